Source: an optimization exercise on an open RTL-to-GDS flow (aim: small area). Production flows keep margins and buffers that such runs may drop.
In this exercise RTL edits were held to simulation tests only and were not proved equivalent to the original.
Order is by start time. A run may have started before the one above it ended, and the first run may already hold edits.
Some runs may be left out. An edit can pass the tests and still lose a function that they never use.
Power is estimated from default activity; no workload was simulated.

### design/flow/design.v
`default_nettype none
package c6502_pkg;
  typedef enum logic [10:0] {
    PH_IDLE   = 11'b000_0000_0001,
    PH_FETCH  = 11'b000_0000_0010,
    PH_OPLO   = 11'b000_0000_0100,
    PH_OPHI   = 11'b000_0000_1000,
    PH_PTRLO  = 11'b000_0001_0000,
    PH_PTRHI  = 11'b000_0010_0000,
    PH_DATA   = 11'b000_0100_0000,
    PH_WDONE  = 11'b000_1000_0000,
    PH_PULLLO = 11'b001_0000_0000,
    PH_PULLHI = 11'b010_0000_0000,
    PH_PUSH2  = 11'b100_0000_0000
  } phase_t;
  typedef enum logic [4:0] {
    M_BAD, M_IMP, M_IMM, M_ZP, M_ZPX, M_ZPY, M_ABS, M_ABX, M_ABY,
    M_INX, M_INY, M_REL, M_JMPA, M_JMPI, M_JSR, M_RTS, M_PUSH, M_PULL
  } mode_t;
  localparam int FB_C = 0;
  localparam int FB_Z = 1;
  localparam int FB_D = 3;
  localparam int FB_V = 6;
  localparam int FB_N = 7;
  localparam logic [7:0] OP_PHA = 8'h48;
  localparam logic [7:0] OP_PLA = 8'h68;
  localparam logic [7:0] OP_PLP = 8'h28;
endpackage
`default_nettype wire
`default_nettype none
module c6502_decode
(
  input  logic [7:0] op,
  output c6502_pkg::mode_t mode
);
  always_comb begin
    mode = c6502_pkg::M_BAD;
    if (op[1:0] == 2'b01) begin
      if (op == 8'h89) mode = c6502_pkg::M_BAD;
      else begin
        case (op[4:2])
          3'd0: mode = c6502_pkg::M_INX;
          3'd1: mode = c6502_pkg::M_ZP;
          3'd2: mode = c6502_pkg::M_IMM;
          3'd3: mode = c6502_pkg::M_ABS;
          3'd4: mode = c6502_pkg::M_INY;
          3'd5: mode = c6502_pkg::M_ZPX;
          3'd6: mode = c6502_pkg::M_ABY;
          default: mode = c6502_pkg::M_ABX;
        endcase
      end
    end else begin
      case (op)
        8'hA2, 8'hA0, 8'hE0, 8'hC0: mode = c6502_pkg::M_IMM;
        8'hA6, 8'hA4, 8'h86, 8'h84, 8'hE4, 8'hC4, 8'h24, 8'h06, 8'h46, 8'h26,
        8'h66, 8'hE6, 8'hC6: mode = c6502_pkg::M_ZP;
        8'hB4, 8'h94, 8'h16, 8'h56, 8'h36, 8'h76, 8'hF6, 8'hD6: mode = c6502_pkg::M_ZPX;
        8'hB6, 8'h96: mode = c6502_pkg::M_ZPY;
        8'hAE, 8'hAC, 8'h8E, 8'h8C, 8'hEC, 8'hCC, 8'h2C, 8'h0E, 8'h4E, 8'h2E,
        8'h6E, 8'hEE, 8'hCE: mode = c6502_pkg::M_ABS;
        8'hBC, 8'h1E, 8'h5E, 8'h3E, 8'h7E, 8'hFE, 8'hDE: mode = c6502_pkg::M_ABX;
        8'hBE: mode = c6502_pkg::M_ABY;
        8'h8A, 8'hAA, 8'h98, 8'hA8, 8'h9A, 8'hBA, 8'hE8, 8'hCA, 8'hC8, 8'h88,
        8'h38, 8'hF8, 8'h18, 8'hD8, 8'hB8, 8'h0A, 8'h4A, 8'h2A, 8'h6A: mode = c6502_pkg::M_IMP;
        8'h48, 8'h08: mode = c6502_pkg::M_PUSH;
        8'h68, 8'h28: mode = c6502_pkg::M_PULL;
        8'h60: mode = c6502_pkg::M_RTS;
        8'h20: mode = c6502_pkg::M_JSR;
        8'h4C: mode = c6502_pkg::M_JMPA;
        8'h6C: mode = c6502_pkg::M_JMPI;
        8'h90, 8'hB0, 8'hF0, 8'hD0, 8'h50, 8'h70, 8'h30, 8'h10: mode = c6502_pkg::M_REL;
        default: mode = c6502_pkg::M_BAD;
      endcase
    end
  end
endmodule
`default_nettype wire
`default_nettype none
module cpu_6502_instruction_execute
(
  input  logic        clk,
  input  logic        rst_n,
  input  logic        cfg_we,
  input  logic [15:0] cfg_wdata,
  input  logic        in_valid,
  output logic             in_stall,
  input  logic        in_req_type,
  input  logic [7:0]  in_read_data,
  output logic             out_valid,
  input  logic        out_stall,
  output logic [15:0]      out_bus_addr,
  output logic             out_bus_write,
  output logic [7:0]       out_bus_wdata,
  output logic             out_opcode_fetch,
  output logic             out_bad_opcode
);
  logic [15:0] start_r;
  logic [7:0]  a_r, x_r, y_r, s_r, p_r, op_r, lat_r;
  logic [15:0] pc_r, ea_r;
  c6502_pkg::phase_t      ph_r;
  logic [7:0]  a_nxt, x_nxt, y_nxt, s_nxt, p_nxt, op_nxt, lat_nxt;
  logic [15:0] pc_nxt, ea_nxt;
  c6502_pkg::phase_t      ph_nxt;
  logic        ov_r;
  logic [15:0] addr_r, addr_nxt;
  logic        wr_r, wr_nxt, fe_r, fe_nxt, bad_r, bad_nxt;
  logic [7:0]  wd_r, wd_nxt;
  logic        take;
  c6502_pkg::mode_t       mode_cur, mode_new, m;
  logic [7:0]  op, d;
  assign in_stall = ov_r & out_stall;
  assign take     = in_valid & ~in_stall;
  assign d        = in_read_data;
  c6502_decode u_dec_cur (.op(op_r), .mode(mode_cur));
  c6502_decode u_dec_new (.op(d),    .mode(mode_new));
  logic [7:0] f;
  function automatic logic [7:0] nz(input logic [7:0] fl, input logic [7:0] v);
    logic [7:0] r;
    r = fl;
    r[c6502_pkg::FB_Z] = (v == 8'h00);
    r[c6502_pkg::FB_N] = v[7];
    nz = r;
  endfunction
  function automatic logic [7:0] shres(input logic [7:0] o, input logic [7:0] v,
                                       input logic c);
    case (o[7:5])
      3'd0: shres = {v[6:0], 1'b0};
      3'd1: shres = {v[6:0], c};
      3'd2: shres = {1'b0, v[7:1]};
      3'd3: shres = {c, v[7:1]};
      3'd6: shres = v - 8'd1;
      default: shres = v + 8'd1;
    endcase
  endfunction
  function automatic logic shc(input logic [7:0] o, input logic [7:0] v, input logic c);
    case (o[7:5])
      3'd0, 3'd1: shc = v[7];
      3'd2, 3'd3: shc = v[0];
      default: shc = c;
    endcase
  endfunction
  logic [8:0] sum;
  logic [7:0] addv, sh_r;
  logic [8:0] cmp_d;
  logic [7:0] cmp_reg;
  logic [15:0] abs_a, ptr_a;
  logic        taken;
  logic [15:0] pcm1;
  always_comb begin
    a_nxt = a_r; x_nxt = x_r; y_nxt = y_r; s_nxt = s_r; p_nxt = p_r;
    op_nxt = op_r; lat_nxt = lat_r; pc_nxt = pc_r; ea_nxt = ea_r; ph_nxt = ph_r;
    addr_nxt = pc_r; wr_nxt = 1'b0; wd_nxt = 8'h00; fe_nxt = 1'b0; bad_nxt = 1'b0;
    op = op_r;
    m  = mode_cur;
    f  = p_r;
    addv = 8'h00; sum = 9'h000; sh_r = 8'h00; cmp_reg = 8'h00;
    cmp_d = 9'h000; taken = 1'b0;
    abs_a = {d, lat_r};
    ptr_a = {d, lat_r};
    pcm1  = pc_r;
    if (!in_req_type) begin
      pc_nxt = start_r; addr_nxt = start_r; fe_nxt = 1'b1; ph_nxt = c6502_pkg::PH_FETCH;
    end else begin
      case (ph_r)
        c6502_pkg::PH_FETCH: begin
          op_nxt = d; op = d; m = mode_new;
          pc_nxt = pc_r + 16'd1;
          case (mode_new)
            c6502_pkg::M_BAD: begin
              addr_nxt = pc_nxt; fe_nxt = 1'b1; bad_nxt = 1'b1; ph_nxt = c6502_pkg::PH_FETCH;
            end
            c6502_pkg::M_IMP: begin
              case (d)
                8'h8A: begin a_nxt = x_r; f = nz(f, x_r); end
                8'hAA: begin x_nxt = a_r; f = nz(f, a_r); end
                8'h98: begin a_nxt = y_r; f = nz(f, y_r); end
                8'hA8: begin y_nxt = a_r; f = nz(f, a_r); end
                8'h9A: s_nxt = x_r;
                8'hBA: begin x_nxt = s_r; f = nz(f, s_r); end
                8'hE8: begin x_nxt = x_r + 8'd1; f = nz(f, x_nxt); end
                8'hCA: begin x_nxt = x_r - 8'd1; f = nz(f, x_nxt); end
                8'hC8: begin y_nxt = y_r + 8'd1; f = nz(f, y_nxt); end
                8'h88: begin y_nxt = y_r - 8'd1; f = nz(f, y_nxt); end
                8'h38: f[c6502_pkg::FB_C] = 1'b1;
                8'hF8: f[c6502_pkg::FB_D] = 1'b1;
                8'h18: f[c6502_pkg::FB_C] = 1'b0;
                8'hD8: f[c6502_pkg::FB_D] = 1'b0;
                8'hB8: f[c6502_pkg::FB_V] = 1'b0;
                default: begin
                  sh_r = shres(d, a_r, p_r[c6502_pkg::FB_C]);
                  f[c6502_pkg::FB_C] = shc(d, a_r, p_r[c6502_pkg::FB_C]);
                  f = nz(f, sh_r);
                  a_nxt = sh_r;
                end
              endcase
              p_nxt = f;
              addr_nxt = pc_nxt; fe_nxt = 1'b1; ph_nxt = c6502_pkg::PH_FETCH;
            end
            c6502_pkg::M_PUSH: begin
              addr_nxt = {8'h01, s_r}; wr_nxt = 1'b1;
              wd_nxt = (d == c6502_pkg::OP_PHA) ? a_r : (p_r | 8'h30);
              s_nxt = s_r - 8'd1; ph_nxt = c6502_pkg::PH_WDONE;
            end
            c6502_pkg::M_PULL, c6502_pkg::M_RTS: begin
              s_nxt = s_r + 8'd1; addr_nxt = {8'h01, s_nxt}; ph_nxt = c6502_pkg::PH_PULLLO;
            end
            default: begin
              addr_nxt = pc_nxt; ph_nxt = c6502_pkg::PH_OPLO;
            end
          endcase
        end
        c6502_pkg::PH_OPLO: begin
          pc_nxt = pc_r + 16'd1;
          case (m)
            c6502_pkg::M_IMM: begin
              addr_nxt = pc_nxt; fe_nxt = 1'b1; ph_nxt = c6502_pkg::PH_FETCH;
            end
            c6502_pkg::M_REL: begin
              taken = 1'b0;
              case (op[7:6])
                2'd0: taken = p_r[c6502_pkg::FB_N];
                2'd1: taken = p_r[c6502_pkg::FB_V];
                2'd2: taken = p_r[c6502_pkg::FB_C];
                default: taken = p_r[c6502_pkg::FB_Z];
              endcase
              if (taken == op[5]) pc_nxt = pc_r + 16'd1 + {{8{d[7]}}, d};
              addr_nxt = pc_nxt; fe_nxt = 1'b1; ph_nxt = c6502_pkg::PH_FETCH;
            end
            c6502_pkg::M_ZP:  ea_nxt = {8'h00, d};
            c6502_pkg::M_ZPX: ea_nxt = {8'h00, d + x_r};
            c6502_pkg::M_ZPY: ea_nxt = {8'h00, d + y_r};
            c6502_pkg::M_INX: begin
              ea_nxt = {8'h00, d + x_r}; addr_nxt = ea_nxt; ph_nxt = c6502_pkg::PH_PTRLO;
            end
            c6502_pkg::M_INY: begin
              ea_nxt = {8'h00, d}; addr_nxt = ea_nxt; ph_nxt = c6502_pkg::PH_PTRLO;
            end
            default: begin
              lat_nxt = d; addr_nxt = pc_nxt; ph_nxt = c6502_pkg::PH_OPHI;
            end
          endcase
        end
        c6502_pkg::PH_OPHI: begin
          pc_nxt = pc_r + 16'd1;
          case (m)
            c6502_pkg::M_ABS: ea_nxt = abs_a;
            c6502_pkg::M_ABX: ea_nxt = abs_a + {8'h00, x_r};
            c6502_pkg::M_ABY: ea_nxt = abs_a + {8'h00, y_r};
            c6502_pkg::M_JMPA: begin
              pc_nxt = abs_a; addr_nxt = abs_a; fe_nxt = 1'b1; ph_nxt = c6502_pkg::PH_FETCH;
            end
            c6502_pkg::M_JMPI: begin
              ea_nxt = abs_a; addr_nxt = abs_a; ph_nxt = c6502_pkg::PH_PTRLO;
            end
            default: begin
              ea_nxt = abs_a;
              addr_nxt = {8'h01, s_r}; wr_nxt = 1'b1; wd_nxt = pc_r[15:8];
              s_nxt = s_r - 8'd1; ph_nxt = c6502_pkg::PH_PUSH2;
            end
          endcase
        end
        c6502_pkg::PH_PTRLO: begin
          lat_nxt = d;
          addr_nxt = {ea_r[15:8], ea_r[7:0] + 8'd1};
          ph_nxt = c6502_pkg::PH_PTRHI;
        end
        c6502_pkg::PH_PTRHI: begin
          if (m == c6502_pkg::M_JMPI) begin
            pc_nxt = ptr_a; addr_nxt = ptr_a; fe_nxt = 1'b1; ph_nxt = c6502_pkg::PH_FETCH;
          end else begin
            ea_nxt = (m == c6502_pkg::M_INY) ? ptr_a + {8'h00, y_r} : ptr_a;
          end
        end
        c6502_pkg::PH_DATA: begin
          if (op[1:0] == 2'b10 && op[7:5] != 3'd4 && op[7:5] != 3'd5) begin
            sh_r = shres(op, d, p_r[c6502_pkg::FB_C]);
            f[c6502_pkg::FB_C] = shc(op, d, p_r[c6502_pkg::FB_C]);
            p_nxt = nz(f, sh_r);
            addr_nxt = ea_r; wr_nxt = 1'b1; wd_nxt = sh_r; ph_nxt = c6502_pkg::PH_WDONE;
          end else begin
            addr_nxt = pc_r; fe_nxt = 1'b1; ph_nxt = c6502_pkg::PH_FETCH;
          end
        end
        c6502_pkg::PH_PUSH2: begin
          pcm1 = pc_r - 16'd1;
          addr_nxt = {8'h01, s_r}; wr_nxt = 1'b1; wd_nxt = pcm1[7:0];
          s_nxt = s_r - 8'd1; pc_nxt = ea_r; ph_nxt = c6502_pkg::PH_WDONE;
        end
        c6502_pkg::PH_WDONE: begin
          addr_nxt = pc_r; fe_nxt = 1'b1; ph_nxt = c6502_pkg::PH_FETCH;
        end
        c6502_pkg::PH_PULLLO: begin
          if (op == c6502_pkg::OP_PLA) begin
            a_nxt = d; p_nxt = nz(p_r, d);
            addr_nxt = pc_r; fe_nxt = 1'b1; ph_nxt = c6502_pkg::PH_FETCH;
          end else if (op == c6502_pkg::OP_PLP) begin
            p_nxt = d & 8'hCF;
            addr_nxt = pc_r; fe_nxt = 1'b1; ph_nxt = c6502_pkg::PH_FETCH;
          end else begin
            lat_nxt = d; s_nxt = s_r + 8'd1; addr_nxt = {8'h01, s_nxt};
            ph_nxt = c6502_pkg::PH_PULLHI;
          end
        end
        c6502_pkg::PH_PULLHI: begin
          pc_nxt = ptr_a + 16'd1; addr_nxt = pc_nxt; fe_nxt = 1'b1; ph_nxt = c6502_pkg::PH_FETCH;
        end
        default: begin
          addr_nxt = pc_r; ph_nxt = c6502_pkg::PH_IDLE;
        end
      endcase
      if ((ph_r == c6502_pkg::PH_OPLO && (m == c6502_pkg::M_ZP || m == c6502_pkg::M_ZPX || m == c6502_pkg::M_ZPY)) ||
          (ph_r == c6502_pkg::PH_OPHI && (m == c6502_pkg::M_ABS || m == c6502_pkg::M_ABX || m == c6502_pkg::M_ABY)) ||
          (ph_r == c6502_pkg::PH_PTRHI && m != c6502_pkg::M_JMPI)) begin
        addr_nxt = ea_nxt; ph_nxt = c6502_pkg::PH_DATA;
        if (op[1:0] == 2'b01 && op[7:5] == 3'd4) begin
          wr_nxt = 1'b1; wd_nxt = a_r; ph_nxt = c6502_pkg::PH_WDONE;
        end else if (op == 8'h86 || op == 8'h96 || op == 8'h8E) begin
          wr_nxt = 1'b1; wd_nxt = x_r; ph_nxt = c6502_pkg::PH_WDONE;
        end else if (op == 8'h84 || op == 8'h94 || op == 8'h8C) begin
          wr_nxt = 1'b1; wd_nxt = y_r; ph_nxt = c6502_pkg::PH_WDONE;
        end
      end
      if ((ph_r == c6502_pkg::PH_OPLO && m == c6502_pkg::M_IMM) ||
          (ph_r == c6502_pkg::PH_DATA && !(op[1:0] == 2'b10 && op[7:5] != 3'd4 &&
                                op[7:5] != 3'd5))) begin
        f = p_r;
        if (op[1:0] == 2'b01) begin
          addv = (op[7:5] == 3'd7) ? ~d : d;
          sum  = {1'b0, a_r} + {1'b0, addv} + {8'h00, p_r[c6502_pkg::FB_C]};
          cmp_d = {1'b0, a_r} - {1'b0, d};
          case (op[7:5])
            3'd0: begin a_nxt = a_r | d; f = nz(f, a_nxt); end
            3'd1: begin a_nxt = a_r & d; f = nz(f, a_nxt); end
            3'd2: begin a_nxt = a_r ^ d; f = nz(f, a_nxt); end
            3'd3, 3'd7: begin
              a_nxt = sum[7:0];
              f[c6502_pkg::FB_C] = sum[8];
              f[c6502_pkg::FB_V] = ~(a_r[7] ^ addv[7]) & (a_r[7] ^ sum[7]);
              f = nz(f, sum[7:0]);
            end
            3'd5: begin a_nxt = d; f = nz(f, d); end
            3'd6: begin f[c6502_pkg::FB_C] = ~cmp_d[8]; f = nz(f, cmp_d[7:0]); end
            default: ;
          endcase
        end else if (op[1:0] == 2'b10) begin
          x_nxt = d; f = nz(f, d);
        end else begin
          cmp_reg = (op[7:5] == 3'd6) ? y_r : x_r;
          cmp_d = {1'b0, cmp_reg} - {1'b0, d};
          case (op[7:5])
            3'd1: begin
              f[c6502_pkg::FB_Z] = ((a_r & d) == 8'h00); f[c6502_pkg::FB_N] = d[7]; f[c6502_pkg::FB_V] = d[6];
            end
            3'd5: begin y_nxt = d; f = nz(f, d); end
            default: begin f[c6502_pkg::FB_C] = ~cmp_d[8]; f = nz(f, cmp_d[7:0]); end
          endcase
        end
        p_nxt = f;
      end
    end
  end
  always_ff @(posedge clk) begin
    if (!rst_n) begin
      start_r <= 16'h0000;
      a_r <= 8'h00; x_r <= 8'h00; y_r <= 8'h00; s_r <= 8'hFF; p_r <= 8'h00;
      op_r <= 8'h00; lat_r <= 8'h00; pc_r <= 16'h0000; ea_r <= 16'h0000;
      ph_r <= c6502_pkg::PH_IDLE; ov_r <= 1'b0;
    end else begin
      if (cfg_we) start_r <= cfg_wdata;
      if (take) begin
        a_r <= a_nxt; x_r <= x_nxt; y_r <= y_nxt; s_r <= s_nxt; p_r <= p_nxt;
        op_r <= op_nxt; lat_r <= lat_nxt; pc_r <= pc_nxt; ea_r <= ea_nxt;
        ph_r <= ph_nxt;
        ov_r <= 1'b1;
      end else if (!out_stall) begin
        ov_r <= 1'b0;
      end
    end
  end
  always_ff @(posedge clk) begin
    if (take) begin
      addr_r <= addr_nxt; wr_r <= wr_nxt; wd_r <= wd_nxt;
      fe_r <= fe_nxt; bad_r <= bad_nxt;
    end
  end
  assign out_valid        = ov_r;
  assign out_bus_addr     = addr_r;
  assign out_bus_write    = wr_r;
  assign out_bus_wdata    = wd_r;
  assign out_opcode_fetch = fe_r;
  assign out_bad_opcode   = bad_r;
endmodule
`default_nettype wire
### design/flow/run.sh
#!/bin/bash
# synth_recipe.tcl (not shown) runs the flow's synth.tcl, then flattens the netlist and writes it again
# the make line also repeats each setting of config.mk as NAME=value (left out here)
make -C /OpenROAD-flow-scripts/flow DESIGN_CONFIG=/design/flow/config.mk WORK_HOME=/design/flow/orfs CLKGATE_MAP_FILE= SYNTH_SCRIPT=/design/flow/synth_recipe.tcl finish
### design/flow/config.mk
export PLATFORM = sky130hd
export DESIGN_NAME = cpu_6502_instruction_execute
export DESIGN_NICKNAME = cpu_6502_instruction_execute
export VERILOG_FILES = /design/flow/design.v
export SDC_FILE = /design/flow/constraint.sdc
export NUM_CORES = 4
export LEC_CHECK = 0
export CAP_MARGIN = 20
export CORE_MARGIN = 2
export CORE_UTILIZATION = 40
export SLEW_MARGIN = 20
### design/flow/constraint.sdc
create_clock -name core_clock -period 8.0 [get_ports {clk}]
set_input_delay 1.6000 -clock core_clock [delete_from_list [all_inputs] [get_ports {clk}]]
set_output_delay 1.6000 -clock core_clock [all_outputs]
set_load 0.01 [all_outputs]
==> results of run 1 <==
-- logic make-up (layout without fill, tap and decap cells) --
family	Yosys count	count (layout)	share of synthesized area
DFF	146	146	0.156
buffers and inverters	309	263	0.0614
xor gates and xnor gates	146	146	0.0623
muxes	79	79	0.0405
adders and majority gates	124	124	0.0792
other	0	5	0
AOI/OAI and AO/OA	994	994	0.340
and+or+nand+nor	1065	1065	0.261
-- state kept, by name (all words and copies together), names as in the netlist, 8 cells and up, named ones only --
register	count
op_r	8
ea_r	16
pc_r	16
s_r	8
x_r	8
ph_r	11
a_r	8
y_r	8
start_r	16
lat_r	8
wd_r	8
addr_r	16
-- final timing paths --
kind	start	to	slack [ns]	depth (start not counted)
setup / recovery	in_read_data[7]	p_r[1]	2.22	14
hold / removal	p_r[2]	p_r[2]	0.49	2
setup reg to reg	ph_r[4]	p_r[1]	2.31	16
hold reg to reg	p_r[2]	p_r[2]	0.49	2
-- critical path, cell delays in order --
cell and delay, ns:
buf_2 0.69, mux2i_1 0.21, or3_1 0.64, xnor2_1 0.22
fa_1 0.43, fa_1 0.42, a211oi_1 0.32, o21bai_1 0.13
a21oi_1 0.23, xnor2_1 0.12, or4_1 0.52, a31oi_1 0.19
nor3_1 0.08, o41ai_1 0.30
-- final cells by class --
class / count / area share
Tap cell: 680 / 0.0380
Clock buffer: 17 / 0.0190
Antenna cell: 5 / 0.000559
Clock inverter: 15 / 0.00660
Inverter: 66 / 0.0111
Timing Repair Buffer: 165 / 0.0596
Multi-Input combinational cell: 2408 / 0.722
Sequential cell: 146 / 0.143
-- cells in the final DEF (no fill, tap or decap), drive strengths merged, types with 26 or more instances in the layout --
cell type      netlist  final
xnor2               98     98
a31oi               50     50
a211oi              56     56
nand2b              34     34
edfxtp              27     27
and3                29     29
nor2               299    299
ha                 114    114
inv                 62     69
a21oi              197    197
nand2              245    245
a221oi              47     47
nor3                96     96
a22oi               36     36
xor2                48     48
o221ai              27     27
buf                 72    116
o22ai               32     32
o211ai              52     52
o21ai              191    191
nor2b               30     30
dfxtp              119    119
mux2i               64     64
a21o                26     26
nand3              100    100
nand4               48     48
clkdlybuf4s50        0     49
nor4                39     39
-- per-layer routing --
metal | vias to the layer above | global-route usage | wire length [µm]
li1 | 10900 | - | -
met1 | 12200 | 0.523 | 43500
met2 | 1957 | 0.639 | 49000
met3 | 543 | 0.116 | 12900
met4 | 2 | 0.322 | 10700
met5 | - | 0 | 14
-- power groups by stage --
stage	Sequential (mW)	Clock, mW	Combinational [mW]
final	0.836	0.854	0.701
after global routing	0.836	0.894	0.732
after CTS	0.832	0.860	0.667
after detailed placement	0.848	0	0.664
after global placement	0.849	0	0.658
after floorplan	0.816	0	0.421
==> summary.md, run 1 <==
| Metric | Value |
|---|---|
| Overall die height | 231 µm |
| Routability cong. | 1.06 |
| Final #Nets | 2958 |
| Net Sw Frac | 0.398 |
| YS warnings | 2 |
| First-pass GRT wire length | 167000 µm |
| Io pins | 59 |
| Via/cell ratio | 7.30 |
| Post_cts resized | 0 |
| HP Class | flip-flop to flip-flop |
| Max Cap Viol | 0 |
| Fin worst setup slack | 2.22 ns |
| CTS tree | done |
| Actual slew at the worst max-slew pin | 1.21 ns |
| Area Growth Syn to Fin | 9.05% |
| Reg area | 3190 µm² |
| DRT Wirelength | 116000 µm |
| Final setup violation count | 0 |
| Post-synthesis async set-or-reset flop share | 0 |
| Finished Layout Cells | 3502 |
| Most frequent cells after synthesis | 298 x nor2_1, 244 x nand2_1, 196 x a21oi_1 |
| Post-CTS setup buffer count | 0 |
| DR pass1 iterations | 9 |
| Synth top area share | 0.116 |
| Post-synth EDFFs | 27 |
| WHS | 0.495 ns |
| Synthesized area | 20500 µm² |
| CP Capture Type | flip-flop |
| Site row count | 83 |
| #FFs+latches synth | 146 |
| Seq/Total Area, Yosys | 0.156 |
| Leak Pwr | 8.04 nW |
| DR DRC count | 0 |
| Post-Route Utilization | 0.439 |
| Multi-input logic area | 16200 µm² |
| Final ANT Viol Nets | 0 |
| Synth top area cells | dfxtp_1 12%, ha_1 6.9%, nor2_1 5.4% |
| RSZ-0062 raised after global routing | no |
| Clk slew on worst S/H paths | 0.08 ns |
| GRT Util Overall | 0.427 |
| Clk_skew | 0.0265 ns |
| Initial antenna violation count | 3 |
| Die Wd | 231 µm |
| Post-synth cell types | 109 |
| CP Max Fanout | 37 |
| Clk buf depth | 2 |
| Crit path DAT | 6.18 ns |
| Max H-tree Level | 4 |
| P_sw | 952 µW |
| Status | timing/DRC/antenna clean |
| Vias in the first global route | 23500 |
| Max-slew violation count | 0 |
| Largest net degree at the start of global routing | 48 |
| PwrDens | 107 nW/µm² |
| Cell with the most instances after synthesis | nor2_1 |
| P_int | 1.44 mW |
| Hpwl dp | 84500 µm |
| CTS Hold Buffers Added | 0 |
| Root buffer cell | clkbuf_16 |
| Vias | 25600 |
| Setup TNS | 0 ns |
| FILL cells | 5249 |
| Max transition margin | 0.187 |
| Placed cell count | 3463 |
| Clock share of power | 0.357 |
| DP Worst Slack | 1.80 ns |
| Pwr Total | 2.39 mW |
| Max VDD drop | 176 µV |
| CORE AREA | 51000 µm² |
| Synth area leader | dfxtp_1 |
| Layout cell share with drive strength beyond 1 | 0.0834 |
| Fin. Hold Viols | 0 |
| Full die area | 53100 µm² |
| Clk Latency, worst-skew pair | 0.51 ns |
| Crit Path Category | input port to flip-flop |
| Fin area | 22400 µm² |
| Commonest register cell after synthesis | dfxtp_1 |
| FMAX | 0.173 GHz |
| Initial DRC count | 4012 |
| Crit path required time | 8.40 ns |
| Clock sinks | 146 |
| Cells after Synth | 2863 |
| Initial Util | 0.403 |
| Period Utilization, post-route | 0.723 |
| Combinational share of power | 0.293 |
| Final min period | 5.78 ns |
| Overflow after GRT | 0 |
| Startpoint types | input port |
| WL per Instance | 33.2 µm |
| Port Buf Inserts | 58 |
| Placed cell area | 21800 µm² |
| Sequential share of power | 0.350 |
| Syn avg cell area | 7.17 µm² |
| Syn_nets | 3017 |
| TritonCTS Buffers | 17 |
==> run 2: changes to the inputs <==
==> design/flow/design.v (replaced) <==
`default_nettype none
package c6502_pkg;
  localparam logic [3:0] PH_IDLE   = 4'd0;
  localparam logic [3:0] PH_FETCH  = 4'd1;    
  localparam logic [3:0] PH_FETCHB = 4'd2;    
  localparam logic [3:0] PH_OPLO   = 4'd3;    
  localparam logic [3:0] PH_OPHI   = 4'd4;    
  localparam logic [3:0] PH_PTRLO  = 4'd5;    
  localparam logic [3:0] PH_PTRHI  = 4'd6;    
  localparam logic [3:0] PH_DATA   = 4'd7;    
  localparam logic [3:0] PH_WDONE  = 4'd8;    
  localparam logic [3:0] PH_PUSH2  = 4'd9;    
  localparam logic [3:0] PH_WDJ    = 4'd10;   
  localparam logic [3:0] PH_PULLLO = 4'd11;   
  localparam logic [3:0] PH_PULLHI = 4'd12;   
endpackage
`default_nettype wire
`default_nettype none
module c6502_decode
(
  input  logic [7:0] op,
  output logic       bad,
  output logic       imp,
  output logic       push,
  output logic       pull
);
  always_comb begin
    bad = 1'b0; imp = 1'b0; push = 1'b0; pull = 1'b0;
    if (op[1:0] == 2'b01) begin
      bad = (op == 8'h89);
    end else begin
      case (op)
        8'hA2, 8'hA0, 8'hE0, 8'hC0,
        8'hA6, 8'hA4, 8'h86, 8'h84, 8'hE4, 8'hC4, 8'h24, 8'h06, 8'h46, 8'h26,
        8'h66, 8'hE6, 8'hC6,
        8'hB4, 8'h94, 8'h16, 8'h56, 8'h36, 8'h76, 8'hF6, 8'hD6,
        8'hB6, 8'h96,
        8'hAE, 8'hAC, 8'h8E, 8'h8C, 8'hEC, 8'hCC, 8'h2C, 8'h0E, 8'h4E, 8'h2E,
        8'h6E, 8'hEE, 8'hCE,
        8'hBC, 8'h1E, 8'h5E, 8'h3E, 8'h7E, 8'hFE, 8'hDE,
        8'hBE,
        8'h20, 8'h4C, 8'h6C,
        8'h90, 8'hB0, 8'hF0, 8'hD0, 8'h50, 8'h70, 8'h30, 8'h10: ;
        8'h8A, 8'hAA, 8'h98, 8'hA8, 8'h9A, 8'hBA, 8'hE8, 8'hCA, 8'hC8, 8'h88,
        8'h38, 8'hF8, 8'h18, 8'hD8, 8'hB8, 8'h0A, 8'h4A, 8'h2A, 8'h6A: imp = 1'b1;
        8'h48, 8'h08: push = 1'b1;
        8'h68, 8'h28, 8'h60: pull = 1'b1;
        default: bad = 1'b1;
      endcase
    end
  end
endmodule
`default_nettype wire
`default_nettype none
module cpu_6502_instruction_execute
(
  input  logic        clk,
  input  logic        rst_n,
  input  logic        cfg_we,
  input  logic [15:0] cfg_wdata,
  input  logic        in_valid,
  output logic             in_stall,
  input  logic        in_req_type,
  input  logic [7:0]  in_read_data,
  output logic             out_valid,
  input  logic        out_stall,
  output logic [15:0]      out_bus_addr,
  output logic             out_bus_write,
  output logic [7:0]       out_bus_wdata,
  output logic             out_opcode_fetch,
  output logic             out_bad_opcode
);
  logic [15:0] start_r, pc_r;
  logic [7:0]  a_r, x_r, y_r, s_r;
  logic        n_r, v_r, d_r, i_r, z_r, c_r;
  logic [7:0]  op_r;
  logic [15:0] ad_r;
  logic [3:0]  ph_r;
  logic        ov_r;
  logic        take;
  logic [7:0]  d;
  assign in_stall = ov_r & out_stall;
  assign take     = in_valid & ~in_stall;
  assign d        = in_read_data;
  logic [7:0] p_val;
  assign p_val = {n_r, v_r, 2'b00, d_r, i_r, z_r, c_r};
  logic ph_pcaddr, ph_stk, ph_wr;
  always_comb begin
    ph_pcaddr = (ph_r == c6502_pkg::PH_IDLE) | (ph_r == c6502_pkg::PH_FETCH) |
                (ph_r == c6502_pkg::PH_FETCHB) | (ph_r == c6502_pkg::PH_OPLO) |
                (ph_r == c6502_pkg::PH_OPHI);
    ph_stk    = (ph_r == c6502_pkg::PH_PUSH2) | (ph_r == c6502_pkg::PH_WDJ);
    ph_wr     = (ph_r == c6502_pkg::PH_WDONE) | ph_stk;
    if (ph_pcaddr)
      out_bus_addr = pc_r;
    else if (ph_stk)
      out_bus_addr = {8'h01, s_r};
    else if (ph_r == c6502_pkg::PH_PTRHI)
      out_bus_addr = {(op_r[0] ? 8'h00 : pc_r[15:8]), ad_r[7:0]};
    else
      out_bus_addr = ad_r;
    if (ph_r == c6502_pkg::PH_PUSH2)      out_bus_wdata = pc_r[15:8];
    else if (ph_r == c6502_pkg::PH_WDJ)   out_bus_wdata = pc_r[7:0];
    else if (ph_r == c6502_pkg::PH_WDONE) out_bus_wdata = op_r;
    else                                  out_bus_wdata = 8'h00;
  end
  assign out_valid        = ov_r;
  assign out_bus_write    = ph_wr;
  assign out_opcode_fetch = (ph_r == c6502_pkg::PH_FETCH) | (ph_r == c6502_pkg::PH_FETCHB);
  assign out_bad_opcode   = (ph_r == c6502_pkg::PH_FETCHB);
  logic f_bad, f_imp, f_push, f_pull;
  c6502_decode u_dec (.op(d), .bad(f_bad), .imp(f_imp), .push(f_push), .pull(f_pull));
  localparam logic [2:0] L_ZERO = 3'd0, L_A = 3'd1, L_X = 3'd2, L_Y = 3'd3, L_S = 3'd4,
                         L_PC = 3'd5, L_FF = 3'd6;
  localparam logic [1:0] R_ZERO = 2'd0, R_D = 2'd1, R_AL = 2'd2, R_AH = 2'd3;
  localparam logic [1:0] LOP_ADD = 2'd0, LOP_AND = 2'd1, LOP_OR = 2'd2, LOP_XOR = 2'd3;
  logic [2:0] lsel;
  logic [1:0] rsel, lop;
  logic       rinv, ci, shsel;
  logic       wa, wx, wy, ws;
  logic       f_nz, f_bit, f_cal, f_csh, f_vov, f_plp;
  logic       f_cset, f_cval, f_dset, f_dval, f_vclr;
  logic       rmw, store, rd_op, memstart;
  logic [7:0] aop;        
  logic       taken;
  logic [1:0] idx;        
  logic o_g01, o_g10, o_g00;
  assign o_g01 = (op_r[1:0] == 2'b01);
  assign o_g10 = (op_r[1:0] == 2'b10);
  assign o_g00 = (op_r[1:0] == 2'b00);
  always_comb begin
    lsel = L_ZERO; rsel = R_ZERO; rinv = 1'b0; ci = 1'b0; lop = LOP_ADD; shsel = 1'b0;
    wa = 1'b0; wx = 1'b0; wy = 1'b0; ws = 1'b0;
    f_nz = 1'b0; f_bit = 1'b0; f_cal = 1'b0; f_csh = 1'b0; f_vov = 1'b0; f_plp = 1'b0;
    f_cset = 1'b0; f_cval = 1'b0; f_dset = 1'b0; f_dval = 1'b0; f_vclr = 1'b0;
    rmw = 1'b0; rd_op = 1'b0; memstart = 1'b0; idx = 2'd0;
    store = (op_r[7:5] == 3'b100);
    aop = op_r;
    taken = 1'b0;
    case (op_r[7:6])
      2'd0: taken = n_r;
      2'd1: taken = v_r;
      2'd2: taken = c_r;
      default: taken = z_r;
    endcase
    taken = (taken == op_r[5]);
    if (!in_req_type) begin
      if (ph_r == c6502_pkg::PH_PUSH2 || ph_r == c6502_pkg::PH_WDJ) begin
        lsel = L_S; rinv = 1'b1; ws = 1'b1;
      end
    end else begin
      case (ph_r)
        c6502_pkg::PH_FETCH, c6502_pkg::PH_FETCHB: begin
          aop = d;
          if (f_imp) begin
            case (d)
              8'h8A: begin lsel = L_X; wa = 1'b1; f_nz = 1'b1; end
              8'hAA: begin lsel = L_A; wx = 1'b1; f_nz = 1'b1; end
              8'h98: begin lsel = L_Y; wa = 1'b1; f_nz = 1'b1; end
              8'hA8: begin lsel = L_A; wy = 1'b1; f_nz = 1'b1; end
              8'h9A: begin lsel = L_X; ws = 1'b1; end
              8'hBA: begin lsel = L_S; wx = 1'b1; f_nz = 1'b1; end
              8'hE8: begin lsel = L_X; ci = 1'b1; wx = 1'b1; f_nz = 1'b1; end
              8'hCA: begin lsel = L_X; rinv = 1'b1; wx = 1'b1; f_nz = 1'b1; end
              8'hC8: begin lsel = L_Y; ci = 1'b1; wy = 1'b1; f_nz = 1'b1; end
              8'h88: begin lsel = L_Y; rinv = 1'b1; wy = 1'b1; f_nz = 1'b1; end
              8'h38: begin f_cset = 1'b1; f_cval = 1'b1; end
              8'h18: begin f_cset = 1'b1; f_cval = 1'b0; end
              8'hF8: begin f_dset = 1'b1; f_dval = 1'b1; end
              8'hD8: begin f_dset = 1'b1; f_dval = 1'b0; end
              8'hB8: f_vclr = 1'b1;
              default: begin shsel = 1'b1; wa = 1'b1; f_nz = 1'b1; f_csh = 1'b1; end
            endcase
          end else if (f_push) begin
            lsel = L_S; rinv = 1'b1; ws = 1'b1;
          end else if (f_pull) begin
            lsel = L_S; ci = 1'b1; ws = 1'b1;
          end
        end
        c6502_pkg::PH_OPLO: begin
          case (op_r[4:2])
            3'b000: begin
              if (op_r[0]) begin idx = 2'd1; memstart = 1'b0; end   
              else if (op_r[7]) rd_op = 1'b1;                       
            end
            3'b010: rd_op = 1'b1;                                   
            3'b100: begin
              if (!op_r[0]) begin                                   
                lsel = L_PC; rsel = R_D; ci = 1'b1;
              end
            end
            3'b101: begin
              idx = (o_g10 && op_r[7:6] == 2'b10) ? 2'd2 : 2'd1;
              memstart = 1'b1;
            end
            3'b001: memstart = 1'b1;
            default: ;
          endcase
          if (!rd_op && !(op_r[4:2] == 3'b100 && !op_r[0])) begin
            rsel = R_D;
            lsel = (idx == 2'd1) ? L_X : (idx == 2'd2) ? L_Y : L_ZERO;
          end
        end
        c6502_pkg::PH_OPHI: begin
          case (op_r[4:2])
            3'b111: idx = (op_r == 8'hBE) ? 2'd2 : 2'd1;
            3'b110: idx = 2'd2;
            default: idx = 2'd0;
          endcase
          rsel = R_AL;
          lsel = (idx == 2'd1) ? L_X : (idx == 2'd2) ? L_Y : L_ZERO;
          memstart = 1'b1;
        end
        c6502_pkg::PH_PTRLO: begin
          rsel = R_AL; ci = 1'b1;
        end
        c6502_pkg::PH_PTRHI: begin
          rsel = R_AH;
          lsel = (op_r[4] && op_r[0]) ? L_Y : L_ZERO;
          memstart = op_r[0];
        end
        c6502_pkg::PH_DATA: begin
          if (o_g10 && op_r[7:6] != 2'b10) begin
            rmw = 1'b1; f_nz = 1'b1;
            if (op_r[7]) begin
              rsel = R_D; lsel = op_r[5] ? L_ZERO : L_FF; ci = op_r[5];
            end else begin
              shsel = 1'b1; f_csh = 1'b1;
            end
          end else begin
            rd_op = 1'b1;
          end
        end
        c6502_pkg::PH_PUSH2, c6502_pkg::PH_WDJ: begin
          lsel = L_S; rinv = 1'b1; ws = 1'b1;
        end
        c6502_pkg::PH_PULLLO: begin
          if (op_r[3]) begin
            if (op_r[6]) begin rsel = R_D; wa = 1'b1; f_nz = 1'b1; end    
            else f_plp = 1'b1;                                           
          end else begin
            lsel = L_S; ci = 1'b1; ws = 1'b1;                            
          end
        end
        c6502_pkg::PH_PULLHI: begin
          lsel = L_PC; ci = 1'b1;
        end
        default: ;
      endcase
      if (rd_op) begin
        rsel = R_D;
        f_nz = 1'b1;
        if (o_g01) begin
          lsel = L_A;
          case (op_r[7:5])
            3'd0: begin lop = LOP_OR;  wa = 1'b1; end
            3'd1: begin lop = LOP_AND; wa = 1'b1; end
            3'd2: begin lop = LOP_XOR; wa = 1'b1; end
            3'd3: begin ci = c_r; wa = 1'b1; f_cal = 1'b1; f_vov = 1'b1; end
            3'd5: begin lsel = L_ZERO; wa = 1'b1; end
            3'd6: begin rinv = 1'b1; ci = 1'b1; f_cal = 1'b1; end
            default: begin rinv = 1'b1; ci = c_r; wa = 1'b1; f_cal = 1'b1; f_vov = 1'b1; end
          endcase
        end else if (o_g10) begin
          lsel = L_ZERO; wx = 1'b1;
        end else begin
          case (op_r[7:5])
            3'd1: begin lsel = L_A; lop = LOP_AND; f_bit = 1'b1; end
            3'd5: begin lsel = L_ZERO; wy = 1'b1; end
            3'd6: begin lsel = L_Y; rinv = 1'b1; ci = 1'b1; f_cal = 1'b1; end
            default: begin lsel = L_X; rinv = 1'b1; ci = 1'b1; f_cal = 1'b1; end
          endcase
        end
      end
    end
  end
  logic [7:0] aL, aR, ap, ag, alu;
  logic [8:0] cy;
  logic       alu_co, alu_v;
  always_comb begin
    case (lsel)
      L_A:  aL = a_r;
      L_X:  aL = x_r;
      L_Y:  aL = y_r;
      L_S:  aL = s_r;
      L_PC: aL = pc_r[7:0];
      L_FF: aL = 8'hFF;
      default: aL = 8'h00;
    endcase
    case (rsel)
      R_D:  aR = d;
      R_AL: aR = ad_r[7:0];
      R_AH: aR = ad_r[15:8];
      default: aR = 8'h00;
    endcase
    aR = aR ^ {8{rinv}};
    ap = aL ^ aR;
    ag = aL & aR;
    cy[0] = ci;
    for (int i = 0; i < 8; i++) cy[i+1] = ag[i] | (ap[i] & cy[i]);
    case (lop)
      LOP_AND: alu = ag;
      LOP_OR:  alu = ap | ag;
      LOP_XOR: alu = ap;
      default: alu = ap ^ cy[7:0];
    endcase
    alu_co = cy[8];
    alu_v  = ~(aL[7] ^ aR[7]) & (aL[7] ^ alu[7]);
  end
  logic [7:0] sh_in, sh_out;
  logic       sh_c;
  always_comb begin
    sh_in = (ph_r == c6502_pkg::PH_DATA) ? d : a_r;
    if (!aop[6]) begin
      sh_out = {sh_in[6:0], aop[5] & c_r};
      sh_c   = sh_in[7];
    end else begin
      sh_out = {aop[5] & c_r, sh_in[7:1]};
      sh_c   = sh_in[0];
    end
  end
  logic [7:0] res;
  assign res = shsel ? sh_out : alu;
  logic [7:0] hinc, bhi;
  logic [15:0] pci;
  assign hinc = d + {7'd0, alu_co};
  assign bhi  = pc_r[15:8] + {8{d[7]}} + {7'd0, alu_co};
  assign pci  = pc_r + 16'd1;
  logic [7:0]  a_nxt, x_nxt, y_nxt, s_nxt, op_nxt;
  logic [15:0] pc_nxt, ad_nxt;
  logic [3:0]  ph_nxt;
  logic        n_nxt, v_nxt, d_nxt, i_nxt, z_nxt, c_nxt;
  always_comb begin
    a_nxt = wa ? res : a_r;
    x_nxt = wx ? res : x_r;
    y_nxt = wy ? res : y_r;
    s_nxt = ws ? res : s_r;
    n_nxt = n_r; v_nxt = v_r; d_nxt = d_r; i_nxt = i_r; z_nxt = z_r; c_nxt = c_r;
    if (f_nz) begin
      n_nxt = f_bit ? d[7] : res[7];
      z_nxt = (res == 8'h00);
    end
    if (f_bit) v_nxt = d[6];
    if (f_cal) c_nxt = alu_co;
    if (f_csh) c_nxt = sh_c;
    if (f_vov) v_nxt = alu_v;
    if (f_cset) c_nxt = f_cval;
    if (f_dset) d_nxt = f_dval;
    if (f_vclr) v_nxt = 1'b0;
    if (f_plp) begin
      n_nxt = d[7]; v_nxt = d[6]; d_nxt = d[3]; i_nxt = d[2]; z_nxt = d[1]; c_nxt = d[0];
    end
    op_nxt = op_r; pc_nxt = pc_r; ad_nxt = ad_r; ph_nxt = ph_r;
    if (!in_req_type) begin
      pc_nxt = start_r; ph_nxt = c6502_pkg::PH_FETCH;
    end else begin
      case (ph_r)
        c6502_pkg::PH_FETCH, c6502_pkg::PH_FETCHB: begin
          pc_nxt = pci;
          op_nxt = d;
          if (f_bad) ph_nxt = c6502_pkg::PH_FETCHB;
          else if (f_imp) ph_nxt = c6502_pkg::PH_FETCH;
          else if (f_push) begin
            op_nxt = d[6] ? a_r : (p_val | 8'h30);
            ad_nxt = {8'h01, s_r};
            ph_nxt = c6502_pkg::PH_WDONE;
          end else if (f_pull) begin
            ad_nxt = {8'h01, res};
            ph_nxt = c6502_pkg::PH_PULLLO;
          end else ph_nxt = c6502_pkg::PH_OPLO;
        end
        c6502_pkg::PH_OPLO: begin
          pc_nxt = pci;
          ad_nxt = {8'h00, res};
          case (op_r[4:2])
            3'b000: ph_nxt = op_r[0] ? c6502_pkg::PH_PTRLO :
                             op_r[7] ? c6502_pkg::PH_FETCH : c6502_pkg::PH_OPHI;
            3'b010: ph_nxt = c6502_pkg::PH_FETCH;
            3'b100: begin
              if (op_r[0]) ph_nxt = c6502_pkg::PH_PTRLO;
              else begin
                if (taken) pc_nxt = {bhi, res};
                ph_nxt = c6502_pkg::PH_FETCH;
              end
            end
            3'b001, 3'b101: ph_nxt = c6502_pkg::PH_DATA;
            default: ph_nxt = c6502_pkg::PH_OPHI;
          endcase
        end
        c6502_pkg::PH_OPHI: begin
          pc_nxt = pci;
          ad_nxt = {hinc, res};
          if (op_r[4:2] == 3'b000) begin
            pc_nxt = pc_r;
            ph_nxt = c6502_pkg::PH_PUSH2;
          end else if (o_g00 && op_r[7:6] == 2'b01) begin
            if (op_r[5]) begin
              pc_nxt[15:8] = d;
              ph_nxt = c6502_pkg::PH_PTRLO;
            end else begin
              pc_nxt = {hinc, res};
              ph_nxt = c6502_pkg::PH_FETCH;
            end
          end else ph_nxt = c6502_pkg::PH_DATA;
        end
        c6502_pkg::PH_PTRLO: begin
          ad_nxt = {d, res};
          ph_nxt = c6502_pkg::PH_PTRHI;
        end
        c6502_pkg::PH_PTRHI: begin
          if (!op_r[0]) begin
            pc_nxt = {hinc, res};
            ph_nxt = c6502_pkg::PH_FETCH;
          end else begin
            ad_nxt = {hinc, res};
            ph_nxt = c6502_pkg::PH_DATA;
          end
        end
        c6502_pkg::PH_DATA: begin
          if (rmw) begin
            op_nxt = res;
            ph_nxt = c6502_pkg::PH_WDONE;
          end else ph_nxt = c6502_pkg::PH_FETCH;
        end
        c6502_pkg::PH_WDONE: ph_nxt = c6502_pkg::PH_FETCH;
        c6502_pkg::PH_PUSH2: ph_nxt = c6502_pkg::PH_WDJ;
        c6502_pkg::PH_WDJ: begin
          pc_nxt = ad_r;
          ph_nxt = c6502_pkg::PH_FETCH;
        end
        c6502_pkg::PH_PULLLO: begin
          if (op_r[3]) ph_nxt = c6502_pkg::PH_FETCH;
          else begin
            pc_nxt[7:0] = d;
            ad_nxt[7:0] = res;
            ph_nxt = c6502_pkg::PH_PULLHI;
          end
        end
        c6502_pkg::PH_PULLHI: begin
          pc_nxt = {hinc, res};
          ph_nxt = c6502_pkg::PH_FETCH;
        end
        default: ph_nxt = c6502_pkg::PH_IDLE;
      endcase
      if (memstart && store) begin
        op_nxt = o_g01 ? a_r : o_g10 ? x_r : y_r;
        ph_nxt = c6502_pkg::PH_WDONE;
      end
    end
  end
  always_ff @(posedge clk) begin
    if (!rst_n) begin
      start_r <= 16'h0000;
      a_r <= 8'h00; x_r <= 8'h00; y_r <= 8'h00; s_r <= 8'hFF;
      n_r <= 1'b0; v_r <= 1'b0; d_r <= 1'b0; i_r <= 1'b0; z_r <= 1'b0; c_r <= 1'b0;
      pc_r <= 16'h0000;
      ph_r <= c6502_pkg::PH_IDLE; ov_r <= 1'b0;
    end else begin
      if (cfg_we) start_r <= cfg_wdata;
      if (take) begin
        a_r <= a_nxt; x_r <= x_nxt; y_r <= y_nxt; s_r <= s_nxt;
        n_r <= n_nxt; v_r <= v_nxt; d_r <= d_nxt; i_r <= i_nxt; z_r <= z_nxt; c_r <= c_nxt;
        pc_r <= pc_nxt;
        ph_r <= ph_nxt;
        ov_r <= 1'b1;
      end else if (!out_stall) begin
        ov_r <= 1'b0;
      end
    end
  end
  always_ff @(posedge clk) begin
    if (take) begin
      op_r <= op_nxt; ad_r <= ad_nxt;
    end
  end
endmodule
`default_nettype wire
--- a/design/flow/config.mk
+++ b/design/flow/config.mk
@@ -5,6 +5,7 @@
 export SDC_FILE = /design/flow/constraint.sdc
 export NUM_CORES = 4
 export LEC_CHECK = 0
+export ABC_AREA = 1
 export CAP_MARGIN = 20
 export CORE_MARGIN = 2
 export CORE_UTILIZATION = 40
==> run 2 against run 1 <==
  * Final area shrank 47%
  * Clock-buffer cell count fell by 8
  * Worst setup slack lost 1.9 ns
  * Critical path depth grew 27
  * Sequential power is 35% lower
  * Synthesized area is 53% lower
  * Global-route usage is 10 points lower
  * Combinational power down 59%
  * Cell count shrank 45%
  * First-iteration DRC count is 70% lower
  * Critical path type unchanged
==> summary.md, run 2 <==
| Metric | Value |
|---|---|
| Clock sinks | 99 |
| HP Class | flip-flop to flip-flop |
| Sequential share of power | 0.405 |
| Startpoint types | input port |
| CP Max Fanout | 5 |
| Vias in the first global route | 10300 |
| Cell with the most instances after synthesis | nand2_1 |
| Status | timing/DRC/antenna clean |
| R2r worst-path depth | 39 |
| P_int | 888 µW |
| RSZ-0062 raised after global routing | no |
| Crit path largest cell delay | 0.41 ns |
| Crit path DAT | 7.89 ns |
| Clk buf depth | 2 |
| P_sw | 457 µW |
| Finished Layout Cells | 1937 |
| YS warnings | 2 |
| Clk Latency, worst-skew pair | 0.37 ns |
| CTS Hold Buffers Added | 0 |
| Layout cell share with drive strength beyond 1 | 0.225 |
| Max Cap Viol | 0 |
| Area Growth Syn to Fin | 24.2% |
| Die Wd | 159 µm |
| Biggest regs | ad_r x16, pc_r x16, start_r x16 |
| Largest net degree at the start of global routing | 41 |
| Leak Pwr | 5.35 nW |
| Cells after Synth | 1448 |
| Actual slew at the worst max-slew pin | 0.948 ns |
| Commonest cells after routing, fill and taps aside | 272 x nand2_1, 170 x inv_1, 147 x buf_4, 135 x o21ai_0, 116 x a21oi_1 |
| Pwr Total | 1.35 mW |
| Fin. Hold Viols | 0 |
| Crit Path Category | input port to flip-flop |
| DR pass1 iterations | 5 |
| Final ANT Viol Nets | 0 |
| PwrDens | 113 nW/µm² |
| Overall die height | 159 µm |
| Vias | 11300 |
| Full die area | 25300 µm² |
| Antenna Cells | 0 |
| Synthesized area | 9610 µm² |
| Syn_nets | 1518 |
| Final #Nets | 1683 |
| FMAX | 0.131 GHz |
| Crit path required time | 8.24 ns |
| Clk slew on worst S/H paths | 0.08 ns |
| Post-synth EDFFs | 24 |
| Net Sw Frac | 0.340 |
| Combinational share of power | 0.215 |
| Overflow after GRT | 0 |
| Clk_skew | 0.0144 ns |
| GRT Util Overall | 0.322 |
| Initial Util | 0.408 |
| Syn avg cell area | 6.64 µm² |
| Final setup violation count | 0 |
| WL per Instance | 21.6 µm |
| Hold Path Depth | 2 |
| Period Utilization, post-route | 0.956 |
| Io pins | 59 |
| CTS tree | done |
| Via/cell ratio | 5.83 |
| Placed cell count | 1914 |
| Routability cong. | 1.04 |
| Max transition margin | 0.365 |
| Root buffer cell | clkbuf_16 |
| DRT Wirelength | 41800 µm |
| Post-synth cell types | 66 |
| Commonest non-fill, non-tap cell in the layout | nand2_1 |
| Max H-tree Level | 3 |
| First-pass GRT wire length | 63000 µm |
| Slowest CP cell | fa_2 |
| Initial DRC count | 1206 |
| Initial antenna violation count | 0 |
| DR DRC count | 0 |
| Synth area leader | dfxtp_1 |
| Seq/Total Area, Yosys | 0.231 |
| Post-synthesis async set-or-reset flop share | 0 |
| Max VDD drop | 93.2 µV |
| Most frequent cells after synthesis | 275 x nand2_1, 173 x inv_1, 140 x o21ai_0 |
| Port Buf Inserts | 58 |
| Commonest register cell after synthesis | dfxtp_1 |
| Clock share of power | 0.381 |
| CP Capture Type | flip-flop |
| Final min period | 7.65 ns |
| Site row count | 56 |
| Synth top area cells | dfxtp_1 16%, nand2_1 11%, edfxtp_1 7.5% |
| CORE AREA | 23500 µm² |
| Hpwl dp | 33000 µm |
| Max-slew violation count | 0 |
| #FFs+latches synth | 99 |
| TritonCTS Buffers | 9 |
| Synth top area share | 0.156 |
==> run 2: worst paths after layout <==
kind	slack, ns	startpoint	to
hold / removal	0.46	start_r[1]	start_r[1]
setup / recovery	0.35	in_read_data[7]	pc_r[14]
hold reg to reg	0.46	start_r[1]	start_r[1]
setup reg to reg	0.61	op_r[0]	pc_r[14]
==> run 2: routing by layer <==
layer  track usage  part of all wire  routed length, µm
met5             0                 0                  0
met1         0.469              0.45              18700
met2         0.498              0.44              18200
met3        0.0445             0.091               3800
met4        0.0905             0.027               1150
==> run 2: final cells by class <==
class,instances,area (µm²)
Sequential cell,99,2220
Fill cell,2493,11600
Timing Repair Buffer,209,1700
Multi-Input combinational cell,1069,6420
Inverter,225,861
Clock buffer,9,225
Tap cell,319,399
Clock inverter,7,108
==> run 2: power groups by stage <==
stage	Sequential [mW]	Combinational [mW]	Clock [mW]
2_1_floorplan	0.549	0.157	0
3_3_place_gp	0.555	0.278	0
3_5_place_dp	0.555	0.277	0
4_1_cts	0.544	0.282	0.516
5_1_grt	0.546	0.311	0.531
6_report	0.544	0.289	0.512
==> run 2: stage by stage <==
| stage | util | instance area (µm²) | hold slack, ns | TNS, ns | setup WS (ns) |
|---|---|---|---|---|---|
| 6_report | 0.507 | 11900 | 0.462 | 0 | 0.353 |
| 5_1_grt | 0.507 | 11900 | 0.475 | 0 | 0.0280 |
| 4_1_cts | 0.504 | 11900 | 0.465 | 0 | 0.00207 |
| 3_5_place_dp | 0.485 | 11400 | 0.452 | -7.57 | -1.03 |
| 3_3_place_gp | 0.485 | 11400 | 0.445 | -6.92 | -0.873 |
| 2_1_floorplan | - | 9610 | 0.428 | 0 | 0.0929 |
==> run 2: logic make-up (layout without fill, tap and decap cells) <==
group,count (synthesis),after routing,synth area share
compound gates,430,430,0.279
xor+xnor,21,21,0.0191
fa+ha+maj,40,40,0.0599
buf+inv,280,450,0.117
flops,99,99,0.231
simple gates,578,578,0.293
==> run 2: worst max-delay path: cells and delay by family <==
family / cells / cell delay (ns)
AOI/OAI and AO/OA: 5 / 0.60
adders and majority gates: 10 / 3.37
buffers and inverters: 9 / 0.82
and+or+nand+nor: 17 / 1.48
==> run 2: repair_timing <==
action / 4_1_cts / 5_1_grt
endpoints found under the hold margin: 0 / 0
pin swaps: 10 / 15
resized for setup: 37 / 37
setup endpoints to repair: 9 / 8
setup buffers: 5 / 2
==> run 3: changes to the inputs <==
==> design/flow/flow/run.sh (new file) <==
#!/bin/bash
# Own layout flow: the standard ORFS flow (standard.sh) with three changes to how the
# layout is made:
#  - synthesis maps the logic with a stronger ABC area script (flow/abc_area.script); the
#    registers are mapped before ABC runs, so they are the standard synthesis's registers;
#  - each port gets the smallest buffer (buf_1) instead of the default port buffer cell;
#  - the clock tree uses small clock buffers and no dummy loads.
# The output of every step goes to its own log under orfs/logs/, and make's output to
# flow_make.log in this folder.
set -euo pipefail
W=$PWD
rm -rf "$W/scripts_mod"
cp -r "$FLOW_HOME/scripts" "$W/scripts_mod"
cp "$W/flow/abc_area.script" "$W/scripts_mod/abc_area.script"
bash standard.sh SCRIPTS_DIR="$W/scripts_mod" \
  BUFFER_PORTS_ARGS="-buffer_cell sky130_fd_sc_hd__buf_1" \
  CTS_ARGS="-sink_clustering_enable -repair_clock_nets -dont_use_dummy_load -buf_list sky130_fd_sc_hd__clkbuf_4 sky130_fd_sc_hd__clkbuf_8" \
  finish > "$W/flow_make.log" 2>&1
==> design/flow/flow/abc_area.script (new file) <==
strash
&get -n
&deepsyn -T 60
&dch -f
&nf -R 1000
&put
topo
stime -c
buffer -c
upsize -c
dnsize -c
==> design/flow/standard.sh (new file) <==
#!/bin/bash
# synth_recipe.tcl (not shown) runs the flow's synth.tcl, then flattens the netlist and writes it again
# the make line also repeats each setting of config.mk as NAME=value (left out here)
make -C /OpenROAD-flow-scripts/flow DESIGN_CONFIG=/design/flow/config.mk WORK_HOME=/design/flow/orfs CLKGATE_MAP_FILE= SYNTH_SCRIPT=/design/flow/synth_recipe.tcl "${@:-finish}"
removed: design/flow/run.sh
==> run 3 against run 2 <==
  * The flow now stops in clock tree synthesis
  * Synthesized area shrank 17%
  * Synthesized cell count decreased by 29%
==> summary.md, run 3 <==
| Metric | Value |
|---|---|
| Status | aborted with a tool error |
| Failed at | clock tree synthesis |
| Stop err | [ERROR STA-0564] clock_tree_synthesis positional arguments not supported. |
| Die Wd | 145 µm |
| Syn avg cell area | 7.75 µm² |
| Synth top area cells | dfxtp_1 19%, edfxtp_1 9.0%, nand2_1 6.8% |
| Port Buf Inserts | 58 |
| Routability cong. | 1.08 |
| #FFs+latches synth | 99 |
| YS warnings | 2 |
| Seq/Total Area, Yosys | 0.278 |
| Most frequent cells after synthesis | 145 x nand2_1, 119 x nor2_1, 75 x dfxtp_1 |
| Hpwl dp | 27000 µm |
| Post-synth cell types | 85 |
| Synth area leader | dfxtp_1 |
| Synthesized area | 7990 µm² |
| Commonest register cell after synthesis | dfxtp_1 |
| Initial Util | 0.409 |
| Syn_nets | 1101 |
| Cell with the most instances after synthesis | nand2_1 |
| Site row count | 51 |
| Post-synth EDFFs | 24 |
| Synth top area share | 0.188 |
| Overall die height | 145 µm |
| Post-synthesis async set-or-reset flop share | 0 |
| Io pins | 59 |
| Cells after Synth | 1031 |
==> run 3: changes by cell type after synthesis, sizes merged, moves of 14 or more <==
cell / before / now
nand2b: 0 / 15
nand3: 69 / 22
inv: 218 / 41
o211ai: 26 / 8
o221ai: 19 / 4
nand2: 307 / 151
a21oi: 122 / 59
a22o: 0 / 42
a221o: 0 / 17
nor2: 136 / 122
o21ai: 166 / 69
o22ai: 32 / 14
a22oi: 10 / 29
==> run 3: cell families after synthesis <==
group	count (synthesis)	synth area share
compound gates	344	0.310
mux	10	0.0150
xor+xnor	23	0.0252
simple gates	420	0.252
fa+ha+maj	40	0.0720
buf+inv	95	0.0476
flops	99	0.278
==> run 3: stage by stage <==
stage | TNS [ns] | worst slack, ns | std cells | area (µm²)
detailed placement | -8.30 | -0.822 | 1426 | 9300
floorplan | -0.781 | -0.313 | 1031 | 8040
global placement | -6.03 | -0.728 | 1426 | 9300
==> run 3: power groups by stage <==
stage / registers [mW] / clock network [mW] / logic (mW)
detailed placement: 0.552 / 0 / 0.163
global placement: 0.552 / 0 / 0.163
floorplan: 0.542 / 0 / 0.0996
==> run 3: how the worst max path moves through the flow <==
stage          cells after the start  slack [ns]        to
3_5_place_dp                      36       -0.82  pc_r[14]
3_3_place_gp                      37       -0.73  pc_r[14]
2_1_floorplan                     40       -0.31  pc_r[14]
==> run 4: changes to the inputs <==
--- a/design/flow/design.v
+++ b/design/flow/design.v
@@ -152,18 +152,32 @@
       case (ph_r)
         c6502_pkg::PH_FETCH, c6502_pkg::PH_FETCHB: begin
           aop = d;
+          if (!d[7]) begin
+            lsel = d[1] ? L_A : L_S;                  
+            ci   = !d[1] &  d[5];                     
+            rinv = !d[1] & !d[5];                     
+          end else begin
+            case (d[6:4])
+              3'b010:  lsel = L_A;                    
+              3'b011:  lsel = L_S;                    
+              3'b110:  lsel = L_X;                    
+              default: lsel = d[1] ? L_X : L_Y;       
+            endcase
+            ci   = !d[1] & d[6];                      
+            rinv = (d[6] & d[1]) | (d[6:4] == 3'b000 & !d[1]);    
+          end
           if (f_imp) begin
             case (d)
-              8'h8A: begin lsel = L_X; wa = 1'b1; f_nz = 1'b1; end
-              8'hAA: begin lsel = L_A; wx = 1'b1; f_nz = 1'b1; end
-              8'h98: begin lsel = L_Y; wa = 1'b1; f_nz = 1'b1; end
-              8'hA8: begin lsel = L_A; wy = 1'b1; f_nz = 1'b1; end
-              8'h9A: begin lsel = L_X; ws = 1'b1; end
-              8'hBA: begin lsel = L_S; wx = 1'b1; f_nz = 1'b1; end
-              8'hE8: begin lsel = L_X; ci = 1'b1; wx = 1'b1; f_nz = 1'b1; end
-              8'hCA: begin lsel = L_X; rinv = 1'b1; wx = 1'b1; f_nz = 1'b1; end
-              8'hC8: begin lsel = L_Y; ci = 1'b1; wy = 1'b1; f_nz = 1'b1; end
-              8'h88: begin lsel = L_Y; rinv = 1'b1; wy = 1'b1; f_nz = 1'b1; end
+              8'h8A: begin wa = 1'b1; f_nz = 1'b1; end
+              8'hAA: begin wx = 1'b1; f_nz = 1'b1; end
+              8'h98: begin wa = 1'b1; f_nz = 1'b1; end
+              8'hA8: begin wy = 1'b1; f_nz = 1'b1; end
+              8'h9A: ws = 1'b1;
+              8'hBA: begin wx = 1'b1; f_nz = 1'b1; end
+              8'hE8: begin wx = 1'b1; f_nz = 1'b1; end
+              8'hCA: begin wx = 1'b1; f_nz = 1'b1; end
+              8'hC8: begin wy = 1'b1; f_nz = 1'b1; end
+              8'h88: begin wy = 1'b1; f_nz = 1'b1; end
               8'h38: begin f_cset = 1'b1; f_cval = 1'b1; end
               8'h18: begin f_cset = 1'b1; f_cval = 1'b0; end
               8'hF8: begin f_dset = 1'b1; f_dval = 1'b1; end
@@ -171,10 +185,8 @@
               8'hB8: f_vclr = 1'b1;
               default: begin shsel = 1'b1; wa = 1'b1; f_nz = 1'b1; f_csh = 1'b1; end
             endcase
-          end else if (f_push) begin
-            lsel = L_S; rinv = 1'b1; ws = 1'b1;
-          end else if (f_pull) begin
-            lsel = L_S; ci = 1'b1; ws = 1'b1;
+          end else if (f_push || f_pull) begin
+            ws = 1'b1;
           end
         end
         c6502_pkg::PH_OPLO: begin
@@ -323,8 +335,11 @@
   assign res = shsel ? sh_out : alu;
   logic [7:0] hinc, bhi;
   logic [15:0] pci;
-  assign hinc = d + {7'd0, alu_co};
-  assign bhi  = pc_r[15:8] + {8{d[7]}} + {7'd0, alu_co};
+  logic [7:0] dinc, pcid;
+  assign dinc = d + 8'd1;
+  assign pcid = pc_r[15:8] + {{7{d[7]}}, 1'b1};
+  assign hinc = alu_co ? dinc : d;
+  assign bhi  = (alu_co ^ d[7]) ? pcid : pc_r[15:8];
   assign pci  = pc_r + 16'd1;
   logic [7:0]  a_nxt, x_nxt, y_nxt, s_nxt, op_nxt;
   logic [15:0] pc_nxt, ad_nxt;
--- a/design/flow/flow/run.sh
+++ b/design/flow/flow/run.sh
@@ -14,5 +14,5 @@
 cp "$W/flow/abc_area.script" "$W/scripts_mod/abc_area.script"
 bash standard.sh SCRIPTS_DIR="$W/scripts_mod" \
   BUFFER_PORTS_ARGS="-buffer_cell sky130_fd_sc_hd__buf_1" \
-  CTS_ARGS="-sink_clustering_enable -repair_clock_nets -dont_use_dummy_load -buf_list sky130_fd_sc_hd__clkbuf_4 sky130_fd_sc_hd__clkbuf_8" \
+  CTS_ARGS="-sink_clustering_enable -repair_clock_nets -dont_use_dummy_load -buf_list {sky130_fd_sc_hd__clkbuf_4 sky130_fd_sc_hd__clkbuf_8}" \
   finish > "$W/flow_make.log" 2>&1
--- a/design/flow/config.mk
+++ b/design/flow/config.mk
@@ -9,4 +9,5 @@
 export CAP_MARGIN = 20
 export CORE_MARGIN = 2
 export CORE_UTILIZATION = 40
+export GPL_TIMING_DRIVEN = 0
 export SLEW_MARGIN = 20
==> run 4 against run 3 <==
  * The run now finishes clean
  * Synthesized area grew 1.1%
  * Synthesized cell count rose by 3.1%
==> summary.md, run 4 <==
| Metric | Value |
|---|---|
| Max transition margin | 0.187 |
| CP Capture Type | flip-flop |
| Synth top area share | 0.186 |
| Overflow after GRT | 0 |
| Reg area | 2220 µm² |
| TritonCTS Buffers | 9 |
| Max VDD drop | 79.9 µV |
| Leak Pwr | 3.27 nW |
| Worst reg2reg path endpoint | pc_r[13] |
| Final #Nets | 1203 |
| Antenna Cells | 0 |
| Crit Path Category | input port to flip-flop |
| GRT Util Overall | 0.313 |
| Multi-input logic area | 5520 µm² |
| Max Cap Viol | 0 |
| Fin worst setup slack | 0.231 ns |
| Via/cell ratio | 6.47 |
| Placed cell area | 8640 µm² |
| R2R Path Start | op_r[7] |
| Cell with the most instances after synthesis | nand2_1 |
| Pwr Total | 1.05 mW |
| Synth top area cells | dfxtp_1 19%, edfxtp_1 8.9%, nand2_1 7.5% |
| Syn_nets | 1134 |
| Hpwl dp | 26300 µm |
| CP Max Fanout | 8 |
| Cells after Synth | 1063 |
| WL per Instance | 24.5 µm |
| Synthesized area | 8080 µm² |
| Clk Latency, worst-skew pair | 0.40 ns |
| YS warnings | 2 |
| Initial Util | 0.411 |
| Io pins | 59 |
| Commonest register cell after synthesis | dfxtp_1 |
| CTS tree | done |
| Port Buf Inserts | 54 |
| Overall die height | 146 µm |
| CTS Hold Buffers Added | 0 |
| Syn avg cell area | 7.60 µm² |
| DP Worst Slack | -1.68 ns |
| Site row count | 51 |
| Crit path required time | 8.28 ns |
| PwrDens | 118 nW/µm² |
| Clk slew on worst S/H paths | 0.09 ns |
| Clk_skew | 0.0454 ns |
| DRT Wirelength | 34200 µm |
| Min-delay src | i_r |
| Routability cong. | 1.02 |
| Min-Delay Endpoint | i_r |
| Max H-tree Level | 3 |
| WHS | 0.469 ns |
| Area Growth Syn to Fin | 10.1% |
| Final ANT Viol Nets | 0 |
| R2r worst-path depth | 30 |
| Root buffer cell | clkbuf_8 |
| Actual slew at the worst max-slew pin | 1.22 ns |
| Startpoint types | input port |
| Fin area | 8890 µm² |
| Period Utilization, post-route | 0.971 |
| Clock sinks | 99 |
| First-pass GRT wire length | 51300 µm |
| Full die area | 21300 µm² |
| Final min period | 7.77 ns |
| Final setup violation count | 0 |
| Biggest regs | ad_r x16, pc_r x16, start_r x16 |
| Most frequent cells after synthesis | 161 x nand2_1, 104 x nor2_1, 75 x dfxtp_1 |
| Status | timing/DRC/antenna clean |
| Largest net degree at the start of global routing | 20 |
| DR pass1 iterations | 7 |
| Crit path DAT | 8.04 ns |
| Vias | 9019 |
| DR DRC count | 0 |
| Layout cell share with drive strength beyond 1 | 0.0788 |
| #FFs+latches synth | 99 |
| Max-slew violation count | 0 |
| FMAX | 0.129 GHz |
| Initial DRC count | 1341 |
| Commonest cells after routing, fill and taps aside | 161 x nand2_1, 99 x nor2_1, 75 x dfxtp_1, 62 x a21oi_1 |
| Hold Path Depth | 2 |
| RSZ-0062 raised after global routing | no |
| Clk buf depth | 2 |
| Post-synth cell types | 82 |
| FILL cells | 2124 |
| Vias in the first global route | 8375 |
| Post-synth EDFFs | 24 |
| HP Class | flip-flop to flip-flop |
| CORE AREA | 19700 µm² |
| Commonest non-fill, non-tap cell in the layout | nand2_1 |
| Initial antenna violation count | 0 |
| Post-synthesis async set-or-reset flop share | 0 |
| Fin. Hold Viols | 0 |
| Die Wd | 146 µm |
| R2R Setup Slk | 0.34 ns |
| Synth area leader | dfxtp_1 |
| Seq/Total Area, Yosys | 0.275 |
-- run 4: cell families after synthesis --
family / after synthesis / share of synthesized area
xor gates and xnor gates: 15 / 0.0163
and+or+nand+nor: 426 / 0.246
buffers and inverters: 109 / 0.0531
AOI/OAI and AO/OA: 363 / 0.323
muxes: 10 / 0.0150
adders and majority gates: 41 / 0.0719
DFF: 99 / 0.275
-- run 4: critical path: stages --
cell and delay [ns]:
buf_2 0.20, buf_4 0.22, nand2_1 0.14, a221oi_1 0.31, a31oi_1 0.09, o211ai_1 0.23, o211a_4 0.25, and3_2 0.31
a22oi_1 0.13, nand3_2 0.19, fa_1 0.20, inv_1 0.05, fa_1 0.38, fa_1 0.39, fa_1 0.40, fa_1 0.40
fa_1 0.44, fa_1 0.39, inv_1 0.08, fa_2 0.38, nand4_1 0.19, nor2_2 0.21, nand2_1 0.08, xnor2_1 0.19
nand2_1 0.10, nand4_1 0.11, nor3_2 0.26, o21ai_0 0.12
-- run 4: final cells by class --
cell class,instances,share of cell area
Multi-Input combinational cell,855,0.621
Sequential cell,99,0.250
Tap cell,265,0.0373
Buffer,66,0.0322
Timing Repair Buffer,61,0.0283
Inverter,40,0.0172
Clock buffer,9,0.0139
-- run 4: worst max-delay path by stage --
| stage | from | end | cells after the start | slack (ns) |
|---|---|---|---|---|
| 6_report | in_read_data[7] | pc_r[13] | 28 | 0.23 |
| 3_3_place_gp | in_read_data[7] | z_r | 28 | -1.68 |
| 3_5_place_dp | in_read_data[7] | z_r | 28 | -1.68 |
| 2_1_floorplan | in_read_data[6] | z_r | 29 | 0.44 |
| 4_1_cts | in_req_type | pc_r[13] | 29 | 0.03 |
| 5_1_grt | in_read_data[7] | pc_r[12] | 28 | 0.03 |
-- run 4: timing repair --
| action | CTS | global route |
|---|---|---|
| gates cloned | 0 | 0 |
| pin swaps | 1 | 2 |
| resized for setup | 22 | 19 |
| setup endpoints to repair | 33 | 17 |
| setup buffers | 3 | 2 |
-- run 4: through the flow --
step,setup TNS (ns),util,std cells
3_5_place_dp,-38.87,0.439,1384
6_report,0,0.452,1395
5_1_grt,0,0.452,1395
3_3_place_gp,-38.83,0.438,1382
4_1_cts,0,0.450,1394
2_1_floorplan,0,-,1063
-- run 4: where the power goes --
part           total [mW]  internal (mW)  switching (mW)
logic               0.237         0.0777           0.159
registers           0.540          0.524          0.0158
clock network       0.270          0.101           0.169
-- run 4: routing by layer --
layer / part of all wire / vias to the layer above / global-route usage
li1: - / 4106 / -
met2: 0.42 / 566 / 0.465
met5: 0 / - / 0
met3: 0.10 / 98 / 0.0656
met1: 0.43 / 4249 / 0.441
met4: 0.046 / 0 / 0.132
==> run 5: changes to the inputs <==
--- a/design/flow/design.v
+++ b/design/flow/design.v
@@ -13,6 +13,7 @@
   localparam logic [3:0] PH_WDJ    = 4'd10;   
   localparam logic [3:0] PH_PULLLO = 4'd11;   
   localparam logic [3:0] PH_PULLHI = 4'd12;   
+  localparam logic [3:0] PH_WDS    = 4'd13;   
 endpackage
 `default_nettype wire
 `default_nettype none
@@ -89,8 +90,11 @@
     ph_pcaddr = (ph_r == c6502_pkg::PH_IDLE) | (ph_r == c6502_pkg::PH_FETCH) |
                 (ph_r == c6502_pkg::PH_FETCHB) | (ph_r == c6502_pkg::PH_OPLO) |
                 (ph_r == c6502_pkg::PH_OPHI);
-    ph_stk    = (ph_r == c6502_pkg::PH_PUSH2) | (ph_r == c6502_pkg::PH_WDJ);
-    ph_wr     = (ph_r == c6502_pkg::PH_WDONE) | ph_stk;
+    ph_stk    = (ph_r == c6502_pkg::PH_PUSH2) | (ph_r == c6502_pkg::PH_WDJ) |
+                (ph_r == c6502_pkg::PH_WDS) | (ph_r == c6502_pkg::PH_PULLLO) |
+                (ph_r == c6502_pkg::PH_PULLHI);
+    ph_wr     = (ph_r == c6502_pkg::PH_WDONE) | (ph_r == c6502_pkg::PH_PUSH2) |
+                (ph_r == c6502_pkg::PH_WDJ) | (ph_r == c6502_pkg::PH_WDS);
     if (ph_pcaddr)
       out_bus_addr = pc_r;
     else if (ph_stk)
@@ -101,7 +105,7 @@
       out_bus_addr = ad_r;
     if (ph_r == c6502_pkg::PH_PUSH2)      out_bus_wdata = pc_r[15:8];
     else if (ph_r == c6502_pkg::PH_WDJ)   out_bus_wdata = pc_r[7:0];
-    else if (ph_r == c6502_pkg::PH_WDONE) out_bus_wdata = op_r;
+    else if (ph_r == c6502_pkg::PH_WDONE || ph_r == c6502_pkg::PH_WDS) out_bus_wdata = op_r;
     else                                  out_bus_wdata = 8'h00;
   end
   assign out_valid        = ov_r;
@@ -145,7 +149,8 @@
     endcase
     taken = (taken == op_r[5]);
     if (!in_req_type) begin
-      if (ph_r == c6502_pkg::PH_PUSH2 || ph_r == c6502_pkg::PH_WDJ) begin
+      if (ph_r == c6502_pkg::PH_PUSH2 || ph_r == c6502_pkg::PH_WDJ ||
+          ph_r == c6502_pkg::PH_WDS) begin
         lsel = L_S; rinv = 1'b1; ws = 1'b1;
       end
     end else begin
@@ -185,7 +190,7 @@
               8'hB8: f_vclr = 1'b1;
               default: begin shsel = 1'b1; wa = 1'b1; f_nz = 1'b1; f_csh = 1'b1; end
             endcase
-          end else if (f_push || f_pull) begin
+          end else if (f_pull) begin
             ws = 1'b1;
           end
         end
@@ -243,7 +248,7 @@
             rd_op = 1'b1;
           end
         end
-        c6502_pkg::PH_PUSH2, c6502_pkg::PH_WDJ: begin
+        c6502_pkg::PH_PUSH2, c6502_pkg::PH_WDJ, c6502_pkg::PH_WDS: begin
           lsel = L_S; rinv = 1'b1; ws = 1'b1;
         end
         c6502_pkg::PH_PULLLO: begin
@@ -377,10 +382,8 @@
           else if (f_imp) ph_nxt = c6502_pkg::PH_FETCH;
           else if (f_push) begin
             op_nxt = d[6] ? a_r : (p_val | 8'h30);
-            ad_nxt = {8'h01, s_r};
-            ph_nxt = c6502_pkg::PH_WDONE;
+            ph_nxt = c6502_pkg::PH_WDS;
           end else if (f_pull) begin
-            ad_nxt = {8'h01, res};
             ph_nxt = c6502_pkg::PH_PULLLO;
           end else ph_nxt = c6502_pkg::PH_OPLO;
         end
@@ -437,7 +440,7 @@
             ph_nxt = c6502_pkg::PH_WDONE;
           end else ph_nxt = c6502_pkg::PH_FETCH;
         end
-        c6502_pkg::PH_WDONE: ph_nxt = c6502_pkg::PH_FETCH;
+        c6502_pkg::PH_WDONE, c6502_pkg::PH_WDS: ph_nxt = c6502_pkg::PH_FETCH;
         c6502_pkg::PH_PUSH2: ph_nxt = c6502_pkg::PH_WDJ;
         c6502_pkg::PH_WDJ: begin
           pc_nxt = ad_r;
@@ -447,7 +450,6 @@
           if (op_r[3]) ph_nxt = c6502_pkg::PH_FETCH;
           else begin
             pc_nxt[7:0] = d;
-            ad_nxt[7:0] = res;
             ph_nxt = c6502_pkg::PH_PULLHI;
           end
         end
--- a/design/flow/flow/run.sh
+++ b/design/flow/flow/run.sh
@@ -14,5 +14,5 @@
 cp "$W/flow/abc_area.script" "$W/scripts_mod/abc_area.script"
 bash standard.sh SCRIPTS_DIR="$W/scripts_mod" \
   BUFFER_PORTS_ARGS="-buffer_cell sky130_fd_sc_hd__buf_1" \
-  CTS_ARGS="-sink_clustering_enable -repair_clock_nets -dont_use_dummy_load -buf_list {sky130_fd_sc_hd__clkbuf_4 sky130_fd_sc_hd__clkbuf_8}" \
+  CTS_ARGS="-sink_clustering_enable -repair_clock_nets -dont_use_dummy_load -sink_clustering_size 12 -sink_clustering_max_diameter 60 -buf_list {sky130_fd_sc_hd__clkbuf_8}" \
   finish > "$W/flow_make.log" 2>&1
--- a/design/flow/config.mk
+++ b/design/flow/config.mk
@@ -9,5 +9,4 @@
 export CAP_MARGIN = 20
 export CORE_MARGIN = 2
 export CORE_UTILIZATION = 40
-export GPL_TIMING_DRIVEN = 0
 export SLEW_MARGIN = 20
==> run 5 against run 4 <==
  * Still clean
  * Clock power rose by 3%
  * Hold slack improved by 0.019 ns
  * Register-to-register slack gained 0.07 ns
  * Clock-buffer cell count is the same
  * Sequential power about the same
  * Power fell by 2.9%
  * Utilization decreased by 0.26 points
  * Critical path type unchanged
  * Critical endpoint is now z_r
==> summary.md, run 5 <==
| Metric | Value |
|---|---|
| Overall die height | 145 µm |
| Vias in the first global route | 8271 |
| DRT Wirelength | 32700 µm |
| Sequential share of power | 0.532 |
| WHS | 0.487 ns |
| Commonest register cell after synthesis | dfxtp_1 |
| Commonest non-fill, non-tap cell in the layout | nand2_1 |
| Hpwl dp | 24900 µm |
| Clk_skew | 0.0362 ns |
| P_sw | 324 µW |
| Max H-tree Level | 3 |
| RSZ-0062 raised after global routing | no |
| Overflow after GRT | 0 |
| Slowest CP cell | or4_4 |
| Site row count | 51 |
| Vias | 8831 |
| Clk slew on worst S/H paths | 0.09 ns |
| Synth area leader | dfxtp_1 |
| Net Sw Frac | 0.319 |
| Period Utilization, post-route | 0.950 |
| Crit path DAT | 7.91 ns |
| Seq/Total Area, Yosys | 0.279 |
| Post-CTS setup buffer count | 0 |
| Startpoint types | input port |
| Actual slew at the worst max-slew pin | 1.02 ns |
| Commonest cells after routing, fill and taps aside | 153 x nand2_1, 98 x nor2_1, 75 x dfxtp_1, 65 x a21oi_1, 61 x o21ai_0 |
| FMAX | 0.132 GHz |
| Full die area | 21100 µm² |
| Via/cell ratio | 6.51 |
| CP Capture Type | flip-flop |
| Root buffer cell | clkbuf_8 |
| First-pass GRT wire length | 49800 µm |
| Most frequent cells after synthesis | 153 x nand2_1, 100 x nor2_1, 75 x dfxtp_1 |
| Top delay family on crit path | adder cells |
| Max VDD drop | 81.6 µV |
| Area Growth Syn to Fin | 10.1% |
| Final #Nets | 1165 |
| Setup TNS | 0 ns |
| Post-synthesis async set-or-reset flop share | 0 |
| Crit path largest cell delay | 0.48 ns |
| Post-synth EDFFs | 24 |
| Placed cell count | 1347 |
| Die Wd | 145 µm |
| Initial DRC count | 1605 |
| GRT Util Overall | 0.304 |
| TritonCTS Buffers | 9 |
| Antenna Cells | 0 |
| Clk Latency, worst-skew pair | 0.40 ns |
| Synthesized area | 7980 µm² |
| Clock share of power | 0.274 |
| Port Buf Inserts | 58 |
| Synth top area share | 0.188 |
| Crit path required time | 8.31 ns |
| Pwr Total | 1.02 mW |
| Max-slew violation count | 0 |
| Layout cell share with drive strength beyond 1 | 0.0888 |
| Finished Layout Cells | 1357 |
| CTS Hold Buffers Added | 0 |
| Combinational share of power | 0.194 |
| Status | timing/DRC/antenna clean |
| Fin. Hold Viols | 0 |
| WP buf/inv | 3 |
| Most Frequent Cell on Critical Path | fa_1 |
| HP Class | flip-flop to flip-flop |
| P_int | 692 µW |
| Cells after Synth | 1039 |
| Final min period | 7.60 ns |
| Cell with the most instances after synthesis | nand2_1 |
| CTS tree | done |
| Synth top area cells | dfxtp_1 19%, edfxtp_1 9.0%, nand2_1 7.2% |
| DR DRC count | 0 |
| Routability cong. | 1.02 |
| Clk buf depth | 2 |
| Post-synth cell types | 82 |
| WL per Instance | 24.1 µm |
| Crit Path Category | input port to flip-flop |
| Clock sinks | 99 |
| PwrDens | 116 nW/µm² |
| Initial antenna violation count | 0 |
| Largest net degree at the start of global routing | 55 |
| Final setup violation count | 0 |
| Initial Util | 0.408 |
| Leak Pwr | 3.41 nW |
| CORE AREA | 19500 µm² |
| FILL cells | 2029 |
| Biggest regs | ad_r x16, pc_r x16, start_r x16 |
| DR pass1 iterations | 5 |
| Max transition margin | 0.315 |
| #FFs+latches synth | 99 |
| Io pins | 59 |
| Max Cap Viol | 0 |
| YS warnings | 2 |
| Final ANT Viol Nets | 0 |
| Post-Route Utilization | 0.450 |
| Syn_nets | 1110 |
| CP Max Fanout | 4 |
| Syn avg cell area | 7.68 µm² |
run 5: per-layer routing:
metal	GRT usage	wire, µm
met5	0	0
met2	0.438	13500
met4	0.123	1430
met3	0.0664	3610
met1	0.439	14200
run 5: stage by stage:
| stage | area [µm²] | setup WS (ns) |
|---|---|---|
| 2_1_floorplan | 7980 | 0.0439 |
| 3_3_place_gp | 8620 | 0.137 |
| 3_5_place_dp | 8620 | -0.0436 |
| 4_1_cts | 8750 | 0.333 |
| 5_1_grt | 8780 | 0.000288 |
| 6_report | 8780 | 0.402 |
run 5: kinds of logic (layout without fill, tap and decap cells):
logic type | count (synthesis) | count (layout) | synth area share
simple gates | 417 | 417 | 0.248
compound gates | 352 | 352 | 0.316
buf+inv | 105 | 158 | 0.0537
flops | 99 | 99 | 0.279
fa+ha+maj | 41 | 41 | 0.0728
xor+xnor | 21 | 21 | 0.0231
mux | 4 | 4 | 0.00831
run 5: layout make-up:
cell class / count / area [µm²] / share of cell area
sequential: 99 / 2220 / 0.253
timing repair buffer: 104 / 579 / 0.0660
clock buffer: 9 / 124 / 0.0141
tap: 265 / 332 / 0.0378
multi-input combinational: 835 / 5360 / 0.610
inverter: 45 / 169 / 0.0192
run 5: repair_timing:
action | 4_1_cts | 5_1_grt
endpoints found under the hold margin | 0 | 0
endpoints found under the setup margin | 0 | 4
resized for setup | 0 | 8
run 5: power by group through the flow:
| stage | combinational [mW] | sequential (mW) | clock (mW) |
|---|---|---|---|
| CTS | 0.190 | 0.540 | 0.285 |
| global placement | 0.189 | 0.552 | 0 |
| floorplan | 0.123 | 0.542 | 0 |
| detailed placement | 0.189 | 0.552 | 0 |
| global route | 0.211 | 0.543 | 0.298 |
| finish | 0.197 | 0.541 | 0.279 |
run 5: worst paths after layout:
path	start	cells past startpoint	slack, ns	end
max	in_read_data[5]	29	0.40	z_r
min	start_r[7]	1	0.49	start_r[7]
max reg2reg	ph_r[2]	28	0.41	z_r
min reg2reg	start_r[7]	1	0.49	start_r[7]
==> run 6: changes to the inputs <==
--- a/design/flow/flow/run.sh
+++ b/design/flow/flow/run.sh
@@ -12,7 +12,7 @@
 rm -rf "$W/scripts_mod"
 cp -r "$FLOW_HOME/scripts" "$W/scripts_mod"
 cp "$W/flow/abc_area.script" "$W/scripts_mod/abc_area.script"
-bash standard.sh SCRIPTS_DIR="$W/scripts_mod" \
+bash standard.sh SCRIPTS_DIR="$W/scripts_mod" REMOVE_ABC_BUFFERS=1 \
   BUFFER_PORTS_ARGS="-buffer_cell sky130_fd_sc_hd__buf_1" \
   CTS_ARGS="-sink_clustering_enable -repair_clock_nets -dont_use_dummy_load -sink_clustering_size 12 -sink_clustering_max_diameter 60 -buf_list {sky130_fd_sc_hd__clkbuf_8}" \
   finish > "$W/flow_make.log" 2>&1
==> design/flow/flow/abc_area.script (replaced) <==
strash
&get -n
&deepsyn -T 60
&dch -f
&nf -R 1000
&put
==> run 6 against run 5 <==
  * Power decreased by 0.67%
  * Synthesized cell count shrank 5.8%
  * Clock-buffer cell count did not move
  * Via count rose by 0.78%
  * Clock power is 3% lower
  * Critical path type unchanged
  * Largest cell class unchanged
==> summary.md, run 6 <==
| Metric | Value |
|---|---|
| Status | timing/DRC/antenna clean |
| Placed cell count | 1340 |
| CORE AREA | 18700 µm² |
| PwrDens | 114 nW/µm² |
| Finished Layout Cells | 1353 |
| Initial antenna violation count | 0 |
| Reg area | 2220 µm² |
| Multi-input logic area | 5280 µm² |
| Final #Nets | 1192 |
| Clk slew on worst S/H paths | 0.09 ns |
| FMAX | 0.130 GHz |
| Synth top area cells | dfxtp_1 20%, edfxtp_1 9.5%, nand2_1 7.7% |
| Post-synth EDFFs | 24 |
| Crit path largest cell delay | 0.47 ns |
| CP Max Fanout | 4 |
| Area share of and/or/nand/nor cells after synthesis | 0.254 |
| DP Worst Slack | -0.239 ns |
| Max-slew violation count | 0 |
| Antenna Cells | 0 |
| Max H-tree Level | 3 |
| Final ANT Viol Nets | 0 |
| Top delay family on crit path | adder cells |
| XOR/XNOR Fraction of Synth Area | 0.0242 |
| Slowest CP cell | or4_1 |
| Crit path required time | 8.32 ns |
| P_sw | 315 µW |
| Area Growth Syn to Fin | 16.4% |
| Seq/Total Area, Yosys | 0.292 |
| Synth top area share | 0.197 |
| Routability cong. | 0.979 |
| DR DRC count | 0 |
| Fin worst setup slack | 0.301 ns |
| Post-synth cell types | 57 |
| Pwr Total | 1.01 mW |
| Commonest cells after routing, fill and taps aside | 156 x nand2_1, 99 x nor2_1, 73 x dfxtp_1, 73 x buf_4 |
| Syn avg cell area | 7.77 µm² |
| Fin. Hold Viols | 0 |
| Overflow after GRT | 0 |
| CP Capture Type | flip-flop |
| Main combinational cell family by area after synthesis | compound AO/OA/AOI/OAI gates |
| Initial Util | 0.407 |
| Sequential share of power | 0.535 |
| Synthesized area | 7610 µm² |
| Clock sinks | 99 |
| Commonest non-fill, non-tap cell in the layout | nand2_1 |
| DRT Wirelength | 32000 µm |
| TritonCTS Buffers | 9 |
| Site row count | 50 |
| Most Frequent Cell on Critical Path | fa_1 |
| Period Utilization, post-route | 0.962 |
| Combinational share of power | 0.197 |
| YS warnings | 2 |
| Die Wd | 142 µm |
| Final setup violation count | 0 |
| Layout cell share with drive strength beyond 1 | 0.0894 |
| Clk_skew | 0.0401 ns |
| Biggest regs | ad_r x16, pc_r x16, start_r x16 |
| Root buffer cell | clkbuf_8 |
| Actual slew at the worst max-slew pin | 1.12 ns |
| First-pass GRT wire length | 48400 µm |
| Synth area leader | dfxtp_1 |
| CTS tree | done |
| Max transition margin | 0.257 |
| Clk Latency, worst-skew pair | 0.41 ns |
| Vias | 8900 |
| HP Class | flip-flop to flip-flop |
| Clock share of power | 0.269 |
| Clk buf depth | 2 |
| Vias in the first global route | 7956 |
| Fin area | 8860 µm² |
| Crit Path Category | input port to flip-flop |
| DR pass1 iterations | 9 |
| WP buf/inv | 3 |
| Cell with the most instances after synthesis | nand2_1 |
| Initial DRC count | 1358 |
| Largest net degree at the start of global routing | 46 |
| Cells after Synth | 979 |
| Crit path DAT | 8.02 ns |
| GRT Util Overall | 0.318 |
| Max Cap Viol | 0 |
| CTS Hold Buffers Added | 0 |
| Startpoint types | input port |
| Net Sw Frac | 0.312 |
| WL per Instance | 23.6 µm |
| Adder-cell share of the synthesized area | 0.0763 |
| Max VDD drop | 88.5 µV |
| Full die area | 20100 µm² |
| P_int | 695 µW |
| Hpwl dp | 24400 µm |
| Via/cell ratio | 6.58 |
| Commonest register cell after synthesis | dfxtp_1 |
| Compound-gate portion of the synthesized area | 0.325 |
| Final min period | 7.70 ns |
| Io pins | 59 |
| FILL cells | 1933 |
| Multiplexer area fraction after synthesis | 0.00707 |
| Port Buf Inserts | 58 |
| Leak Pwr | 3.38 nW |
| Placed cell area | 8640 µm² |
| Overall die height | 142 µm |
| Post-synthesis async set-or-reset flop share | 0 |
| #FFs+latches synth | 99 |
| Most frequent cells after synthesis | 156 x nand2_1, 100 x nor2_1, 75 x dfxtp_1 |
==> run 6: cell types whose count changed in the layout (fill, tap and decap cells not counted), moves of 9 or more <==
cell	before	now
clkinv_1	1	45
inv_1	44	0
buf_4	44	73
and2_0	1	16
and2_1	14	0
o221a_1	0	9
o221a_2	9	0
==> run 6: worst paths after layout <==
kind | from | to | slack, ns | cells after the start
worst max-delay path | in_read_data[6] | z_r | 0.30 | 29
worst min-delay path | start_r[11] | start_r[11] | 0.48 | 1
worst max register to register | op_r[4] | z_r | 0.43 | 28
worst min register to register | start_r[11] | start_r[11] | 0.48 | 1
==> run 6: stage by stage <==
step | hold WS (ns) | util | TNS, ns
after global placement | 0.463 | 0.462 | -0.0727
after CTS | 0.481 | 0.469 | 0
final | 0.482 | 0.474 | 0
after floorplan | 0.432 | - | 0
after detailed placement | 0.459 | 0.462 | -0.355
after global routing | 0.490 | 0.474 | -0.00558
==> run 6: power groups by stage <==
stage	registers [mW]	clock network [mW]	logic (mW)
after floorplan	0.545	0	0.100
after global placement	0.550	0	0.188
after detailed placement	0.551	0	0.188
after CTS	0.539	0.276	0.189
after global routing	0.541	0.289	0.213
final	0.540	0.271	0.198
==> run 6: worst reg2reg max path, delay by kind of cell, from the launching register on <==
family	cells	cell delay, ns
adder cells (fa/ha/maj)	8	2.92
AND/OR/NAND/NOR	8	1.94
AO/OA/AOI/OAI	7	1.48
flip-flops	1	0.43
buffers and inverters	3	0.33
multiplexers	1	0.20
XOR/XNOR	1	0.18
==> run 6: logic make-up after synthesis <==
group           Yosys count
compound gates          352
xor+xnor                 21
fa+ha+maj                41
buf+inv                  45
flops                    99
mux                       4
simple gates            417
==> run 6: cell type report <==
| type | instances | share of cell area |
|---|---|---|
| Multi-Input combinational cell | 835 | 0.596 |
| Sequential cell | 99 | 0.251 |
| Timing Repair Buffer | 131 | 0.0870 |
| Tap cell | 234 | 0.0330 |
| Inverter | 45 | 0.0191 |
| Clock buffer | 9 | 0.0140 |
==> run 6: timing repair <==
action | CTS | global route
resized for setup | 0 | 17
setup buffers | 0 | 4
setup endpoints to repair | 0 | 7
==> run 6: layer usage <==
metal	global-route usage	vias to the layer above	wire, µm
met5	0	-	0
met4	0.127	0	1340
met3	0.0495	97	3200
met2	0.465	544	13400
met1	0.467	4216	14100
li1	-	4043	-
==> run 7: changes to the inputs <==
--- a/design/flow/flow/run.sh
+++ b/design/flow/flow/run.sh
@@ -14,5 +14,5 @@
 cp "$W/flow/abc_area.script" "$W/scripts_mod/abc_area.script"
 bash standard.sh SCRIPTS_DIR="$W/scripts_mod" REMOVE_ABC_BUFFERS=1 \
   BUFFER_PORTS_ARGS="-buffer_cell sky130_fd_sc_hd__buf_1" \
-  CTS_ARGS="-sink_clustering_enable -repair_clock_nets -dont_use_dummy_load -sink_clustering_size 12 -sink_clustering_max_diameter 60 -buf_list {sky130_fd_sc_hd__clkbuf_8}" \
+  CTS_ARGS="-sink_clustering_enable -repair_clock_nets -dont_use_dummy_load -sink_clustering_size 10 -sink_clustering_max_diameter 40 -buf_list {sky130_fd_sc_hd__clkbuf_8}" \
   finish > "$W/flow_make.log" 2>&1
--- a/design/flow/config.mk
+++ b/design/flow/config.mk
@@ -8,5 +8,7 @@
 export ABC_AREA = 1
 export CAP_MARGIN = 20
 export CORE_MARGIN = 2
-export CORE_UTILIZATION = 40
+export CORE_UTILIZATION = 65
+export GPL_TIMING_DRIVEN = 0
+export PLACE_DENSITY = 0.75
 export SLEW_MARGIN = 20
==> run 7 against run 6 <==
  * First-iteration DRC count is 6.0% higher
  * Largest cell class unchanged
  * Still clean
  * Utilization up 27 points
  * Largest power group unchanged
  * Clock power shrank 2%
==> summary.md, run 7 <==
| Metric | Value |
|---|---|
| Pwr Total | 995 µW |
| Synthesized area | 7610 µm² |
| Biggest regs | ad_r x16, pc_r x16, start_r x16 |
| Syn avg cell area | 7.77 µm² |
| Vias in the first global route | 8053 |
| Max H-tree Level | 3 |
| Antenna Cells | 0 |
| Crit Path Category | flip-flop to flip-flop |
| R2R Setup Slk | 0.29 ns |
| Via/cell ratio | 7.37 |
| Status | timing/DRC/antenna clean |
| Actual slew at the worst max-slew pin | 1.03 ns |
| Initial DRC count | 1440 |
| Layout cell share with drive strength beyond 1 | 0.0792 |
| GRT Util Overall | 0.448 |
| Placed cell count | 1182 |
| Port Buf Inserts | 58 |
| Clk slew on worst S/H paths | 0.09 ns |
| Final #Nets | 1134 |
| Area Growth Syn to Fin | 11.9% |
| Post-synth cell types | 57 |
| Die Wd | 112 µm |
| CTS tree | done |
| Post-synth EDFFs | 24 |
| Site row count | 39 |
| Hpwl dp | 20500 µm |
| Max-slew violation count | 0 |
| WHS | 0.482 ns |
| Leak Pwr | 3.14 nW |
| Commonest register cell after synthesis | dfxtp_1 |
| Placed cell area | 8060 µm² |
| Cells after Synth | 979 |
| Final setup violation count | 0 |
| Fin. Hold Viols | 0 |
| Cell with the most instances after synthesis | nand2_1 |
| Finished Layout Cells | 1204 |
| CP Capture Type | flip-flop |
| YS warnings | 2 |
| Setup TNS | 0 ns |
| CORE AREA | 11400 µm² |
| Initial Util | 0.666 |
| Synth area leader | dfxtp_1 |
| Most frequent cells after synthesis | 156 x nand2_1, 100 x nor2_1, 75 x dfxtp_1 |
| WL per Instance | 23.4 µm |
| First-pass GRT wire length | 44200 µm |
| Max Cap Viol | 0 |
| #FFs+latches synth | 99 |
| Full die area | 12600 µm² |
| DRT Wirelength | 28200 µm |
| WP buf/inv | 2 |
| Most Frequent Cell on Critical Path | fa_2 |
| Overflow after GRT | 0 |
| RSZ-0062 raised after global routing | no |
| Io pins | 59 |
| CP Max Fanout | 12 |
| Final min period | 7.71 ns |
| Startpoint types | flip-flop |
| Clock sinks | 99 |
| Overall die height | 112 µm |
| Top delay family on crit path | adder cells |
| Commonest cells after routing, fill and taps aside | 154 x nand2_1, 94 x nor2_1, 71 x dfxtp_1, 66 x o21ai_0, 63 x a21oi_1 |
| Clk buf depth | 2 |
| Clk Latency, worst-skew pair | 0.39 ns |
| Final ANT Viol Nets | 0 |
| Largest net degree at the start of global routing | 36 |
| Seq/Total Area, Yosys | 0.292 |
| Period Utilization, post-route | 0.964 |
| DR pass1 iterations | 6 |
| Synth top area cells | dfxtp_1 20%, edfxtp_1 9.5%, nand2_1 7.7% |
| Routability cong. | 1.02 |
| Root buffer cell | clkbuf_8 |
| Initial antenna violation count | 0 |
| Max transition margin | 0.312 |
| Crit path DAT | 8.03 ns |
| Post-synthesis async set-or-reset flop share | 0 |
| PwrDens | 117 nW/µm² |
| Crit path required time | 8.32 ns |
| Slowest CP cell | edfxtp_1 |
| Commonest non-fill, non-tap cell in the layout | nand2_1 |
| DR DRC count | 0 |
| Fin area | 8520 µm² |
| Crit path largest cell delay | 0.60 ns |
| FMAX | 0.130 GHz |
| Vias | 8869 |
| Max VDD drop | 188 µV |
| Clk_skew | 0.0270 ns |
| TritonCTS Buffers | 9 |
| HP Class | flip-flop to flip-flop |
| Synth top area share | 0.197 |
==> run 7: cell counts after synthesis <==
No cell type changed its count.
==> run 7: logic make-up after synthesis <==
family                     Yosys count  share of synthesized area
muxes                                4                    0.00707
DFF                                 99                      0.292
AOI/OAI and AO/OA                  352                      0.325
buffers and inverters               45                     0.0222
and+or+nand+nor                    417                      0.254
adders and majority gates           41                     0.0763
xor gates and xnor gates            21                     0.0242
==> run 7: final timing paths <==
check / start / to / cells past startpoint
min reg2reg: start_r[10] / start_r[10] / 1
max reg2reg: op_r[3] / z_r / 26
min: start_r[10] / start_r[10] / 1
max: op_r[3] / z_r / 26
==> run 7: per-stage QoR <==
stage                     worst slack (ns)  utilization
final                                0.290        0.746
after detailed placement             -1.63        0.705
after CTS                         -0.00789        0.732
after global routing                0.0234        0.746
after global placement               -2.41        0.701
after floorplan                     0.0660            -
==> run 7: cell type report <==
class                           count  area [µm²]
Tap cell                          143         179
Clock buffer                        9         124
Multi-Input combinational cell    835        5420
Fill cell                         920        2900
Inverter                           45         169
Sequential cell                    99        2230
Timing Repair Buffer               73         397
==> run 7: what timing repair did <==
action                                 in CTS  in global routing
endpoints found under the hold margin       0                  0
pin swaps                                   5                 10
setup endpoints to repair                  33                 21
resized for setup                          37                 35
setup buffers                               8                  4
hold buffers                                0                  0
==> run 7: per-layer routing <==
layer | up-vias | global-route usage | part of all wire
li1 | 3921 | - | -
met1 | 4089 | 0.614 | 0.38
met2 | 738 | 0.647 | 0.42
met3 | 121 | 0.133 | 0.14
met4 | 0 | 0.224 | 0.053
met5 | - | 0 | 0
==> run 7: power by group <==
group | internal (mW) | total, mW | switching, mW
Sequential | 0.522 | 0.542 | 0.0200
Clock | 0.101 | 0.265 | 0.164
Combinational | 0.0659 | 0.188 | 0.122
==> run 8: changes to the inputs <==
--- a/design/flow/design.v
+++ b/design/flow/design.v
@@ -100,7 +100,7 @@
     else if (ph_stk)
       out_bus_addr = {8'h01, s_r};
     else if (ph_r == c6502_pkg::PH_PTRHI)
-      out_bus_addr = {(op_r[0] ? 8'h00 : pc_r[15:8]), ad_r[7:0]};
+      out_bus_addr = {(op_r[0] ? 8'h00 : ad_r[15:8]), ad_r[7:0]};
     else
       out_bus_addr = ad_r;
     if (ph_r == c6502_pkg::PH_PUSH2)      out_bus_wdata = pc_r[15:8];
@@ -232,8 +232,12 @@
           rsel = R_AL; ci = 1'b1;
         end
         c6502_pkg::PH_PTRHI: begin
-          rsel = R_AH;
-          lsel = (op_r[4] && op_r[0]) ? L_Y : L_ZERO;
+          if (op_r[0]) begin
+            rsel = R_AH;
+            lsel = op_r[4] ? L_Y : L_ZERO;
+          end else begin
+            lsel = L_PC;
+          end
           memstart = op_r[0];
         end
         c6502_pkg::PH_DATA: begin
@@ -413,7 +417,6 @@
             ph_nxt = c6502_pkg::PH_PUSH2;
           end else if (o_g00 && op_r[7:6] == 2'b01) begin
             if (op_r[5]) begin
-              pc_nxt[15:8] = d;
               ph_nxt = c6502_pkg::PH_PTRLO;
             end else begin
               pc_nxt = {hinc, res};
@@ -422,7 +425,11 @@
           end else ph_nxt = c6502_pkg::PH_DATA;
         end
         c6502_pkg::PH_PTRLO: begin
-          ad_nxt = {d, res};
+          if (op_r[0]) ad_nxt = {d, res};
+          else begin
+            ad_nxt[7:0] = res;
+            pc_nxt[7:0] = d;
+          end
           ph_nxt = c6502_pkg::PH_PTRHI;
         end
         c6502_pkg::PH_PTRHI: begin
==> run 8 against run 7 <==
  * Non-clock buffer count is 20 higher
  * Global-route usage is 0.67 points higher
  * Power is 3.6% higher
  * Register-to-register slack worse by 0.02 ns
  * Largest cell class unchanged
==> summary.md, run 8 <==
| Metric | Value |
|---|---|
| Status | timing/DRC/antenna clean |
| Via/cell ratio | 7.27 |
| Overall die height | 111 µm |
| Clk slew on worst S/H paths | 0.08 ns |
| Cell with the most instances after synthesis | nand2_1 |
| Port Buf Inserts | 58 |
| Finished Layout Cells | 1248 |
| Max transition margin | 0.176 |
| Slowest CP cell | fa_2 |
| Vias | 9067 |
| Initial DRC count | 1809 |
| Most frequent cells after synthesis | 156 x nand2_1, 121 x nor2_1, 86 x a21oi_1 |
| Initial antenna violation count | 0 |
| Synth top area share | 0.200 |
| Area Growth Syn to Fin | 15.0% |
| R2R Path Start | ph_r[1] |
| Post-synthesis async set-or-reset flop share | 0 |
| DRT Wirelength | 29000 µm |
| PwrDens | 119 nW/µm² |
| WP buf/inv | 4 |
| Met3 Usage GRT | 0.0925 |
| CORE AREA | 11300 µm² |
| P_sw | 329 µW |
| Seq/Total Area, Yosys | 0.296 |
| Top delay family on crit path | adder cells |
| Die Wd | 111 µm |
| Setup TNS | 0 ns |
| Net Sw Frac | 0.319 |
| Setup crit end | z_r |
| Syn avg cell area | 7.48 µm² |
| Synthesized area | 7510 µm² |
| CP Max Fanout | 28 |
| Vias in the first global route | 8129 |
| Final setup violation count | 0 |
| Grt met2 use | 0.705 |
| First-pass GRT wire length | 44500 µm |
| R2r worst-path depth | 29 |
| Post-Route Utilization | 0.762 |
| TritonCTS Buffers | 9 |
| Hpwl dp | 20400 µm |
| Post-synth EDFFs | 24 |
| Fin worst setup slack | 0.181 ns |
| Fin. Hold Viols | 0 |
| R2R Setup Slk | 0.27 ns |
| DP Worst Slack | -2.31 ns |
| Io pins | 59 |
| Commonest non-fill, non-tap cell in the layout | nand2_1 |
| Crit path DAT | 8.13 ns |
| YS warnings | 2 |
| Initial Util | 0.663 |
| Clock sinks | 99 |
| Busiest grt layer | met2 |
| Overflow after GRT | 0 |
| Number of cells on the critical path | 31 |
| Crit Path Category | input port to flip-flop |
| Max H-tree Level | 3 |
| Max Cap Viol | 0 |
| Leak Pwr | 3.22 nW |
| HP Class | flip-flop to flip-flop |
| Max VDD drop | 155 µV |
| Commonest cells after routing, fill and taps aside | 152 x nand2_1, 113 x nor2_1, 82 x a21oi_1, 75 x o21ai_0, 71 x dfxtp_1 |
| Clk Latency, worst-skew pair | 0.40 ns |
| FMAX | 0.128 GHz |
| Full die area | 12400 µm² |
| Largest net degree at the start of global routing | 33 |
| Crit path required time | 8.31 ns |
| Antenna Cells | 0 |
| FILL cells | 922 |
| WL per Instance | 23.2 µm |
| CP Capture Type | flip-flop |
| Met1 usage | 0.601 |
| Final ANT Viol Nets | 0 |
| Worst reg2reg path endpoint | z_r |
| Layout cell share with drive strength beyond 1 | 0.0923 |
| Combinational share of power | 0.216 |
| Clk buf depth | 2 |
| Placed cell area | 7970 µm² |
| Actual slew at the worst max-slew pin | 1.23 ns |
| Period Utilization, post-route | 0.977 |
| Biggest regs | ad_r x16, pc_r x16, start_r x16 |
| Fin area | 8630 µm² |
| Final min period | 7.82 ns |
| Startpoint types | input port |
| CTS Hold Buffers Added | 0 |
| Commonest register cell after synthesis | dfxtp_1 |
| Crit path largest cell delay | 0.42 ns |
| Final #Nets | 1178 |
| CTS tree | done |
| P_int | 702 µW |
| #FFs+latches synth | 99 |
| DR pass1 iterations | 8 |
| Post-synth cell types | 58 |
| Cells after Synth | 1003 |
| WHS | 0.481 ns |
| Crit path launch | in_read_data[6] |
| Max-slew violation count | 0 |
| Pwr Total | 1.03 mW |
| Synth top area cells | dfxtp_1 20%, edfxtp_1 9.6%, nand2_1 7.8% |
| Placed cell count | 1210 |
| GRT Util Overall | 0.455 |
| Routability cong. | 1.02 |
| DR DRC count | 0 |
| Root buffer cell | clkbuf_8 |
| Site row count | 39 |
| Sequential share of power | 0.529 |
| Synth area leader | dfxtp_1 |
| Clk_skew | 0.0254 ns |
| Clock share of power | 0.255 |
## run 8: cell count changes in the layout (fill, tap and decap cells not counted), moves of 7 or more
cell,delta
a21o_1,+7
a21oi_1,+19
a22o_1,-25
a31oi_1,-9
buf_4,+17
clkinv_1,+11
nor2_1,+19
o211ai_1,+11
o21ai_0,+9
o221a_1,-8
o31ai_1,+7
## run 8: worst min path at each step
stage,from,slack [ns],to,cells after the start
after floorplan,i_r,0.43,i_r,2
after global placement,start_r[6],0.46,start_r[6],1
after detailed placement,start_r[9],0.46,start_r[9],1
after CTS,start_r[9],0.48,start_r[9],1
after global routing,i_r,0.50,i_r,2
final,start_r[9],0.48,start_r[9],1
## run 8: per-layer routing
metal	share of wire	up-vias
met3	0.15	180
met4	0.069	0
li1	-	3999
met5	0	-
met1	0.35	4049
met2	0.43	839
## run 8: logic make-up (layout without fill, tap and decap cells)
group,Yosys count,after routing,share of synthesized area
AND/OR/NAND/NOR,425,425,0.255
flip-flops,99,99,0.296
adder cells (fa/ha/maj),41,41,0.0773
buffers and inverters,58,160,0.0290
XOR/XNOR,14,14,0.0163
AO/OA/AOI/OAI,361,361,0.318
multiplexers,5,5,0.00833
## run 8: layout make-up
cell class	count	area (µm²)	area share
well taps	143	179	0.0207
clock buffers	9	124	0.0144
inverters	58	228	0.0264
repair buffers	93	524	0.0608
flip-flops and latches	99	2230	0.259
multi-input cells	846	5340	0.619
## run 8: power groups by stage
stage / Clock (mW) / Combinational (mW) / Sequential [mW]
after global routing: 0.279 / 0.237 / 0.546
after detailed placement: 0 / 0.185 / 0.555
after floorplan: 0 / 0.117 / 0.547
after CTS: 0.262 / 0.199 / 0.544
final: 0.263 / 0.222 / 0.545
after global placement: 0 / 0.181 / 0.555
## run 8: timing repair
| item | CTS | global route |
|---|---|---|
| endpoints found under the setup margin | 44 | 23 |
| pin swaps | 7 | 13 |
| setup buffers | 12 | 16 |
| resized for setup | 56 | 37 |
==> run 9: changes to the inputs <==
--- a/design/flow/config.mk
+++ b/design/flow/config.mk
@@ -6,9 +6,9 @@
 export NUM_CORES = 4
 export LEC_CHECK = 0
 export ABC_AREA = 1
-export CAP_MARGIN = 20
+export CAP_MARGIN = 5
 export CORE_MARGIN = 2
-export CORE_UTILIZATION = 65
+export CORE_UTILIZATION = 80
 export GPL_TIMING_DRIVEN = 0
-export PLACE_DENSITY = 0.75
-export SLEW_MARGIN = 20
+export PLACE_DENSITY = 0.85
+export SLEW_MARGIN = 5
==> run 9 against run 8 <==
  * The flow now stops in global routing
  * Synthesized area unchanged
  * Synthesized cell count unchanged
==> summary.md, run 9 <==
| Metric | Value |
|---|---|
| TritonCTS Buffers | 9 |
| Clk buf depth | 2 |
| Root buffer cell | clkbuf_8 |
| Cell with the most instances after synthesis | nand2_1 |
| GR repair worst EP | z_r$_SDFFE_PN0P_/D |
| Largest net degree at the start of global routing | 33 |
| Hpwl dp | 19900 µm |
| Post-synth EDFFs | 24 |
| Synthesized area | 7510 µm² |
| Die Wd | 101 µm |
| Post-synthesis async set-or-reset flop share | 0 |
| Commonest register cell after synthesis | dfxtp_1 |
| Type of pin the worst path ends at | register input |
| Stop err | [ERROR GRT-0232] Routing congestion too high. Check the congestion heatmap in the GUI. |
| Overflow after GRT | 3 |
| Io pins | 59 |
| Placed cell area | 7920 µm² |
| Routability cong. | 1.11 |
| YS warnings | 2 |
| Status | aborted with a tool error |
| Syn avg cell area | 7.48 µm² |
| Most frequent cells after synthesis | 156 x nand2_1, 121 x nor2_1, 86 x a21oi_1 |
| Failed at | global routing |
| Max H-tree Level | 3 |
| GRT Util Overall | 0.775 |
| Clock sinks | 99 |
| Post-synth cell types | 58 |
| Cells after Synth | 1003 |
| Synth top area cells | dfxtp_1 20%, edfxtp_1 9.6%, nand2_1 7.8% |
| #FFs+latches synth | 99 |
| Initial Util | 0.820 |
| Seq/Total Area, Yosys | 0.296 |
| Port Buf Inserts | 58 |
| Overall die height | 101 µm |
| Synth top area share | 0.200 |
| Site row count | 35 |
| Synth area leader | dfxtp_1 |
[run 9: cell counts after synthesis]
No cell type changed its count.
[run 9: power groups by stage]
stage	Combinational, mW	Sequential (mW)	Clock (mW)
after floorplan	0.117	0.547	0
after global placement	0.176	0.554	0
after detailed placement	0.184	0.555	0
after CTS	0.199	0.544	0.259
[run 9: layer usage]
layer	overflow	global-route usage
met1	1	0.801
met2	0	0.917
met3	0	0.623
met4	2	0.752
met5	0	0.287
[run 9: repair_timing]
action / CTS
gates cloned: 0
pin swaps: 4
hold buffers: 0
setup endpoints to repair: 50
gates resized for setup: 61
setup buffers: 6
[run 9: worst min-delay path by stage]
stage                startpoint           to  slack [ns]  cells past startpoint
global placement     start_r[9]   start_r[9]        0.46                      1
detailed placement  start_r[15]  start_r[15]        0.46                      1
CTS                  start_r[2]   start_r[2]        0.49                      1
floorplan                   i_r          i_r        0.43                      2
[run 9: cells by family after synthesis]
| kind of cell | Yosys count | synth area share |
|---|---|---|
| and+or+nand+nor | 425 | 0.255 |
| AOI/OAI and AO/OA | 361 | 0.318 |
| DFF | 99 | 0.296 |
| buffers and inverters | 58 | 0.0290 |
| adders and majority gates | 41 | 0.0773 |
| xor gates and xnor gates | 14 | 0.0163 |
| muxes | 5 | 0.00833 |
[run 9: metrics by stage]
step	instances	setup TNS, ns	util	setup WS, ns
floorplan	1003	0	-	0.0934
global placement	1172	-70.41	0.859	-2.62
detailed placement	1176	-61.43	0.865	-2.44
CTS	1191	0	0.905	0.00670
==> run 10: changes to the inputs <==
--- a/design/flow/design.v
+++ b/design/flow/design.v
@@ -296,7 +296,7 @@
     end
   end
   logic [7:0] aL, aR, ap, ag, alu;
-  logic [8:0] cy;
+  logic [9:0] asum;       
   logic       alu_co, alu_v;
   always_comb begin
     case (lsel)
@@ -317,16 +317,15 @@
     aR = aR ^ {8{rinv}};
     ap = aL ^ aR;
     ag = aL & aR;
-    cy[0] = ci;
-    for (int i = 0; i < 8; i++) cy[i+1] = ag[i] | (ap[i] & cy[i]);
+    asum = {1'b0, aL, 1'b1} + {1'b0, aR, ci};
     case (lop)
       LOP_AND: alu = ag;
       LOP_OR:  alu = ap | ag;
       LOP_XOR: alu = ap;
-      default: alu = ap ^ cy[7:0];
+      default: alu = asum[8:1];
     endcase
-    alu_co = cy[8];
-    alu_v  = ~(aL[7] ^ aR[7]) & (aL[7] ^ alu[7]);
+    alu_co = asum[9];
+    alu_v  = ~(aL[7] ^ aR[7]) & (aL[7] ^ asum[8]);
   end
   logic [7:0] sh_in, sh_out;
   logic       sh_c;
--- a/design/flow/config.mk
+++ b/design/flow/config.mk
@@ -6,9 +6,9 @@
 export NUM_CORES = 4
 export LEC_CHECK = 0
 export ABC_AREA = 1
-export CAP_MARGIN = 5
+export CAP_MARGIN = 20
 export CORE_MARGIN = 2
-export CORE_UTILIZATION = 80
+export CORE_UTILIZATION = 65
 export GPL_TIMING_DRIVEN = 0
-export PLACE_DENSITY = 0.85
-export SLEW_MARGIN = 5
+export PLACE_DENSITY = 0.75
+export SLEW_MARGIN = 20
==> run 10 against run 9 <==
  * Now clean on timing, DRC and antenna
  * Synthesized area increased by 0.88%
  * Synthesized cell count decreased by 2.5%
==> summary.md, run 10 <==
| Metric | Value |
|---|---|
| Busiest grt layer | met2 |
| Hpwl dp | 20900 µm |
| CTS Hold Buffers Added | 0 |
| Clk Latency, worst-skew pair | 0.39 ns |
| Clk_skew | 0.0430 ns |
| CORE AREA | 11400 µm² |
| Vias in the first global route | 8171 |
| Most Frequent Cell on Critical Path | a21oi_1 |
| Commonest non-fill, non-tap cell in the layout | nor2_1 |
| Clk buf depth | 2 |
| Pwr Total | 1.02 mW |
| Post-synth cell types | 57 |
| Largest net degree at the start of global routing | 35 |
| Clk slew on worst S/H paths | 0.09 ns |
| Fin. Hold Viols | 0 |
| Post-synthesis async set-or-reset flop share | 0 |
| DR pass1 iterations | 9 |
| Max Cap Viol | 0 |
| Seq/Total Area, Yosys | 0.293 |
| CP Capture Type | flip-flop |
| Die Wd | 112 µm |
| Grt met2 use | 0.684 |
| Antenna Cells | 0 |
| Initial DRC count | 1528 |
| Commonest register cell after synthesis | dfxtp_1 |
| Synth top area share | 0.198 |
| Via/cell ratio | 7.34 |
| Root buffer cell | clkbuf_8 |
| P_int | 697 µW |
| Max H-tree Level | 3 |
| Setup TNS | 0 ns |
| Combinational share of power | 0.203 |
| Clock share of power | 0.255 |
| Final min period | 7.71 ns |
| P_sw | 323 µW |
| GRT Util Overall | 0.454 |
| Max VDD drop | 123 µV |
| Clock sinks | 99 |
| Final #Nets | 1116 |
| Cell with the most instances after synthesis | nor2_1 |
| Post-synth EDFFs | 24 |
| Slowest CP cell | buf_2 |
| Port Buf Inserts | 58 |
| DRT Wirelength | 28500 µm |
| Io pins | 59 |
| HP Class | flip-flop to flip-flop |
| Placed cell count | 1180 |
| PwrDens | 124 nW/µm² |
| Hold Path Depth | 1 |
| First-pass GRT wire length | 44600 µm |
| R2R Path Start | ph_r[2] |
| Crit path DAT | 8.03 ns |
| Max transition margin | 0.244 |
| Net Sw Frac | 0.317 |
| Initial antenna violation count | 0 |
| Met3 Usage GRT | 0.130 |
| Sequential share of power | 0.542 |
| Biggest regs | ad_r x16, pc_r x16, start_r x16 |
| Crit path launch | in_read_data[6] |
| Vias | 8751 |
| WHS | 0.483 ns |
| Final ANT Viol Nets | 0 |
| Period Utilization, post-route | 0.964 |
| FILL cells | 995 |
| FMAX | 0.130 GHz |
| Leak Pwr | 3.09 nW |
| Full die area | 12500 µm² |
| Crit Path Category | input port to flip-flop |
| Most frequent cells after synthesis | 149 x nor2_1, 95 x nand2_1, 79 x a21oi_1 |
| #FFs+latches synth | 99 |
| DR DRC count | 0 |
| Final setup violation count | 0 |
| Synthesized area | 7570 µm² |
| Commonest cells after routing, fill and taps aside | 146 x nor2_1, 95 x nand2_1, 77 x a21oi_1, 72 x dfxtp_1, 66 x o21ai_0 |
| Layout cell share with drive strength beyond 1 | 0.0381 |
| Synth area leader | dfxtp_1 |
| Overflow after GRT | 0 |
| Initial Util | 0.663 |
| Area Growth Syn to Fin | 8.99% |
| Synth top area cells | dfxtp_1 20%, edfxtp_1 9.5%, nor2_1 7.4% |
| R2r worst-path depth | 31 |
| Met1 usage | 0.594 |
| RSZ-0062 raised after global routing | no |
| Min-delay src | start_r[14] |
| Post-Route Utilization | 0.723 |
| Max-slew violation count | 0 |
| Cells after Synth | 978 |
| Syn avg cell area | 7.74 µm² |
| Routability cong. | 1.05 |
| Status | timing/DRC/antenna clean |
| Startpoint types | input port |
| TritonCTS Buffers | 9 |
| Actual slew at the worst max-slew pin | 1.13 ns |
| Overall die height | 112 µm |
| CTS tree | done |
| Site row count | 39 |
| CP Max Fanout | 26 |
| YS warnings | 2 |
| Finished Layout Cells | 1193 |
| Crit path largest cell delay | 0.50 ns |
| WL per Instance | 23.9 µm |
| Crit path required time | 8.32 ns |
-- run 10: cell families after synthesis --
kind of cell,after synthesis,share of synthesized area
AOI/OAI and AO/OA,388,0.359
and+or+nand+nor,374,0.225
DFF,99,0.293
buffers and inverters,52,0.0258
adders and majority gates,34,0.0582
xor gates and xnor gates,28,0.0324
muxes,3,0.00562
-- run 10: layout make-up --
class                           instances  area (µm²)  area share
Multi-Input combinational cell        827        5250       0.636
Tap cell                              143         179      0.0217
Sequential cell                        99        2230       0.270
Inverter                               52         199      0.0241
Timing Repair Buffer                   63         278      0.0337
Clock buffer                            9         124      0.0150
-- run 10: power groups by stage --
| stage | Sequential (mW) | Combinational [mW] | Clock [mW] |
|---|---|---|---|
| 2_1_floorplan | 0.551 | 0.125 | 0 |
| 3_3_place_gp | 0.561 | 0.189 | 0 |
| 3_5_place_dp | 0.561 | 0.193 | 0 |
| 4_1_cts | 0.550 | 0.196 | 0.262 |
| 5_1_grt | 0.553 | 0.224 | 0.279 |
| 6_report | 0.552 | 0.207 | 0.260 |
-- run 10: metal layers --
metal,wire length [µm],share of wire
met5,0,0
met4,1780,0.063
met3,4040,0.14
met2,12200,0.43
met1,10500,0.37
-- run 10: final timing paths --
| check | to | slack, ns |
|---|---|---|
| hold / removal | start_r[14] | 0.48 |
| setup reg to reg | pc_r[11] | 0.30 |
| hold reg to reg | start_r[14] | 0.48 |
| setup / recovery | pc_r[11] | 0.29 |
-- run 10: critical path, delay by kind of cell --
family / cells / cell delay [ns]
AO/OA/AOI/OAI: 17 / 3.61
AND/OR/NAND/NOR: 9 / 1.76
adder cells (fa/ha/maj): 1 / 0.28
buffers and inverters: 2 / 0.74
-- run 10: per-stage QoR --
stage                     instance area (µm²)  setup slack [ns]
after floorplan                          7570              1.17
after global placement                   7970             -1.80
after detailed placement                 7990             -1.25
after CTS                                8170            0.0150
after global routing                     8250            0.0117
final                                    8250             0.291
-- run 10: repair_timing --
| item | CTS | global route |
|---|---|---|
| pin swaps | 0 | 1 |
| setup endpoints to repair | 15 | 12 |
| gates cloned | 0 | 0 |
| setup buffers | 0 | 4 |
| gates resized for setup | 13 | 18 |
==> run 11: changes to the inputs <==
--- a/design/flow/design.v
+++ b/design/flow/design.v
@@ -343,10 +343,11 @@
   assign res = shsel ? sh_out : alu;
   logic [7:0] hinc, bhi;
   logic [15:0] pci;
-  logic [7:0] dinc, pcid;
-  assign dinc = d + 8'd1;
+  logic [8:0] hsum;       
+  assign hsum = {d, 1'b1} + {8'd0, alu_co};
+  assign hinc = hsum[8:1];
+  logic [7:0] pcid;
   assign pcid = pc_r[15:8] + {{7{d[7]}}, 1'b1};
-  assign hinc = alu_co ? dinc : d;
   assign bhi  = (alu_co ^ d[7]) ? pcid : pc_r[15:8];
   assign pci  = pc_r + 16'd1;
   logic [7:0]  a_nxt, x_nxt, y_nxt, s_nxt, op_nxt;
==> run 11 against run 10 <==
  * Still clean on timing, DRC and antenna
  * Non-clock buffer count stayed put
  * Synthesized cell count down 0.20%
  * Clock power rose by 3%
  * Critical path type is now flip-flop to flip-flop
  * Critical endpoint is now pc_r[13]
  * Largest power group unchanged
==> summary.md, run 11 <==
| Metric | Value |
|---|---|
| Most Frequent Cell on Critical Path | nand3_1 |
| Final #Nets | 1111 |
| DR pass1 iterations | 10 |
| Full die area | 12300 µm² |
| HP Class | flip-flop to flip-flop |
| Root buffer cell | clkbuf_8 |
| Die Wd | 111 µm |
| PwrDens | 124 nW/µm² |
| Crit Path Category | flip-flop to flip-flop |
| Crit path DAT | 7.95 ns |
| Commonest register cell after synthesis | dfxtp_1 |
| Seq/Total Area, Yosys | 0.299 |
| Layout cell share with drive strength beyond 1 | 0.0372 |
| Syn avg cell area | 7.61 µm² |
| Clock sinks | 99 |
| Slowest CP cell | dfxtp_1 |
| Most frequent cells after synthesis | 128 x nand2_1, 117 x nor2_1, 76 x o21ai_0 |
| Status | timing/DRC/antenna clean |
| Commonest non-fill, non-tap cell in the layout | nand2_1 |
| FILL cells | 959 |
| Post-synthesis async set-or-reset flop share | 0 |
| CP Capture Type | flip-flop |
| Overflow after GRT | 0 |
| Max transition margin | 0.235 |
| Via/cell ratio | 7.29 |
| Biggest regs | ad_r x16, pc_r x16, start_r x16 |
| Clk Latency, worst-skew pair | 0.40 ns |
| Vias in the first global route | 7889 |
| Site row count | 39 |
| Max VDD drop | 157 µV |
| Final min period | 7.66 ns |
| TritonCTS Buffers | 9 |
| Max H-tree Level | 3 |
| Vias | 8682 |
| Crit path required time | 8.29 ns |
| Synth top area share | 0.202 |
| GRT Util Overall | 0.455 |
| CP Max Fanout | 15 |
| Port Buf Inserts | 58 |
| Hpwl dp | 20500 µm |
| Overall die height | 111 µm |
| CTS tree | done |
| Antenna Cells | 0 |
| Area Growth Syn to Fin | 9.01% |
| Synth top area cells | dfxtp_1 20%, edfxtp_1 9.7%, nand2_1 6.5% |
| DRT Wirelength | 28400 µm |
| Max Cap Viol | 0 |
| Routability cong. | 1.02 |
| YS warnings | 2 |
| Period Utilization, post-route | 0.958 |
| Leak Pwr | 3.02 nW |
| Crit path largest cell delay | 0.68 ns |
| Post-Route Utilization | 0.718 |
| FMAX | 0.131 GHz |
| Initial antenna violation count | 0 |
| Max-slew violation count | 0 |
| Io pins | 59 |
| Initial Util | 0.659 |
| Multi-input logic area | 5110 µm² |
| CORE AREA | 11300 µm² |
| Fin. Hold Viols | 0 |
| Cell with the most instances after synthesis | nand2_1 |
| Final ANT Viol Nets | 0 |
| Synth area leader | dfxtp_1 |
| Final setup violation count | 0 |
| First-pass GRT wire length | 44000 µm |
| Pwr Total | 1.00 mW |
| CTS Hold Buffers Added | 0 |
| Initial DRC count | 1590 |
| Actual slew at the worst max-slew pin | 1.14 ns |
| Cells after Synth | 976 |
| Synthesized area | 7430 µm² |
| Reg area | 2230 µm² |
| Post-synth cell types | 57 |
| Clk buf depth | 2 |
| Clk slew on worst S/H paths | 0.10 ns |
| WL per Instance | 23.8 µm |
| DR DRC count | 0 |
| Commonest cells after routing, fill and taps aside | 128 x nand2_1, 115 x nor2_1, 74 x o21ai_0, 72 x dfxtp_1, 70 x a21oi_1 |
| Clk_skew | 0.0337 ns |
| Largest net degree at the start of global routing | 34 |
| #FFs+latches synth | 99 |
| Post-synth EDFFs | 24 |
| Startpoint types | flip-flop |
| Setup TNS | 0 ns |
-- run 11: cell count changes after synthesis, moves of 8 or more --
| cell | change |
|---|---|
| nor3_1 | +17 |
| nor2_1 | -32 |
| nor2b_1 | -10 |
| o21ai_0 | +8 |
| nand2_1 | +33 |
| o221ai_1 | -16 |
| nand3_1 | +8 |
-- run 11: what timing repair did --
item	in CTS	in global routing
setup buffers	0	2
gates resized for setup	9	19
setup endpoints to repair	6	15
pin swaps	0	2
-- run 11: worst paths after layout --
check / from / to / slack (ns) / cells past startpoint
worst max-delay path: ph_r[3] / pc_r[13] / 0.34 / 31
worst min-delay path: start_r[5] / start_r[5] / 0.48 / 1
worst max register to register: ph_r[3] / pc_r[13] / 0.34 / 31
worst min register to register: start_r[5] / start_r[5] / 0.48 / 1
-- run 11: report_power, final --
group / internal (mW) / switching [mW] / total, mW
logic: 0.0613 / 0.128 / 0.190
clock network: 0.101 / 0.166 / 0.268
registers: 0.523 / 0.0218 / 0.544
total: 0.685 / 0.316 / 1.00
-- run 11: final cells by class --
cell class | instances | area share
sequential | 99 | 0.275
tap | 143 | 0.0221
multi-input combinational | 831 | 0.631
inverter | 46 | 0.0213
timing repair buffer | 63 | 0.0352
clock buffer | 9 | 0.0153
-- run 11: critical path: cells and delay by family, from the launching register on --
| family | cells | cell delay (ns) |
|---|---|---|
| buffers and inverters | 2 | 0.62 |
| DFF | 1 | 0.68 |
| xor gates and xnor gates | 1 | 0.21 |
| and+or+nand+nor | 15 | 3.03 |
| adders and majority gates | 2 | 0.53 |
| AOI/OAI and AO/OA | 11 | 2.49 |
-- run 11: layer usage --
metal / vias to the layer above / share of wire / track usage
met2: 780 / 0.40 / 0.645
li1: 3858 / - / -
met3: 146 / 0.16 / 0.121
met4: 0 / 0.057 / 0.237
met5: - / 0 / 0
met1: 3898 / 0.38 / 0.635
-- run 11: metrics by stage --
step / setup WS, ns / std cells / hold WS [ns] / instance area [µm²]
2_1_floorplan: 1.19 / 976 / 0.437 / 7430
3_3_place_gp: -1.48 / 1177 / 0.455 / 7830
3_5_place_dp: -0.656 / 1180 / 0.456 / 7880
4_1_cts: 0.145 / 1189 / 0.479 / 8030
5_1_grt: -0.000277 / 1191 / 0.507 / 8100
6_report: 0.338 / 1191 / 0.478 / 8100
-- run 11: cells by family (layout without fill, tap and decap cells) --
family,Yosys count,count (layout),share of synthesized area
XOR/XNOR,28,28,0.0330
AND/OR/NAND/NOR,410,410,0.254
AO/OA/AOI/OAI,356,356,0.328
multiplexers,6,6,0.00842
buffers and inverters,46,118,0.0232
adder cells (fa/ha/maj),31,31,0.0542
flip-flops,99,99,0.299
==> run 12: changes to the inputs <==
--- a/design/flow/design.v
+++ b/design/flow/design.v
@@ -157,20 +157,6 @@
       case (ph_r)
         c6502_pkg::PH_FETCH, c6502_pkg::PH_FETCHB: begin
           aop = d;
-          if (!d[7]) begin
-            lsel = d[1] ? L_A : L_S;                  
-            ci   = !d[1] &  d[5];                     
-            rinv = !d[1] & !d[5];                     
-          end else begin
-            case (d[6:4])
-              3'b010:  lsel = L_A;                    
-              3'b011:  lsel = L_S;                    
-              3'b110:  lsel = L_X;                    
-              default: lsel = d[1] ? L_X : L_Y;       
-            endcase
-            ci   = !d[1] & d[6];                      
-            rinv = (d[6] & d[1]) | (d[6:4] == 3'b000 & !d[1]);    
-          end
           if (f_imp) begin
             case (d)
               8'h8A: begin wa = 1'b1; f_nz = 1'b1; end
@@ -246,7 +232,7 @@
             if (op_r[7]) begin
               rsel = R_D; lsel = op_r[5] ? L_ZERO : L_FF; ci = op_r[5];
             end else begin
-              shsel = 1'b1; f_csh = 1'b1;
+              rsel = R_D; shsel = 1'b1; f_csh = 1'b1;
             end
           end else begin
             rd_op = 1'b1;
@@ -298,26 +284,40 @@
   logic [7:0] aL, aR, ap, ag, alu;
   logic [9:0] asum;       
   logic       alu_co, alu_v;
+  logic       fb;
+  logic       fA, fX, fY, fS, f_ci, f_rinv;
+  logic       sA, sX, sY, sS, sPC, sFF, a_ci, a_rinv;
   always_comb begin
-    case (lsel)
-      L_A:  aL = a_r;
-      L_X:  aL = x_r;
-      L_Y:  aL = y_r;
-      L_S:  aL = s_r;
-      L_PC: aL = pc_r[7:0];
-      L_FF: aL = 8'hFF;
-      default: aL = 8'h00;
-    endcase
+    fb = in_req_type & ((ph_r == c6502_pkg::PH_FETCH) | (ph_r == c6502_pkg::PH_FETCHB));
+    fA = (!d[7] &  d[1]) | (d[7] & (d[6:4] == 3'b010));              
+    fS = (!d[7] & !d[1]) | (d[7] & (d[6:4] == 3'b011));              
+    fX =  d[7] & ((d[6:4] == 3'b110) | (d[1] & (d[6:5] != 2'b01)));   
+    fY =  d[7] & !d[1] & ((d[6:5] == 2'b00) | (d[6:4] == 3'b100));    
+    f_ci   = !d[1] & (d[7] ? d[6] : d[5]);                           
+    f_rinv = d[7] ? ((d[6] & d[1]) | ((d[6:4] == 3'b000) & !d[1]))    
+                  : (!d[1] & !d[5]);                                 
+    sA  = fb ? fA : (lsel == L_A);
+    sX  = fb ? fX : (lsel == L_X);
+    sY  = fb ? fY : (lsel == L_Y);
+    sS  = fb ? fS : (lsel == L_S);
+    sPC = !fb & (lsel == L_PC);
+    sFF = !fb & (lsel == L_FF);
+    a_ci   = fb ? f_ci : ci;
+    a_rinv = fb ? f_rinv : rinv;
+  end
+  always_comb begin
+    aL = ({8{sA}} & a_r) | ({8{sX}} & x_r) | ({8{sY}} & y_r) | ({8{sS}} & s_r) |
+         ({8{sPC}} & pc_r[7:0]) | {8{sFF}};
     case (rsel)
       R_D:  aR = d;
       R_AL: aR = ad_r[7:0];
       R_AH: aR = ad_r[15:8];
       default: aR = 8'h00;
     endcase
-    aR = aR ^ {8{rinv}};
+    aR = aR ^ {8{a_rinv}};
     ap = aL ^ aR;
     ag = aL & aR;
-    asum = {1'b0, aL, 1'b1} + {1'b0, aR, ci};
+    asum = {1'b0, aL, 1'b1} + {1'b0, aR, a_ci};
     case (lop)
       LOP_AND: alu = ag;
       LOP_OR:  alu = ap | ag;
@@ -330,7 +330,7 @@
   logic [7:0] sh_in, sh_out;
   logic       sh_c;
   always_comb begin
-    sh_in = (ph_r == c6502_pkg::PH_DATA) ? d : a_r;
+    sh_in = ap;    
     if (!aop[6]) begin
       sh_out = {sh_in[6:0], aop[5] & c_r};
       sh_c   = sh_in[7];
--- a/design/flow/config.mk
+++ b/design/flow/config.mk
@@ -11,4 +11,5 @@
 export CORE_UTILIZATION = 65
 export GPL_TIMING_DRIVEN = 0
 export PLACE_DENSITY = 0.75
+export SETUP_SLACK_MARGIN = 0.1
 export SLEW_MARGIN = 20
==> run 12 against run 11 <==
  * Die area down 2.8%
  * Synthesized cell count down 3.4%
  * Wire length down 2.4%
  * Clock power about the same
  * Clock skew down 0.0092 ns
  * Via count up 0.51%
  * Utilization up 0.22 points
  * Cell count down 3.3%
  * Register-to-register slack better by 0.02 ns
  * Critical path depth down 4
  * Largest cell class unchanged
  * Highest routed layer unchanged
==> summary.md, run 12 <==
| Metric | Value |
|---|---|
| GRT Util Overall | 0.457 |
| Clk_skew | 0.0245 ns |
| Layout cell share with drive strength beyond 1 | 0.0267 |
| Site row count | 38 |
| Die Wd | 109 µm |
| WL per Instance | 24.1 µm |
| Fin area | 7810 µm² |
| Leak Pwr | 2.82 nW |
| Placed cell count | 1143 |
| Status | timing/DRC/antenna clean |
| Crit path largest cell delay | 0.65 ns |
| Max transition margin | 0.206 |
| Final setup violation count | 0 |
| TritonCTS Buffers | 9 |
| Max VDD drop | 130 µV |
| Period Utilization, post-route | 0.956 |
| CTS tree | done |
| Final #Nets | 1071 |
| Full die area | 12000 µm² |
| DR DRC count | 0 |
| Post-Route Utilization | 0.721 |
| Routability cong. | 1.06 |
| Multi-input logic area | 4830 µm² |
| Cell with the most instances after synthesis | nand2_1 |
| DRT Wirelength | 27700 µm |
| Synthesized area | 7210 µm² |
| Clk slew on worst S/H paths | 0.09 ns |
| Crit path DAT | 7.91 ns |
| Vias | 8726 |
| Startpoint types | input port |
| Top sig layer | met4 |
| Routed met3 length | 4570 µm |
| Vias in the first global route | 7644 |
| Biggest regs | ad_r x16, pc_r x16, start_r x16 |
| Largest net degree at the start of global routing | 40 |
| Clock sinks | 99 |
| Crit path required time | 8.26 ns |
| DP Worst Slack | 0.103 ns |
| PwrDens | 126 nW/µm² |
| Fin worst setup slack | 0.350 ns |
| WHS | 0.485 ns |
| Max H-tree Level | 3 |
| Fin. Hold Viols | 0 |
| CP Capture Type | flip-flop |
| Synth top area cells | dfxtp_1 21%, edfxtp_1 10%, nand2_1 6.9% |
| Overflow after GRT | 0 |
| Final ANT Viol Nets | 0 |
| Post-synth cell types | 57 |
| FMAX | 0.131 GHz |
| R2R Setup Slk | 0.36 ns |
| Post-synth EDFFs | 24 |
| #FFs+latches synth | 99 |
| Most frequent cells after synthesis | 133 x nand2_1, 104 x nor2_1, 83 x a21oi_1 |
| RSZ-0062 raised after global routing | no |
| HP Class | flip-flop to flip-flop |
| Reg area | 2220 µm² |
| Post-synthesis async set-or-reset flop share | 0 |
| Post-CTS setup buffer count | 0 |
| First-pass GRT wire length | 41300 µm |
| Commonest cells after routing, fill and taps aside | 133 x nand2_1, 104 x nor2_1, 81 x a21oi_1, 76 x o21ai_0, 74 x dfxtp_1 |
| Area Growth Syn to Fin | 8.31% |
| Root buffer cell | clkbuf_8 |
| CP Max Fanout | 39 |
| Wire length on met2 | 11300 µm |
| Hpwl dp | 20200 µm |
| Pwr Total | 982 µW |
| Initial Util | 0.665 |
| Slowest CP cell | clkinv_1 |
| Final min period | 7.65 ns |
| Cells after Synth | 943 |
| Seq/Total Area, Yosys | 0.308 |
| Port Buf Inserts | 58 |
| Initial antenna violation count | 0 |
| Synth area leader | dfxtp_1 |
| Most Frequent Cell on Critical Path | a21oi_1 |
| Top delay family on crit path | compound AO/OA/AOI/OAI gates |
| Finished Layout Cells | 1152 |
| Io pins | 59 |
| Max Cap Viol | 0 |
| Clk Latency, worst-skew pair | 0.39 ns |
| Syn avg cell area | 7.65 µm² |
| FILL cells | 897 |
| Placed cell area | 7640 µm² |
| CORE AREA | 10800 µm² |
| Clk buf depth | 2 |
| WP buf/inv | 3 |
| YS warnings | 2 |
| Commonest register cell after synthesis | dfxtp_1 |
| Overall die height | 109 µm |
| Antenna Cells | 0 |
| Setup TNS | 0 ns |
| DR pass1 iterations | 12 |
| Metal1 wirelength | 9840 µm |
| Via/cell ratio | 7.57 |
| Synth top area share | 0.208 |
| Initial DRC count | 1331 |
| Crit Path Category | input port to flip-flop |
| Commonest non-fill, non-tap cell in the layout | nand2_1 |
| Actual slew at the worst max-slew pin | 1.18 ns |
| Max-slew violation count | 0 |
[run 12: cell types whose count changed after synthesis, moves of 8 or more]
| cell | previous run | this run |
|---|---|---|
| nand3_1 | 32 | 16 |
| clkinv_1 | 46 | 59 |
| nor2_1 | 117 | 104 |
| nor2b_1 | 13 | 26 |
| a21oi_1 | 72 | 83 |
| a22oi_1 | 17 | 7 |
| xor2_1 | 14 | 4 |
| o221ai_1 | 2 | 10 |
[run 12: final timing paths]
check,cells past startpoint,startpoint,to
worst max register to register,30,ph_r[2],pc_r[13]
worst min-delay path,2,i_r,i_r
worst min register to register,2,i_r,i_r
worst max-delay path,27,in_req_type,pc_r[13]
[run 12: cells by family after synthesis]
kind of cell / count (synthesis) / share of synthesized area
AND/OR/NAND/NOR: 376 / 0.239
AO/OA/AOI/OAI: 355 / 0.337
flip-flops: 99 / 0.308
buffers and inverters: 59 / 0.0307
adder cells (fa/ha/maj): 27 / 0.0489
XOR/XNOR: 17 / 0.0206
multiplexers: 10 / 0.0156
[run 12: area by class of cell]
type	count	share of cell area
Multi-Input combinational cell	785	0.619
Sequential cell	99	0.285
Timing Repair Buffer	60	0.0298
Inverter	59	0.0284
Tap cell	140	0.0224
Clock buffer	9	0.0159
[run 12: report_power, final]
group | internal (mW) | switching [mW]
clock network | 0.102 | 0.169
logic | 0.0545 | 0.114
registers | 0.523 | 0.0207
[run 12: what timing repair did]
item	4_1_cts	5_1_grt
gates resized for setup	1	6
endpoints found under the setup margin	8	16
hold buffers	0	0
[run 12: routing by layer]
metal  vias to the layer above  track usage
li1                       3730            -
met1                      3872        0.618
met2                       921        0.655
met3                       203        0.116
met4                         0        0.273
met5                         -      0.00446
[run 12: worst min-delay path, cell delays in order, from the launching register on]
cell and delay (ns):
dfxtp_1 0.32, nand2_1 0.05, a21boi_0 0.07
==> run 13: changes to the inputs <==
==> design/flow/flow/run.sh (replaced) <==
#!/bin/bash
set -euo pipefail
W=$PWD
rm -rf "$W/scripts_mod"
cp -r "$FLOW_HOME/scripts" "$W/scripts_mod"
cp "$W/flow/abc_area.script" "$W/scripts_mod/abc_area.script"
bash standard.sh SCRIPTS_DIR="$W/scripts_mod" REMOVE_ABC_BUFFERS=1 \
  BUFFER_PORTS_ARGS="-buffer_cell sky130_fd_sc_hd__buf_1" \
  CTS_ARGS="-sink_clustering_enable -repair_clock_nets -dont_use_dummy_load -sink_clustering_size 10 -sink_clustering_max_diameter 40 -buf_list {sky130_fd_sc_hd__clkbuf_8}" \
  finish > "$W/flow_make.log" 2>&1
==> design/flow/flow/abc_area.script (replaced) <==
strash
&get -n
&deepsyn -T 180
&dch -f
&nf -R 1000
&put
==> run 13 against run 12 <==
  * Non-clock buffer count rose by 1
  * Hold slack improved by 0.0034 ns
  * Final area fell by 0.40%
  * Fmax rose by 0.36%
  * Synthesized cell count fell by 1.7%
  * Global-route usage rose by 1.5 points
  * Register-to-register slack improved by 0.30 ns
  * Flip-flop and latch count did not move
  * Critical path type unchanged
==> summary.md, run 13 <==
| Metric | Value |
|---|---|
| Largest net degree at the start of global routing | 32 |
| First-pass GRT wire length | 42300 µm |
| DR DRC count | 0 |
| Fin. Hold Viols | 0 |
| Initial antenna violation count | 0 |
| Slowest CP cell | buf_1 |
| Initial DRC count | 1761 |
| Final #Nets | 1056 |
| Startpoint types | input port |
| Net Sw Frac | 0.300 |
| Initial Util | 0.665 |
| TritonCTS Buffers | 9 |
| Layout cell share with drive strength beyond 1 | 0.0281 |
| Clk_skew | 0.0240 ns |
| Hold Path Depth | 1 |
| Worst reg2reg path endpoint | pc_r[13] |
| Io pins | 59 |
| Top sig layer | met4 |
| CORE AREA | 10800 µm² |
| Clock share of power | 0.284 |
| Final ANT Viol Nets | 0 |
| Clock sinks | 99 |
| Clk buf depth | 2 |
| DR pass1 iterations | 8 |
| Max VDD drop | 133 µV |
| RSZ-0062 raised after global routing | no |
| GRT Util Overall | 0.472 |
| Synth top area cells | dfxtp_1 21%, edfxtp_1 10%, nand2_1 7.6% |
| Synth top area share | 0.209 |
| CP Max Fanout | 19 |
| P_sw | 287 µW |
| Max H-tree Level | 3 |
| Sequential share of power | 0.562 |
| Final setup violation count | 0 |
| Area Growth Syn to Fin | 8.33% |
| Max transition margin | 0.224 |
| Commonest register cell after synthesis | dfxtp_1 |
| Syn avg cell area | 7.75 µm² |
| PwrDens | 123 nW/µm² |
| Post_cts resized | 0 |
| Antenna Cells | 0 |
| Synthesized area | 7180 µm² |
| Seq/Total Area, Yosys | 0.309 |
| Vias | 8737 |
| DP Worst Slack | 0.0186 ns |
| WL per Instance | 24.5 µm |
| Most frequent cells after synthesis | 145 x nand2_1, 101 x nor2_1, 75 x dfxtp_1 |
| Commonest non-fill, non-tap cell in the layout | nand2_1 |
| Overflow after GRT | 0 |
| Metal1 wirelength | 10300 µm |
| Combinational share of power | 0.154 |
| Actual slew at the worst max-slew pin | 1.16 ns |
| Finished Layout Cells | 1137 |
| Crit Path Category | input port to flip-flop |
| Min-Delay Endpoint | start_r[7] |
| Overall die height | 109 µm |
| DRT Wirelength | 27800 µm |
| FMAX | 0.131 GHz |
| Cell with the most instances after synthesis | nand2_1 |
| Post-synth EDFFs | 24 |
| Synth area leader | dfxtp_1 |
| Routability cong. | 1.06 |
| Port Buf Inserts | 58 |
| Post-synth cell types | 57 |
| Max-slew violation count | 0 |
| Clk slew on worst S/H paths | 0.10 ns |
| CTS Hold Buffers Added | 0 |
| P_int | 670 µW |
| Final min period | 7.62 ns |
| #FFs+latches synth | 99 |
| R2R Path Start | ph_r[0] |
| Vias in the first global route | 7777 |
| CTS tree | done |
| Crit path DAT | 7.90 ns |
| Via/cell ratio | 7.68 |
| Crit path largest cell delay | 0.83 ns |
| YS warnings | 2 |
| Full die area | 11900 µm² |
| Pwr Total | 957 µW |
| Commonest cells after routing, fill and taps aside | 145 x nand2_1, 100 x nor2_1, 75 x dfxtp_1, 62 x a21oi_1, 60 x o21ai_0 |
| R2r worst-path depth | 30 |
| Wire length on met2 | 11700 µm |
| Die Wd | 109 µm |
| Biggest regs | ad_r x16, pc_r x16, start_r x16 |
| Hpwl dp | 20300 µm |
| CP Capture Type | flip-flop |
| Clk Latency, worst-skew pair | 0.39 ns |
| Max Cap Viol | 0 |
| R2R Setup Slk | 0.66 ns |
| Routed met3 length | 4520 µm |
| Min-delay src | start_r[7] |
| HP Class | flip-flop to flip-flop |
| Crit path required time | 8.28 ns |
| Status | timing/DRC/antenna clean |
| Site row count | 38 |
| Period Utilization, post-route | 0.953 |
| Placed cell count | 1127 |
| Cells after Synth | 927 |
| Fin worst setup slack | 0.378 ns |
| Root buffer cell | clkbuf_8 |
| Leak Pwr | 2.90 nW |
| Post-Route Utilization | 0.721 |
| Post-synthesis async set-or-reset flop share | 0 |
| Post-CTS setup buffer count | 0 |
-- run 13: changes by cell type after synthesis, moves of 5 or more --
cell,previous run,this run
mux2i_1,9,1
a22o_1,41,49
a221oi_1,16,4
o211ai_1,9,2
a32o_1,2,9
a22oi_1,7,32
a221o_1,19,12
clkinv_1,59,28
nand3_1,16,35
a222oi_1,12,7
a31o_1,1,8
o21ai_0,77,62
a21oi_1,83,62
nand2_1,133,145
-- run 13: per-layer routing --
metal,track usage,up-vias
met5,0,-
met4,0.240,0
met3,0.154,153
met2,0.678,862
met1,0.633,3984
li1,-,3738
-- run 13: worst max-delay path by stage --
stage	slack, ns	from	cells past startpoint	endpoint
floorplan	2.18	in_read_data[4]	23	pc_r[13]
global placement	-0.47	in_read_data[7]	21	z_r
detailed placement	0.02	in_req_type	24	pc_r[13]
CTS	0.37	in_req_type	24	pc_r[13]
global route	0.19	in_read_data[6]	26	pc_r[13]
finish	0.38	in_read_data[6]	26	pc_r[13]
-- run 13: final cells by class --
cell class                      instances  area (µm²)
Timing Repair Buffer                   61         239
Clock buffer                            9         124
Fill cell                             915        3010
Sequential cell                        99        2220
Tap cell                              140         175
Inverter                               28         105
Multi-Input combinational cell        800        4910
-- run 13: logic make-up (layout without fill, tap and decap cells) --
kind of cell             count (synthesis)  in the layout  synth area share
buffers and inverters                   28             98            0.0146
multiplexers                             2              2           0.00453
flip-flops                              99             99             0.309
AND/OR/NAND/NOR                        408            408             0.261
XOR/XNOR                                18             18            0.0220
AO/OA/AOI/OAI                          345            345             0.339
adder cells (fa/ha/maj)                 27             27            0.0491
-- run 13: worst max-delay path: cells and delay by family --
kind,cells,cell delay (ns)
buffers and inverters,2,1.34
and+or+nand+nor,8,1.38
AOI/OAI and AO/OA,13,2.67
adders and majority gates,2,0.70
xor gates and xnor gates,1,0.20
-- run 13: power groups by stage --
stage | sequential, mW | clock, mW | combinational [mW]
3_5_place_dp | 0.548 | 0 | 0.139
2_1_floorplan | 0.542 | 0 | 0.0837
5_1_grt | 0.538 | 0.283 | 0.156
6_report | 0.538 | 0.272 | 0.147
4_1_cts | 0.536 | 0.263 | 0.140
3_3_place_gp | 0.547 | 0 | 0.132
-- run 13: through the flow --
stage               area [µm²]  hold slack, ns  TNS [ns]
global placement          7570           0.457     -3.58
detailed placement        7630           0.457         0
floorplan                 7180           0.436         0
finish                    7780           0.489         0
CTS                       7760           0.488         0
global route              7780           0.505         0

## static timing again, ports no longer ideal
No port has a modelled driver above. Below, the same layouts with a new extraction and two added sets of constraints.
Step 1: set_driving_cell puts a clkbuf_16 on clk and a buf_2 on each other input, an assumption about the parent block.
Step 2 adds t to the input delays and takes it off the output delays; t is the mean of the earliest and latest rising clock arrival at the registers after step 1. Input paths then give back, and output paths get back, about the clock's delay inside the block.
a / b / c = ideal ports / drivers / drivers and shift; a / b = the first two.
run	t, ns	setup slack, ns	hold WS [ns]	worst setup path after step 2
run 1	0.561	2.216 / 2.251 / 1.689	0.495 / 0.495 / 0.495	input to register
run 2	0.417	0.353 / 0.384 / -0.033	0.462 / 0.462 / 0.462	input to register
run 4	0.422	0.231 / 0.252 / -0.170	0.469 / 0.469 / 0.469	input to register
run 5	0.429	0.402 / 0.412 / -0.017	0.487 / 0.487 / 0.487	input to register
run 6	0.430	0.301 / 0.318 / -0.112	0.482 / 0.482 / 0.482	input to register
run 7	0.418	0.290 / 0.282 / -0.136	0.482 / 0.482 / 0.482	input to register
run 8	0.420	0.181 / 0.168 / -0.252	0.481 / 0.481 / 0.481	input to register
run 10	0.404	0.291 / 0.298 / -0.100	0.483 / 0.483 / 0.483	input to register
run 11	0.419	0.338 / 0.338 / -0.014	0.478 / 0.478 / 0.478	input to register
run 12	0.410	0.350 / 0.359 / -0.049	0.485 / 0.485 / 0.485	input to register
run 13	0.416	0.378 / 0.383 / -0.033	0.489 / 0.489 / 0.489	input to register
With both steps, setup timing fails in 10 of these runs, where it was met with ideal ports. For run 1, which loses most, drivers alone change the setup slack by +0.035 ns; drivers and shift together by -0.527 ns.
